This design comes from an exercise in tuning for small area, a short achievable clock period and few clock cycles per item on the open sky130 flow, not from production work. At most, simulation tests tie the RTL to the original design; equivalence was not proved. The runs stand in the order in which they began. Some may have run side by side, so a run need not build on the results above it, and the first need not be the original design. Not every run is shown, and edits may drop behaviour that the tests do not exercise. No functional check of the RTL was part of runs 3 to 11, 13 to 17 and 30.

==> flow/design.v <==
package r2b_pkg;
  localparam int PIX_W      = 16;
  localparam int BYTE_W     = 8;
  localparam int CFG_W      = 13;
  localparam int CFG_IDX_W  = 1;
  localparam int DIM_EXT_W  = 17;    
  localparam int MAX_WIDTH_DEF  = 4096;
  localparam int MAX_HEIGHT_DEF = 4096;
  localparam logic [CFG_IDX_W-1:0] REG_IMAGE_WIDTH  = 1'd0;
  localparam logic [CFG_IDX_W-1:0] REG_IMAGE_HEIGHT = 1'd1;
  localparam logic [CFG_W-1:0] WIDTH_RST  = 13'd320;
  localparam logic [CFG_W-1:0] HEIGHT_RST = 13'd240;
  localparam int IDX_W     = 6;
  localparam int HDR_LEN   = 54;
  localparam int PIX_BYTES = 3;
  localparam logic [IDX_W-1:0] OFS_SIG_B   = 6'd0;
  localparam logic [IDX_W-1:0] OFS_SIG_M   = 6'd1;
  localparam logic [IDX_W-1:0] OFS_FSIZE   = 6'd2;
  localparam logic [IDX_W-1:0] OFS_DATA    = 6'd10;
  localparam logic [IDX_W-1:0] OFS_INFO    = 6'd14;
  localparam logic [IDX_W-1:0] OFS_WIDTH   = 6'd18;
  localparam logic [IDX_W-1:0] OFS_HEIGHT  = 6'd22;
  localparam logic [IDX_W-1:0] OFS_PLANES  = 6'd26;
  localparam logic [IDX_W-1:0] OFS_BPP     = 6'd28;
  localparam logic [IDX_W-1:0] OFS_ISIZE   = 6'd34;
  localparam logic [7:0]  SIG_B      = 8'h42;
  localparam logic [7:0]  SIG_M      = 8'h4D;
  localparam logic [31:0] DATA_OFS   = 32'd54;
  localparam logic [31:0] INFO_SIZE  = 32'd40;
  localparam logic [7:0]  PLANES     = 8'd1;
  localparam logic [7:0]  BPP        = 8'd24;
  localparam logic [7:0]  FULL_SCALE = 8'd255;
  localparam logic [13:0] RECIP31    = 14'd8457;    
  localparam int          SHIFT31    = 18;
  localparam logic [14:0] RECIP63    = 15'd16645;   
  localparam int          SHIFT63    = 20;
  typedef enum logic [2:0] {
    ST_IDLE,
    ST_CALC,
    ST_HDR,
    ST_PIX,
    ST_PAD
  } ctl_state_e;
  typedef enum logic [1:0] {
    SEL_HDR,
    SEL_PIX,
    SEL_PAD
  } byte_sel_e;
  typedef struct packed {
    logic      load_pix;
    logic      calc;
    logic      clr_idx;
    logic      inc_idx;
    logic      emit;
    byte_sel_e sel;
  } ctl_cmd_t;
  typedef struct packed {
    logic first;
    logic hdr_last;
    logic pix_last;
    logic pad_last;
    logic pad_none;
    logic out_free;
  } dp_status_t;
endpackage
import r2b_pkg::*;
module r2b_ctrl (
  input  logic                clk_i,
  input  logic                rst_ni,
  input  logic                in_valid_i,
  output logic                in_ready_o,
  input  r2b_pkg::dp_status_t status_i,
  output r2b_pkg::ctl_cmd_t   cmd_o
);
  r2b_pkg::ctl_state_e state_q, state_d;
  logic       finish;
  always_ff @(posedge clk_i or negedge rst_ni) begin
    if (!rst_ni) begin
      state_q <= ST_IDLE;
    end else begin
      state_q <= state_d;
    end
  end
  always_comb begin
    state_d     = state_q;
    in_ready_o  = 1'b0;
    finish      = 1'b0;
    cmd_o       = '0;
    cmd_o.sel   = SEL_HDR;
    case (state_q)
      ST_IDLE: begin
        in_ready_o = 1'b1;
        if (in_valid_i) begin
          cmd_o.load_pix = 1'b1;
          cmd_o.clr_idx  = 1'b1;
          state_d        = status_i.first ? ST_CALC : ST_PIX;
        end
      end
      ST_CALC: begin
        cmd_o.calc = 1'b1;
        state_d    = ST_HDR;
      end
      ST_HDR: begin
        if (status_i.out_free) begin
          cmd_o.emit    = 1'b1;
          cmd_o.sel     = SEL_HDR;
          cmd_o.inc_idx = 1'b1;
          if (status_i.hdr_last) begin
            cmd_o.clr_idx = 1'b1;
            state_d       = ST_PIX;
          end
        end
      end
      ST_PIX: begin
        if (status_i.out_free) begin
          cmd_o.emit    = 1'b1;
          cmd_o.sel     = SEL_PIX;
          cmd_o.inc_idx = 1'b1;
          if (status_i.pix_last) begin
            cmd_o.clr_idx = 1'b1;
            if (status_i.pad_none) begin
              finish = 1'b1;
            end else begin
              state_d = ST_PAD;
            end
          end
        end
      end
      ST_PAD: begin
        if (status_i.out_free) begin
          cmd_o.emit    = 1'b1;
          cmd_o.sel     = SEL_PAD;
          cmd_o.inc_idx = 1'b1;
          if (status_i.pad_last) begin
            cmd_o.clr_idx = 1'b1;
            finish        = 1'b1;
          end
        end
      end
      default: state_d = ST_IDLE;
    endcase
    if (finish) begin
      in_ready_o = 1'b1;
      state_d    = ST_IDLE;
      if (in_valid_i) begin
        cmd_o.load_pix = 1'b1;
        state_d        = status_i.first ? ST_CALC : ST_PIX;
      end
    end
  end
endmodule
import r2b_pkg::*;
module r2b_datapath #(
  parameter int MAX_WIDTH  = r2b_pkg::MAX_WIDTH_DEF,
  parameter int MAX_HEIGHT = r2b_pkg::MAX_HEIGHT_DEF
) (
  input  logic                          clk_i,
  input  logic                          rst_ni,
  input  r2b_pkg::ctl_cmd_t             cmd_i,
  output r2b_pkg::dp_status_t           status_o,
  input  logic [r2b_pkg::PIX_W-1:0]     pixel_i,
  input  logic                          cfg_we_i,
  input  logic [r2b_pkg::CFG_IDX_W-1:0] cfg_idx_i,
  input  logic [r2b_pkg::CFG_W-1:0]     cfg_data_i,
  output logic                          out_valid_o,
  input  logic                          out_ready_i,
  output logic [r2b_pkg::BYTE_W-1:0]    out_byte_o,
  output logic                          out_last_o,
  output logic                          out_eoi_o
);
  function automatic logic [7:0] scale5(logic [4:0] v);
    logic [12:0] x;
    logic [26:0] p;
    x = 13'(v) * 13'(FULL_SCALE);
    p = 27'(x) * 27'(RECIP31);
    scale5 = p[SHIFT31 +: 8];
  endfunction
  function automatic logic [7:0] scale6(logic [5:0] v);
    logic [13:0] x;
    logic [28:0] p;
    x = 14'(v) * 14'(FULL_SCALE);
    p = 29'(x) * 29'(RECIP63);
    scale6 = p[SHIFT63 +: 8];
  endfunction
  function automatic logic [7:0] le_byte(logic [31:0] word, logic [IDX_W-1:0] pos,
                                         logic [IDX_W-1:0] base);
    logic [IDX_W-1:0] k;
    k = pos - base;
    le_byte = word[{k[1:0], 3'b000} +: 8];
  endfunction
  function automatic logic [7:0] hdr_byte(logic [IDX_W-1:0] idx, logic [31:0] w,
                                          logic [31:0] h, logic [31:0] img_size);
    logic [7:0] b;
    b = 8'h00;
    if (idx == OFS_SIG_B) begin
      b = SIG_B;
    end else if (idx == OFS_SIG_M) begin
      b = SIG_M;
    end else if (idx >= OFS_FSIZE && idx <= OFS_FSIZE+6'd3) begin
      b = le_byte(DATA_OFS + img_size, idx, OFS_FSIZE);
    end else if (idx >= OFS_DATA && idx <= OFS_DATA+6'd3) begin
      b = le_byte(DATA_OFS, idx, OFS_DATA);
    end else if (idx >= OFS_INFO && idx <= OFS_INFO+6'd3) begin
      b = le_byte(INFO_SIZE, idx, OFS_INFO);
    end else if (idx >= OFS_WIDTH && idx <= OFS_WIDTH+6'd3) begin
      b = le_byte(w, idx, OFS_WIDTH);
    end else if (idx >= OFS_HEIGHT && idx <= OFS_HEIGHT+6'd3) begin
      b = le_byte(32'd0 - h, idx, OFS_HEIGHT);
    end else if (idx == OFS_PLANES) begin
      b = PLANES;
    end else if (idx == OFS_BPP) begin
      b = BPP;
    end else if (idx >= OFS_ISIZE && idx <= OFS_ISIZE+6'd3) begin
      b = le_byte(img_size, idx, OFS_ISIZE);
    end else begin
      b = 8'h00;
    end
    hdr_byte = b;
  endfunction
  localparam int WW = $clog2(MAX_WIDTH + 1);
  localparam int HW = $clog2(MAX_HEIGHT + 1);
  localparam int CW = (MAX_WIDTH > 1) ? $clog2(MAX_WIDTH) : 1;
  localparam int RW = (MAX_HEIGHT > 1) ? $clog2(MAX_HEIGHT) : 1;
  localparam int BW = WW + 2;    
  logic [CFG_W-1:0]     width_q, height_q;
  logic [CW-1:0]        col_q, col_d;
  logic [RW-1:0]        row_q, row_d;
  logic [PIX_W-1:0]     pix_q;
  logic                 frame_end_q;
  logic [1:0]           pad_q;
  logic [IDX_W-1:0]     idx_q;
  logic [31:0]          img_size_q;
  logic                 out_valid_q;
  logic [BYTE_W-1:0]    byte_q, byte_d;
  logic                 last_q, last_d;
  logic                 eoi_q;
  logic [DIM_EXT_W-1:0] w_ext, h_ext, w_lim, h_lim;
  logic [WW-1:0]        w;
  logic [HW-1:0]        h;
  logic [BW-1:0]        row_sum, row_bytes;
  logic [BW+HW-1:0]     img_prod;
  logic                 row_end, frame_end;
  logic                 out_free;
  always_ff @(posedge clk_i or negedge rst_ni) begin
    if (!rst_ni) begin
      width_q  <= WIDTH_RST;
      height_q <= HEIGHT_RST;
    end else if (cfg_we_i) begin
      case (cfg_idx_i)
        REG_IMAGE_WIDTH:  width_q  <= cfg_data_i;
        REG_IMAGE_HEIGHT: height_q <= cfg_data_i;
        default: ;
      endcase
    end
  end
  always_comb begin
    w_ext = DIM_EXT_W'(width_q);
    h_ext = DIM_EXT_W'(height_q);
    if (width_q == '0) begin
      w_lim = DIM_EXT_W'(1);
    end else if (w_ext > DIM_EXT_W'(MAX_WIDTH)) begin
      w_lim = DIM_EXT_W'(MAX_WIDTH);
    end else begin
      w_lim = w_ext;
    end
    if (height_q == '0) begin
      h_lim = DIM_EXT_W'(1);
    end else if (h_ext > DIM_EXT_W'(MAX_HEIGHT)) begin
      h_lim = DIM_EXT_W'(MAX_HEIGHT);
    end else begin
      h_lim = h_ext;
    end
    w = WW'(w_lim);
    h = HW'(h_lim);
  end
  assign row_end   = ((WW+1)'(col_q) + (WW+1)'(1)) >= (WW+1)'(w);
  assign frame_end = row_end && (((HW+1)'(row_q) + (HW+1)'(1)) >= (HW+1)'(h));
  always_comb begin
    col_d = col_q;
    row_d = row_q;
    if (frame_end) begin
      col_d = '0;
      row_d = '0;
    end else if (row_end) begin
      col_d = '0;
      row_d = row_q + RW'(1);
    end else begin
      col_d = col_q + CW'(1);
    end
  end
  always_ff @(posedge clk_i or negedge rst_ni) begin
    if (!rst_ni) begin
      col_q <= '0;
      row_q <= '0;
    end else if (cmd_i.load_pix) begin
      col_q <= col_d;
      row_q <= row_d;
    end
  end
  always_ff @(posedge clk_i) begin
    if (cmd_i.load_pix) begin
      pix_q       <= pixel_i;
      frame_end_q <= frame_end;
      pad_q       <= row_end ? 2'(w) : 2'd0;
    end
  end
  assign row_sum   = {2'b00, w} + {1'b0, w, 1'b0} + BW'(3);
  assign row_bytes = {row_sum[BW-1:2], 2'b00};
  assign img_prod  = {{HW{1'b0}}, row_bytes} * {{BW{1'b0}}, h};
  always_ff @(posedge clk_i) begin
    if (cmd_i.calc) begin
      img_size_q <= 32'(img_prod);
    end
  end
  always_ff @(posedge clk_i or negedge rst_ni) begin
    if (!rst_ni) begin
      idx_q <= '0;
    end else if (cmd_i.clr_idx) begin
      idx_q <= '0;
    end else if (cmd_i.inc_idx) begin
      idx_q <= idx_q + IDX_W'(1);
    end
  end
  assign out_free = !out_valid_q || out_ready_i;
  always_comb begin
    status_o.first    = (col_q == '0) && (row_q == '0);
    status_o.hdr_last = (idx_q == IDX_W'(HDR_LEN - 1));
    status_o.pix_last = (idx_q == IDX_W'(PIX_BYTES - 1));
    status_o.pad_last = ((idx_q[1:0] + 2'd1) == pad_q);
    status_o.pad_none = (pad_q == 2'd0);
    status_o.out_free = out_free;
  end
  always_comb begin
    byte_d = '0;
    last_d = 1'b0;
    case (cmd_i.sel)
      SEL_HDR: begin
        byte_d = hdr_byte(idx_q, 32'(w), 32'(h), img_size_q);
      end
      SEL_PIX: begin
        case (idx_q[1:0])
          2'd0:    byte_d = scale5(pix_q[4:0]);
          2'd1:    byte_d = scale6(pix_q[10:5]);
          default: byte_d = scale5(pix_q[15:11]);
        endcase
        last_d = status_o.pix_last && status_o.pad_none;
      end
      SEL_PAD: begin
        byte_d = '0;
        last_d = status_o.pad_last;
      end
      default: ;
    endcase
  end
  always_ff @(posedge clk_i or negedge rst_ni) begin
    if (!rst_ni) begin
      out_valid_q <= 1'b0;
    end else if (cmd_i.emit) begin
      out_valid_q <= 1'b1;
    end else if (out_ready_i) begin
      out_valid_q <= 1'b0;
    end
  end
  always_ff @(posedge clk_i) begin
    if (cmd_i.emit) begin
      byte_q <= byte_d;
      last_q <= last_d;
      eoi_q  <= last_d && frame_end_q;
    end
  end
  assign out_valid_o = out_valid_q;
  assign out_byte_o  = byte_q;
  assign out_last_o  = last_q;
  assign out_eoi_o   = eoi_q;
endmodule
import r2b_pkg::*;
module rgb565_to_bmp24_stream_writer #(
  parameter int MAX_WIDTH  = r2b_pkg::MAX_WIDTH_DEF,
  parameter int MAX_HEIGHT = r2b_pkg::MAX_HEIGHT_DEF
) (
  input  logic                          clk_i,
  input  logic                          rst_ni,
  input  logic                          pix_valid_i,
  output logic                          pix_ready_o,
  input  logic [r2b_pkg::PIX_W-1:0]     pix_rgb565_i,
  output logic                          out_valid_o,
  input  logic                          out_ready_i,
  output logic [r2b_pkg::BYTE_W-1:0]    out_byte_o,
  output logic                          out_last_of_run_o,
  output logic                          out_end_of_image_o,
  input  logic                          cfg_we_i,
  input  logic [r2b_pkg::CFG_IDX_W-1:0] cfg_idx_i,
  input  logic [r2b_pkg::CFG_W-1:0]     cfg_data_i
);
  r2b_pkg::ctl_cmd_t   cmd;
  r2b_pkg::dp_status_t status;
  r2b_ctrl u_ctrl (
    .clk_i      (clk_i),
    .rst_ni     (rst_ni),
    .in_valid_i (pix_valid_i),
    .in_ready_o (pix_ready_o),
    .status_i   (status),
    .cmd_o      (cmd)
  );
  r2b_datapath #(
    .MAX_WIDTH  (MAX_WIDTH),
    .MAX_HEIGHT (MAX_HEIGHT)
  ) u_datapath (
    .clk_i       (clk_i),
    .rst_ni      (rst_ni),
    .cmd_i       (cmd),
    .status_o    (status),
    .pixel_i     (pix_rgb565_i),
    .cfg_we_i    (cfg_we_i),
    .cfg_idx_i   (cfg_idx_i),
    .cfg_data_i  (cfg_data_i),
    .out_valid_o (out_valid_o),
    .out_ready_i (out_ready_i),
    .out_byte_o  (out_byte_o),
    .out_last_o  (out_last_of_run_o),
    .out_eoi_o   (out_end_of_image_o)
  );
endmodule
==> flow/run.sh <==
#!/bin/bash
# synth_recipe.tcl (not shown) runs the flow's synth.tcl, then flattens the netlist and writes it again
# the make line also repeats each setting of config.mk as NAME=value (left out here)
make -C /OpenROAD-flow-scripts/flow DESIGN_CONFIG=/design/flow/config.mk WORK_HOME=/design/flow/orfs CLKGATE_MAP_FILE= SYNTH_SCRIPT=/design/flow/synth_recipe.tcl finish
==> flow/config.mk <==
export PLATFORM = sky130hd
export DESIGN_NAME = rgb565_to_bmp24_stream_writer
export DESIGN_NICKNAME = rgb565_to_bmp24_stream_writer
export VERILOG_FILES = /design/flow/design.v
export SDC_FILE = /design/flow/constraint.sdc
export NUM_CORES = 4
export LEC_CHECK = 0
export CAP_MARGIN = 20
export CORE_MARGIN = 2
export CORE_UTILIZATION = 40
export SLEW_MARGIN = 20
==> flow/constraint.sdc <==
create_clock -name core_clock -period 9.0 [get_ports {clk_i}]
set_input_delay 1.8000 -clock core_clock [delete_from_list [all_inputs] [get_ports {clk_i}]]
set_output_delay 1.8000 -clock core_clock [all_outputs]
set_load 0.01 [all_outputs]
==> results.cfg, run 1 <==
[worst_setup_path]
reg2reg_to = u_datapath.byte_q[7]$_DFFE_PP_
reg2reg_from = u_datapath.pix_q[8]$_DFFE_PP_
r2r_slack_ns = 0.48
r2r_cells = 29
cp-start-kind = register
crit_type = reg2reg
worst-endpoint-required_ns = 9.18
cp_slowest_cell = fa_2
worstPathArrival_ns = 8.70
cp_max_fo = 6
crit_path_end_kind = register
max_stage_delay_ns = 0.75
path_common_cell = ha_1

[detailed_routing]
avgViaCountPerCell = 5.440
via_count = 16640
dr.pass1.iters = 5
antenna_left = 0
drc = 0
wl_per_cell_microns = 17.45
wirelength_mm = 53.36
drt_iter0_drc = 1070

[grt]
gr-total-overflow = 0
grt_usage_pct = 20.69
grt_pass1_vias = 17220
grt_max_degree = 61
grt_pass1_wl_mm = 87.93
antenna_found_initial = 0

[hold_path]
hold_end = u_datapath.eoi_q$_DFFE_PP_
min_from = u_datapath.frame_end_q$_DFFE_PP_
min_path_type = reg2reg
whs_path_depth = 1

[sta]
clock.fmax_mhz = 117.4
period_share_pct = 94.62
finClkSkew_ns = 0.01440
slew_violations = 0
finalSetupViolCount = 0
setup-tns-final_ns = 0
finalWorstPathRequiredPeriod_ns = 8.516
max_slew_margin_pct = 38.25
worstMarginPinSlew_ns = 0.9244
rsz0062_at_grt = false
hold_violations = 0

[logic_synthesis]
syn_area_sq_um = 20640
yosysUniqueCellTypes = 88
synth_top_area_share_pct = 23.45
synth_nets = 2927
synthCells = 2323
seq_area_frac_synth_pct = 15.31
synth-seq-cells = 115
synthFlopType = edfxtp_1
synth_edf_count = 55
synth.avg_cell_area_sq_um = 8.887
yosys.area.top_type = ha_1
ys_top_cells_by_area = ha_1 (23%), fa_1 (18%), edfxtp_1 (8.0%), inv_1 (6.9%), dfrtp_1 (6.5%)
async_flop_share_pct = 52.17
yosysWarningCount = 2

[clocking]
cts_buffers = 17
cts-root-buf = clkbuf_16
cts_sinks = 115
ctsHoldBuffers = 0
insertion_delay_ns = 0.47
cts_tree = built
clockBufferDepth = 2
clk_pin_slew_ns = 0.06
htree_levels = 4

[finish]
fillers = 5015
synthToLayoutAreaGrowth_pct = 9.267
antenna_cells = 0
layout_common_cells = ha_1 (387), inv_1 (378), nand2_1 (194)
nNetsFinal = 2969
layout_commonest_cell = ha_1
layout-drive-gt1-share_pct = 5.677

[placement]
io_buffers = 46
gp_congestion = 0.9353
place_hpwl_mm = 44.25

[die]
die_y_microns = 231.2
num_rows = 83
initial_utilization_pct = 40.32
die_width_microns = 231.2
core-area_sq_um = 51200
die-area_sq_um = 53440
io-pin-count = 47

[job]
maxCapViolCount = 0

[status]
status = no timing/DRC/antenna violations
## worst max path at each step
stage	endpoint	slack (ns)	start
4_1_cts	u_datapath.img_size_q[27]$_DFFE_PP_	0.29	u_datapath.width_q[12]$_DFFE_PN0P_
3_3_place_gp	u_datapath.img_size_q[27]$_DFFE_PP_	0.61	u_datapath.width_q[12]$_DFFE_PN0P_
5_1_grt	u_datapath.img_size_q[27]$_DFFE_PP_	0.04	u_datapath.width_q[12]$_DFFE_PN0P_
2_1_floorplan	u_datapath.byte_q[7]$_DFFE_PP_	1.03	u_datapath.pix_q[8]$_DFFE_PP_
3_5_place_dp	u_datapath.img_size_q[27]$_DFFE_PP_	0.35	u_datapath.width_q[12]$_DFFE_PN0P_
6_report	u_datapath.byte_q[7]$_DFFE_PP_	0.48	u_datapath.pix_q[8]$_DFFE_PP_
## cell families (layout without fill, tap and decap cells)
group	count (synthesis)	after routing	synth area share [%]
multiplexers	47	47	2.636
flip-flops	115	115	15.31
XOR/XNOR	127	127	5.388
AO/OA/AOI/OAI	384	384	12.66
adder cells (fa/ha/maj)	569	569	41.10
buffers and inverters	436	491	7.964
AND/OR/NAND/NOR	645	645	14.94
## state kept, by name, summed over array words and instances (netlist names)
register and flops:
u_datapath.img_size_q 26, u_datapath.pad_q 2, u_datapath.row_q 12, u_datapath.width_q 13, u_datapath.pix_q 16, u_datapath.out_valid_q 1, u_datapath.idx_q 6, u_datapath.frame_end_q 1
u_ctrl.state_q 3, u_datapath.eoi_q 1, u_datapath.height_q 13, u_datapath.byte_q 8, u_datapath.last_q 1, u_datapath.col_q 12
## cell type report
type	instances	area [sq um]	share of cell area, %
multi-input cells	1772	15880	70.38
flip-flops and latches	115	3161	14.01
inverters	383	1438	6.373
well taps	680	850.8	3.772
repair buffers	76	680.7	3.017
clock buffers	20	446.7	1.980
clock inverters	12	105.1	0.4659
## stage by stage
stage	cell area, sq um	hold slack, ns	worst slack [ns]	std cells	util (%)
floorplan	20640	0.4947	1.034	2323	-
global placement	21940	0.5120	0.6118	3021	42.85
detailed placement	21940	0.5189	0.3510	3021	42.85
CTS	22490	0.5362	0.2872	3053	43.93
global route	22560	0.5458	0.03583	3058	44.06
finish	22560	0.5280	0.4839	3058	44.06
## cells in the mapped netlist (all sizes together), types with 7 or more instances
library cell / number
edfxtp: 55
o21bai: 9
nor2: 184
nor2b: 38
clkbuf: 44
o221ai: 8
o21a: 12
nand4: 20
o21ai: 73
o22ai: 14
nand3: 47
a21o: 18
inv: 378
or3: 12
xnor2: 80
o311ai: 16
and2: 16
nand2: 194
buf: 9
a31oi: 11
a211oi: 27
dfrtp: 54
and3: 23
mux2: 29
nor3: 34
nand2b: 23
and4: 8
o2bb2ai: 7
o2111ai: 9
or2: 9
o211ai: 13
xor2: 47
fa: 182
nor4: 24
a21oi: 97
mux2i: 15
ha: 387
## critical path, delay by kind of cell, from the launching register on
kind | cells | cell delay [ns]
adders and majority gates | 10 | 3.98
buffers and inverters | 4 | 0.24
xor gates and xnor gates | 1 | 0.16
DFF | 1 | 0.50
and+or+nand+nor | 3 | 0.48
AOI/OAI and AO/OA | 10 | 2.57
muxes | 1 | 0.28
## what timing repair did
| item | 4_1_cts | 5_1_grt |
|---|---|---|
| resized for setup | 0 | 7 |
| setup endpoints to repair | 0 | 6 |
| setup buffers | 0 | 5 |
## metal layers
| layer | up-vias | routed length, microns | track usage, % |
|---|---|---|---|
| li1 | 8032 | - | - |
| met1 | 8096 | 23280 | 26.51 |
| met2 | 407 | 25880 | 35.06 |
| met3 | 102 | 2661 | 3.666 |
| met4 | 0 | 1538 | 7.137 |
| met5 | - | 0 | 0 |
Testbench counts, summed over its fixed seeds: cycles 80,112, pixels 25,456.
Power of run 1 is left out: the tool's default activity adds up to more than one toggle a clock period on the data nets, which glitch-free logic cannot reach.
==> inputs of run 2 (changes only) <==
==> flow/design.v (replaced) <==
package r2b_pkg;
  localparam logic [5:0] K_HDR0   = 6'd10;
  localparam logic [5:0] K_M1LAST = 6'd11;
  localparam logic [5:0] K_M2INIT = 6'd15;
  localparam logic [5:0] K_M2LAST = 6'd27;
  localparam logic [5:0] K_RCINC  = 6'd1;
endpackage
import r2b_pkg::*;
module rgb565_to_bmp24_stream_writer (
  input  logic        clk_i,
  input  logic        rst_ni,
  input  logic        pix_valid_i,
  output logic        pix_ready_o,
  input  logic [15:0] pix_rgb565_i,
  output logic        out_valid_o,
  input  logic        out_ready_i,
  output logic [7:0]  out_byte_o,
  output logic        out_last_of_run_o,
  output logic        out_end_of_image_o,
  input  logic        cfg_we_i,
  input  logic [0:0]  cfg_idx_i,
  input  logic [12:0] cfg_data_i
);
  function automatic logic [7:0] scale5(logic [4:0] v);
    logic [2:0] u;
    if (v >= 5'd31)      u = 3'd7;
    else if (v >= 5'd27) u = 3'd6;
    else if (v >= 5'd23) u = 3'd5;
    else if (v >= 5'd18) u = 3'd4;
    else if (v >= 5'd14) u = 3'd3;
    else if (v >= 5'd9)  u = 3'd2;
    else if (v >= 5'd5)  u = 3'd1;
    else                 u = 3'd0;
    scale5 = {v, u};
  endfunction
  function automatic logic [7:0] scale6(logic [5:0] v);
    logic [1:0] t;
    if (v == 6'd63)      t = 2'd3;
    else if (v >= 6'd42) t = 2'd2;
    else if (v >= 6'd21) t = 2'd1;
    else                 t = 2'd0;
    scale6 = {v, t};
  endfunction
  function automatic logic [12:0] clamp_dim(logic [12:0] d);
    clamp_dim[12]   = d[12];
    clamp_dim[11:1] = d[12] ? 11'd0 : d[11:1];
    clamp_dim[0]    = d[12] ? 1'b0 : (d[0] | (d[11:1] == 11'd0));
  endfunction
  logic [12:0] w_q, h_q;
  always_ff @(posedge clk_i or negedge rst_ni) begin
    if (!rst_ni) begin
      w_q <= 13'd320;
      h_q <= 13'd240;
    end else if (cfg_we_i) begin
      if (cfg_idx_i[0]) h_q <= clamp_dim(cfg_data_i);
      else              w_q <= clamp_dim(cfg_data_i);
    end
  end
  logic        nf_q;         
  logic        pb_full_q;    
  logic        ph_q;         
  logic        rr_v_q;       
  logic [1:0]  pad_q;        
  logic        hdr_q;        
  logic [5:0]  hidx_q;       
  logic        ov_q;         
  logic [15:0] pb_q;
  logic [4:0]  rr_q;
  logic        re_l_q, fe_l_q;    
  logic [12:0] cc_q, rc_q;        
  logic [12:0] acc_q, lo_q;       
  logic        bw_q;              
  logic [7:0]  byte_q;
  logic        last_q, eoi_q;
  wire re_cur = (cc_q == 13'h1FFE);
  wire fe_cur = re_cur & (rc_q == 13'h1FFF);
  wire first  = nf_q | fe_cur;
  wire accept   = pix_valid_i & ~pb_full_q;
  wire out_free = ~ov_q | out_ready_i;
  wire pad_pend = (pad_q != 2'd0);
  wire k_ge10   = (hidx_q >= K_HDR0);
  wire sel_r   = rr_v_q;
  wire sel_pad = ~rr_v_q & pad_pend;
  wire sel_hdr = ~rr_v_q & ~pad_pend & hdr_q & k_ge10;
  wire sel_pix = ~rr_v_q & ~pad_pend & ~hdr_q & pb_full_q;
  wire load    = out_free & (sel_r | sel_pad | sel_hdr | sel_pix);
  wire load_g  = out_free & sel_pix & ph_q;
  wire hstep   = hdr_q & (k_ge10 ? (out_free & sel_hdr) : 1'b1);
  wire m1 = (hidx_q <= K_M1LAST);
  wire m2 = (hidx_q > K_M2INIT) && (hidx_q <= K_M2LAST);
  wire mstep = hstep & (m1 | m2);
  wire w0 = lo_q[0];
  wire w2 = lo_q[2] & ~((hidx_q == K_M1LAST) | (hidx_q == K_M2LAST));
  wire qi = w0 ^ w2 ^ bw_q;
  wire [13:0] msum = {1'b0, acc_q} + ({14{qi}} & {1'b0, h_q});
  wire init1 = accept & first;
  wire init2 = hstep & (hidx_q == K_M2INIT);
  always_ff @(posedge clk_i) begin
    if (init1 | init2) begin
      acc_q <= init1 ? 13'd13 : 13'd0;      
      lo_q  <= w_q;
      bw_q  <= 1'b0;
    end else if (mstep) begin
      acc_q <= msum[13:1];
      lo_q  <= {msum[0], lo_q[12:1]};
      bw_q  <= (~w0 & (w2 | bw_q)) | (w2 & bw_q);
    end
  end
  wire [24:0] prod = {acc_q, lo_q[12:1]};
  function automatic logic [7:0] size_byte(logic [24:0] p, logic [1:0] k, logic lsb1);
    case (k)
      2'd0:    size_byte = {p[5:0], lsb1, 1'b0};
      2'd1:    size_byte = p[13:6];
      2'd2:    size_byte = p[21:14];
      default: size_byte = {6'd0, p[23:22]};
    endcase
  endfunction
  logic [7:0] hdr_byte;
  always_comb begin
    case (hidx_q)
      6'd10: hdr_byte = 8'h42;
      6'd11: hdr_byte = 8'h4D;
      6'd12, 6'd13, 6'd14, 6'd15: hdr_byte = size_byte(prod, hidx_q[1:0], 1'b1);
      6'd20: hdr_byte = 8'd54;
      6'd24: hdr_byte = 8'd40;
      6'd28: hdr_byte = w_q[7:0];
      6'd29: hdr_byte = {3'd0, w_q[12:8]};
      6'd32: hdr_byte = rc_q[7:0];
      6'd33: hdr_byte = {3'b111, rc_q[12:8]};
      6'd34, 6'd35: hdr_byte = 8'hFF;
      6'd36: hdr_byte = 8'd1;
      6'd38: hdr_byte = 8'd24;
      6'd44, 6'd45, 6'd46, 6'd47: hdr_byte = size_byte(prod, hidx_q[1:0], 1'b0);
      default: hdr_byte = 8'h00;
    endcase
  end
  always_ff @(posedge clk_i or negedge rst_ni) begin
    if (!rst_ni) begin
      nf_q      <= 1'b1;
      pb_full_q <= 1'b0;
      ph_q      <= 1'b0;
      rr_v_q    <= 1'b0;
      pad_q     <= 2'd0;
      hdr_q     <= 1'b0;
      ov_q      <= 1'b0;
    end else begin
      if (accept) nf_q <= 1'b0;
      pb_full_q <= accept | (pb_full_q & ~load_g);
      if (out_free & sel_pix) ph_q <= ~ph_q;
      if (load_g)                     rr_v_q <= 1'b1;
      else if (out_free & sel_r)      rr_v_q <= 1'b0;
      if (out_free & sel_r)           pad_q <= re_l_q ? w_q[1:0] : 2'd0;
      else if (out_free & sel_pad)    pad_q <= pad_q - 2'd1;
      if (init1)                                   hdr_q <= 1'b1;
      else if (hstep & (hidx_q == 6'd63))          hdr_q <= 1'b0;
      ov_q <= load | (ov_q & ~out_ready_i);
    end
  end
  always_ff @(posedge clk_i) begin
    if (init1)      hidx_q <= 6'd0;
    else if (hstep) hidx_q <= hidx_q + 6'd1;
  end
  always_ff @(posedge clk_i) begin
    if (accept) pb_q <= pix_rgb565_i;
    if (load_g) begin
      rr_q   <= pb_q[15:11];
      re_l_q <= re_cur;
      fe_l_q <= fe_cur;
    end
    if (accept) begin
      cc_q <= (first | re_cur) ? ~w_q : cc_q + 13'd1;
    end
    if (accept & first)                                  rc_q <= ~h_q;
    else if ((accept & re_cur) | (hstep & (hidx_q == K_RCINC))) rc_q <= rc_q + 13'd1;
  end
  logic [7:0] byte_d;
  logic       last_d, eoi_d;
  wire        pad0 = (w_q[1:0] == 2'd0);
  always_comb begin
    byte_d = 8'h00;
    last_d = 1'b0;
    eoi_d  = 1'b0;
    if (sel_r) begin
      byte_d = scale5(rr_q);
      last_d = ~re_l_q | pad0;
      eoi_d  = fe_l_q & pad0;
    end else if (sel_pad) begin
      last_d = (pad_q == 2'd1);
      eoi_d  = fe_l_q & (pad_q == 2'd1);
    end else if (hdr_q) begin
      byte_d = hdr_byte;
    end else if (ph_q) begin
      byte_d = scale6(pb_q[10:5]);
    end else begin
      byte_d = scale5(pb_q[4:0]);
    end
  end
  always_ff @(posedge clk_i) begin
    if (out_free) begin
      byte_q <= byte_d;
      last_q <= last_d;
      eoi_q  <= eoi_d;
    end
  end
  assign pix_ready_o        = ~pb_full_q;
  assign out_valid_o        = ov_q;
  assign out_byte_o         = byte_q;
  assign out_last_of_run_o  = last_q;
  assign out_end_of_image_o = eoi_q;
endmodule
==> run 2 against run 1 <==
Compared with the run above:
- first-iteration DRC count shrank 52%
- design area shrank 63%
- highest routed layer unchanged
- global-route usage shrank 0.19 points
- count of clock-buffer cells in the layout is the same
==> results.cfg, run 2 <==
[status]
status = no timing/DRC/antenna violations

[die]
initial_utilization_pct = 41.02
io-pin-count = 47
die_y_microns = 137.2
num_rows = 48
die-area_sq_um = 18820
die_width_microns = 137.2
core-area_sq_um = 17300

[clocking]
htree_levels = 4
ctsHoldBuffers = 0
cts-root-buf = clkbuf_16
cts_resized = 0
insertion_delay_ns = 0.43
cts_sinks = 126
post_cts_buffers = 0
cts_tree = built
clk_pin_slew_ns = 0.06
clockBufferDepth = 2
cts_buffers = 17

[worst_setup_path]
r2r_slack_ns = 4.72
worst-endpoint-required_ns = 9.06
startpoint = out_ready_i
cp_max_fo = 26
reg2reg_from = hidx_q[3]$_SDFFE_PP0P_
worstPathArrival_ns = 4.37
crit_type = in2reg
reg2reg_to = acc_q[9]$_SDFFCE_PN0P_
cp-start-kind = input port
crit_path_end_kind = register
r2r_cells = 13

[detailed_routing]
wl_per_cell_microns = 19.55
via_count = 5402
antenna_left = 0
drc = 0
dr.pass1.iters = 5
avgViaCountPerCell = 5.735
wirelength_mm = 18.42
drt_iter0_drc = 512

[sta]
hold_violations = 0
slew_violations = 0
finalWorstPathRequiredPeriod_ns = 4.312
timing.hold.ws_ns = 0.4231
period_share_pct = 47.91
rsz0062_at_grt = false
worstMarginPinSlew_ns = 0.7696
clock.fmax_mhz = 231.9
finalWorstSetupSlack_ns = 4.688
finClkSkew_ns = 0.008256
finalSetupViolCount = 0
setup-tns-final_ns = 0
max_slew_margin_pct = 48.69

[logic_synthesis]
synth_edf_count = 85
synth_nets = 725
synthFlopType = edfxtp_1
synth.avg_cell_area_sq_um = 10.67
yosysMostFrequentCell = edfxtp_1
yosysUniqueCellTypes = 74
synth_commonest_cells = edfxtp_1 (85), nand2_1 (61), o21ai_0 (45)
yosysWarningCount = 1
ys_top_cells_by_area = edfxtp_1 (36%), dfrtp_1 (9.5%), ha_1 (4.1%), nand2_1 (3.2%), o21ai_0 (3.2%)
yosys.area.top_type = edfxtp_1
seq_area_frac_synth_pct = 50.06
async_flop_share_pct = 26.98
synth_top_area_share_pct = 35.97
syn_area_sq_um = 7096
synth-seq-cells = 126
synthCells = 665

[grt]
gr-total-overflow = 0
grt_pass1_vias = 5345
grt_pass1_wl_mm = 28.81
grt_usage_pct = 20.50
grt_max_degree = 35
antenna_found_initial = 2

[placement]
gp_congestion = 0.9011
io_buffers = 46
place_hpwl_mm = 13.32
dp_slack_ns = 3.820

[finish]
layout_commonest_cell = edfxtp_1
synthToLayoutAreaGrowth_pct = 16.75
final_util_pct = 47.89
largest_register = pb_q
layout-drive-gt1-share_pct = 9.371
fillers = 1589
largest_reg_flops = 16
nNetsFinal = 762
regArea_sq_um = 3552
multi_input_area_sq_um = 3291
layout_common_cells = edfxtp_1 (85), nand2_1 (61), clkdlybuf4s50_1 (46)

[job]
maxCapViolCount = 0

[hold_path]
whs_path_depth = 0
min_from = pb_q[11]$_DFFE_PP_
hold_end = rr_q[0]$_DFFE_PP_
min_path_type = reg2reg
-- run 2: cell count changes after synthesis, moves of 27 or more --
cell | previous run | this run
nand2_1 | 194 | 61
ha_1 | 387 | 23
clkbuf_1 | 44 | 15
fa_1 | 182 | 2
dfrtp_1 | 54 | 27
xor2_1 | 47 | 19
a21oi_1 | 95 | 37
nor2b_1 | 38 | 10
nor2_1 | 184 | 40
xnor2_1 | 80 | 14
nand3_1 | 47 | 14
edfxtp_1 | 55 | 85
inv_1 | 378 | 22
-- run 2: stage by stage --
stage / cell area, sq um / instances
6_report: 8284 / 942
5_1_grt: 8282 / 941
4_1_cts: 8273 / 940
3_5_place_dp: 7687 / 908
3_3_place_gp: 7685 / 908
2_1_floorplan: 7096 / 665
-- run 2: logic make-up (layout without fill, tap and decap cells) --
logic type / after synthesis / after routing / share of synthesized area, %
simple gates: 224 / 224 / 16.28
xor+xnor: 33 / 33 / 4.073
compound gates: 165 / 165 / 15.59
buf+inv: 54 / 104 / 3.720
other cells: 0 / 2 / 0
flops: 126 / 126 / 50.06
fa+ha+maj: 26 / 26 / 4.761
mux: 37 / 37 / 5.519
-- run 2: final cells by class --
cell class / count / share of cell area, %
flip-flops and latches: 126 / 42.88
multi-input cells: 485 / 39.72
clock buffers: 20 / 5.905
repair buffers: 49 / 5.830
well taps: 225 / 3.398
clock inverters: 12 / 1.163
inverters: 23 / 1.042
diodes: 2 / 0.06041
-- run 2: routing by layer --
layer	vias to the layer above	routed length, microns	GRT usage (%)
li1	2554	-	-
met5	-	0	0
met4	0	478	8.190
met3	36	1341	5.666
met1	2590	8116	27.02
met2	222	8481	32.03
-- run 2: critical path: stages --
cell and delay, ns:
clkdlybuf4s50_1 0.45, nor2b_1 0.10, inv_2 0.25, nand2_4 0.11
or4_4 0.52, nand2b_2 0.44, nand2b_2 0.67
-- run 2: how the worst max path moves through the flow --
| stage | to | slack [ns] | depth (start not counted) |
|---|---|---|---|
| finish | acc_q[6]$_SDFFCE_PN0P_ | 4.69 | 7 |
| CTS | lo_q[3]$_DFFE_PP_ | 4.27 | 7 |
| global placement | acc_q[12]$_SDFFCE_PN0P_ | 3.55 | 7 |
| global route | acc_q[9]$_SDFFCE_PN0P_ | 4.21 | 13 |
| floorplan | acc_q[0]$_DFFE_PP_ | 3.97 | 6 |
| detailed placement | acc_q[8]$_SDFFCE_PN0P_ | 3.82 | 7 |
Testbench counts for the RTL of run 2, summed over its fixed seeds: cycles 80,503, pixels 25,456.
Power of run 2 is not shown: the default activity estimate is doubtful for this run.
==> inputs of run 3 (changes only) <==
--- a/flow/design.v
+++ b/flow/design.v
@@ -41,21 +41,22 @@
     else                 t = 2'd0;
     scale6 = {v, t};
   endfunction
-  function automatic logic [12:0] clamp_dim(logic [12:0] d);
-    clamp_dim[12]   = d[12];
+  function automatic logic [11:0] clamp_dim(logic [12:0] d);
     clamp_dim[11:1] = d[12] ? 11'd0 : d[11:1];
-    clamp_dim[0]    = d[12] ? 1'b0 : (d[0] | (d[11:1] == 11'd0));
-  endfunction
-  logic [12:0] w_q, h_q;
+    clamp_dim[0]    = ~d[12] & (d[0] | (d[11:1] == 11'd0));
+  endfunction
+  logic [11:0] w_q, h_q;
   always_ff @(posedge clk_i or negedge rst_ni) begin
     if (!rst_ni) begin
-      w_q <= 13'd320;
-      h_q <= 13'd240;
+      w_q <= 12'd320;
+      h_q <= 12'd240;
     end else if (cfg_we_i) begin
       if (cfg_idx_i[0]) h_q <= clamp_dim(cfg_data_i);
       else              w_q <= clamp_dim(cfg_data_i);
     end
   end
+  wire [12:0] w_full = {w_q == 12'd0, w_q};
+  wire [12:0] h_full = {h_q == 12'd0, h_q};
   logic        nf_q;         
   logic        pb_full_q;    
   logic        ph_q;         
@@ -67,13 +68,14 @@
   logic [15:0] pb_q;
   logic [4:0]  rr_q;
   logic        re_l_q, fe_l_q;    
-  logic [12:0] cc_q, rc_q;        
+  logic [11:0] rc_q;              
   logic [12:0] acc_q, lo_q;       
   logic        bw_q;              
   logic [7:0]  byte_q;
   logic        last_q, eoi_q;
-  wire re_cur = (cc_q == 13'h1FFE);
-  wire fe_cur = re_cur & (rc_q == 13'h1FFF);
+  wire [11:0] cc = lo_q[11:0];
+  wire re_cur = (cc == 12'hFFE);
+  wire fe_cur = re_cur & (rc_q == 12'hFFF);
   wire first  = nf_q | fe_cur;
   wire accept   = pix_valid_i & ~pb_full_q;
   wire out_free = ~ov_q | out_ready_i;
@@ -89,22 +91,25 @@
   wire m1 = (hidx_q <= K_M1LAST);
   wire m2 = (hidx_q > K_M2INIT) && (hidx_q <= K_M2LAST);
   wire mstep = hstep & (m1 | m2);
-  wire w0 = lo_q[0];
-  wire w2 = lo_q[2] & ~((hidx_q == K_M1LAST) | (hidx_q == K_M2LAST));
+  wire w0 = ~lo_q[0];
+  wire w2 = ~lo_q[2] & ~((hidx_q == K_M1LAST) | (hidx_q == K_M2LAST));
   wire qi = w0 ^ w2 ^ bw_q;
-  wire [13:0] msum = {1'b0, acc_q} + ({14{qi}} & {1'b0, h_q});
-  wire init1 = accept & first;
-  wire init2 = hstep & (hidx_q == K_M2INIT);
+  wire [13:0] msum = {1'b0, acc_q} + ({14{qi}} & {1'b0, h_full});
+  wire init1  = accept & first;
+  wire init2  = hstep & (hidx_q == K_M2INIT);
+  wire hlast  = hstep & (hidx_q == 6'd63);
+  wire cc_inc = accept & ~first & ~re_cur;
   always_ff @(posedge clk_i) begin
     if (init1 | init2) begin
       acc_q <= init1 ? 13'd13 : 13'd0;      
-      lo_q  <= w_q;
       bw_q  <= 1'b0;
     end else if (mstep) begin
       acc_q <= msum[13:1];
-      lo_q  <= {msum[0], lo_q[12:1]};
       bw_q  <= (~w0 & (w2 | bw_q)) | (w2 & bw_q);
     end
+    if (init1 | init2 | hlast | (accept & re_cur)) lo_q <= ~w_full;
+    else if (mstep)                             lo_q <= {msum[0], lo_q[12:1]};
+    else if (cc_inc)                            lo_q <= {lo_q[12], cc + 12'd1};
   end
   wire [24:0] prod = {acc_q, lo_q[12:1]};
   function automatic logic [7:0] size_byte(logic [24:0] p, logic [1:0] k, logic lsb1);
@@ -123,10 +128,10 @@
       6'd12, 6'd13, 6'd14, 6'd15: hdr_byte = size_byte(prod, hidx_q[1:0], 1'b1);
       6'd20: hdr_byte = 8'd54;
       6'd24: hdr_byte = 8'd40;
-      6'd28: hdr_byte = w_q[7:0];
-      6'd29: hdr_byte = {3'd0, w_q[12:8]};
+      6'd28: hdr_byte = w_full[7:0];
+      6'd29: hdr_byte = {3'd0, w_full[12:8]};
       6'd32: hdr_byte = rc_q[7:0];
-      6'd33: hdr_byte = {3'b111, rc_q[12:8]};
+      6'd33: hdr_byte = {4'hF, rc_q[11:8]};
       6'd34, 6'd35: hdr_byte = 8'hFF;
       6'd36: hdr_byte = 8'd1;
       6'd38: hdr_byte = 8'd24;
@@ -151,8 +156,8 @@
       else if (out_free & sel_r)      rr_v_q <= 1'b0;
       if (out_free & sel_r)           pad_q <= re_l_q ? w_q[1:0] : 2'd0;
       else if (out_free & sel_pad)    pad_q <= pad_q - 2'd1;
-      if (init1)                                   hdr_q <= 1'b1;
-      else if (hstep & (hidx_q == 6'd63))          hdr_q <= 1'b0;
+      if (init1)      hdr_q <= 1'b1;
+      else if (hlast) hdr_q <= 1'b0;
       ov_q <= load | (ov_q & ~out_ready_i);
     end
   end
@@ -167,11 +172,8 @@
       re_l_q <= re_cur;
       fe_l_q <= fe_cur;
     end
-    if (accept) begin
-      cc_q <= (first | re_cur) ? ~w_q : cc_q + 13'd1;
-    end
-    if (accept & first)                                  rc_q <= ~h_q;
-    else if ((accept & re_cur) | (hstep & (hidx_q == K_RCINC))) rc_q <= rc_q + 13'd1;
+    if (init1)                                                  rc_q <= ~h_q;
+    else if ((accept & re_cur) | (hstep & (hidx_q == K_RCINC))) rc_q <= rc_q + 12'd1;
   end
   logic [7:0] byte_d;
   logic       last_d, eoi_d;
==> run 3 against run 2 <==
Compared with the run above:
- still clean
- via count hardly changed
- register-to-register slack better by 0.09 ns
- critical path depth is 1 lower
- final cell count is 2.1% lower
- worst setup slack better by 0.036 ns
- non-clock buffer count stayed put
- utilization is 1.4 points lower
- count of clock-buffer cells in the layout is 11 lower
- synthesized cell count is 1.4% higher
- clock skew is 0.00061 ns lower
- flip-flop and latch count is 16 lower
- first-iteration DRC count is 7.8% higher
==> results.cfg, run 3 <==
[die]
io-pin-count = 47
core-area_sq_um = 16640
num_rows = 47
initial_utilization_pct = 41.06
die-area_sq_um = 18150
die_y_microns = 134.7
die_width_microns = 134.7

[hold_path]
min_from = pb_q[12]$_DFFE_PP_
hold_end = rr_q[1]$_DFFE_PP_
whs_path_depth = 0
min_path_type = reg2reg

[placement]
io_buffers = 46
place_hpwl_mm = 13.94
place_inst = 906
gp_congestion = 0.8961

[logic_synthesis]
syn_area_sq_um = 6834
synth_edf_count = 71
synthFlopType = edfxtp_1
yosysWarningCount = 1
synth_commonest_cells = edfxtp_1 (71), nand2_1 (56), mux2i_1 (46)
synth_nets = 734
synthCells = 674
async_flop_share_pct = 29.09
yosysMostFrequentCell = edfxtp_1
seq_area_frac_synth_pct = 45.09
synth.avg_cell_area_sq_um = 10.14
yosys.area.top_type = edfxtp_1
synth_top_area_share_pct = 31.20
ys_top_cells_by_area = edfxtp_1 (31%), dfrtp_1 (9.2%), mux2i_1 (6.7%), ha_1 (4.2%), nand2_1 (3.1%)
synth-seq-cells = 110
yosysUniqueCellTypes = 73

[clocking]
htree_levels = 3
clk_pin_slew_ns = 0.08
cts_resized = 0
insertion_delay_ns = 0.36
clockBufferDepth = 2
cts_buffers = 9
cts_sinks = 110
ctsHoldBuffers = 0
post_cts_buffers = 0
cts-root-buf = clkbuf_16
cts_tree = built

[finish]
multi_input_area_sq_um = 3506
antenna_cells = 0
nNetsFinal = 757
largest_register = pb_q
regArea_sq_um = 3082
largest_reg_flops = 16
synthToLayoutAreaGrowth_pct = 13.33
final_util_pct = 46.54
layout-drive-gt1-share_pct = 6.125
stdcell_count = 922
reg_top3 = pb_q x16, acc_q x13, lo_q x13
layout_common_cells = edfxtp_1 (71), nand2_1 (56), mux2i_1 (46), clkdlybuf4s50_1 (46), o21ai_0 (39)
layout_commonest_cell = edfxtp_1
fillers = 1561

[sta]
setup-tns-final_ns = 0
rsz0062_at_grt = false
finClkSkew_ns = 0.007648
max_slew_margin_pct = 40.55
period_share_pct = 47.51
finalWorstPathRequiredPeriod_ns = 4.276
clock.fmax_mhz = 233.9
slew_violations = 0
finalSetupViolCount = 0
timing.hold.ws_ns = 0.4362
worstMarginPinSlew_ns = 0.8858
hold_violations = 0

[grt]
antenna_found_initial = 0
grt_max_degree = 33
gr-total-overflow = 0
grt_pass1_vias = 5193
grt_usage_pct = 20.59
grt_pass1_wl_mm = 28.62

[worst_setup_path]
cp_slowest_cell = o21ai_1
crit_chain = clkdlybuf4s50_1 -> nor2b_1 -> nor2_1 -> nand4_1 -> o21ai_1 -> nand2b_1
crit_type = in2reg
r2r_cells = 11
r2r_slack_ns = 4.81
reg2reg_to = acc_q[7]$_SDFFCE_PP0P_
cp-start-kind = input port
worst-endpoint-required_ns = 9.00
worstPathArrival_ns = 4.28
max_stage_delay_ns = 0.61
reg2reg_from = hidx_q[1]$_SDFFE_PP0P_
crit_path_end_kind = register
cp_max_fo = 13

[detailed_routing]
drt_iter0_drc = 552
avgViaCountPerCell = 5.857
via_count = 5400
drc = 0
wl_per_cell_microns = 19.70
antenna_left = 0
wirelength_mm = 18.17
dr.pass1.iters = 8

[job]
maxCapViolCount = 0

[status]
status = no timing/DRC/antenna violations
## run 3: metal layers
layer	GRT usage [%]	part of all wire, %	up-vias
met3	3.754	5.5	33
li1	-	-	2578
met5	0	0	-
met1	28.46	45	2586
met4	7.778	3.1	0
met2	32.26	46	203
## run 3: final cells by class
type                            instances  share of cell area (%)
Inverter                               22                   1.066
Sequential cell                       110                   39.79
Clock inverter                          7                   1.179
Tap cell                              220                   3.554
Multi-Input combinational cell        505                   45.27
Timing Repair Buffer                   49                   6.236
Clock buffer                            9                   2.908
## run 3: per-stage QoR
stage / instance area [sq um] / setup slack (ns)
CTS: 7740 / 4.725
finish: 7745 / 4.724
detailed placement: 7423 / 4.370
floorplan: 6834 / 5.328
global route: 7745 / 4.487
global placement: 7423 / 4.515
## run 3: cell families (layout without fill, tap and decap cells)
kind of cell | after synthesis | in the layout | synth area share (%)
simple gates | 242 | 242 | 19.00
compound gates | 161 | 161 | 16.72
flops | 110 | 110 | 45.09
buf+inv | 59 | 87 | 3.680
mux | 46 | 46 | 6.737
xor+xnor | 31 | 31 | 3.973
fa+ha+maj | 25 | 25 | 4.797
## run 3: worst max-delay path by stage
stage | cells past startpoint | startpoint | to | slack (ns)
after floorplan | 5 | out_ready_i | rc_q[0]$_DFFE_PP_ | 5.33
after global placement | 6 | out_ready_i | acc_q[9]$_SDFFCE_PP0P_ | 4.52
after detailed placement | 6 | out_ready_i | acc_q[6]$_SDFFCE_PP0P_ | 4.37
after CTS | 6 | out_ready_i | acc_q[12]$_SDFFCE_PP0P_ | 4.73
after global routing | 11 | hidx_q[1]$_SDFFE_PP0P_ | acc_q[7]$_SDFFCE_PP0P_ | 4.49
final | 6 | out_ready_i | acc_q[12]$_SDFFCE_PP0P_ | 4.72
## run 3: worst max-delay path, delay by kind of cell
| kind | cells | cell delay (ns) |
|---|---|---|
| AO/OA/AOI/OAI | 1 | 0.61 |
| buffers and inverters | 1 | 0.46 |
| AND/OR/NAND/NOR | 4 | 1.40 |
Power of run 3 is not shown: the default activity estimate is doubtful for this run.
==> inputs of run 4 (changes only) <==
--- a/flow/config.mk
+++ b/flow/config.mk
@@ -5,7 +5,9 @@
 export SDC_FILE = /design/flow/constraint.sdc
 export NUM_CORES = 4
 export LEC_CHECK = 0
+export ABC_CLOCK_PERIOD_IN_PS = 2500
 export CAP_MARGIN = 20
 export CORE_MARGIN = 2
 export CORE_UTILIZATION = 40
+export SETUP_SLACK_MARGIN = 5
 export SLEW_MARGIN = 20
==> run 4 against run 3 <==
Compared with the run above:
- register-to-register slack improved by 0.37 ns
- via count barely moved
- die area did not move
- global-route usage did not move
- synthesized area did not move
- fmax rose by 12%
- non-clock buffer count did not move
- utilization rose by 0.15 points
- final cell count did not move
==> results.cfg, run 4 <==
[finish]
largest_register = pb_q
antenna_cells = 0
largest_reg_flops = 16
reg_top3 = pb_q x16, acc_q x13, lo_q x13
synthToLayoutAreaGrowth_pct = 13.69
layout_common_cells = edfxtp_1 (71), nand2_1 (56), mux2i_1 (46), clkdlybuf4s50_1 (46), o21ai_0 (39)
nNetsFinal = 757
layout-drive-gt1-share_pct = 7.265
layout_commonest_cell = edfxtp_1

[logic_synthesis]
yosysUniqueCellTypes = 73
synth_edf_count = 71
yosysMostFrequentCell = edfxtp_1
synth_nets = 734
synth.avg_cell_area_sq_um = 10.14
synthFlopType = edfxtp_1
yosys.area.top_type = edfxtp_1
synthCells = 674
synth_top_area_share_pct = 31.20
yosysWarningCount = 1
ys_top_cells_by_area = edfxtp_1 (31%), dfrtp_1 (9.2%), mux2i_1 (6.7%), ha_1 (4.2%), nand2_1 (3.1%)
synth-seq-cells = 110
syn_area_sq_um = 6834
synth_commonest_cells = edfxtp_1 (71), nand2_1 (56), mux2i_1 (46)
seq_area_frac_synth_pct = 45.09
async_flop_share_pct = 29.09

[sta]
hold_violations = 0
finalSetupViolCount = 0
rsz0062_at_grt = true
finClkSkew_ns = 0.008253
period_share_pct = 42.43
finalWorstPathRequiredPeriod_ns = 3.818
setup-tns-final_ns = 0
clock.fmax_mhz = 261.9
max_slew_margin_pct = 47.46
worstMarginPinSlew_ns = 0.7881
slew_violations = 0

[clocking]
clk_pin_slew_ns = 0.08
cts_tree = built
cts_buffers = 9
cts-root-buf = clkbuf_16
insertion_delay_ns = 0.36
ctsHoldBuffers = 0
cts_sinks = 110
clockBufferDepth = 2
htree_levels = 3

[placement]
place_hpwl_mm = 13.94
gp_congestion = 0.8961
io_buffers = 46

[hold_path]
whs_path_depth = 0
min_path_type = reg2reg
min_from = pb_q[12]$_DFFE_PP_
hold_end = rr_q[1]$_DFFE_PP_

[grt]
grt_max_degree = 33
met3_usage_pct = 3.754
use_met2_pct = 32.26
gr-total-overflow = 0
use_met1_pct = 28.46
grt_usage_pct = 20.59
grt_pass1_wl_mm = 28.62
antenna_found_initial = 0
grt_pass1_vias = 5193
busiest_layer = met2

[die]
die_y_microns = 134.7
io-pin-count = 47
die_width_microns = 134.7
initial_utilization_pct = 41.06
die-area_sq_um = 18150
num_rows = 47
core-area_sq_um = 16640

[worst_setup_path]
r2r_cells = 10
crit_path_end_kind = register
crit_type = reg2reg
worstPathArrival_ns = 3.91
cp_max_fo = 15
reg2reg_to = acc_q[7]$_SDFFCE_PP0P_
worst-endpoint-required_ns = 9.09
cp-start-kind = register
reg2reg_from = hidx_q[2]$_SDFFE_PP0P_
r2r_slack_ns = 5.18

[detailed_routing]
drc = 0
antenna_left = 0
wl_per_cell_microns = 19.75
avgViaCountPerCell = 5.855
drt_iter0_drc = 541
wirelength_mm = 18.21
via_count = 5398
dr.pass1.iters = 6

[job]
maxCapViolCount = 0

[status]
status = no timing/DRC/antenna violations
[run 4: cell counts after synthesis]
Identical to the previous run, type by type.
[run 4: what timing repair did]
action	4_1_cts	5_1_grt
setup buffers	0	0
setup endpoints to repair	16	42
gates resized for setup	4	6
[run 4: per-layer routing]
metal | up-vias | part of all wire (%)
met5 | - | 0
met4 | 0 | 3.0
met3 | 35 | 4.9
met2 | 175 | 46
met1 | 2609 | 46
li1 | 2579 | -
[run 4: critical path, stage by stage (launching register included)]
cell       delay [ns]
dfxtp_1          0.69
nor2_1           0.18
a31oi_1          0.31
fa_2             0.61
nor2b_1          0.29
ha_1             0.36
a211oi_1         0.28
o21bai_1         0.16
a2111oi_2        0.43
o21a_1           0.18
nor3_1           0.04
[run 4: cell families after synthesis]
group,after synthesis,synth area share (%)
xor+xnor,31,3.973
mux,46,6.737
flops,110,45.09
simple gates,242,19.00
buf+inv,59,3.680
compound gates,161,16.72
fa+ha+maj,25,4.797
[run 4: per-stage QoR]
step / cell area [sq um] / hold slack (ns) / std cells / utilization, % / worst slack (ns)
3_3_place_gp: 7423 / 0.4163 / 906 / 44.61 / 4.515
3_5_place_dp: 7423 / 0.4144 / 906 / 44.61 / 4.370
5_1_grt: 7770 / 0.4444 / 922 / 46.69 / 4.946
6_report: 7770 / 0.4351 / 922 / 46.69 / 5.182
2_1_floorplan: 6834 / 0.4003 / 674 / - / 5.328
4_1_cts: 7750 / 0.4353 / 922 / 46.57 / 5.030
[run 4: worst max path at each step]
stage                           start                      to  slack (ns)  cells past startpoint
2_1_floorplan             out_ready_i       rc_q[0]$_DFFE_PP_        5.33                      5
3_3_place_gp              out_ready_i  acc_q[9]$_SDFFCE_PP0P_        4.52                      6
3_5_place_dp              out_ready_i  acc_q[6]$_SDFFCE_PP0P_        4.37                      6
4_1_cts        hidx_q[1]$_SDFFE_PP0P_  acc_q[7]$_SDFFCE_PP0P_        5.03                     11
5_1_grt        hidx_q[2]$_SDFFE_PP0P_  acc_q[7]$_SDFFCE_PP0P_        4.95                     11
6_report       hidx_q[2]$_SDFFE_PP0P_  acc_q[7]$_SDFFCE_PP0P_        5.18                     10
[run 4: area by class of cell]
class	instances	area, sq um
Timing Repair Buffer	49	483.0
Sequential cell	110	3083
Multi-Input combinational cell	505	3526
Clock inverter	7	91.34
Fill cell	1560	8872
Clock buffer	9	225.2
Inverter	22	86.33
Tap cell	220	275.3
Power of run 4 is not shown: the default activity estimate is doubtful for this run.
==> inputs of run 5 (changes only) <==
--- a/flow/design.v
+++ b/flow/design.v
@@ -58,7 +58,8 @@
   wire [12:0] w_full = {w_q == 12'd0, w_q};
   wire [12:0] h_full = {h_q == 12'd0, h_q};
   logic        nf_q;         
-  logic        pb_full_q;    
+  logic        pb_empty_q;   
+  logic        pnew_q;       
   logic        ph_q;         
   logic        rr_v_q;       
   logic [1:0]  pad_q;        
@@ -71,45 +72,49 @@
   logic [11:0] rc_q;              
   logic [12:0] acc_q, lo_q;       
   logic        bw_q;              
+  logic        qi_q;              
   logic [7:0]  byte_q;
   logic        last_q, eoi_q;
   wire [11:0] cc = lo_q[11:0];
   wire re_cur = (cc == 12'hFFE);
   wire fe_cur = re_cur & (rc_q == 12'hFFF);
   wire first  = nf_q | fe_cur;
-  wire accept   = pix_valid_i & ~pb_full_q;
-  wire out_free = ~ov_q | out_ready_i;
+  wire go       = ~ov_q | out_ready_i;       
   wire pad_pend = (pad_q != 2'd0);
   wire k_ge10   = (hidx_q >= K_HDR0);
   wire sel_r   = rr_v_q;
   wire sel_pad = ~rr_v_q & pad_pend;
   wire sel_hdr = ~rr_v_q & ~pad_pend & hdr_q & k_ge10;
-  wire sel_pix = ~rr_v_q & ~pad_pend & ~hdr_q & pb_full_q;
-  wire load    = out_free & (sel_r | sel_pad | sel_hdr | sel_pix);
-  wire load_g  = out_free & sel_pix & ph_q;
-  wire hstep   = hdr_q & (k_ge10 ? (out_free & sel_hdr) : 1'b1);
-  wire m1 = (hidx_q <= K_M1LAST);
-  wire m2 = (hidx_q > K_M2INIT) && (hidx_q <= K_M2LAST);
+  wire sel_pix = ~rr_v_q & ~pad_pend & ~hdr_q & ~pb_empty_q & ~(pnew_q & first);
+  wire sel_any = sel_r | sel_pad | sel_hdr | sel_pix;
+  wire sel_g   = sel_pix & ph_q;
+  wire hfree   = hdr_q & ~k_ge10;
+  wire hstep   = hfree | (go & sel_hdr);
+  wire init1 = pnew_q & first;
+  wire m1    = (hidx_q <= K_M1LAST);
+  wire m2    = (hidx_q > K_M2INIT) && (hidx_q <= K_M2LAST);
   wire mstep = hstep & (m1 | m2);
-  wire w0 = ~lo_q[0];
-  wire w2 = ~lo_q[2] & ~((hidx_q == K_M1LAST) | (hidx_q == K_M2LAST));
-  wire qi = w0 ^ w2 ^ bw_q;
-  wire [13:0] msum = {1'b0, acc_q} + ({14{qi}} & {1'b0, h_full});
-  wire init1  = accept & first;
-  wire init2  = hstep & (hidx_q == K_M2INIT);
-  wire hlast  = hstep & (hidx_q == 6'd63);
-  wire cc_inc = accept & ~first & ~re_cur;
+  wire init2 = hstep & (hidx_q == K_M2INIT);
+  wire hlast = hstep & (hidx_q == 6'd63);
+  wire mask3 = (hidx_q == K_M1LAST - 6'd1) | (hidx_q == K_M2LAST - 6'd1);
+  wire bw_n  = (lo_q[0] & (~lo_q[2] | bw_q)) | (~lo_q[2] & bw_q);
+  wire qi_n  = ~lo_q[1] ^ (~lo_q[3] & ~mask3) ^ bw_n;
+  wire [13:0] msum = {1'b0, acc_q} + ({14{qi_q}} & {1'b0, h_full});
+  wire cc_adv  = pnew_q & ~first;
+  wire lo_load = init1 | init2 | hlast | (cc_adv & re_cur);
   always_ff @(posedge clk_i) begin
     if (init1 | init2) begin
       acc_q <= init1 ? 13'd13 : 13'd0;      
       bw_q  <= 1'b0;
+      qi_q  <= w_full[0] ^ w_full[2];
     end else if (mstep) begin
       acc_q <= msum[13:1];
-      bw_q  <= (~w0 & (w2 | bw_q)) | (w2 & bw_q);
-    end
-    if (init1 | init2 | hlast | (accept & re_cur)) lo_q <= ~w_full;
-    else if (mstep)                             lo_q <= {msum[0], lo_q[12:1]};
-    else if (cc_inc)                            lo_q <= {lo_q[12], cc + 12'd1};
+      bw_q  <= bw_n;
+      qi_q  <= qi_n;
+    end
+    if (lo_load)     lo_q <= ~w_full;
+    else if (mstep)  lo_q <= {msum[0], lo_q[12:1]};
+    else if (cc_adv) lo_q <= {lo_q[12], cc + 12'd1};
   end
   wire [24:0] prod = {acc_q, lo_q[12:1]};
   function automatic logic [7:0] size_byte(logic [24:0] p, logic [1:0] k, logic lsb1);
@@ -141,24 +146,28 @@
   end
   always_ff @(posedge clk_i or negedge rst_ni) begin
     if (!rst_ni) begin
-      nf_q      <= 1'b1;
-      pb_full_q <= 1'b0;
-      ph_q      <= 1'b0;
-      rr_v_q    <= 1'b0;
-      pad_q     <= 2'd0;
-      hdr_q     <= 1'b0;
-      ov_q      <= 1'b0;
+      nf_q       <= 1'b1;
+      pb_empty_q <= 1'b1;
+      pnew_q     <= 1'b0;
+      ph_q       <= 1'b0;
+      rr_v_q     <= 1'b0;
+      pad_q      <= 2'd0;
+      hdr_q      <= 1'b0;
+      ov_q       <= 1'b0;
     end else begin
-      if (accept) nf_q <= 1'b0;
-      pb_full_q <= accept | (pb_full_q & ~load_g);
-      if (out_free & sel_pix) ph_q <= ~ph_q;
-      if (load_g)                     rr_v_q <= 1'b1;
-      else if (out_free & sel_r)      rr_v_q <= 1'b0;
-      if (out_free & sel_r)           pad_q <= re_l_q ? w_q[1:0] : 2'd0;
-      else if (out_free & sel_pad)    pad_q <= pad_q - 2'd1;
+      pnew_q     <= pb_empty_q & pix_valid_i;
+      pb_empty_q <= pb_empty_q ? ~pix_valid_i : (go & sel_g);
+      if (pnew_q) nf_q <= 1'b0;
+      if (go & sel_pix) ph_q <= ~ph_q;
+      if (go) begin
+        if (sel_g)      rr_v_q <= 1'b1;
+        else if (sel_r) rr_v_q <= 1'b0;
+        if (sel_r)        pad_q <= re_l_q ? w_q[1:0] : 2'd0;
+        else if (sel_pad) pad_q <= pad_q - 2'd1;
+      end
       if (init1)      hdr_q <= 1'b1;
       else if (hlast) hdr_q <= 1'b0;
-      ov_q <= load | (ov_q & ~out_ready_i);
+      ov_q <= sel_any | ~go;
     end
   end
   always_ff @(posedge clk_i) begin
@@ -166,14 +175,14 @@
     else if (hstep) hidx_q <= hidx_q + 6'd1;
   end
   always_ff @(posedge clk_i) begin
-    if (accept) pb_q <= pix_rgb565_i;
-    if (load_g) begin
+    if (pb_empty_q) pb_q <= pix_rgb565_i;
+    if (go & sel_g) begin
       rr_q   <= pb_q[15:11];
       re_l_q <= re_cur;
       fe_l_q <= fe_cur;
     end
-    if (init1)                                                  rc_q <= ~h_q;
-    else if ((accept & re_cur) | (hstep & (hidx_q == K_RCINC))) rc_q <= rc_q + 12'd1;
+    if (init1)                                                 rc_q <= ~h_q;
+    else if ((cc_adv & re_cur) | (hstep & (hidx_q == K_RCINC))) rc_q <= rc_q + 12'd1;
   end
   logic [7:0] byte_d;
   logic       last_d, eoi_d;
@@ -198,13 +207,13 @@
     end
   end
   always_ff @(posedge clk_i) begin
-    if (out_free) begin
+    if (go) begin
       byte_q <= byte_d;
       last_q <= last_d;
       eoi_q  <= eoi_d;
     end
   end
-  assign pix_ready_o        = ~pb_full_q;
+  assign pix_ready_o        = pb_empty_q;
   assign out_valid_o        = ov_q;
   assign out_byte_o         = byte_q;
   assign out_last_of_run_o  = last_q;
==> run 5 against run 4 <==
Compared with the run above:
- die area shrank 0.43%
- final cell count grew 1.8%
- synthesized cell count increased by 1.8%
- sequential share of layout area rose by 0.90 points
- wire length is 0.24% higher
- clock skew increased by 0.0046 ns
- critical path depth decreased by 3
- global-route usage rose by 0.44 points
- critical path type is now in2reg
- critical endpoint is now acc_q[1]$_SDFFCE_PP0P_
- largest cell class unchanged
- highest routed layer unchanged
==> results.cfg, run 5 <==
[status]
status = no timing/DRC/antenna violations

[finish]
regArea_sq_um = 3138
largest_reg_flops = 16
synthToLayoutAreaGrowth_pct = 13.64
layout_common_cells = edfxtp_1 (72), nand2_1 (65), nor2_1 (51)
antenna_cells = 0
layout_commonest_cell = edfxtp_1
fillers = 1569
nNetsFinal = 773
reg_top3 = pb_q x16, acc_q x13, lo_q x13
layout-drive-gt1-share_pct = 8.623
multi_input_area_sq_um = 3369
largest_register = pb_q

[worst_setup_path]
max_stage_delay_ns = 0.47
worstPathArrival_ns = 3.88
crit_path_end_kind = register
crit_chain = clkdlybuf4s50_1 -> nor2b_4 -> clkinvlp_4 -> buf_4 -> a22o_1 -> and4_4 -> or2_2
cp-start-kind = input port
cp_max_fo = 27
cp_slowest_cell = or2_2
worst-endpoint-required_ns = 9.07
crit_type = in2reg

[detailed_routing]
wirelength_mm = 18.25
antenna_left = 0
drt_iter0_drc = 564
drc = 0
wl_per_cell_microns = 19.43
avgViaCountPerCell = 5.826
via_count = 5471
dr.pass1.iters = 5

[grt]
use_met1_pct = 30.01
met3_usage_pct = 2.721
use_met2_pct = 32.23
grt_max_degree = 34
grt_usage_pct = 21.03
grt_pass1_wl_mm = 29.07
gr-total-overflow = 0
grt_pass1_vias = 5249
antenna_found_initial = 0
busiest_layer = met2

[logic_synthesis]
async_flop_share_pct = 29.46
synthCells = 686
synth_edf_count = 72
synth_nets = 745
yosys.area.top_type = edfxtp_1
synth_commonest_cells = edfxtp_1 (72), nand2_1 (65), nor2_1 (51)
synth_top_area_share_pct = 31.78
yosysMostFrequentCell = edfxtp_1
synth-seq-cells = 112
synth.avg_cell_area_sq_um = 9.918
yosysWarningCount = 1
yosysUniqueCellTypes = 80
ys_top_cells_by_area = edfxtp_1 (32%), dfrtp_1 (9.2%), ha_1 (4.2%), nand2_1 (3.6%), o21ai_0 (3.2%)
syn_area_sq_um = 6804
synthFlopType = edfxtp_1
seq_area_frac_synth_pct = 46.12

[clocking]
insertion_delay_ns = 0.36
cts-root-buf = clkbuf_16
htree_levels = 3
clockBufferDepth = 2
cts_tree = built
cts_sinks = 112
cts_buffers = 9
ctsHoldBuffers = 0
clk_pin_slew_ns = 0.08

[placement]
place_hpwl_mm = 13.71
io_buffers = 46
gp_congestion = 0.9157

[hold_path]
min_path_type = reg2reg

[sta]
worstMarginPinSlew_ns = 0.8152
finalSetupViolCount = 0
finalWorstPathRequiredPeriod_ns = 3.810
slew_violations = 0
setup-tns-final_ns = 0
finClkSkew_ns = 0.01283
rsz0062_at_grt = false
hold_violations = 0
clock.fmax_mhz = 262.4
max_slew_margin_pct = 45.65
period_share_pct = 42.34

[die]
die_width_microns = 134.4
die-area_sq_um = 18070
core-area_sq_um = 16580
io-pin-count = 47
die_y_microns = 134.4
num_rows = 47
initial_utilization_pct = 41.03

[job]
maxCapViolCount = 0
run 5: changes by cell type after synthesis, sizes merged, moves of 6 or more:
cell | before | now
mux2i | 46 | 10
a21oi | 25 | 44
and2 | 6 | 19
nor2 | 38 | 51
o21ai | 42 | 52
a211oi | 6 | 15
nand2 | 57 | 66
nor2b | 21 | 12
a21o | 14 | 6
nand4 | 14 | 7
xnor2 | 15 | 22
inv | 22 | 28
run 5: worst paths after layout:
kind,to,slack [ns],from,depth (start not counted)
setup / recovery,acc_q[1]$_SDFFCE_PP0P_,5.19,out_ready_i,7
max in group asynchronous,nf_q$_DFFE_PN1P_,6.80,rst_ni,2
min in group asynchronous,w_q[0]$_DFFE_PN0P_,1.85,rst_ni,2
hold reg to reg,rr_q[1]$_DFFE_PP_,0.43,pb_q[12]$_DFFE_PP_,0
hold / removal,rr_q[1]$_DFFE_PP_,0.43,pb_q[12]$_DFFE_PP_,0
setup reg to reg,byte_q[6]$_DFFE_PP_,5.93,hidx_q[1]$_SDFFE_PP0P_,8
run 5: layout make-up:
cell class,count,area share (%)
clock buffers,9,2.913
repair buffers,54,6.731
clock inverters,7,1.230
well taps,220,3.560
inverters,28,1.408
flip-flops and latches,112,40.58
multi-input cells,509,43.58
run 5: cell families after synthesis:
logic type / after synthesis / synth area share [%]
AND/OR/NAND/NOR: 246 / 19.40
AO/OA/AOI/OAI: 193 / 19.33
flip-flops: 112 / 46.12
buffers and inverters: 65 / 4.432
XOR/XNOR: 33 / 4.248
adder cells (fa/ha/maj): 25 / 4.671
multiplexers: 12 / 1.802
run 5: worst max-delay path, delay by kind of cell:
kind,cells,cell delay (ns)
buffers and inverters,3,0.89
AOI/OAI and AO/OA,1,0.21
and+or+nand+nor,3,0.96
run 5: what timing repair did:
| item | in CTS | in global routing |
|---|---|---|
| gates resized for setup | 3 | 0 |
| setup endpoints to repair | 26 | 15 |
| gates cloned | 0 | 0 |
| setup buffers | 0 | 7 |
run 5: routing by layer:
layer  vias to the layer above  wire, microns
li1                       2606              -
met1                      2632           8315
met3                        41           1082
met2                       192           8221
met5                         -              0
met4                         0            631
run 5: stage by stage:
stage	std cells	worst slack (ns)	util [%]	hold slack [ns]	instance area [sq um]
2_1_floorplan	686	5.377	-	0.4003	6804
5_1_grt	939	5.060	46.63	0.4356	7732
3_3_place_gp	916	4.531	44.33	0.4220	7351
3_5_place_dp	916	4.441	44.33	0.4089	7351
6_report	939	5.190	46.63	0.4299	7732
4_1_cts	932	5.128	46.31	0.4298	7680
Power of run 5 is not shown: the default activity estimate is doubtful for this run.
==> inputs of run 6 (changes only) <==
==> flow/flow/run.sh (new file) <==
#!/bin/bash
# The standard layout, with plain buffers (buf_1) on the ports instead of the default port
# buffer cell; the resizer still sizes them up where timing needs it.
set -euo pipefail
bash standard.sh "BUFFER_PORTS_ARGS=-buffer_cell sky130_fd_sc_hd__buf_1" finish > standard_make.log 2>&1
==> flow/standard.sh (new file) <==
#!/bin/bash
# synth_recipe.tcl (not shown) runs the flow's synth.tcl, then flattens the netlist and writes it again
# the make line also repeats each setting of config.mk as NAME=value (left out here)
make -C /OpenROAD-flow-scripts/flow DESIGN_CONFIG=/design/flow/config.mk WORK_HOME=/design/flow/orfs CLKGATE_MAP_FILE= SYNTH_SCRIPT=/design/flow/synth_recipe.tcl "${@:-finish}"
removed: flow/run.sh
==> run 6 against run 5 <==
Compared with the run above:
- still clean
- utilization down 2.1 points
- first-iteration DRC count down 8.9%
- design area down 4.6%
- sequential share of layout area up 1.9 points
- flip-flop and latch count unchanged
- fmax up 3.0%
- non-clock buffer count down 8
==> results.cfg, run 6 <==
[status]
status = no timing/DRC/antenna violations

[sta]
finClkSkew_ns = 0.01131
clock.fmax_mhz = 270.4
max_slew_margin_pct = 40.56
finalSetupViolCount = 0
worstMarginPinSlew_ns = 0.8916
rsz0062_at_grt = false
period_share_pct = 41.09
slew_violations = 0
setup-tns-final_ns = 0
finalWorstPathRequiredPeriod_ns = 3.698
hold_violations = 0

[clocking]
cts_sinks = 112
clockBufferDepth = 2
insertion_delay_ns = 0.37
htree_levels = 3
ctsHoldBuffers = 0
cts-root-buf = clkbuf_16
cts_tree = built
post_cts_buffers = 0
cts_resized = 0
cts_buffers = 9
clk_pin_slew_ns = 0.09

[detailed_routing]
drc = 0
antenna_left = 0
drt_iter0_drc = 514
wl_per_cell_microns = 19.68
avgViaCountPerCell = 5.836
m1WireLength_mm = 8.395
routed-wl-met3_mm = 1.225
highest_layer = met4
via_count = 5433
dr.pass1.iters = 6
wirelength_mm = 18.33
wl_met2_mm = 8.295

[finish]
largest_register = pb_q
fin_area_sq_um = 7378
largest_reg_flops = 16
reg_top3 = pb_q x16, acc_q x13, lo_q x13
layout_commonest_cell = edfxtp_1
final_util_pct = 44.49
fillers = 1652
nNetsFinal = 765
antenna_cells = 0
synthToLayoutAreaGrowth_pct = 8.441
layout_common_cells = edfxtp_1 (72), nand2_1 (65), nor2_1 (51)
layout-drive-gt1-share_pct = 7.454

[worst_setup_path]
crit_chain = buf_1 -> nor2b_4 -> inv_1 -> a22o_1 -> and4_4 -> or3_1
cp-start-kind = input port
r2r_cells = 8
worst-endpoint-required_ns = 9.00
cp_max_fo = 27
worstPathArrival_ns = 3.70
cp_slowest_cell = or3_1
r2r_slack_ns = 5.95
reg2reg_from = hidx_q[1]$_SDFFE_PP0P_
crit_type = in2reg
max_stage_delay_ns = 0.53
crit_path_end_kind = register
reg2reg_to = byte_q[6]$_DFFE_PP_

[grt]
gr-total-overflow = 0
grt_pass1_wl_mm = 28.70
grt_max_degree = 34
grt_usage_pct = 20.75
antenna_found_initial = 0
grt_pass1_vias = 5164

[logic_synthesis]
ys_top_cells_by_area = edfxtp_1 (32%), dfrtp_1 (9.2%), ha_1 (4.2%), nand2_1 (3.6%), o21ai_0 (3.2%)
synth_comb_area_leader = simple AND/OR/NAND/NOR gates
synth_top_area_share_pct = 31.78
yosysUniqueCellTypes = 80
seq_area_frac_synth_pct = 46.12
synth_commonest_cells = edfxtp_1 (72), nand2_1 (65), nor2_1 (51)
yosys.area.top_type = edfxtp_1
synth.area.mux_share_pct = 1.802
synth-seq-cells = 112
synth.avg_cell_area_sq_um = 9.918
syn_area_sq_um = 6804
yosysMostFrequentCell = edfxtp_1
yosysWarningCount = 1
synth_edf_count = 72
synthCells = 686
synth_fa_ha_area_share_pct = 4.671
synth_nets = 745
synth_xor_area_share_pct = 4.248
synthFlopType = edfxtp_1
async_flop_share_pct = 29.46
synth_compound_area_share_pct = 19.33
synth-simple-area-share_pct = 19.40

[job]
maxCapViolCount = 0

[placement]
gp_congestion = 0.9742
dpl_cell_area_sq_um = 7057
place_hpwl_mm = 13.66
io_buffers = 46

[die]
die_width_microns = 134.4
core-area_sq_um = 16580
num_rows = 47
die_y_microns = 134.4
initial_utilization_pct = 41.03
io-pin-count = 47
die-area_sq_um = 18070

[hold_path]
hold_end = rr_q[4]$_DFFE_PP_
whs_path_depth = 0
min_from = pb_q[15]$_DFFE_PP_
min_path_type = reg2reg
run 6: how the worst max path moves through the flow:
stage / from / slack [ns] / to / cells past startpoint
6_report: out_ready_i / 5.30 / lo_q[0]$_DFFE_PP_ / 6
5_1_grt: out_ready_i / 5.20 / qi_q$_DFFE_PP_ / 7
4_1_cts: out_ready_i / 5.16 / qi_q$_DFFE_PP_ / 7
3_5_place_dp: out_ready_i / 4.79 / acc_q[12]$_SDFFCE_PP0P_ / 7
3_3_place_gp: out_ready_i / 4.89 / acc_q[2]$_DFFE_PP_ / 7
2_1_floorplan: out_ready_i / 5.38 / lo_q[0]$_DFFE_PP_ / 7
run 6: final cells by class:
cell class	instances	area, sq um	share of cell area [%]
Inverter	28	105.1	1.424
Clock buffer	9	225.2	3.052
Clock inverter	7	96.34	1.306
Timing Repair Buffer	46	173.9	2.357
Sequential cell	112	3138	42.53
Tap cell	220	275.3	3.731
Multi-Input combinational cell	509	3364	45.60
run 6: cells by family after synthesis:
kind of cell / after synthesis
and+or+nand+nor: 246
muxes: 12
buffers and inverters: 65
AOI/OAI and AO/OA: 193
adders and majority gates: 25
DFF: 112
xor gates and xnor gates: 33
run 6: worst max-delay path: cells and delay by family:
kind	cells	cell delay, ns
simple gates	3	1.03
buf+inv	2	0.58
compound gates	1	0.27
run 6: per-stage QoR:
step / instances / hold WS (ns) / worst slack (ns)
3_5_place_dp: 915 / 0.4075 / 4.787
6_report: 931 / 0.4281 / 5.302
2_1_floorplan: 686 / 0.4003 / 5.377
4_1_cts: 931 / 0.4296 / 5.159
5_1_grt: 931 / 0.4424 / 5.205
3_3_place_gp: 915 / 0.4173 / 4.894
run 6: per-layer routing:
layer | GRT usage [%] | vias to the layer above
li1 | - | 2583
met1 | 29.99 | 2585
met2 | 31.97 | 238
met3 | 3.137 | 27
met4 | 6.901 | 0
met5 | 0 | -
Power of run 6 is not shown: the default activity estimate is doubtful for this run.
==> inputs of run 7 (changes only) <==
==> flow/flow/run.sh (replaced) <==
#!/bin/bash
# The standard layout, with plain buffers (buf_1) on the ports instead of the default port
# buffer cell (the resizer still sizes them up where timing needs it), and timing repair
# aiming for 6.0 ns of setup slack.
set -euo pipefail
bash standard.sh "BUFFER_PORTS_ARGS=-buffer_cell sky130_fd_sc_hd__buf_1" SETUP_SLACK_MARGIN=6.0 finish > standard_make.log 2>&1
--- a/flow/config.mk
+++ b/flow/config.mk
@@ -9,5 +9,4 @@
 export CAP_MARGIN = 20
 export CORE_MARGIN = 2
 export CORE_UTILIZATION = 40
-export SETUP_SLACK_MARGIN = 5
 export SLEW_MARGIN = 20
==> run 7 against run 6 <==
Compared with the run above:
- still clean
- wire length rose by 8.7%
- global-route usage rose by 1.0 points
- synthesized cell count did not move
- register-to-register slack improved by 0.28 ns
- fmax rose by 18%
- first-iteration DRC count fell by 9.9%
- die area did not move
- worst setup slack improved by 0.58 ns
- synthesized area did not move
- design area rose by 5.0%
- via count rose by 5.0%
- utilization rose by 2.2 points
- critical path type unchanged
==> results.cfg, run 7 <==
[status]
status = no timing/DRC/antenna violations

[logic_synthesis]
ys_top_cells_by_area = edfxtp_1 (32%), dfrtp_1 (9.2%), ha_1 (4.2%), nand2_1 (3.6%), o21ai_0 (3.2%)
synth.avg_cell_area_sq_um = 9.918
synthCells = 686
async_flop_share_pct = 29.46
synthFlopType = edfxtp_1
yosys.area.top_type = edfxtp_1
synth_commonest_cells = edfxtp_1 (72), nand2_1 (65), nor2_1 (51)
seq_area_frac_synth_pct = 46.12
synth-seq-cells = 112
synth_nets = 745
synth_top_area_share_pct = 31.78
yosysUniqueCellTypes = 80
yosysMostFrequentCell = edfxtp_1
syn_area_sq_um = 6804
yosysWarningCount = 1
synth_edf_count = 72

[clocking]
cts_tree = built
cts_buffers = 9
htree_levels = 3
cts-root-buf = clkbuf_16
insertion_delay_ns = 0.36
clockBufferDepth = 2
clk_pin_slew_ns = 0.08
cts_sinks = 112

[die]
io-pin-count = 47
core-area_sq_um = 16580
num_rows = 47
die-area_sq_um = 18070
initial_utilization_pct = 41.03
die_y_microns = 134.4
die_width_microns = 134.4

[worst_setup_path]
crit_type = in2reg
crit_path_end_kind = register
cp_max_fo = 8
r2r_slack_ns = 6.23
startpoint = out_ready_i
cp-start-kind = input port
worstPathArrival_ns = 3.24
reg2reg_from = pad_q[0]$_DFFE_PN0P_
worst-endpoint-required_ns = 9.11

[detailed_routing]
m1WireLength_mm = 8.701
drt_iter0_drc = 463
highest_layer = met4
antenna_left = 0
routed-wl-met3_mm = 1.501
dr.pass1.iters = 5
via_count = 5702
wirelength_mm = 19.92
wl_per_cell_microns = 20.93
drc = 0
avgViaCountPerCell = 5.989
wl_met2_mm = 9.021

[grt]
grt_pass1_wl_mm = 30.14
grt_usage_pct = 21.78
gr-total-overflow = 0
grt_pass1_vias = 5369
antenna_found_initial = 0
grt_max_degree = 34

[sta]
setup-tns-final_ns = 0
finClkSkew_ns = 0.01128
rsz0062_at_grt = true
finalSetupViolCount = 0
max_slew_margin_pct = 40.13
period_share_pct = 34.69
slew_violations = 0
finalWorstPathRequiredPeriod_ns = 3.122
worstMarginPinSlew_ns = 0.8981
clock.fmax_mhz = 320.3
hold_violations = 0

[finish]
layout_common_cells = edfxtp_1 (72), nand2_1 (65), nor2_1 (49)
stdcell_count = 952
antenna_cells = 0
final_util_pct = 46.70
largest_reg_flops = 16
nNetsFinal = 786
largest_register = pb_q
layout_commonest_cell = edfxtp_1
synthToLayoutAreaGrowth_pct = 13.81
layout-drive-gt1-share_pct = 13.11
reg_top3 = pb_q x16, acc_q x13, lo_q x13

[placement]
place_hpwl_mm = 13.72
gp_congestion = 0.9076
io_buffers = 46
place_inst = 915

[hold_path]
min_from = pb_q[12]$_DFFE_PP_
min_path_type = reg2reg

[job]
maxCapViolCount = 0
-- run 7: cell counts after synthesis --
No cell type changed its count.
-- run 7: worst max-delay path, cell delays in order --
cell        delay (ns)
buf_6             0.09
nor2b_4           0.13
clkinvlp_4        0.17
nand4_1           0.20
o31ai_4           0.11
a41o_4            0.36
buf_6             0.16
a211oi_2          0.16
a21oi_1           0.06
-- run 7: final timing paths --
check	cells after the start	endpoint
worst max-delay path	9	lo_q[8]$_DFFE_PP_
worst min-delay path	0	rr_q[1]$_DFFE_PP_
worst max register to register	8	acc_q[0]$_DFFE_PP_
worst min register to register	0	rr_q[1]$_DFFE_PP_
max in group asynchronous	1	pad_q[1]$_DFFE_PN0P_
min in group asynchronous	1	h_q[9]$_DFFE_PN0P_
-- run 7: per-stage QoR --
stage                     area (sq um)  worst slack [ns]  hold WS, ns
final                             7744             5.878       0.4260
after detailed placement          7066             5.082       0.4066
after global placement            7066             5.148       0.4094
after global routing              7744             5.823       0.4417
after floorplan                   6813             5.505       0.4003
after CTS                         7528             5.931       0.4270
-- run 7: kinds of logic after synthesis --
group                      count (synthesis)  synth area share, %
AOI/OAI and AO/OA                        193                19.33
xor gates and xnor gates                  33                4.248
adders and majority gates                 25                4.671
buffers and inverters                     65                4.432
DFF                                      112                46.12
muxes                                     12                1.802
and+or+nand+nor                          246                19.40
-- run 7: routing by layer --
layer,GRT usage (%),vias up
met5,0,-
met4,7.836,0
met3,5.102,45
met2,33.76,247
met1,29.89,2767
li1,-,2643
-- run 7: area by class of cell --
cell class	instances	area, sq um
flip-flops and latches	112	3142
clock inverters	7	98.84
fillers	1570	8840
inverters	28	108.9
well taps	220	275.3
repair buffers	61	311.5
clock buffers	9	225.2
multi-input cells	515	3582
-- run 7: repair_timing --
item                       in CTS  in global routing
setup buffers                   6                  9
hold buffers                    0                  0
setup endpoints to repair      73                 56
cloned                          4                  2
gates resized for setup         9                 28
pin swaps                       3                  6
Power of run 7 is not shown: the default activity estimate is doubtful for this run.
==> inputs of run 8 (changes only) <==
--- a/flow/design.v
+++ b/flow/design.v
@@ -69,15 +69,15 @@
   logic [15:0] pb_q;
   logic [4:0]  rr_q;
   logic        re_l_q, fe_l_q;    
-  logic [11:0] rc_q;              
   logic [12:0] acc_q, lo_q;       
   logic        bw_q;              
   logic        qi_q;              
   logic [7:0]  byte_q;
   logic        last_q, eoi_q;
   wire [11:0] cc = lo_q[11:0];
+  wire [11:0] rc = acc_q[11:0];
   wire re_cur = (cc == 12'hFFE);
-  wire fe_cur = re_cur & (rc_q == 12'hFFF);
+  wire fe_cur = re_cur & (rc == 12'hFFE);
   wire first  = nf_q | fe_cur;
   wire go       = ~ov_q | out_ready_i;       
   wire pad_pend = (pad_q != 2'd0);
@@ -102,6 +102,8 @@
   wire [13:0] msum = {1'b0, acc_q} + ({14{qi_q}} & {1'b0, h_full});
   wire cc_adv  = pnew_q & ~first;
   wire lo_load = init1 | init2 | hlast | (cc_adv & re_cur);
+  wire [11:0] inc_in  = hdr_q ? ~h_q : (re_cur ? rc : cc);
+  wire [11:0] inc_out = inc_in + 12'd1;
   always_ff @(posedge clk_i) begin
     if (init1 | init2) begin
       acc_q <= init1 ? 13'd13 : 13'd0;      
@@ -111,10 +113,14 @@
       acc_q <= msum[13:1];
       bw_q  <= bw_n;
       qi_q  <= qi_n;
+    end else if (hlast) begin
+      acc_q <= {1'b0, ~h_q};
+    end else if (cc_adv & re_cur) begin
+      acc_q <= {1'b0, inc_out};
     end
     if (lo_load)     lo_q <= ~w_full;
     else if (mstep)  lo_q <= {msum[0], lo_q[12:1]};
-    else if (cc_adv) lo_q <= {lo_q[12], cc + 12'd1};
+    else if (cc_adv) lo_q <= {lo_q[12], inc_out};
   end
   wire [24:0] prod = {acc_q, lo_q[12:1]};
   function automatic logic [7:0] size_byte(logic [24:0] p, logic [1:0] k, logic lsb1);
@@ -135,8 +141,8 @@
       6'd24: hdr_byte = 8'd40;
       6'd28: hdr_byte = w_full[7:0];
       6'd29: hdr_byte = {3'd0, w_full[12:8]};
-      6'd32: hdr_byte = rc_q[7:0];
-      6'd33: hdr_byte = {4'hF, rc_q[11:8]};
+      6'd32: hdr_byte = inc_out[7:0];
+      6'd33: hdr_byte = {4'hF, inc_out[11:8]};
       6'd34, 6'd35: hdr_byte = 8'hFF;
       6'd36: hdr_byte = 8'd1;
       6'd38: hdr_byte = 8'd24;
@@ -181,18 +187,17 @@
       re_l_q <= re_cur;
       fe_l_q <= fe_cur;
     end
-    if (init1)                                                 rc_q <= ~h_q;
-    else if ((cc_adv & re_cur) | (hstep & (hidx_q == K_RCINC))) rc_q <= rc_q + 12'd1;
   end
   logic [7:0] byte_d;
   logic       last_d, eoi_d;
   wire        pad0 = (w_q[1:0] == 2'd0);
+  wire [4:0]  s5_in = sel_r ? rr_q : pb_q[4:0];
   always_comb begin
     byte_d = 8'h00;
     last_d = 1'b0;
     eoi_d  = 1'b0;
     if (sel_r) begin
-      byte_d = scale5(rr_q);
+      byte_d = scale5(s5_in);
       last_d = ~re_l_q | pad0;
       eoi_d  = fe_l_q & pad0;
     end else if (sel_pad) begin
@@ -203,7 +208,7 @@
     end else if (ph_q) begin
       byte_d = scale6(pb_q[10:5]);
     end else begin
-      byte_d = scale5(pb_q[4:0]);
+      byte_d = scale5(s5_in);
     end
   end
   always_ff @(posedge clk_i) begin
==> flow/flow/run.sh (replaced) <==
#!/bin/bash
# The standard layout, with plain buffers (buf_1) on the ports instead of the default port
# buffer cell; the resizer still sizes them up where timing needs it.
set -euo pipefail
bash standard.sh "BUFFER_PORTS_ARGS=-buffer_cell sky130_fd_sc_hd__buf_1" finish > standard_make.log 2>&1
--- a/flow/config.mk
+++ b/flow/config.mk
@@ -9,4 +9,5 @@
 export CAP_MARGIN = 20
 export CORE_MARGIN = 2
 export CORE_UTILIZATION = 40
+export SETUP_SLACK_MARGIN = 5
 export SLEW_MARGIN = 20
==> run 8 against run 7 <==
Compared with the run above:
- still clean on timing, DRC and antenna
- die area shrank 2.8%
- wire length rose by 1.1%
- critical path depth stayed put
- via count increased by 2.8%
- count of clock-buffer cells in the layout up 2
- non-clock buffer count decreased by 10
- final cell count is 0.53% lower
- critical endpoint is now acc_q[3]$_DFFE_PP_
==> results.cfg, run 8 <==
[worst_setup_path]
cp_max_fo = 13
crit_chain = buf_1 -> nor2b_2 -> inv_2 -> and2_1 -> nor2_1 -> nor4_4 -> nand3b_1 -> nor2_2 -> inv_1
r2r_slack_ns = 5.50
max_stage_delay_ns = 0.46
cp_slowest_cell = nor4_4
r2r_cells = 7
critPathTopFamily = simple AND/OR/NAND/NOR gates
reg2reg_to = acc_q[9]$_SDFFCE_PP0P_
worstPathArrival_ns = 3.86
reg2reg_from = lo_q[1]$_DFFE_PP_
critPathBufInv = 3
crit_type = in2reg
crit_path_end_kind = register
worst-endpoint-required_ns = 9.00
cp-start-kind = input port
startpoint = out_ready_i

[detailed_routing]
wirelength_mm = 20.14
drc = 0
via_count = 5863
drt_iter0_drc = 688
dr.pass1.iters = 10
avgViaCountPerCell = 6.191
wl_per_cell_microns = 21.26
antenna_left = 0

[logic_synthesis]
yosysMostFrequentCell = nand2_1
synthFlopType = edfxtp_1
async_flop_share_pct = 33.00
seq_area_frac_synth_pct = 42.03
yosysWarningCount = 1
yosys.area.top_type = edfxtp_1
synth_nets = 758
ys_top_cells_by_area = edfxtp_1 (27%), dfrtp_1 (9.5%), o21ai_0 (4.6%), nand2_1 (4.1%), ha_1 (3.8%)
yosysUniqueCellTypes = 88
synth_top_area_share_pct = 27.26
synth_commonest_cells = nand2_1 (72), o21ai_0 (61), edfxtp_1 (60)
synth-seq-cells = 100
synth.avg_cell_area_sq_um = 9.414
syn_area_sq_um = 6609
synthCells = 702
synth_edf_count = 60

[hold_path]
hold_end = rr_q[4]$_DFFE_PP_
whs_path_depth = 0
min_from = pb_q[15]$_DFFE_PP_
min_path_type = reg2reg

[sta]
setup-tns-final_ns = 0
finalSetupViolCount = 0
worstMarginPinSlew_ns = 0.9346
finalWorstPathRequiredPeriod_ns = 3.857
hold_violations = 0
slew_violations = 0
clock.fmax_mhz = 259.3
period_share_pct = 42.86
finClkSkew_ns = 0.01448
rsz0062_at_grt = false
max_slew_margin_pct = 37.69
timing.hold.ws_ns = 0.4241

[grt]
grt_max_degree = 40
grt_pass1_vias = 5634
antenna_found_initial = 0
grt_usage_pct = 23.07
gr-total-overflow = 0
grt_pass1_wl_mm = 31.57

[clocking]
cts_sinks = 100
htree_levels = 3
insertion_delay_ns = 0.36
clockBufferDepth = 2
clk_pin_slew_ns = 0.07
cts_tree = built
cts-root-buf = clkbuf_16
cts_buffers = 9

[die]
num_rows = 46
die-area_sq_um = 17570
initial_utilization_pct = 41.30
die_width_microns = 132.5
die_y_microns = 132.5
core-area_sq_um = 16000
io-pin-count = 47

[placement]
place_inst = 928
place_hpwl_mm = 15.26
gp_congestion = 0.9238
io_buffers = 46

[finish]
antenna_cells = 0
layout_common_cells = nand2_1 (70), o21ai_0 (61), edfxtp_1 (60)
regArea_sq_um = 2778
final_util_pct = 44.99
largest_register = pb_q
fillers = 1630
layout_commonest_cell = nand2_1
multi_input_area_sq_um = 3571
stdcell_count = 947
synthToLayoutAreaGrowth_pct = 8.917
nNetsFinal = 782
layout-drive-gt1-share_pct = 7.934
reg_top3 = pb_q x16, acc_q x13, lo_q x13
largest_reg_flops = 16

[job]
maxCapViolCount = 0

[status]
status = no timing/DRC/antenna violations
-- run 8: repair_timing --
action | in CTS | in global routing
resized for setup | 4 | 2
setup buffers | 0 | 3
hold endpoints to repair | 0 | 0
endpoints found under the setup margin | 39 | 37
hold buffers | 0 | 0
gates cloned | 0 | 0
-- run 8: cells by family (layout without fill, tap and decap cells) --
logic type | count (synthesis) | in the layout | share of synthesized area (%)
muxes | 13 | 13 | 2.007
adders and majority gates | 22 | 22 | 4.241
and+or+nand+nor | 266 | 266 | 21.51
AOI/OAI and AO/OA | 215 | 215 | 23.06
xor gates and xnor gates | 23 | 23 | 3.048
DFF | 100 | 100 | 42.03
buffers and inverters | 63 | 92 | 4.108
-- run 8: final cells by class --
class                      count  share of cell area, %
multi-input combinational    539                  49.61
sequential                   100                  38.59
tap                          216                  3.755
clock buffer                  11                  3.250
timing repair buffer          51                  2.938
inverter                      25                  1.321
clock inverter                 5                 0.5388
-- run 8: worst max-delay path by stage --
stage / end / slack (ns) / cells after the start
detailed placement: acc_q[4]$_SDFFCE_PP0P_ / 4.18 / 9
global route: acc_q[2]$_DFFE_PP_ / 5.02 / 8
floorplan: acc_q[0]$_DFFE_PP_ / 5.19 / 9
global placement: acc_q[12]$_SDFFCE_PP0P_ / 4.34 / 9
CTS: acc_q[7]$_SDFFCE_PP0P_ / 5.02 / 9
finish: acc_q[3]$_DFFE_PP_ / 5.14 / 9
-- run 8: routing by layer --
layer / share of wire, % / GRT usage, % / wire (microns)
met5: 0 / 0 / 0
met2: 45 / 35.84 / 8999
met4: 2.8 / 8.124 / 571
met3: 10 / 5.747 / 2072
met1: 42 / 31.37 / 8493
-- run 8: stage by stage --
| step | cell area (sq um) | setup WS, ns |
|---|---|---|
| floorplan | 6609 | 5.188 |
| global placement | 6892 | 4.342 |
| detailed placement | 6892 | 4.176 |
| CTS | 7171 | 5.021 |
| global route | 7198 | 5.016 |
| finish | 7198 | 5.143 |
Power of run 8 is not shown: the default activity estimate is doubtful for this run.
==> inputs of run 9 (changes only) <==
==> flow/flow/run.sh (replaced) <==
#!/bin/bash
# The standard layout, with plain buffers (buf_1) on the ports instead of the default port
# buffer cell (the resizer still sizes them up where timing needs it), and timing repair
# aiming for 6.0 ns of setup slack.
set -euo pipefail
bash standard.sh "BUFFER_PORTS_ARGS=-buffer_cell sky130_fd_sc_hd__buf_1" SETUP_SLACK_MARGIN=6.0 finish > standard_make.log 2>&1
--- a/flow/config.mk
+++ b/flow/config.mk
@@ -9,5 +9,4 @@
 export CAP_MARGIN = 20
 export CORE_MARGIN = 2
 export CORE_UTILIZATION = 40
-export SETUP_SLACK_MARGIN = 5
 export SLEW_MARGIN = 20
==> run 9 against run 8 <==
Compared with the run above:
- design area is 14% higher
- flip-flop and latch count stayed put
- die area unchanged
- global-route usage grew 1.3 points
- synthesized area unchanged
- hold slack worse by 0.0017 ns
- synthesized cell count stayed put
- utilization rose by 6.2 points
==> results.cfg, run 9 <==
[finish]
synthToLayoutAreaGrowth_pct = 23.95
layout-drive-gt1-share_pct = 20.59
largest_reg_flops = 16
nNetsFinal = 833
layout_common_cells = nand2_1 (68), edfxtp_1 (60), o21ai_0 (53)
final_util_pct = 51.20
fin_area_sq_um = 8192
layout_commonest_cell = nand2_1
largest_register = pb_q
reg_top3 = pb_q x16, acc_q x13, lo_q x13
antenna_cells = 0
stdcell_count = 998

[placement]
place_inst = 927
gp_congestion = 0.9431
dpl_cell_area_sq_um = 6972
place_hpwl_mm = 15.62
io_buffers = 46

[die]
initial_utilization_pct = 41.30
die_y_microns = 132.5
die_width_microns = 132.5
io-pin-count = 47
num_rows = 46
core-area_sq_um = 16000
die-area_sq_um = 17570

[worst_setup_path]
max_stage_delay_ns = 0.21
path_common_cell = buf_6
cp_max_fo = 7
r2r_cells = 8
worst-endpoint-required_ns = 9.09
worstPathArrival_ns = 3.30
cp_slowest_cell = nand3b_1
crit_path_end_kind = register
crit_type = in2reg
crit_chain = buf_6 -> nor2b_4 -> clkinvlp_4 -> buf_6 -> and2_4 -> nor2_4 -> nor4_4 -> nand3b_1 -> buf_6 -> nor2_4 -> buf_12 -> a221oi_2
cp-start-kind = input port

[logic_synthesis]
synth_nets = 758
synth_top_area_share_pct = 27.26
synth.avg_cell_area_sq_um = 9.414
synthCells = 702
yosysUniqueCellTypes = 88
yosysWarningCount = 1
synth_commonest_cells = nand2_1 (72), o21ai_0 (61), edfxtp_1 (60)
async_flop_share_pct = 33.00
yosysMostFrequentCell = nand2_1
yosys.area.top_type = edfxtp_1
seq_area_frac_synth_pct = 42.03
synth-seq-cells = 100
synthFlopType = edfxtp_1
ys_top_cells_by_area = edfxtp_1 (27%), dfrtp_1 (9.5%), o21ai_0 (4.6%), nand2_1 (4.1%), ha_1 (3.8%)
syn_area_sq_um = 6609
synth_edf_count = 60

[detailed_routing]
dr.pass1.iters = 9
antenna_left = 0
wirelength_mm = 21.64
via_count = 6206
wl_per_cell_microns = 21.68
drt_iter0_drc = 903
drc = 0
avgViaCountPerCell = 6.218

[hold_path]
min_path_type = reg2reg
whs_path_depth = 0

[sta]
period_share_pct = 35.70
max_slew_margin_pct = 38.95
finalSetupViolCount = 0
rsz0062_at_grt = true
setup-tns-final_ns = 0
clock.fmax_mhz = 311.2
worstMarginPinSlew_ns = 0.9157
finalWorstPathRequiredPeriod_ns = 3.213
hold_violations = 0
slew_violations = 0
finClkSkew_ns = 0.01036

[grt]
grt_usage_pct = 24.39
antenna_found_initial = 0
grt_pass1_wl_mm = 33.31
grt_max_degree = 40
grt_pass1_vias = 5811
gr-total-overflow = 0

[clocking]
insertion_delay_ns = 0.36
cts_buffers = 9
clk_pin_slew_ns = 0.08
ctsHoldBuffers = 0
clockBufferDepth = 2
cts_sinks = 100
cts-root-buf = clkbuf_16
cts_tree = built
htree_levels = 3

[status]
status = no timing/DRC/antenna violations

[job]
maxCapViolCount = 0
-- run 9: cell count changes in the layout (fill, tap and decap cells not counted), moves of 7 or more --
cell and delta:
buf_12 +7, buf_6 +13, o21ai_0 -8, a21oi_1 -7
buf_4 +26
-- run 9: cells by family (layout without fill, tap and decap cells) --
| logic type | count (synthesis) | count (layout) | synth area share, % |
|---|---|---|---|
| buffers and inverters | 63 | 140 | 4.108 |
| DFF | 100 | 100 | 42.03 |
| xor gates and xnor gates | 23 | 23 | 3.048 |
| and+or+nand+nor | 266 | 269 | 21.51 |
| AOI/OAI and AO/OA | 215 | 215 | 23.06 |
| muxes | 13 | 13 | 2.007 |
| adders and majority gates | 22 | 22 | 4.241 |
-- run 9: stage by stage --
| step | setup WS, ns | hold WS, ns |
|---|---|---|
| finish | 5.787 | 0.4224 |
| global route | 5.709 | 0.4324 |
| CTS | 5.766 | 0.4228 |
| detailed placement | 4.209 | 0.4052 |
| global placement | 4.423 | 0.4030 |
| floorplan | 5.480 | 0.4003 |
-- run 9: cell type report --
type / count / area [sq um]
inverters: 25 / 106.4
fillers: 1504 / 7809
clock buffers: 11 / 264.0
clock inverters: 5 / 58.81
repair inverters: 1 / 11.26
multi-input cells: 542 / 3968
flip-flops and latches: 100 / 2781
well taps: 216 / 270.3
repair buffers: 98 / 732.0
-- run 9: worst paths after layout --
check | start | to | slack (ns)
min in group asynchronous | rst_ni | w_q[4]$_DFFE_PN0P_ | 1.55
max | out_ready_i | lo_q[7]$_DFFE_PP_ | 5.79
min reg2reg | pb_q[11]$_DFFE_PP_ | rr_q[0]$_DFFE_PP_ | 0.42
min | pb_q[11]$_DFFE_PP_ | rr_q[0]$_DFFE_PP_ | 0.42
max in group asynchronous | rst_ni | h_q[1]$_DFFE_PN0P_ | 6.92
max reg2reg | hdr_q$_DFFE_PN0P_ | acc_q[11]$_SDFFCE_PP0P_ | 5.93
-- run 9: metal layers --
layer / share of wire, % / vias up / track usage (%)
li1: - / 2811 / -
met1: 42 / 2946 / 33.83
met2: 45 / 359 / 37.22
met3: 9.2 / 90 / 5.287
met4: 4.1 / 0 / 9.558
met5: 0 / - / 0
-- run 9: repair_timing --
item | 4_1_cts | 5_1_grt
setup buffers | 35 | 15
endpoints found under the setup margin | 74 | 69
resized for setup | 52 | 38
gates cloned | 4 | 1
pin swaps | 16 | 11
-- run 9: worst max-delay path: cells and delay by family --
family / cells / cell delay (ns)
compound gates: 1 / 0.06
buf+inv: 5 / 0.64
simple gates: 6 / 0.81
Power of run 9 is not shown: the default activity estimate is doubtful for this run.
==> inputs of run 10 (changes only) <==
--- a/flow/design.v
+++ b/flow/design.v
@@ -66,20 +66,22 @@
   logic        hdr_q;        
   logic [5:0]  hidx_q;       
   logic        ov_q;         
+  logic        sf_q;         
   logic [15:0] pb_q;
   logic [4:0]  rr_q;
   logic        re_l_q, fe_l_q;    
   logic [12:0] acc_q, lo_q;       
   logic        bw_q;              
   logic        qi_q;              
-  logic [7:0]  byte_q;
-  logic        last_q, eoi_q;
+  logic [7:0]  byte_q, sbyte_q;
+  logic        last_q, eoi_q, slast_q, seoi_q;
   wire [11:0] cc = lo_q[11:0];
   wire [11:0] rc = acc_q[11:0];
   wire re_cur = (cc == 12'hFFE);
   wire fe_cur = re_cur & (rc == 12'hFFE);
   wire first  = nf_q | fe_cur;
-  wire go       = ~ov_q | out_ready_i;       
+  wire go       = ~sf_q;                     
+  wire out_free = ~ov_q | out_ready_i;       
   wire pad_pend = (pad_q != 2'd0);
   wire k_ge10   = (hidx_q >= K_HDR0);
   wire sel_r   = rr_v_q;
@@ -160,6 +162,7 @@
       pad_q      <= 2'd0;
       hdr_q      <= 1'b0;
       ov_q       <= 1'b0;
+      sf_q       <= 1'b0;
     end else begin
       pnew_q     <= pb_empty_q & pix_valid_i;
       pb_empty_q <= pb_empty_q ? ~pix_valid_i : (go & sel_g);
@@ -173,7 +176,8 @@
       end
       if (init1)      hdr_q <= 1'b1;
       else if (hlast) hdr_q <= 1'b0;
-      ov_q <= sel_any | ~go;
+      ov_q <= sf_q | (go & sel_any) | ~out_free;
+      sf_q <= ~out_free & (sf_q | sel_any);
     end
   end
   always_ff @(posedge clk_i) begin
@@ -212,10 +216,15 @@
     end
   end
   always_ff @(posedge clk_i) begin
-    if (go) begin
-      byte_q <= byte_d;
-      last_q <= last_d;
-      eoi_q  <= eoi_d;
+    if (~sf_q) begin
+      sbyte_q <= byte_d;
+      slast_q <= last_d;
+      seoi_q  <= eoi_d;
+    end
+    if (out_free) begin
+      byte_q <= sf_q ? sbyte_q : byte_d;
+      last_q <= sf_q ? slast_q : last_d;
+      eoi_q  <= sf_q ? seoi_q  : eoi_d;
     end
   end
   assign pix_ready_o        = pb_empty_q;
==> run 10 against run 9 <==
Compared with the run above:
- still clean
- worst setup slack improved by 0.18 ns
- final cell count up 3.3%
- via count grew 0.66%
- design area shrank 1.4%
- die area increased by 3.3%
- count of clock-buffer cells in the layout decreased by 2
==> results.cfg, run 10 <==
[finish]
final_util_pct = 48.55
layout-drive-gt1-share_pct = 16.28
largest_reg_flops = 16
multi_input_area_sq_um = 3846
largest_register = pb_q
layout_common_cells = nor2_1 (78), nand2_1 (70), o21ai_0 (65)
fin_area_sq_um = 8079
regArea_sq_um = 3009
fillers = 1552
antenna_cells = 0
synthToLayoutAreaGrowth_pct = 18.22
nNetsFinal = 862
reg_top3 = pb_q x16, acc_q x13, lo_q x13
layout_commonest_cell = nor2_1

[grt]
grt_usage_pct = 24.57
grt_pass1_vias = 5892
gr-total-overflow = 0
antenna_found_initial = 0
grt_pass1_wl_mm = 34.00
grt_max_degree = 42

[clocking]
clk_pin_slew_ns = 0.08
insertion_delay_ns = 0.36
cts_tree = built
htree_levels = 3
cts_sinks = 111
cts_buffers = 9
cts-root-buf = clkbuf_16
clockBufferDepth = 2

[sta]
rsz0062_at_grt = true
period_share_pct = 33.66
timing.hold.ws_ns = 0.4240
hold_violations = 0
slew_violations = 0
finalWorstPathRequiredPeriod_ns = 3.029
setup-tns-final_ns = 0
worstMarginPinSlew_ns = 0.9464
max_slew_margin_pct = 36.90
finClkSkew_ns = 0.01036
clock.fmax_mhz = 330.1
finalSetupViolCount = 0

[placement]
place_hpwl_mm = 16.01
gp_congestion = 0.9928
dpl_cell_area_sq_um = 7139
io_buffers = 46

[job]
maxCapViolCount = 0

[worst_setup_path]
cp-start-kind = register
reg2reg_from = qi_q$_DFFE_PP_
crit_path_end_kind = register
r2r_slack_ns = 5.97
crit_type = reg2reg
startpoint = qi_q$_DFFE_PP_
worstPathArrival_ns = 3.14
worst-endpoint-required_ns = 9.11
cp_max_fo = 5

[detailed_routing]
antenna_left = 0
via_count = 6247
wl_per_cell_microns = 21.69
drc = 0
dr.pass1.iters = 5
wirelength_mm = 22.36
drt_iter0_drc = 697
avgViaCountPerCell = 6.059

[status]
status = no timing/DRC/antenna violations

[logic_synthesis]
synth_compound_area_share_pct = 21.90
yosysWarningCount = 1
synth_nets = 794
synth.avg_cell_area_sq_um = 9.260
yosysUniqueCellTypes = 75
yosysMostFrequentCell = nor2_1
yosys.area.top_type = edfxtp_1
async_flop_share_pct = 30.63
synth_fa_ha_area_share_pct = 4.248
synth_edf_count = 60
synth_xor_area_share_pct = 3.698
synth-simple-area-share_pct = 20.10
syn_area_sq_um = 6834
synthCells = 738
synth.area.mux_share_pct = 2.215
synth_comb_area_leader = compound AO/OA/AOI/OAI gates
synth-seq-cells = 111
synth_top_area_share_pct = 26.36
ys_top_cells_by_area = edfxtp_1 (26%), dfrtp_1 (9.5%), dfxtp_1 (5.0%), o21ai_0 (4.9%), nor2_1 (4.3%)
synthFlopType = edfxtp_1
synth_commonest_cells = nor2_1 (78), nand2_1 (70), o21ai_0 (67)
seq_area_frac_synth_pct = 43.94

[die]
initial_utilization_pct = 41.06
die-area_sq_um = 18150
die_y_microns = 134.7
io-pin-count = 47
num_rows = 47
core-area_sq_um = 16640
die_width_microns = 134.7

[hold_path]
min_path_type = reg2reg
min_from = pb_q[11]$_DFFE_PP_
## run 10: cell count changes in the layout (fill, tap and decap cells not counted), moves of 5 or more
cell,previous run,this run
nor2_4,5,0
buf_12,7,1
o21ai_0,53,65
a21o_1,8,3
ha_1,20,15
buf_6,13,0
a21oi_1,29,55
nor2_1,48,78
buf_4,31,45
a221oi_2,8,0
dfxtp_1,7,17
## run 10: critical path, stage by stage, from the launching register on
cell	delay, ns
edfxtp_1	0.48
and2_1	0.19
ha_2	0.18
inv_2	0.06
fa_2	0.21
nor2b_1	0.06
o31a_1	0.33
or3_4	0.36
a21oi_4	0.19
o21ai_2	0.10
o41ai_2	0.31
xor2_1	0.22
a21oi_1	0.09
## run 10: kinds of logic (layout without fill, tap and decap cells)
| group | count (synthesis) | count (layout) |
|---|---|---|
| compound gates | 226 | 226 |
| buf+inv | 62 | 135 |
| fa+ha+maj | 23 | 23 |
| xor+xnor | 28 | 28 |
| mux | 15 | 15 |
| simple gates | 273 | 273 |
| flops | 111 | 111 |
## run 10: final cells by class
| class | count | share of cell area [%] |
|---|---|---|
| clock buffers | 9 | 2.788 |
| multi-input cells | 565 | 47.61 |
| inverters | 26 | 1.208 |
| repair buffers | 93 | 6.768 |
| well taps | 220 | 3.407 |
| flip-flops and latches | 111 | 37.25 |
| clock inverters | 7 | 0.9757 |
## run 10: final timing paths
check,to,cells after the start
setup / recovery,acc_q[11]$_SDFFCE_PP0P_,12
hold / removal,rr_q[0]$_DFFE_PP_,0
setup reg to reg,acc_q[11]$_SDFFCE_PP0P_,12
hold reg to reg,rr_q[0]$_DFFE_PP_,0
max in group asynchronous,rr_v_q$_DFFE_PN0N_,1
min in group asynchronous,h_q[8]$_DFFE_PN0P_,1
## run 10: through the flow
stage / setup WS (ns) / std cells
2_1_floorplan: 6.129 / 738
3_3_place_gp: 5.305 / 970
3_5_place_dp: 5.089 / 970
4_1_cts: 6.002 / 1012
5_1_grt: 5.895 / 1031
6_report: 5.971 / 1031
## run 10: repair_timing
action / in CTS / in global routing
pin swaps: 14 / 22
hold buffers: 0 / 0
endpoints found under the setup margin: 66 / 65
gates cloned: 0 / 0
gates resized for setup: 25 / 31
setup buffers: 26 / 19
## run 10: per-layer routing
layer  wire length (microns)  share of wire (%)  track usage, %
met1                    9486                 42           33.51
met2                   10420                 47           38.78
met3                    1550                6.9           4.279
met4                     901                4.0           10.06
met5                       0                  0               0
Power of run 10 is not shown: the default activity estimate is doubtful for this run.
==> inputs of run 11 (changes only) <==
--- a/flow/design.v
+++ b/flow/design.v
@@ -77,9 +77,8 @@
   logic        last_q, eoi_q, slast_q, seoi_q;
   wire [11:0] cc = lo_q[11:0];
   wire [11:0] rc = acc_q[11:0];
-  wire re_cur = (cc == 12'hFFE);
-  wire fe_cur = re_cur & (rc == 12'hFFE);
-  wire first  = nf_q | fe_cur;
+  logic re_q, fe_q;
+  wire  first = nf_q | fe_q;
   wire go       = ~sf_q;                     
   wire out_free = ~ov_q | out_ready_i;       
   wire pad_pend = (pad_q != 2'd0);
@@ -103,8 +102,8 @@
   wire qi_n  = ~lo_q[1] ^ (~lo_q[3] & ~mask3) ^ bw_n;
   wire [13:0] msum = {1'b0, acc_q} + ({14{qi_q}} & {1'b0, h_full});
   wire cc_adv  = pnew_q & ~first;
-  wire lo_load = init1 | init2 | hlast | (cc_adv & re_cur);
-  wire [11:0] inc_in  = hdr_q ? ~h_q : (re_cur ? rc : cc);
+  wire lo_load = init1 | init2 | hlast | (cc_adv & re_q);
+  wire [11:0] inc_in  = hdr_q ? ~h_q : (re_q ? rc : cc);
   wire [11:0] inc_out = inc_in + 12'd1;
   always_ff @(posedge clk_i) begin
     if (init1 | init2) begin
@@ -115,9 +114,7 @@
       acc_q <= msum[13:1];
       bw_q  <= bw_n;
       qi_q  <= qi_n;
-    end else if (hlast) begin
-      acc_q <= {1'b0, ~h_q};
-    end else if (cc_adv & re_cur) begin
+    end else if (hlast | (cc_adv & re_q)) begin
       acc_q <= {1'b0, inc_out};
     end
     if (lo_load)     lo_q <= ~w_full;
@@ -184,12 +181,27 @@
     if (init1)      hidx_q <= 6'd0;
     else if (hstep) hidx_q <= hidx_q + 6'd1;
   end
+  wire w1 = (w_q == 12'd1);
+  always_ff @(posedge clk_i) begin
+    if (hlast) begin
+      re_q <= w1;
+      fe_q <= w1 & (h_q == 12'd1);
+    end else if (cc_adv) begin
+      if (re_q) begin
+        re_q <= w1;
+        fe_q <= w1 & (rc == 12'hFFE);
+      end else begin
+        re_q <= (cc == 12'hFFD);
+        fe_q <= (cc == 12'hFFD) & (rc == 12'hFFF);
+      end
+    end
+  end
   always_ff @(posedge clk_i) begin
     if (pb_empty_q) pb_q <= pix_rgb565_i;
     if (go & sel_g) begin
       rr_q   <= pb_q[15:11];
-      re_l_q <= re_cur;
-      fe_l_q <= fe_cur;
+      re_l_q <= re_q;
+      fe_l_q <= fe_q;
     end
   end
   logic [7:0] byte_d;
==> run 11 against run 10 <==
Compared with the run above:
- synthesized cell count is 1.4% lower
- critical endpoint is now pix_ready_o
- non-clock buffer count is 39 lower
- via count is 3.9% lower
- synthesized area is 0.15% higher
- final cell count is 3.5% lower
- wire length is 2.1% lower
- still clean on timing, DRC and antenna
- hold slack better by 0.0021 ns
- clock skew is 0.0020 ns higher
- first-iteration DRC count is 12% higher
==> results.cfg, run 11 <==
[hold_path]
min_path_type = reg2reg
whs_path_depth = 0

[worst_setup_path]
crit_type = reg2out
crit_cells = 1
crit_path_end_kind = output pin
worst-endpoint-required_ns = 7.20
worstPathArrival_ns = 1.17
critPathBufInv = 1
cp-start-kind = register
critPathTopFamily = flip-flops
cp_slowest_cell = dfstp_4
crit_chain = clkbuf_2
r2r_cells = 9
max_stage_delay_ns = 0.62
cp_max_fo = 2

[detailed_routing]
dr.pass1.iters = 6
antenna_left = 0
wl_per_cell_microns = 21.99
wirelength_mm = 21.89
avgViaCountPerCell = 6.036
drt_iter0_drc = 778
drc = 0
via_count = 6006

[logic_synthesis]
synth_compound_area_share_pct = 18.70
synth.area.mux_share_pct = 4.570
ys_top_cells_by_area = edfxtp_1 (27%), dfrtp_1 (9.5%), o21ai_0 (5.2%), dfxtp_1 (5.0%), nand2_1 (4.6%)
seq_area_frac_synth_pct = 44.75
synth_top_area_share_pct = 27.20
yosysMostFrequentCell = nand2_1
synth_fa_ha_area_share_pct = 4.278
synth_commonest_cells = nand2_1 (83), o21ai_0 (71), edfxtp_1 (62)
synth.avg_cell_area_sq_um = 9.401
yosysWarningCount = 1
synth_edf_count = 62
async_flop_share_pct = 30.09
synthCells = 728
synth_xor_area_share_pct = 3.071
synth-simple-area-share_pct = 20.44
synth-seq-cells = 113
yosysUniqueCellTypes = 77
synth_comb_area_leader = simple AND/OR/NAND/NOR gates
syn_area_sq_um = 6844
synthFlopType = edfxtp_1
synth_nets = 785
yosys.area.top_type = edfxtp_1

[clocking]
htree_levels = 4
insertion_delay_ns = 0.43
clk_pin_slew_ns = 0.06
ctsHoldBuffers = 0
cts-root-buf = clkbuf_16
cts_tree = built
clockBufferDepth = 2
cts_buffers = 17
cts_sinks = 113

[grt]
gr-total-overflow = 0
grt_usage_pct = 24.79
antenna_found_initial = 0
grt_pass1_wl_mm = 33.40
grt_max_degree = 35
grt_pass1_vias = 5643

[die]
die-area_sq_um = 18170
num_rows = 47
initial_utilization_pct = 41.12
die_width_microns = 134.8
io-pin-count = 47
core-area_sq_um = 16640
die_y_microns = 134.8

[sta]
finalWorstPathRequiredPeriod_ns = 2.967
finalSetupViolCount = 0
period_share_pct = 32.97
max_slew_margin_pct = 27.12
worstMarginPinSlew_ns = 1.082
rsz0062_at_grt = true
slew_violations = 0
setup-tns-final_ns = 0
clock.fmax_mhz = 337.0
finalWorstSetupSlack_ns = 6.033
finClkSkew_ns = 0.01239
hold_violations = 0

[finish]
largest_register = pb_q
layout_common_cells = nand2_1 (82), o21ai_0 (71), edfxtp_1 (62)
layout-drive-gt1-share_pct = 10.58
antenna_cells = 0
reg_top3 = pb_q x16, acc_q x13, lo_q x13
layout_commonest_cell = nand2_1
largest_reg_flops = 16
nNetsFinal = 819
synthToLayoutAreaGrowth_pct = 14.20
stdcell_count = 995

[placement]
gp_congestion = 0.9561
io_buffers = 46
place_hpwl_mm = 15.99
dp_slack_ns = 5.831
place_inst = 957

[job]
maxCapViolCount = 0

[status]
status = no timing/DRC/antenna violations
run 11: cells by family (layout without fill, tap and decap cells):
| kind of cell | after synthesis | after routing |
|---|---|---|
| simple gates | 277 | 277 |
| compound gates | 196 | 196 |
| flops | 113 | 113 |
| buf+inv | 65 | 112 |
| mux | 30 | 30 |
| xor+xnor | 24 | 24 |
| fa+ha+maj | 23 | 23 |
run 11: repair_timing:
item                       4_1_cts  5_1_grt
resized for setup                5       13
gates cloned                     0        0
setup endpoints to repair       22       24
setup buffers                    6        0
run 11: area by class of cell:
cell class	count	area [sq um]
Fill cell	1583	8826
Timing Repair Buffer	54	235.2
Clock inverter	15	173.9
Clock buffer	17	425.4
Multi-Input combinational cell	550	3536
Tap cell	220	275.3
Sequential cell	113	3070
Inverter	26	100.1
run 11: final timing paths:
| kind | startpoint | endpoint | slack [ns] |
|---|---|---|---|
| worst max-delay path | pb_empty_q$_DFF_PN1_ | pix_ready_o | 6.03 |
| worst min-delay path | pb_q[15]$_DFFE_PP_ | rr_q[4]$_DFFE_PP_ | 0.43 |
| worst max register to register | hidx_q[0]$_SDFFE_PP0P_ | byte_q[2]$_DFFE_PN_ | 6.09 |
| worst min register to register | pb_q[15]$_DFFE_PP_ | rr_q[4]$_DFFE_PP_ | 0.43 |
| max in group asynchronous | rst_ni | hdr_q$_DFFE_PN0P_ | 6.95 |
| min in group asynchronous | rst_ni | pad_q[0]$_DFFE_PN0P_ | 1.47 |
run 11: layer usage:
layer  vias up  global-route usage, %  routed length (microns)
li1       2764                      -                        -
met4         0                  9.766                      605
met1      2910                  34.55                     9594
met3        40                  5.968                     1830
met2       292                  37.25                     9856
met5         -                      0                        0
run 11: through the flow:
step           utilization, %  area, sq um  hold slack (ns)
5_1_grt                 46.97         7816           0.4364
3_3_place_gp            42.78         7119           0.4033
2_1_floorplan               -         6844           0.4003
3_5_place_dp            42.78         7119           0.4109
6_report                46.97         7816           0.4261
4_1_cts                 46.72         7775           0.4261
Power of run 11 is not shown: the default activity estimate is doubtful for this run.
==> inputs of run 12 (changes only) <==
--- a/flow/design.v
+++ b/flow/design.v
@@ -77,8 +77,9 @@
   logic        last_q, eoi_q, slast_q, seoi_q;
   wire [11:0] cc = lo_q[11:0];
   wire [11:0] rc = acc_q[11:0];
-  logic re_q, fe_q;
-  wire  first = nf_q | fe_q;
+  wire re_cur = (cc == 12'hFFE);
+  wire fe_cur = re_cur & (rc == 12'hFFF);
+  wire first  = nf_q | fe_cur;
   wire go       = ~sf_q;                     
   wire out_free = ~ov_q | out_ready_i;       
   wire pad_pend = (pad_q != 2'd0);
@@ -102,8 +103,8 @@
   wire qi_n  = ~lo_q[1] ^ (~lo_q[3] & ~mask3) ^ bw_n;
   wire [13:0] msum = {1'b0, acc_q} + ({14{qi_q}} & {1'b0, h_full});
   wire cc_adv  = pnew_q & ~first;
-  wire lo_load = init1 | init2 | hlast | (cc_adv & re_q);
-  wire [11:0] inc_in  = hdr_q ? ~h_q : (re_q ? rc : cc);
+  wire lo_load = init1 | init2 | hlast | (cc_adv & re_cur);
+  wire [11:0] inc_in  = hdr_q ? ~h_q : (re_cur ? rc : cc);
   wire [11:0] inc_out = inc_in + 12'd1;
   always_ff @(posedge clk_i) begin
     if (init1 | init2) begin
@@ -114,7 +115,7 @@
       acc_q <= msum[13:1];
       bw_q  <= bw_n;
       qi_q  <= qi_n;
-    end else if (hlast | (cc_adv & re_q)) begin
+    end else if (hlast | (cc_adv & re_cur)) begin
       acc_q <= {1'b0, inc_out};
     end
     if (lo_load)     lo_q <= ~w_full;
@@ -181,27 +182,12 @@
     if (init1)      hidx_q <= 6'd0;
     else if (hstep) hidx_q <= hidx_q + 6'd1;
   end
-  wire w1 = (w_q == 12'd1);
-  always_ff @(posedge clk_i) begin
-    if (hlast) begin
-      re_q <= w1;
-      fe_q <= w1 & (h_q == 12'd1);
-    end else if (cc_adv) begin
-      if (re_q) begin
-        re_q <= w1;
-        fe_q <= w1 & (rc == 12'hFFE);
-      end else begin
-        re_q <= (cc == 12'hFFD);
-        fe_q <= (cc == 12'hFFD) & (rc == 12'hFFF);
-      end
-    end
-  end
   always_ff @(posedge clk_i) begin
     if (pb_empty_q) pb_q <= pix_rgb565_i;
     if (go & sel_g) begin
       rr_q   <= pb_q[15:11];
-      re_l_q <= re_q;
-      fe_l_q <= fe_q;
+      re_l_q <= re_cur;
+      fe_l_q <= fe_cur;
     end
   end
   logic [7:0] byte_d;
==> run 12 against run 11 <==
Compared with the run above:
- design area fell by 2.2%
- global-route usage fell by 2.0 points
- clock skew fell by 0.0025 ns
- first-iteration DRC count rose by 14%
- critical path depth rose by 9
- fmax rose by 0.36%
- sequential share of layout area rose by 0.079 points
- critical path type is now reg2reg
- largest cell class unchanged
- highest routed layer unchanged
==> results.cfg, run 12 <==
[sta]
finalWorstPathRequiredPeriod_ns = 2.956
hold_violations = 0
slew_violations = 0
clock.fmax_mhz = 338.3
max_slew_margin_pct = 41.54
rsz0062_at_grt = false
worstMarginPinSlew_ns = 0.8770
period_share_pct = 32.85
finalSetupViolCount = 0
finClkSkew_ns = 0.009903
setup-tns-final_ns = 0

[worst_setup_path]
cp-start-kind = register
startpoint = lo_q[1]$_DFFE_PP_
crit_type = reg2reg
r2r_cells = 10
cp_max_fo = 5
crit_path_end_kind = register
crit_chain = nand4_1 -> nor4_4 -> a21boi_2 -> inv_2 -> ha_2 -> o311ai_2 -> nor4_1 -> xnor2_1 -> nor2_1 -> o22ai_1
worstPathArrival_ns = 3.06
cp_slowest_cell = edfxtp_1
worst-endpoint-required_ns = 9.10
reg2reg_to = lo_q[6]$_DFFE_PP_
r2r_slack_ns = 6.04
reg2reg_from = lo_q[1]$_DFFE_PP_
max_stage_delay_ns = 0.47

[finish]
reg_top3 = pb_q x16, acc_q x13, lo_q x13
nNetsFinal = 817
fin_area_sq_um = 7645
layout-drive-gt1-share_pct = 13.58
layout_common_cells = nand2_1 (70), nor2_1 (63), o21ai_0 (62)
largest_reg_flops = 16
largest_register = pb_q
layout_commonest_cell = nand2_1
synthToLayoutAreaGrowth_pct = 14.53
antenna_cells = 0

[detailed_routing]
drt_iter0_drc = 885
wl_per_cell_microns = 20.78
drc = 0
dr.pass1.iters = 6
avgViaCountPerCell = 6.025
via_count = 5941
antenna_left = 0
wirelength_mm = 20.49

[clocking]
clk_pin_slew_ns = 0.08
cts-root-buf = clkbuf_16
cts_tree = built
insertion_delay_ns = 0.36
cts_sinks = 111
htree_levels = 3
ctsHoldBuffers = 0
clockBufferDepth = 2
cts_buffers = 9

[grt]
grt_pass1_vias = 5514
grt_usage_pct = 22.79
antenna_found_initial = 0
gr-total-overflow = 0
grt_pass1_wl_mm = 31.13
grt_max_degree = 35

[die]
die_width_microns = 133.2
initial_utilization_pct = 40.54
num_rows = 47
die_y_microns = 133.2
core-area_sq_um = 16470
io-pin-count = 47
die-area_sq_um = 17740

[logic_synthesis]
yosys.area.top_type = edfxtp_1
syn_area_sq_um = 6675
synth-seq-cells = 111
synth.avg_cell_area_sq_um = 9.415
yosysMostFrequentCell = nand2_1
synth_edf_count = 60
synth_nets = 765
synth_top_area_share_pct = 26.99
synthCells = 709
async_flop_share_pct = 30.63
synth_commonest_cells = nand2_1 (71), nor2_1 (65), o21ai_0 (65)
ys_top_cells_by_area = edfxtp_1 (27%), dfrtp_1 (9.7%), dfxtp_1 (5.1%), o21ai_0 (4.9%), nand2_1 (4.0%)
yosysWarningCount = 1
synthFlopType = edfxtp_1
yosysUniqueCellTypes = 80
seq_area_frac_synth_pct = 44.99

[hold_path]
min_path_type = reg2reg
min_from = pb_q[11]$_DFFE_PP_
whs_path_depth = 0
hold_end = rr_q[0]$_DFFE_PP_

[placement]
gp_congestion = 0.9391
dpl_cell_area_sq_um = 6989
io_buffers = 46
place_hpwl_mm = 15.27

[status]
status = no timing/DRC/antenna violations

[job]
maxCapViolCount = 0
run 12: routing by layer:
layer	GRT usage, %	vias to the layer above	part of all wire, %
met5	0	-	0
met4	6.324	0	2.5
met3	5.175	45	8.4
met2	35.61	317	45
met1	32.00	2840	44
li1	-	2739	-
run 12: cell type report:
type	count	area (sq um)
multi-input cells	542	3577
repair buffers	73	389.1
flip-flops and latches	111	3009
clock buffers	10	250.2
fillers	1591	8821
clock inverters	6	48.80
inverters	24	95.09
well taps	220	275.3
run 12: cells by family after synthesis:
family	count (synthesis)	share of synthesized area [%]
DFF	111	44.99
xor gates and xnor gates	24	3.149
adders and majority gates	22	4.199
muxes	12	2.006
buffers and inverters	57	3.562
and+or+nand+nor	260	19.89
AOI/OAI and AO/OA	223	22.21
run 12: worst max-delay path, delay by kind of cell, from the launching register on:
kind | cells | cell delay [ns]
AOI/OAI and AO/OA | 3 | 0.43
buffers and inverters | 1 | 0.13
and+or+nand+nor | 4 | 1.28
DFF | 1 | 0.47
xor gates and xnor gates | 1 | 0.19
adders and majority gates | 1 | 0.21
run 12: how the worst max path moves through the flow:
stage,endpoint,cells after the start
after floorplan,acc_q[12]$_SDFFCE_PP0P_,12
after global placement,acc_q[8]$_SDFFCE_PP0P_,7
after detailed placement,acc_q[7]$_SDFFCE_PP0P_,7
after CTS,byte_q[2]$_DFFE_PN_,11
after global routing,byte_q[4]$_DFFE_PN_,11
final,lo_q[6]$_DFFE_PP_,10
run 12: repair_timing:
| item | 4_1_cts | 5_1_grt |
|---|---|---|
| resized for setup | 19 | 17 |
| gates cloned | 0 | 1 |
| pin swaps | 1 | 9 |
| setup buffers | 7 | 19 |
| endpoints found under the setup margin | 62 | 55 |
run 12: metrics by stage:
stage / hold WS (ns) / setup slack, ns / cells / util, %
3_3_place_gp: 0.4068 / 5.485 / 943 / 42.45
3_5_place_dp: 0.4123 / 5.344 / 943 / 42.45
2_1_floorplan: 0.4003 / 6.325 / 709 / -
6_report: 0.4285 / 6.044 / 986 / 46.43
5_1_grt: 0.4415 / 5.912 / 986 / 46.43
4_1_cts: 0.4300 / 6.014 / 966 / 45.08
Testbench counts for the RTL of run 12, summed over its fixed seeds: cycles 80,551, pixels 25,456.
Power of run 12 is not shown: the default activity estimate is doubtful for this run.
==> inputs of run 13 (changes only) <==
--- a/flow/design.v
+++ b/flow/design.v
@@ -58,7 +58,8 @@
   wire [12:0] w_full = {w_q == 12'd0, w_q};
   wire [12:0] h_full = {h_q == 12'd0, h_q};
   logic        nf_q;         
-  logic        pb_empty_q;   
+  logic        pb_full_q;    
+  logic        pbf_o_q;      
   logic        pnew_q;       
   logic        ph_q;         
   logic        rr_v_q;       
@@ -77,9 +78,8 @@
   logic        last_q, eoi_q, slast_q, seoi_q;
   wire [11:0] cc = lo_q[11:0];
   wire [11:0] rc = acc_q[11:0];
-  wire re_cur = (cc == 12'hFFE);
-  wire fe_cur = re_cur & (rc == 12'hFFF);
-  wire first  = nf_q | fe_cur;
+  logic re_q, fe_q;
+  wire  first = nf_q | fe_q;
   wire go       = ~sf_q;                     
   wire out_free = ~ov_q | out_ready_i;       
   wire pad_pend = (pad_q != 2'd0);
@@ -87,7 +87,7 @@
   wire sel_r   = rr_v_q;
   wire sel_pad = ~rr_v_q & pad_pend;
   wire sel_hdr = ~rr_v_q & ~pad_pend & hdr_q & k_ge10;
-  wire sel_pix = ~rr_v_q & ~pad_pend & ~hdr_q & ~pb_empty_q & ~(pnew_q & first);
+  wire sel_pix = ~rr_v_q & ~pad_pend & ~hdr_q & pb_full_q & ~(pnew_q & first);
   wire sel_any = sel_r | sel_pad | sel_hdr | sel_pix;
   wire sel_g   = sel_pix & ph_q;
   wire hfree   = hdr_q & ~k_ge10;
@@ -103,8 +103,8 @@
   wire qi_n  = ~lo_q[1] ^ (~lo_q[3] & ~mask3) ^ bw_n;
   wire [13:0] msum = {1'b0, acc_q} + ({14{qi_q}} & {1'b0, h_full});
   wire cc_adv  = pnew_q & ~first;
-  wire lo_load = init1 | init2 | hlast | (cc_adv & re_cur);
-  wire [11:0] inc_in  = hdr_q ? ~h_q : (re_cur ? rc : cc);
+  wire lo_load = init1 | init2 | hlast | (cc_adv & re_q);
+  wire [11:0] inc_in  = hdr_q ? ~h_q : (re_q ? rc : cc);
   wire [11:0] inc_out = inc_in + 12'd1;
   always_ff @(posedge clk_i) begin
     if (init1 | init2) begin
@@ -115,7 +115,7 @@
       acc_q <= msum[13:1];
       bw_q  <= bw_n;
       qi_q  <= qi_n;
-    end else if (hlast | (cc_adv & re_cur)) begin
+    end else if (hlast | (cc_adv & re_q)) begin
       acc_q <= {1'b0, inc_out};
     end
     if (lo_load)     lo_q <= ~w_full;
@@ -153,7 +153,8 @@
   always_ff @(posedge clk_i or negedge rst_ni) begin
     if (!rst_ni) begin
       nf_q       <= 1'b1;
-      pb_empty_q <= 1'b1;
+      pb_full_q  <= 1'b0;
+      pbf_o_q    <= 1'b0;
       pnew_q     <= 1'b0;
       ph_q       <= 1'b0;
       rr_v_q     <= 1'b0;
@@ -162,8 +163,9 @@
       ov_q       <= 1'b0;
       sf_q       <= 1'b0;
     end else begin
-      pnew_q     <= pb_empty_q & pix_valid_i;
-      pb_empty_q <= pb_empty_q ? ~pix_valid_i : (go & sel_g);
+      pnew_q     <= ~pb_full_q & pix_valid_i;
+      pb_full_q  <= pb_full_q ? ~(go & sel_g) : pix_valid_i;
+      pbf_o_q    <= pb_full_q ? ~(go & sel_g) : pix_valid_i;
       if (pnew_q) nf_q <= 1'b0;
       if (go & sel_pix) ph_q <= ~ph_q;
       if (go) begin
@@ -182,12 +184,27 @@
     if (init1)      hidx_q <= 6'd0;
     else if (hstep) hidx_q <= hidx_q + 6'd1;
   end
-  always_ff @(posedge clk_i) begin
-    if (pb_empty_q) pb_q <= pix_rgb565_i;
+  wire w1 = (w_q == 12'd1);
+  always_ff @(posedge clk_i) begin
+    if (hlast) begin
+      re_q <= w1;
+      fe_q <= w1 & (h_q == 12'd1);
+    end else if (cc_adv) begin
+      if (re_q) begin
+        re_q <= w1;
+        fe_q <= w1 & (rc == 12'hFFE);
+      end else begin
+        re_q <= (cc == 12'hFFD);
+        fe_q <= (cc == 12'hFFD) & (rc == 12'hFFF);
+      end
+    end
+  end
+  always_ff @(posedge clk_i) begin
+    if (~pb_full_q) pb_q <= pix_rgb565_i;
     if (go & sel_g) begin
       rr_q   <= pb_q[15:11];
-      re_l_q <= re_cur;
-      fe_l_q <= fe_cur;
+      re_l_q <= re_q;
+      fe_l_q <= fe_q;
     end
   end
   logic [7:0] byte_d;
@@ -225,7 +242,7 @@
       eoi_q  <= sf_q ? seoi_q  : eoi_d;
     end
   end
-  assign pix_ready_o        = pb_empty_q;
+  assign pix_ready_o        = ~pbf_o_q;
   assign out_valid_o        = ov_q;
   assign out_byte_o         = byte_q;
   assign out_last_of_run_o  = last_q;
==> flow/flow/run.sh (replaced) <==
#!/bin/bash
# The standard layout, with plain buffers (buf_1) on the ports instead of the default port
# buffer cell (the resizer still sizes them up where timing needs it), and timing repair
# aiming for 6.3 ns of setup slack.
set -euo pipefail
bash standard.sh "BUFFER_PORTS_ARGS=-buffer_cell sky130_fd_sc_hd__buf_1" SETUP_SLACK_MARGIN=6.3 finish > standard_make.log 2>&1
==> run 13 against run 12 <==
Compared with the run above:
- count of clock-buffer cells in the layout grew 7
- clock skew grew 0.0068 ns
- die area grew 3.3%
- fmax grew 2.8%
- flip-flop and latch count grew 2
- global-route usage grew 2.8 points
- wire length grew 13%
- critical path depth shrank 7
- utilization grew 3.2 points
- design area grew 11%
- critical path type is now reg2out
==> results.cfg, run 13 <==
[logic_synthesis]
synthFlopType = edfxtp_1
yosysMostFrequentCell = nand2_1
synthCells = 715
synth-seq-cells = 113
synth_top_area_share_pct = 26.99
yosys.area.top_type = edfxtp_1
seq_area_frac_synth_pct = 44.38
synth.avg_cell_area_sq_um = 9.649
syn_area_sq_um = 6899
yosysWarningCount = 1
synth_commonest_cells = nand2_1 (65), o21ai_0 (63), edfxtp_1 (62)
synth_edf_count = 62
yosysUniqueCellTypes = 82
async_flop_share_pct = 30.09
ys_top_cells_by_area = edfxtp_1 (27%), dfrtp_1 (9.8%), dfxtp_1 (4.9%), o21ai_0 (4.6%), mux2i_1 (3.9%)
synth_nets = 772

[clocking]
cts_tree = built
clk_pin_slew_ns = 0.06
clockBufferDepth = 2
htree_levels = 4
cts-root-buf = clkbuf_16
insertion_delay_ns = 0.43
cts_sinks = 113
cts_buffers = 17

[hold_path]
min_from = pb_q[14]$_DFFE_PN_
hold_end = rr_q[3]$_DFFE_PP_
min_path_type = reg2reg
whs_path_depth = 0

[worst_setup_path]
crit_path_end_kind = output pin
r2r_cells = 11
cp_max_fo = 2
reg2reg_to = acc_q[11]$_SDFFCE_PP0P_
cp-start-kind = register
reg2reg_from = qi_q$_DFFE_PP_
worst-endpoint-required_ns = 7.20
r2r_slack_ns = 6.29
crit_type = reg2out
worstPathArrival_ns = 1.08

[job]
maxCapViolCount = 0

[sta]
period_share_pct = 31.96
hold_violations = 0
finClkSkew_ns = 0.01666
setup-tns-final_ns = 0
slew_violations = 0
worstMarginPinSlew_ns = 0.8499
rsz0062_at_grt = true
clock.fmax_mhz = 347.7
finalWorstPathRequiredPeriod_ns = 2.876
finalSetupViolCount = 0
max_slew_margin_pct = 43.34

[grt]
grt_pass1_vias = 5883
grt_max_degree = 35
grt_pass1_wl_mm = 34.55
antenna_found_initial = 0
gr-total-overflow = 0
grt_usage_pct = 25.57

[finish]
synthToLayoutAreaGrowth_pct = 22.58
reg_top3 = pb_q x16, acc_q x13, lo_q x13
stdcell_count = 1017
antenna_cells = 0
final_util_pct = 49.58
largest_register = pb_q
largest_reg_flops = 16
nNetsFinal = 836
layout-drive-gt1-share_pct = 21.59
fin_area_sq_um = 8457
layout_common_cells = nand2_1 (62), edfxtp_1 (62), nor2_1 (59), o21ai_0 (59)

[die]
die_y_microns = 135.3
num_rows = 48
die_width_microns = 135.3
die-area_sq_um = 18310
initial_utilization_pct = 40.45
core-area_sq_um = 17060
io-pin-count = 47

[detailed_routing]
drc = 0
dr.pass1.iters = 7
antenna_left = 0
wl_per_cell_microns = 22.69
via_count = 6126
avgViaCountPerCell = 6.024
wirelength_mm = 23.07
drt_iter0_drc = 621

[placement]
dpl_cell_area_sq_um = 7207
gp_congestion = 1.007
place_hpwl_mm = 16.20
place_inst = 949
io_buffers = 46

[status]
status = no timing/DRC/antenna violations
## run 13: area by class of cell
cell class                      instances  area (sq um)
Timing Repair Buffer                   85         535.5
Fill cell                            1626          8600
Multi-Input combinational cell        540          3908
Sequential cell                       113          3080
Inverter                               22         90.09
Tap cell                              225         281.5
Clock buffer                           17         425.4
Clock inverter                         15         136.4
## run 13: metal layers
layer / GRT usage [%] / part of all wire [%]
met3: 6.584 / 8.4
met2: 39.73 / 47
met1: 34.32 / 42
met5: 0 / 0
met4: 10.01 / 3.2
## run 13: metrics by stage
| step | setup WS, ns | hold slack, ns |
|---|---|---|
| floorplan | 6.364 | 0.4003 |
| global placement | 5.666 | 0.4022 |
| detailed placement | 5.607 | 0.4065 |
| CTS | 6.109 | 0.4198 |
| global route | 6.088 | 0.4317 |
| finish | 6.124 | 0.4191 |
## run 13: critical path, stage by stage, from the launching register on
cell     delay [ns]
dfrtp_1        0.39
inv_2          0.07
buf_12         0.10
buf_6          0.09
## run 13: how the worst max path moves through the flow
stage               slack (ns)                   start  depth (start not counted)             endpoint
floorplan                 6.36       hdr_q$_DFFE_PN0P_                         10  byte_q[0]$_DFFE_PN_
global placement          5.67  hidx_q[0]$_SDFFE_PP0P_                          8   lo_q[11]$_DFFE_PP_
detailed placement        5.61       hdr_q$_DFFE_PN0P_                          9  byte_q[0]$_DFFE_PN_
CTS                       6.11     pb_full_q$_DFF_PN0_                          3          pix_ready_o
global route              6.09     pb_full_q$_DFF_PN0_                          3          pix_ready_o
finish                    6.12     pb_full_q$_DFF_PN0_                          3          pix_ready_o
## run 13: cell families (layout without fill, tap and decap cells)
kind of cell	count (synthesis)	count (layout)	synth area share [%]
AOI/OAI and AO/OA	203	203	19.90
xor gates and xnor gates	26	26	3.301
adders and majority gates	23	23	4.244
buffers and inverters	63	139	3.808
DFF	113	113	44.38
muxes	34	34	5.114
and+or+nand+nor	253	254	19.26
## run 13: what timing repair did
action / in CTS / in global routing
hold buffers: 0 / 0
pin swaps: 14 / 21
setup buffers: 21 / 14
cloned: 1 / 0
gates resized for setup: 42 / 55
setup endpoints to repair: 87 / 60
Power of run 13 is not shown: the default activity estimate is doubtful for this run.
==> inputs of run 14 (changes only) <==
--- a/flow/config.mk
+++ b/flow/config.mk
@@ -9,4 +9,7 @@
 export CAP_MARGIN = 20
 export CORE_MARGIN = 2
 export CORE_UTILIZATION = 40
+export CTS_BUF_LIST = sky130_fd_sc_hd__clkbuf_8
+export CTS_CLUSTER_DIAMETER = 100
+export CTS_CLUSTER_SIZE = 30
 export SLEW_MARGIN = 20
==> run 14 against run 13 <==
Compared with the run above:
- global-route usage down 0.28 points
- register-to-register slack about the same
- design area down 2.6%
- clock skew down 0.0045 ns
- highest routed layer unchanged
- fmax down 0.59%
- die area unchanged
- sequential share of layout area up 0.97 points
- utilization down 1.3 points
==> results.cfg, run 14 <==
[status]
status = no timing/DRC/antenna violations

[detailed_routing]
drt_iter0_drc = 665
via_count = 6136
wirelength_mm = 22.95
wl_per_cell_microns = 22.64
antenna_left = 0
dr.pass1.iters = 6
drc = 0
avgViaCountPerCell = 6.051

[clocking]
cts_sinks = 113
cts-root-buf = clkbuf_8
clk_pin_slew_ns = 0.07
cts_tree = built
ctsHoldBuffers = 0
cts_buffers = 17
clockBufferDepth = 2
htree_levels = 4
insertion_delay_ns = 0.44

[finish]
fin_area_sq_um = 8237
largest_register = pb_q
antenna_cells = 0
largest_reg_flops = 16
reg_top3 = pb_q x16, acc_q x13, lo_q x13
layout-drive-gt1-share_pct = 20.91
layout_commonest_cell = nand2_1
nNetsFinal = 833
layout_common_cells = nand2_1 (63), edfxtp_1 (62), nor2_1 (59), o21ai_0 (59), buf_1 (33)
synthToLayoutAreaGrowth_pct = 19.39

[sta]
clock.fmax_mhz = 345.6
max_slew_margin_pct = 42.67
finClkSkew_ns = 0.01214
slew_violations = 0
finalSetupViolCount = 0
rsz0062_at_grt = true
hold_violations = 0
setup-tns-final_ns = 0
worstMarginPinSlew_ns = 0.8600
finalWorstPathRequiredPeriod_ns = 2.893
period_share_pct = 32.15

[logic_synthesis]
seq_area_frac_synth_pct = 44.38
yosys.area.top_type = edfxtp_1
yosysMostFrequentCell = nand2_1
synth_nets = 772
ys_top_cells_by_area = edfxtp_1 (27%), dfrtp_1 (9.8%), dfxtp_1 (4.9%), o21ai_0 (4.6%), mux2i_1 (3.9%)
synth.avg_cell_area_sq_um = 9.649
synth_top_area_share_pct = 26.99
synth_commonest_cells = nand2_1 (65), o21ai_0 (63), edfxtp_1 (62)
yosysWarningCount = 1
synth_edf_count = 62
synth-seq-cells = 113
syn_area_sq_um = 6899
async_flop_share_pct = 30.09
yosysUniqueCellTypes = 82
synthFlopType = edfxtp_1
synthCells = 715

[die]
core-area_sq_um = 17060
die_width_microns = 135.3
io-pin-count = 47
initial_utilization_pct = 40.45
die-area_sq_um = 18310
num_rows = 48
die_y_microns = 135.3

[grt]
antenna_found_initial = 0
grt_max_degree = 35
gr-total-overflow = 0
grt_usage_pct = 25.29
grt_pass1_vias = 5889
grt_pass1_wl_mm = 34.35

[worst_setup_path]
crit_path_end_kind = output pin
crit_type = reg2out
worst-endpoint-required_ns = 7.20
cp_max_fo = 2
worstPathArrival_ns = 1.09
cp-start-kind = register

[job]
maxCapViolCount = 0

[placement]
dpl_cell_area_sq_um = 7207
gp_congestion = 1.007
io_buffers = 46
place_hpwl_mm = 16.20

[hold_path]
min_path_type = reg2reg
==> run 14: cell counts after synthesis <==
No cell type changed its count.
==> run 14: path summary, 6_finish.rpt <==
kind | from | to | slack, ns | depth (start not counted)
min | pb_q[11]$_DFFE_PN_ | rr_q[0]$_DFFE_PP_ | 0.42 | 0
max | pb_full_q$_DFF_PN0_ | pix_ready_o | 6.11 | 3
max in group asynchronous | rst_ni | sf_q$_DFF_PN0_ | 6.91 | 1
max reg2reg | hdr_q$_DFFE_PN0P_ | byte_q[0]$_DFFE_PN_ | 6.29 | 9
min in group asynchronous | rst_ni | h_q[10]$_DFFE_PN0P_ | 1.47 | 1
min reg2reg | pb_q[11]$_DFFE_PN_ | rr_q[0]$_DFFE_PP_ | 0.42 | 0
==> run 14: through the flow <==
step	setup WS (ns)	util, %	hold WS, ns	std cells
after floorplan	6.364	-	0.4003	715
after global placement	5.666	42.25	0.4022	949
after detailed placement	5.607	42.25	0.4065	949
after CTS	6.067	46.63	0.4244	1004
after global routing	6.058	48.29	0.4364	1014
final	6.107	48.29	0.4238	1014
==> run 14: cell families after synthesis <==
group	synth area share, %
adders and majority gates	4.244
buffers and inverters	3.808
xor gates and xnor gates	3.301
DFF	44.38
and+or+nand+nor	19.26
AOI/OAI and AO/OA	19.90
muxes	5.114
==> run 14: timing repair <==
action / CTS / global route
setup buffers: 22 / 10
endpoints found under the setup margin: 87 / 59
endpoints found under the hold margin: 0 / 0
gates resized for setup: 44 / 50
cloned: 1 / 0
pin swaps: 14 / 17
==> run 14: cell type report <==
type / instances / area [sq um]
fillers: 1644 / 8820
multi-input cells: 540 / 3901
flip-flops and latches: 113 / 3080
clock buffers: 17 / 234.0
well taps: 225 / 281.5
repair buffers: 82 / 513.0
clock inverters: 15 / 136.4
inverters: 22 / 90.09
==> run 14: critical path, cell delays in order (launching register included) <==
cell and delay [ns]:
dfrtp_1 0.40, inv_2 0.07, buf_12 0.10, buf_6 0.09
==> run 14: per-layer routing <==
metal  routed length, microns  track usage [%]  share of wire [%]  vias up
met5                        0                0                  0        -
met4                      757            10.82                3.3        0
met3                     1736            5.537                7.6       69
met2                    10700            39.59                 47      289
met1                     9756            33.95                 43     2974
li1                         -                -                  -     2804
Power of run 14 is not shown: the default activity estimate is doubtful for this run.
==> inputs of run 15 (changes only) <==
--- a/flow/design.v
+++ b/flow/design.v
@@ -70,7 +70,6 @@
   logic        sf_q;         
   logic [15:0] pb_q;
   logic [4:0]  rr_q;
-  logic        re_l_q, fe_l_q;    
   logic [12:0] acc_q, lo_q;       
   logic        bw_q;              
   logic        qi_q;              
@@ -171,7 +170,7 @@
       if (go) begin
         if (sel_g)      rr_v_q <= 1'b1;
         else if (sel_r) rr_v_q <= 1'b0;
-        if (sel_r)        pad_q <= re_l_q ? w_q[1:0] : 2'd0;
+        if (sel_r)        pad_q <= re_q ? w_q[1:0] : 2'd0;
         else if (sel_pad) pad_q <= pad_q - 2'd1;
       end
       if (init1)      hdr_q <= 1'b1;
@@ -184,27 +183,12 @@
     if (init1)      hidx_q <= 6'd0;
     else if (hstep) hidx_q <= hidx_q + 6'd1;
   end
-  wire w1 = (w_q == 12'd1);
-  always_ff @(posedge clk_i) begin
-    if (hlast) begin
-      re_q <= w1;
-      fe_q <= w1 & (h_q == 12'd1);
-    end else if (cc_adv) begin
-      if (re_q) begin
-        re_q <= w1;
-        fe_q <= w1 & (rc == 12'hFFE);
-      end else begin
-        re_q <= (cc == 12'hFFD);
-        fe_q <= (cc == 12'hFFD) & (rc == 12'hFFF);
-      end
-    end
-  end
   always_ff @(posedge clk_i) begin
     if (~pb_full_q) pb_q <= pix_rgb565_i;
     if (go & sel_g) begin
-      rr_q   <= pb_q[15:11];
-      re_l_q <= re_q;
-      fe_l_q <= fe_q;
+      rr_q <= pb_q[15:11];
+      re_q <= (cc == 12'hFFE);
+      fe_q <= (cc == 12'hFFE) & (rc == 12'hFFF);
     end
   end
   logic [7:0] byte_d;
@@ -217,11 +201,11 @@
     eoi_d  = 1'b0;
     if (sel_r) begin
       byte_d = scale5(s5_in);
-      last_d = ~re_l_q | pad0;
-      eoi_d  = fe_l_q & pad0;
+      last_d = ~re_q | pad0;
+      eoi_d  = fe_q & pad0;
     end else if (sel_pad) begin
       last_d = (pad_q == 2'd1);
-      eoi_d  = fe_l_q & (pad_q == 2'd1);
+      eoi_d  = fe_q & (pad_q == 2'd1);
     end else if (hdr_q) begin
       byte_d = hdr_byte;
     end else if (ph_q) begin
--- a/flow/config.mk
+++ b/flow/config.mk
@@ -9,7 +9,4 @@
 export CAP_MARGIN = 20
 export CORE_MARGIN = 2
 export CORE_UTILIZATION = 40
-export CTS_BUF_LIST = sky130_fd_sc_hd__clkbuf_8
-export CTS_CLUSTER_DIAMETER = 100
-export CTS_CLUSTER_SIZE = 30
 export SLEW_MARGIN = 20
==> run 15 against run 14 <==
Compared with the run above:
- die area decreased by 2.2%
- hold slack lost 0.00095 ns
- wire length down 10%
- via count shrank 3.8%
- register-to-register slack got worse by 0.02 ns
- global-route usage shrank 2.0 points
- utilization down 2.0 points
- highest routed layer unchanged
==> results.cfg, run 15 <==
[worst_setup_path]
cp-start-kind = register
worstPathArrival_ns = 1.02
crit_type = reg2out
r2r_slack_ns = 6.27
worst-endpoint-required_ns = 7.20
cp_max_fo = 3
crit_path_end_kind = output pin

[logic_synthesis]
async_flop_share_pct = 30.63
synth.avg_cell_area_sq_um = 9.554
ys_top_cells_by_area = edfxtp_1 (27%), dfrtp_1 (10%), dfxtp_1 (5.0%), nand2_1 (4.6%), o21ai_0 (4.4%)
synthFlopType = edfxtp_1
yosysUniqueCellTypes = 69
synth_nets = 763
yosysMostFrequentCell = nand2_1
yosys.area.top_type = edfxtp_1
synth-seq-cells = 111
seq_area_frac_synth_pct = 44.50
syn_area_sq_um = 6745
synth_top_area_share_pct = 26.71
synth_edf_count = 60
synth_commonest_cells = nand2_1 (83), edfxtp_1 (60), o21ai_0 (59)
synthCells = 706
yosysWarningCount = 1

[finish]
largest_reg_flops = 16
layout_common_cells = nand2_1 (81), edfxtp_1 (60), o21ai_0 (58)
largest_register = pb_q
synthToLayoutAreaGrowth_pct = 13.52
layout_commonest_cell = nand2_1
reg_top3 = pb_q x16, acc_q x13, lo_q x13
fillers = 1566
nNetsFinal = 802
layout-drive-gt1-share_pct = 13.60

[clocking]
clk_pin_slew_ns = 0.09
cts_sinks = 111
cts-root-buf = clkbuf_16
clockBufferDepth = 2
insertion_delay_ns = 0.37
htree_levels = 3
cts_buffers = 9
cts_tree = built

[placement]
io_buffers = 46
gp_congestion = 0.9872
place_hpwl_mm = 15.09

[detailed_routing]
wl_per_cell_microns = 21.25
avgViaCountPerCell = 6.076
dr.pass1.iters = 5
via_count = 5900
drt_iter0_drc = 644
antenna_left = 0
drc = 0
wirelength_mm = 20.64

[sta]
period_share_pct = 31.33
worstMarginPinSlew_ns = 0.8981
max_slew_margin_pct = 40.12
hold_violations = 0
rsz0062_at_grt = true
finalWorstPathRequiredPeriod_ns = 2.820
setup-tns-final_ns = 0
slew_violations = 0
finalSetupViolCount = 0
finClkSkew_ns = 0.01520
clock.fmax_mhz = 354.7

[die]
die_y_microns = 133.9
die-area_sq_um = 17920
io-pin-count = 47
num_rows = 47
core-area_sq_um = 16520
die_width_microns = 133.9
initial_utilization_pct = 40.82

[job]
maxCapViolCount = 0

[hold_path]
min_path_type = reg2reg

[grt]
grt_pass1_wl_mm = 31.73
grt_pass1_vias = 5462
gr-total-overflow = 0
grt_usage_pct = 23.29
antenna_found_initial = 1
grt_max_degree = 35

[status]
status = no timing/DRC/antenna violations
==> run 15: cell count changes after synthesis, moves of 6 or more <==
cell | previous run | this run
xnor2_1 | 19 | 13
clkbuf_1 | 27 | 21
mux2i_1 | 27 | 16
o21ai_1 | 2 | 10
nand2_1 | 65 | 83
nand3_1 | 10 | 18
nor2_1 | 59 | 46
==> run 15: cells by family after synthesis <==
family	share of synthesized area, %
buffers and inverters	3.487
adder cells (fa/ha/maj)	4.192
multiplexers	5.323
AO/OA/AOI/OAI	19.31
flip-flops	44.50
AND/OR/NAND/NOR	20.07
XOR/XNOR	3.116
==> run 15: through the flow <==
stage / hold WS [ns] / area [sq um] / instances / util (%) / setup slack, ns
after global routing: 0.4388 / 7655 / 970 / 46.32 / 6.135
after CTS: 0.4270 / 7456 / 963 / 45.12 / 6.107
after floorplan: 0.4003 / 6745 / 706 / - / 6.396
after global placement: 0.4030 / 7057 / 940 / 42.70 / 5.965
after detailed placement: 0.4045 / 7057 / 940 / 42.70 / 5.925
final: 0.4228 / 7657 / 971 / 46.34 / 6.180
==> run 15: cell type report <==
class | instances | area (sq um) | area share, %
Antenna cell | 1 | 2.502 | 0.03268
Clock buffer | 9 | 225.2 | 2.941
Clock inverter | 7 | 82.58 | 1.078
Inverter | 19 | 75.07 | 0.9804
Multi-Input combinational cell | 542 | 3680 | 48.06
Sequential cell | 111 | 3005 | 39.25
Tap cell | 220 | 275.3 | 3.595
Timing Repair Buffer | 62 | 311.5 | 4.069
==> run 15: critical path, cell delays in order, from the launching register on <==
cell and delay (ns):
dfrtp_2 0.44, clkinvlp_4 0.09, clkbuf_2 0.13
==> run 15: path summary, 6_finish.rpt <==
kind	startpoint	endpoint	cells past startpoint
max in group asynchronous	rst_ni	pb_full_q$_DFF_PN0_	1
min in group asynchronous	rst_ni	pad_q[1]$_DFFE_PN0P_	1
worst min-delay path	pb_q[14]$_DFFE_PN_	rr_q[3]$_DFFE_PP_	0
worst max register to register	qi_q$_DFFE_PP_	acc_q[7]$_SDFFCE_PP0P_	11
worst min register to register	pb_q[14]$_DFFE_PN_	rr_q[3]$_DFFE_PP_	0
worst max-delay path	pb_full_q$_DFF_PN0_	pix_ready_o	2
==> run 15: routing by layer <==
| layer | vias to the layer above | GRT usage, % | share of wire [%] |
|---|---|---|---|
| met1 | 2866 | 33.35 | 44 |
| met5 | - | 0 | 0 |
| li1 | 2719 | - | - |
| met2 | 271 | 34.79 | 44 |
| met3 | 44 | 5.556 | 8.7 |
| met4 | 0 | 7.624 | 2.6 |
==> run 15: what timing repair did <==
action / in CTS / in global routing
gates resized for setup: 15 / 38
endpoints found under the setup margin: 63 / 58
setup buffers: 7 / 6
gates cloned: 0 / 1
hold buffers: 0 / 0
pin swaps: 0 / 3
Power of run 15 is not shown: the default activity estimate is doubtful for this run.
==> inputs of run 16 (changes only) <==
--- a/flow/design.v
+++ b/flow/design.v
@@ -59,17 +59,15 @@
   wire [12:0] h_full = {h_q == 12'd0, h_q};
   logic        nf_q;         
   logic        pb_full_q;    
-  logic        pbf_o_q;      
+  logic        rdy_q;        
   logic        pnew_q;       
-  logic        ph_q;         
-  logic        rr_v_q;       
+  logic [1:0]  ph_q;         
   logic [1:0]  pad_q;        
   logic        hdr_q;        
   logic [5:0]  hidx_q;       
   logic        ov_q;         
   logic        sf_q;         
   logic [15:0] pb_q;
-  logic [4:0]  rr_q;
   logic [12:0] acc_q, lo_q;       
   logic        bw_q;              
   logic        qi_q;              
@@ -83,12 +81,12 @@
   wire out_free = ~ov_q | out_ready_i;       
   wire pad_pend = (pad_q != 2'd0);
   wire k_ge10   = (hidx_q >= K_HDR0);
-  wire sel_r   = rr_v_q;
-  wire sel_pad = ~rr_v_q & pad_pend;
-  wire sel_hdr = ~rr_v_q & ~pad_pend & hdr_q & k_ge10;
-  wire sel_pix = ~rr_v_q & ~pad_pend & ~hdr_q & pb_full_q & ~(pnew_q & first);
-  wire sel_any = sel_r | sel_pad | sel_hdr | sel_pix;
-  wire sel_g   = sel_pix & ph_q;
+  wire sel_pad = pad_pend;
+  wire sel_hdr = ~pad_pend & hdr_q & k_ge10;
+  wire sel_pix = ~pad_pend & ~hdr_q & pb_full_q & ~(pnew_q & first);
+  wire sel_any = sel_pad | sel_hdr | sel_pix;
+  wire sel_g   = sel_pix & ph_q[0];
+  wire sel_r   = sel_pix & ph_q[1];
   wire hfree   = hdr_q & ~k_ge10;
   wire hstep   = hfree | (go & sel_hdr);
   wire init1 = pnew_q & first;
@@ -149,34 +147,35 @@
       default: hdr_byte = 8'h00;
     endcase
   end
+  wire       accept    = pix_valid_i & rdy_q;
+  wire       pb_full_d = rdy_q ? pix_valid_i : pb_full_q;
+  wire [1:0] ph_d      = (go & sel_pix) ? (ph_q[1] ? 2'd0 : ph_q + 2'd1) : ph_q;
+  wire       sf_d      = ~out_free & (sf_q | sel_any);
   always_ff @(posedge clk_i or negedge rst_ni) begin
     if (!rst_ni) begin
       nf_q       <= 1'b1;
       pb_full_q  <= 1'b0;
-      pbf_o_q    <= 1'b0;
+      rdy_q      <= 1'b0;
       pnew_q     <= 1'b0;
-      ph_q       <= 1'b0;
-      rr_v_q     <= 1'b0;
+      ph_q       <= 2'd0;
       pad_q      <= 2'd0;
       hdr_q      <= 1'b0;
       ov_q       <= 1'b0;
       sf_q       <= 1'b0;
     end else begin
-      pnew_q     <= ~pb_full_q & pix_valid_i;
-      pb_full_q  <= pb_full_q ? ~(go & sel_g) : pix_valid_i;
-      pbf_o_q    <= pb_full_q ? ~(go & sel_g) : pix_valid_i;
+      pnew_q     <= accept;
+      pb_full_q  <= pb_full_d;
+      rdy_q      <= ~pb_full_d | ((ph_d == 2'd2) & ~sf_d);
+      ph_q       <= ph_d;
       if (pnew_q) nf_q <= 1'b0;
-      if (go & sel_pix) ph_q <= ~ph_q;
       if (go) begin
-        if (sel_g)      rr_v_q <= 1'b1;
-        else if (sel_r) rr_v_q <= 1'b0;
         if (sel_r)        pad_q <= re_q ? w_q[1:0] : 2'd0;
         else if (sel_pad) pad_q <= pad_q - 2'd1;
       end
       if (init1)      hdr_q <= 1'b1;
       else if (hlast) hdr_q <= 1'b0;
       ov_q <= sf_q | (go & sel_any) | ~out_free;
-      sf_q <= ~out_free & (sf_q | sel_any);
+      sf_q <= sf_d;
     end
   end
   always_ff @(posedge clk_i) begin
@@ -184,9 +183,8 @@
     else if (hstep) hidx_q <= hidx_q + 6'd1;
   end
   always_ff @(posedge clk_i) begin
-    if (~pb_full_q) pb_q <= pix_rgb565_i;
+    if (rdy_q) pb_q <= pix_rgb565_i;
     if (go & sel_g) begin
-      rr_q <= pb_q[15:11];
       re_q <= (cc == 12'hFFE);
       fe_q <= (cc == 12'hFFE) & (rc == 12'hFFF);
     end
@@ -194,24 +192,22 @@
   logic [7:0] byte_d;
   logic       last_d, eoi_d;
   wire        pad0 = (w_q[1:0] == 2'd0);
-  wire [4:0]  s5_in = sel_r ? rr_q : pb_q[4:0];
+  wire [4:0]  s5_in = ph_q[1] ? pb_q[15:11] : pb_q[4:0];
   always_comb begin
     byte_d = 8'h00;
     last_d = 1'b0;
     eoi_d  = 1'b0;
-    if (sel_r) begin
-      byte_d = scale5(s5_in);
-      last_d = ~re_q | pad0;
-      eoi_d  = fe_q & pad0;
-    end else if (sel_pad) begin
+    if (sel_pad) begin
       last_d = (pad_q == 2'd1);
       eoi_d  = fe_q & (pad_q == 2'd1);
     end else if (hdr_q) begin
       byte_d = hdr_byte;
-    end else if (ph_q) begin
+    end else if (ph_q[0]) begin
       byte_d = scale6(pb_q[10:5]);
     end else begin
       byte_d = scale5(s5_in);
+      last_d = ph_q[1] & (~re_q | pad0);
+      eoi_d  = ph_q[1] & fe_q & pad0;
     end
   end
   always_ff @(posedge clk_i) begin
@@ -226,7 +222,7 @@
       eoi_q  <= sf_q ? seoi_q  : eoi_d;
     end
   end
-  assign pix_ready_o        = ~pbf_o_q;
+  assign pix_ready_o        = rdy_q;
   assign out_valid_o        = ov_q;
   assign out_byte_o         = byte_q;
   assign out_last_of_run_o  = last_q;
==> flow/flow/run.sh (replaced) <==
#!/bin/bash
# The standard layout, with plain buffers (buf_1) on the ports instead of the default port
# buffer cell (the resizer still sizes them up where timing needs it), and timing repair
# aiming for 6.0 ns of setup slack.
set -euo pipefail
bash standard.sh "BUFFER_PORTS_ARGS=-buffer_cell sky130_fd_sc_hd__buf_1" SETUP_SLACK_MARGIN=6.0 finish > standard_make.log 2>&1
--- a/flow/config.mk
+++ b/flow/config.mk
@@ -9,4 +9,5 @@
 export CAP_MARGIN = 20
 export CORE_MARGIN = 2
 export CORE_UTILIZATION = 40
+export CTS_BUF_LIST = sky130_fd_sc_hd__clkbuf_8
 export SLEW_MARGIN = 20
==> run 16 against run 15 <==
Compared with the run above:
- still clean on timing, DRC and antenna
- hold slack better by 0.045 ns
- synthesized cell count down 3.0%
- non-clock buffer count grew 2
- worst setup slack worse by 0.11 ns
- count of clock-buffer cells in the layout unchanged
- register-to-register slack lost 0.13 ns
- global-route usage is 0.36 points lower
- largest cell class unchanged
==> results.cfg, run 16 <==
[clocking]
cts-root-buf = clkbuf_8
insertion_delay_ns = 0.40
cts_buffers = 9
ctsHoldBuffers = 0
htree_levels = 3
cts_tree = built
clockBufferDepth = 2
clk_pin_slew_ns = 0.11
cts_sinks = 107

[logic_synthesis]
synth_nets = 742
async_flop_share_pct = 32.71
synthFlopType = edfxtp_1
yosys.area.top_type = edfxtp_1
ys_top_cells_by_area = edfxtp_1 (25%), dfrtp_1 (11%), dfxtp_1 (5.2%), o21ai_0 (4.6%), nand2_1 (4.1%)
yosysMostFrequentCell = nand2_1
yosysUniqueCellTypes = 75
seq_area_frac_synth_pct = 43.74
synth-seq-cells = 107
yosysWarningCount = 1
syn_area_sq_um = 6576
synth_top_area_share_pct = 25.11
synth_edf_count = 55
synth_commonest_cells = nand2_1 (72), o21ai_0 (61), edfxtp_1 (55)
synth.avg_cell_area_sq_um = 9.600
synthCells = 685

[finish]
layout_common_cells = nand2_1 (71), o21ai_0 (59), edfxtp_1 (55)
synthToLayoutAreaGrowth_pct = 10.29
layout-drive-gt1-share_pct = 12.48
fillers = 1613
antenna_cells = 0
nNetsFinal = 781
largest_register = pb_q
reg_top3 = pb_q x16, acc_q x13, lo_q x13
largest_reg_flops = 16
layout_commonest_cell = nand2_1

[sta]
hold_violations = 0
finalWorstPathRequiredPeriod_ns = 2.932
slew_violations = 0
clock.fmax_mhz = 341.1
period_share_pct = 32.58
finClkSkew_ns = 0.01810
worstMarginPinSlew_ns = 0.9259
rsz0062_at_grt = true
max_slew_margin_pct = 38.27
setup-tns-final_ns = 0
finalSetupViolCount = 0

[worst_setup_path]
reg2reg_from = re_q$_DFFE_PP_
cp-start-kind = register
critPathBufInv = 1
cp_slowest_cell = dfrtp_4
cp_max_fo = 15
critPathTopFamily = flip-flops
worstPathArrival_ns = 1.13
startpoint = rdy_q$_DFF_PN0_
crit_type = reg2out
max_stage_delay_ns = 0.58
crit_path_end_kind = output pin
worst-endpoint-required_ns = 7.20
crit_chain = buf_1

[detailed_routing]
highest_layer = met4
wirelength_mm = 19.87
via_count = 5667
antenna_left = 0
routed-wl-met3_mm = 1.547
wl_met2_mm = 9.007
drc = 0
avgViaCountPerCell = 5.997
wl_per_cell_microns = 21.02
drt_iter0_drc = 563
dr.pass1.iters = 5
m1WireLength_mm = 8.540

[placement]
gp_congestion = 0.9964
place_hpwl_mm = 14.59
io_buffers = 46

[grt]
grt_pass1_vias = 5306
grt_pass1_wl_mm = 30.55
antenna_found_initial = 0
gr-total-overflow = 0
grt_max_degree = 36
grt_usage_pct = 22.93

[hold_path]
min_from = slast_q$_DFF_P_
min_path_type = reg2reg

[die]
io-pin-count = 47
die_y_microns = 132.2
die-area_sq_um = 17480
die_width_microns = 132.2
initial_utilization_pct = 41.10
core-area_sq_um = 16000
num_rows = 46

[status]
status = no timing/DRC/antenna violations

[job]
maxCapViolCount = 0
[run 16: cell types whose count changed after synthesis, moves of 5 or more]
| cell | delta |
|---|---|
| nand2_1 | -11 |
| a21oi_1 | +9 |
| o21ai_1 | -9 |
| mux2i_1 | +8 |
| nand3_1 | -8 |
| o21ai_2 | +8 |
| o211ai_1 | -6 |
| clkbuf_1 | +5 |
| edfxtp_1 | -5 |
[run 16: kinds of logic (layout without fill, tap and decap cells)]
family          Yosys count  after routing  share of synthesized area, %
compound gates          192            193                         19.24
xor+xnor                 25             25                         3.330
fa+ha+maj                23             23                         4.452
buf+inv                  54             97                         3.976
flops                   107            107                         43.74
mux                      31             31                         5.061
simple gates            253            253                         20.21
[run 16: per-stage QoR]
step / instances / setup WS (ns) / utilization (%) / hold WS (ns) / area (sq um)
after global routing: 945 / 5.942 / 45.33 / 0.4854 / 7253
after detailed placement: 912 / 5.429 / 42.74 / 0.4607 / 6838
after CTS: 932 / 6.003 / 44.35 / 0.4777 / 7097
after global placement: 912 / 5.542 / 42.74 / 0.4492 / 6838
final: 945 / 6.068 / 45.33 / 0.4679 / 7253
after floorplan: 685 / 6.166 / - / 0.4210 / 6576
[run 16: what timing repair did]
item                                    in CTS  in global routing
endpoints found under the setup margin      53                 45
setup buffers                                4                 12
resized for setup                           13                 15
cloned                                       0                  1
pin swaps                                    0                  1
hold endpoints to repair                     0                  0
[run 16: area by class of cell]
cell class / instances / area (sq um) / share of cell area [%]
inverters: 17 / 63.81 / 0.8798
repair buffers: 64 / 309.0 / 4.261
flip-flops and latches: 107 / 2885 / 39.78
clock inverters: 7 / 66.31 / 0.9143
multi-input cells: 525 / 3535 / 48.73
clock buffers: 9 / 123.9 / 1.708
well taps: 216 / 270.3 / 3.726
[run 16: worst paths after layout]
kind / endpoint / slack (ns) / depth (start not counted)
max: pix_ready_o / 6.07 / 1
min: slast_q$_DFF_P_ / 0.47 / 2
max reg2reg: byte_q[2]$_DFFE_PN_ / 6.14 / 10
min reg2reg: slast_q$_DFF_P_ / 0.47 / 2
max in group asynchronous: hdr_q$_DFFE_PN0P_ / 6.79 / 1
min in group asynchronous: pb_full_q$_DFF_PN0_ / 1.52 / 1
[run 16: per-layer routing]
| layer | vias to the layer above | global-route usage (%) |
|---|---|---|
| met5 | - | 0 |
| li1 | 2618 | - |
| met1 | 2742 | 31.01 |
| met4 | 0 | 10.10 |
| met3 | 60 | 4.921 |
| met2 | 247 | 35.53 |
Power of run 16 is not shown: the default activity estimate is doubtful for this run.
==> inputs of run 17 (changes only) <==
==> flow/flow/run.sh (replaced) <==
#!/bin/bash
# The standard layout, with plain buffers (buf_1) on the ports instead of the default port
# buffer cell (the resizer still sizes them up where timing needs it), and timing repair
# aiming for 6.3 ns of setup slack.
set -euo pipefail
bash standard.sh "BUFFER_PORTS_ARGS=-buffer_cell sky130_fd_sc_hd__buf_1" SETUP_SLACK_MARGIN=6.3 finish > standard_make.log 2>&1
--- a/flow/config.mk
+++ b/flow/config.mk
@@ -9,5 +9,4 @@
 export CAP_MARGIN = 20
 export CORE_MARGIN = 2
 export CORE_UTILIZATION = 40
-export CTS_BUF_LIST = sky130_fd_sc_hd__clkbuf_8
 export SLEW_MARGIN = 20
==> run 17 against run 16 <==
Compared with the run above:
- wire length rose by 4.2%
- critical path depth did not move
- die area did not move
- highest routed layer unchanged
- hold slack got worse by 0.012 ns
- design area rose by 7.4%
- final cell count rose by 1.7%
- synthesized area did not move
- register-to-register slack improved by 0.12 ns
==> results.cfg, run 17 <==
[finish]
antenna_cells = 0
largest_reg_flops = 16
layout_common_cells = nand2_1 (68), o21ai_0 (55), edfxtp_1 (55)
layout-drive-gt1-share_pct = 19.19
nNetsFinal = 797
fillers = 1555
fin_area_sq_um = 7790
regArea_sq_um = 2890
layout_commonest_cell = nand2_1
largest_register = pb_q
synthToLayoutAreaGrowth_pct = 18.46
reg_top3 = pb_q x16, acc_q x13, lo_q x13
multi_input_area_sq_um = 3755

[clocking]
cts_tree = built
cts-root-buf = clkbuf_16
clockBufferDepth = 2
ctsHoldBuffers = 0
cts_sinks = 107
htree_levels = 3
insertion_delay_ns = 0.37
cts_buffers = 9
clk_pin_slew_ns = 0.08

[logic_synthesis]
synthFlopType = edfxtp_1
yosysWarningCount = 1
synth.avg_cell_area_sq_um = 9.600
synth_top_area_share_pct = 25.11
synth-seq-cells = 107
seq_area_frac_synth_pct = 43.74
yosysMostFrequentCell = nand2_1
yosysUniqueCellTypes = 75
synth_xor_area_share_pct = 3.330
ys_top_cells_by_area = edfxtp_1 (25%), dfrtp_1 (11%), dfxtp_1 (5.2%), o21ai_0 (4.6%), nand2_1 (4.1%)
synth-simple-area-share_pct = 20.21
synth_compound_area_share_pct = 19.24
async_flop_share_pct = 32.71
synthCells = 685
synth_fa_ha_area_share_pct = 4.452
yosys.area.top_type = edfxtp_1
synth_nets = 742
syn_area_sq_um = 6576
synth_comb_area_leader = simple AND/OR/NAND/NOR gates
synth_edf_count = 55
synth.area.mux_share_pct = 5.061
synth_commonest_cells = nand2_1 (72), o21ai_0 (61), edfxtp_1 (55)

[grt]
grt_usage_pct = 23.24
grt_max_degree = 36
grt_pass1_vias = 5329
gr-total-overflow = 0
use_met2_pct = 35.59
antenna_found_initial = 0
busiest_layer = met2
use_met1_pct = 30.94
grt_pass1_wl_mm = 31.15
met3_usage_pct = 5.959

[detailed_routing]
drt_iter0_drc = 645
wl_per_cell_microns = 21.53
avgViaCountPerCell = 5.978
via_count = 5745
dr.pass1.iters = 5
wirelength_mm = 20.69
drc = 0
antenna_left = 0

[die]
initial_utilization_pct = 41.10
num_rows = 46
die_y_microns = 132.2
die-area_sq_um = 17480
io-pin-count = 47
die_width_microns = 132.2
core-area_sq_um = 16000

[worst_setup_path]
critPathBufInv = 1
max_stage_delay_ns = 0.51
crit_path_end_kind = output pin
crit_chain = buf_6
worst-endpoint-required_ns = 7.20
critPathTopFamily = flip-flops
cp_max_fo = 2
crit_type = reg2out
reg2reg_to = byte_q[0]$_DFFE_PN_
crit_cells = 1
r2r_cells = 10
reg2reg_from = re_q$_DFFE_PP_
cp_slowest_cell = dfrtp_4
r2r_slack_ns = 6.26
cp-start-kind = register
worstPathArrival_ns = 1.00

[hold_path]
whs_path_depth = 2
min_path_type = reg2reg
min_from = slast_q$_DFF_P_
hold_end = slast_q$_DFF_P_

[placement]
place_hpwl_mm = 14.87
dpl_cell_area_sq_um = 6849
io_buffers = 46
gp_congestion = 0.9606

[sta]
finalWorstPathRequiredPeriod_ns = 2.801
max_slew_margin_pct = 30.24
setup-tns-final_ns = 0
worstMarginPinSlew_ns = 1.044
finalSetupViolCount = 0
hold_violations = 0
slew_violations = 0
rsz0062_at_grt = true
clock.fmax_mhz = 357.0
finClkSkew_ns = 0.01072
period_share_pct = 31.12

[job]
maxCapViolCount = 0

[status]
status = no timing/DRC/antenna violations
## run 17: cell types whose count changed in the layout (fill, tap and decap cells not counted), moves of 4 or more
cell       change
buf_1          -6
o21ai_0        -4
clkbuf_16      +9
clkbuf_8       -9
buf_4         +12
clkbuf_2       +5
mux2i_1        -4
## run 17: how the worst max path moves through the flow
stage                                       from                   to  slack (ns)
after floorplan           hidx_q[0]$_SDFFE_PP0P_   acc_q[0]$_DFFE_PP_        6.31
after global placement            re_q$_DFFE_PP_  byte_q[2]$_DFFE_PN_        5.71
after detailed placement          re_q$_DFFE_PP_  byte_q[0]$_DFFE_PN_        5.61
after CTS                        rdy_q$_DFF_PN0_          pix_ready_o        6.19
after global routing              re_q$_DFFE_PP_  byte_q[2]$_DFFE_PN_        6.16
final                            rdy_q$_DFF_PN0_          pix_ready_o        6.20
## run 17: cell families after synthesis
kind of cell               count (synthesis)
DFF                                      107
AOI/OAI and AO/OA                        192
xor gates and xnor gates                  25
adders and majority gates                 23
and+or+nand+nor                          253
muxes                                     31
buffers and inverters                     54
## run 17: layer usage
metal	vias to the layer above	part of all wire [%]
met5	-	0
met4	0	3.8
met3	52	8.0
met2	262	46
met1	2776	43
li1	2655	-
## run 17: area by class of cell
type | instances | area share [%]
multi-input combinational | 525 | 48.20
clock buffer | 9 | 2.891
clock inverter | 7 | 1.413
timing repair buffer | 80 | 6.103
inverter | 17 | 0.8191
tap | 216 | 3.469
sequential | 107 | 37.10
## run 17: repair_timing
| item | 4_1_cts | 5_1_grt |
|---|---|---|
| gates cloned | 1 | 0 |
| pin swaps | 1 | 17 |
| setup endpoints to repair | 76 | 62 |
| setup buffers | 13 | 18 |
| resized for setup | 39 | 47 |
## run 17: per-stage QoR
step                util (%)  setup WS (ns)  cells  hold slack (ns)
floorplan                  -          6.309    685           0.4208
global placement       42.81          5.710    913           0.4470
detailed placement     42.81          5.609    913           0.4452
CTS                    46.51          6.190    943           0.4578
global route           48.69          6.165    961           0.4979
finish                 48.69          6.199    961           0.4558
Power of run 17 is not shown: the default activity estimate is doubtful for this run.
==> inputs of run 18 (changes only) <==
--- a/flow/design.v
+++ b/flow/design.v
@@ -59,7 +59,7 @@
   wire [12:0] h_full = {h_q == 12'd0, h_q};
   logic        nf_q;         
   logic        pb_full_q;    
-  logic        rdy_q;        
+  logic        nrdy_q;       
   logic        pnew_q;       
   logic [1:0]  ph_q;         
   logic [1:0]  pad_q;        
@@ -147,15 +147,16 @@
       default: hdr_byte = 8'h00;
     endcase
   end
-  wire       accept    = pix_valid_i & rdy_q;
-  wire       pb_full_d = rdy_q ? pix_valid_i : pb_full_q;
+  wire       pb_free   = ~pb_full_q | (ph_q[1] & go);
+  wire       accept    = pix_valid_i & pb_free;
+  wire       pb_full_d = pb_free ? pix_valid_i : pb_full_q;
   wire [1:0] ph_d      = (go & sel_pix) ? (ph_q[1] ? 2'd0 : ph_q + 2'd1) : ph_q;
   wire       sf_d      = ~out_free & (sf_q | sel_any);
   always_ff @(posedge clk_i or negedge rst_ni) begin
     if (!rst_ni) begin
       nf_q       <= 1'b1;
       pb_full_q  <= 1'b0;
-      rdy_q      <= 1'b0;
+      nrdy_q     <= 1'b0;
       pnew_q     <= 1'b0;
       ph_q       <= 2'd0;
       pad_q      <= 2'd0;
@@ -165,7 +166,7 @@
     end else begin
       pnew_q     <= accept;
       pb_full_q  <= pb_full_d;
-      rdy_q      <= ~pb_full_d | ((ph_d == 2'd2) & ~sf_d);
+      nrdy_q     <= pb_full_d & ~(ph_d[1] & ~sf_d);
       ph_q       <= ph_d;
       if (pnew_q) nf_q <= 1'b0;
       if (go) begin
@@ -183,7 +184,7 @@
     else if (hstep) hidx_q <= hidx_q + 6'd1;
   end
   always_ff @(posedge clk_i) begin
-    if (rdy_q) pb_q <= pix_rgb565_i;
+    if (pb_free) pb_q <= pix_rgb565_i;
     if (go & sel_g) begin
       re_q <= (cc == 12'hFFE);
       fe_q <= (cc == 12'hFFE) & (rc == 12'hFFF);
@@ -222,7 +223,7 @@
       eoi_q  <= sf_q ? seoi_q  : eoi_d;
     end
   end
-  assign pix_ready_o        = rdy_q;
+  assign pix_ready_o        = ~nrdy_q;
   assign out_valid_o        = ov_q;
   assign out_byte_o         = byte_q;
   assign out_last_of_run_o  = last_q;
==> flow/flow/run.sh (replaced) <==
#!/bin/bash
# The standard layout, with plain buffers (buf_1) on the ports instead of the default port
# buffer cell (the resizer still sizes them up where timing needs it), and timing repair
# aiming for 6.0 ns of setup slack.
set -euo pipefail
bash standard.sh "BUFFER_PORTS_ARGS=-buffer_cell sky130_fd_sc_hd__buf_1" SETUP_SLACK_MARGIN=6.0 finish > standard_make.log 2>&1
--- a/flow/config.mk
+++ b/flow/config.mk
@@ -9,4 +9,5 @@
 export CAP_MARGIN = 20
 export CORE_MARGIN = 2
 export CORE_UTILIZATION = 40
+export CTS_BUF_LIST = sky130_fd_sc_hd__clkbuf_8
 export SLEW_MARGIN = 20
==> run 18 against run 17 <==
Compared with the run above:
- fmax decreased by 0.47%
- first-iteration DRC count increased by 0.47%
- count of clock-buffer cells in the layout increased by 1
- critical endpoint is now acc_q[9]$_SDFFCE_PP0P_
- hold slack improved by 0.033 ns
- wire length increased by 2.4%
- die area increased by 2.6%
- synthesized area increased by 2.7%
- global-route usage increased by 1.3 points
- critical path depth increased by 7
- highest routed layer unchanged
- synthesized cell count increased by 4.2%
- sequential share of layout area increased by 1.9 points
==> results.cfg, run 18 <==
[die]
die-area_sq_um = 17940
die_width_microns = 133.9
initial_utilization_pct = 40.87
die_y_microns = 133.9
core-area_sq_um = 16520
num_rows = 47
io-pin-count = 47

[finish]
final_util_pct = 44.66
layout_common_cells = nand2_1 (77), edfxtp_1 (55), o21ai_0 (54)
largest_reg_flops = 16
nNetsFinal = 798
regArea_sq_um = 2880
largest_register = pb_q
fillers = 1593
multi_input_area_sq_um = 3727
reg_top3 = pb_q x16, acc_q x13, lo_q x13
synthToLayoutAreaGrowth_pct = 9.263
layout-drive-gt1-share_pct = 10.19
layout_commonest_cell = nand2_1
antenna_cells = 0

[worst_setup_path]
worst-endpoint-required_ns = 9.09
crit_path_end_kind = register
cp-start-kind = register
max_stage_delay_ns = 0.46
critPathBufInv = 3
crit_type = reg2reg
startpoint = hidx_q[0]$_SDFFE_PP0P_
cp_slowest_cell = dfxtp_1
critPathTopFamily = simple AND/OR/NAND/NOR gates
reg2reg_from = hidx_q[0]$_SDFFE_PP0P_
crit_chain = inv_1 -> ha_2 -> o31ai_2 -> a21o_1 -> nand3_4 -> and2_1 -> clkinvlp_4 -> buf_4
cp_max_fo = 27
worstPathArrival_ns = 2.91

[clocking]
cts-root-buf = clkbuf_8
clockBufferDepth = 2
ctsHoldBuffers = 0
htree_levels = 3
insertion_delay_ns = 0.39
cts_buffers = 9
clk_pin_slew_ns = 0.10
cts_tree = built
cts_sinks = 107

[logic_synthesis]
synthFlopType = edfxtp_1
ys_top_cells_by_area = edfxtp_1 (24%), dfrtp_1 (10%), dfxtp_1 (5.0%), nand2_1 (4.3%), o21ai_0 (4.1%)
yosysUniqueCellTypes = 83
yosysMostFrequentCell = nand2_1
seq_area_frac_synth_pct = 42.59
async_flop_share_pct = 32.71
synth_top_area_share_pct = 24.45
yosysWarningCount = 1
synth.avg_cell_area_sq_um = 9.459
synth_commonest_cells = nand2_1 (78), edfxtp_1 (55), o21ai_0 (55)
syn_area_sq_um = 6754
yosys.area.top_type = edfxtp_1
synthCells = 714
synth-seq-cells = 107
synth_edf_count = 55
synth_nets = 771

[sta]
finClkSkew_ns = 0.01392
clock.fmax_mhz = 355.3
finalWorstSetupSlack_ns = 6.186
finalWorstPathRequiredPeriod_ns = 2.814
slew_violations = 0
max_slew_margin_pct = 18.29
hold_violations = 0
rsz0062_at_grt = false
finalSetupViolCount = 0
worstMarginPinSlew_ns = 1.213
period_share_pct = 31.27
timing.hold.ws_ns = 0.4893
setup-tns-final_ns = 0

[placement]
dp_slack_ns = 5.428
place_hpwl_mm = 15.83
io_buffers = 46
gp_congestion = 1.022

[detailed_routing]
via_count = 5842
drt_iter0_drc = 648
dr.pass1.iters = 5
drc = 0
avgViaCountPerCell = 6.048
antenna_left = 0
wirelength_mm = 21.20
wl_per_cell_microns = 21.94

[job]
maxCapViolCount = 0

[hold_path]
min_path_type = reg2reg
min_from = seoi_q$_DFF_P_

[grt]
gr-total-overflow = 0
grt_max_degree = 36
antenna_found_initial = 0
grt_usage_pct = 24.51
grt_pass1_vias = 5645
grt_pass1_wl_mm = 33.23

[status]
status = no timing/DRC/antenna violations
-- run 18: cell count changes in the layout (fill, tap and decap cells not counted), moves of 6 or more --
cell and delta:
nand2_1 +9, o21ai_2 -7, clkbuf_16 -9, buf_1 +6, buf_4 -26, o22ai_1 +6
clkbuf_8 +10
-- run 18: metrics by stage --
step	cell area [sq um]	instances
finish	7380	966
global route	7380	966
CTS	7306	964
detailed placement	7046	946
global placement	7046	946
floorplan	6754	714
-- run 18: path summary, 6_finish.rpt --
kind	slack, ns	endpoint	cells after the start
setup / recovery	6.19	acc_q[9]$_SDFFCE_PP0P_	8
hold / removal	0.49	seoi_q$_DFF_P_	2
setup reg to reg	6.19	acc_q[9]$_SDFFCE_PP0P_	8
hold reg to reg	0.49	seoi_q$_DFF_P_	2
max in group asynchronous	6.88	hdr_q$_DFFE_PN0P_	1
min in group asynchronous	1.51	ov_q$_DFF_PN0_	1
-- run 18: kinds of logic after synthesis --
kind of cell               Yosys count  synth area share (%)
and+or+nand+nor                    267                 20.38
adders and majority gates           22                 4.187
AOI/OAI and AO/OA                  200                 20.10
xor gates and xnor gates            23                 2.983
muxes                               37                 5.947
buffers and inverters               58                 3.816
DFF                                107                 42.59
-- run 18: cell type report --
class,count,area share (%)
multi-input cells,550,50.51
flip-flops and latches,107,39.03
well taps,220,3.730
repair buffers,50,2.764
clock buffers,10,1.865
inverters,23,1.322
clock inverters,6,0.7799
-- run 18: what timing repair did --
action	CTS	global route
setup endpoints to repair	56	55
pin swaps	1	0
resized for setup	10	16
setup buffers	1	2
gates cloned	1	0
-- run 18: worst reg2reg max path, cell delays in order (launching register included) --
cell        delay [ns]
dfxtp_1           0.46
inv_1             0.13
ha_2              0.31
o31ai_2           0.29
a21o_1            0.35
nand3_4           0.30
and2_1            0.35
clkinvlp_4        0.10
buf_4             0.22
-- run 18: metal layers --
metal	global-route usage, %	routed length [microns]	vias to the layer above
met5	0	0	-
met4	9.811	730	0
met3	3.930	1563	52
met2	37.21	9414	243
met1	35.05	9489	2825
li1	-	-	2722
Testbench counts for the RTL of run 18, summed over its fixed seeds: cycles 80,551, pixels 25,456.
Power of run 18 is not shown: the default activity estimate is doubtful for this run.
==> inputs of run 19 (changes only) <==
--- a/flow/config.mk
+++ b/flow/config.mk
@@ -6,8 +6,8 @@
 export NUM_CORES = 4
 export LEC_CHECK = 0
 export ABC_CLOCK_PERIOD_IN_PS = 2500
-export CAP_MARGIN = 20
+export CAP_MARGIN = 10
 export CORE_MARGIN = 2
-export CORE_UTILIZATION = 40
+export CORE_UTILIZATION = 60
 export CTS_BUF_LIST = sky130_fd_sc_hd__clkbuf_8
-export SLEW_MARGIN = 20
+export SLEW_MARGIN = 10
==> run 19 against run 18 <==
Compared with the run above:
- synthesized cell count did not move
- non-clock buffer count rose by 11
- synthesized area did not move
- count of clock-buffer cells in the layout fell by 1
- utilization rose by 22 points
- fmax fell by 1.7%
- sequential share of layout area rose by 0.63 points
- via count rose by 2.6%
- hold slack got worse by 0.0043 ns
- critical path type unchanged
- global-route usage rose by 9.9 points
- largest cell class unchanged
- flip-flop and latch count did not move
- design area fell by 1.7%
==> results.cfg, run 19 <==
[placement]
gp_congestion = 1.026
place_hpwl_mm = 15.05
io_buffers = 46

[worst_setup_path]
crit_chain = inv_1 -> ha_1 -> nor4_1 -> or3_1 -> nor3_1 -> a2111oi_1 -> o221a_2 -> o31ai_1
cp_slowest_cell = a2111oi_1
crit_path_end_kind = register
cp_max_fo = 13
worstPathArrival_ns = 3.01
max_stage_delay_ns = 0.59
critPathTopFamily = compound AO/OA/AOI/OAI gates
cp-start-kind = register
worst-endpoint-required_ns = 9.14
crit_type = reg2reg
critPathBufInv = 1
r2r_slack_ns = 6.14

[sta]
max_slew_margin_pct = 20.19
rsz0062_at_grt = true
hold_violations = 0
period_share_pct = 31.82
finClkSkew_ns = 0.01289
worstMarginPinSlew_ns = 1.185
slew_violations = 0
finalWorstPathRequiredPeriod_ns = 2.864
setup-tns-final_ns = 0
finalSetupViolCount = 0
clock.fmax_mhz = 349.1

[die]
io-pin-count = 47
die-area_sq_um = 12120
num_rows = 38
core-area_sq_um = 10890
die_y_microns = 110.1
die_width_microns = 110.1
initial_utilization_pct = 62.03

[detailed_routing]
via_count = 5991
drt_iter0_drc = 691
antenna_left = 0
drc = 0
wirelength_mm = 19.92
avgViaCountPerCell = 6.686
dr.pass1.iters = 5
wl_per_cell_microns = 22.23

[finish]
regArea_sq_um = 2878
antenna_cells = 0
layout_common_cells = nand2_1 (77), edfxtp_1 (55), o21ai_0 (54)
reg_top3 = pb_q x16, acc_q x13, lo_q x13
final_util_pct = 66.65
nNetsFinal = 808
largest_register = pb_q
largest_reg_flops = 16
layout_commonest_cell = nand2_1
layout-drive-gt1-share_pct = 10.19
multi_input_area_sq_um = 3640
fillers = 910
synthToLayoutAreaGrowth_pct = 7.447

[grt]
grt_pass1_wl_mm = 30.44
grt_usage_pct = 34.39
grt_pass1_vias = 5701
grt_max_degree = 36
antenna_found_initial = 0
gr-total-overflow = 0

[clocking]
cts_buffers = 9
clk_pin_slew_ns = 0.11
htree_levels = 3
cts-root-buf = clkbuf_8
cts_tree = built
insertion_delay_ns = 0.40
cts_sinks = 107
ctsHoldBuffers = 0
clockBufferDepth = 2

[logic_synthesis]
synth_top_area_share_pct = 24.45
yosysMostFrequentCell = nand2_1
async_flop_share_pct = 32.71
syn_area_sq_um = 6754
yosys.area.top_type = edfxtp_1
synth.avg_cell_area_sq_um = 9.459
synth_commonest_cells = nand2_1 (78), edfxtp_1 (55), o21ai_0 (55)
synth-seq-cells = 107
yosysUniqueCellTypes = 83
synth_nets = 771
yosysWarningCount = 1
synthCells = 714
synth_edf_count = 55
synthFlopType = edfxtp_1
ys_top_cells_by_area = edfxtp_1 (24%), dfrtp_1 (10%), dfxtp_1 (5.0%), nand2_1 (4.3%), o21ai_0 (4.1%)
seq_area_frac_synth_pct = 42.59

[status]
status = no timing/DRC/antenna violations

[hold_path]
min_path_type = reg2reg

[job]
maxCapViolCount = 0
==> run 19: cell types whose count changed in the layout (fill, tap and decap cells not counted), sizes merged <==
cell and change:
a31oi -1, inv +2, clkbuf -1, bufinv -1, clkinvlp -1, clkinv +1
buf +11
==> run 19: repair_timing <==
action / 4_1_cts / 5_1_grt
resized for setup: 4 / 6
setup buffers: 0 / 12
endpoints found under the setup margin: 27 / 29
pin swaps: 0 / 0
==> run 19: area by class of cell <==
class | count | area share (%)
Multi-Input combinational cell | 549 | 50.16
Sequential cell | 107 | 39.66
Timing Repair Buffer | 61 | 3.948
Tap cell | 140 | 2.414
Clock buffer | 9 | 1.707
Inverter | 23 | 1.310
Clock inverter | 7 | 0.8103
==> run 19: kinds of logic after synthesis <==
family          Yosys count  synth area share, %
simple gates            267                20.38
compound gates          200                20.10
flops                   107                42.59
buf+inv                  58                3.816
mux                      37                5.947
xor+xnor                 23                2.983
fa+ha+maj                22                4.187
==> run 19: worst paths after layout <==
check / cells past startpoint / endpoint / start
max: 8 / byte_q[0]$_DFFE_PN_ / hidx_q[1]$_SDFFE_PP0P_
min: 1 / nf_q$_DFFE_PN1P_ / pnew_q$_DFF_PN0_
max reg2reg: 8 / byte_q[0]$_DFFE_PN_ / hidx_q[1]$_SDFFE_PP0P_
min reg2reg: 1 / nf_q$_DFFE_PN1P_ / pnew_q$_DFF_PN0_
max in group asynchronous: 1 / hdr_q$_DFFE_PN0P_ / rst_ni
min in group asynchronous: 1 / hdr_q$_DFFE_PN0P_ / rst_ni
==> run 19: routing by layer <==
layer	global-route usage, %	wire, microns	share of wire, %	vias to the layer above
li1	-	-	-	2753
met4	14.37	855	4.3	0
met2	53.72	8992	45	308
met1	45.20	8227	41	2861
met3	9.406	1845	9.3	69
met5	0	0	0	-
==> run 19: worst register-to-register path, delay by kind of cell (launching register included) <==
kind | cells | cell delay, ns
DFF | 1 | 0.45
AOI/OAI and AO/OA | 3 | 0.96
adders and majority gates | 1 | 0.37
buffers and inverters | 1 | 0.13
and+or+nand+nor | 3 | 0.71
==> run 19: metrics by stage <==
stage / instances / hold slack (ns) / setup slack, ns / area, sq um
floorplan: 714 / 0.4180 / 6.315 / 6754
global placement: 868 / 0.4558 / 6.005 / 6960
detailed placement: 868 / 0.4588 / 5.954 / 6960
CTS: 884 / 0.4761 / 6.069 / 7154
global route: 896 / 0.5256 / 5.985 / 7257
finish: 896 / 0.4849 / 6.136 / 7257
Power of run 19 is not shown: the default activity estimate is doubtful for this run.
==> inputs of run 20 (changes only) <==
==> flow/flow/run.sh (replaced) <==
#!/bin/bash
# The standard layout, with plain buffers (buf_1) on the ports instead of the default port
# buffer cell (the resizer still sizes them up where timing needs it), and timing repair
# aiming for 6.3 ns of setup slack.
set -euo pipefail
bash standard.sh "BUFFER_PORTS_ARGS=-buffer_cell sky130_fd_sc_hd__buf_1" SETUP_SLACK_MARGIN=6.3 finish > standard_make.log 2>&1
--- a/flow/config.mk
+++ b/flow/config.mk
@@ -6,8 +6,8 @@
 export NUM_CORES = 4
 export LEC_CHECK = 0
 export ABC_CLOCK_PERIOD_IN_PS = 2500
-export CAP_MARGIN = 10
+export CAP_MARGIN = 20
 export CORE_MARGIN = 2
-export CORE_UTILIZATION = 60
+export CORE_UTILIZATION = 40
 export CTS_BUF_LIST = sky130_fd_sc_hd__clkbuf_8
-export SLEW_MARGIN = 10
+export SLEW_MARGIN = 20
==> run 20 against run 19 <==
Compared with the run above:
- still clean
- worst setup slack improved by 0.12 ns
- fmax increased by 4.4%
- design area increased by 5.8%
- utilization decreased by 20 points
- wire length increased by 7.4%
- count of clock-buffer cells in the layout increased by 1
- critical path type is now reg2out
- largest cell class unchanged
- highest routed layer unchanged
==> results.cfg, run 20 <==
[status]
status = no timing/DRC/antenna violations

[worst_setup_path]
crit_path_end_kind = output pin
crit_type = reg2out
reg2reg_from = hidx_q[0]$_SDFFE_PP0P_
worst-endpoint-required_ns = 7.20
worstPathArrival_ns = 0.94
max_stage_delay_ns = 0.42
cp-start-kind = register
critPathTopFamily = flip-flops
cp_slowest_cell = dfrtp_1
cp_max_fo = 2
reg2reg_to = byte_q[2]$_DFFE_PN_
critPathBufInv = 1
r2r_slack_ns = 6.30
crit_chain = clkbuf_2
r2r_cells = 8

[logic_synthesis]
synth.avg_cell_area_sq_um = 9.459
yosysMostFrequentCell = nand2_1
yosysWarningCount = 1
synth_commonest_cells = nand2_1 (78), edfxtp_1 (55), o21ai_0 (55)
synth_top_area_share_pct = 24.45
yosys.area.top_type = edfxtp_1
synthCells = 714
synth_edf_count = 55
synthFlopType = edfxtp_1
ys_top_cells_by_area = edfxtp_1 (24%), dfrtp_1 (10%), dfxtp_1 (5.0%), nand2_1 (4.3%), o21ai_0 (4.1%)
syn_area_sq_um = 6754
synth_nets = 771
seq_area_frac_synth_pct = 42.59
synth-seq-cells = 107
yosysUniqueCellTypes = 83
async_flop_share_pct = 32.71

[sta]
slew_violations = 0
finalSetupViolCount = 0
finClkSkew_ns = 0.01544
period_share_pct = 30.48
max_slew_margin_pct = 42.50
hold_violations = 0
clock.fmax_mhz = 364.6
rsz0062_at_grt = true
finalWorstSetupSlack_ns = 6.257
timing.hold.ws_ns = 0.4861
finalWorstPathRequiredPeriod_ns = 2.743
setup-tns-final_ns = 0
worstMarginPinSlew_ns = 0.8626

[hold_path]
whs_path_depth = 2
hold_end = seoi_q$_DFF_P_
min_from = seoi_q$_DFF_P_
min_path_type = reg2reg

[placement]
gp_congestion = 1.022
dpl_cell_area_sq_um = 7046
io_buffers = 46
place_hpwl_mm = 15.83
dp_slack_ns = 5.428

[detailed_routing]
dr.pass1.iters = 8
wl_per_cell_microns = 21.72
via_count = 5954
antenna_left = 0
drt_iter0_drc = 615
drc = 0
avgViaCountPerCell = 6.045
wirelength_mm = 21.39

[clocking]
cts_tree = built
cts-root-buf = clkbuf_8
cts_buffers = 9
insertion_delay_ns = 0.39
htree_levels = 3
clockBufferDepth = 2
clk_pin_slew_ns = 0.10
cts_sinks = 107

[die]
die_width_microns = 133.9
die-area_sq_um = 17940
num_rows = 47
core-area_sq_um = 16520
die_y_microns = 133.9
io-pin-count = 47
initial_utilization_pct = 40.87

[grt]
grt_pass1_vias = 5691
grt_usage_pct = 24.67
grt_max_degree = 36
antenna_found_initial = 0
gr-total-overflow = 0
grt_pass1_wl_mm = 33.47

[finish]
antenna_cells = 0
layout-drive-gt1-share_pct = 16.34
fin_area_sq_um = 7680
fillers = 1571
synthToLayoutAreaGrowth_pct = 13.71
regArea_sq_um = 2885
layout_common_cells = nand2_1 (77), edfxtp_1 (55), o21ai_0 (53)
reg_top3 = pb_q x16, acc_q x13, lo_q x13
largest_reg_flops = 16
layout_commonest_cell = nand2_1
nNetsFinal = 817
largest_register = pb_q
multi_input_area_sq_um = 3850

[job]
maxCapViolCount = 0
[run 20: timing repair]
item,CTS,global route
hold buffers,0,0
pin swaps,2,8
gates cloned,1,0
setup buffers,5,17
setup endpoints to repair,82,64
endpoints found under the hold margin,0,0
gates resized for setup,31,33
[run 20: per-layer routing]
layer | up-vias | part of all wire, % | track usage (%)
met5 | - | 0 | 0
met4 | 0 | 3.7 | 10.11
met3 | 51 | 8.5 | 4.308
met2 | 253 | 44 | 37.32
met1 | 2882 | 44 | 35.05
li1 | 2768 | - | -
[run 20: cells by family after synthesis]
| logic type | share of synthesized area (%) |
|---|---|
| muxes | 5.947 |
| xor gates and xnor gates | 2.983 |
| and+or+nand+nor | 20.38 |
| DFF | 42.59 |
| buffers and inverters | 3.816 |
| AOI/OAI and AO/OA | 20.10 |
| adders and majority gates | 4.187 |
[run 20: through the flow]
stage          cells  utilization [%]
2_1_floorplan    714                -
3_5_place_dp     946            42.64
5_1_grt          985            46.48
6_report         985            46.48
3_3_place_gp     946            42.64
4_1_cts          968            44.92
[run 20: how the worst max path moves through the flow]
stage                                        end  cells past startpoint                    from
after global routing         byte_q[5]$_DFFE_PN_                      8  hidx_q[0]$_SDFFE_PP0P_
final                                out_valid_o                      1          ov_q$_DFF_PN0_
after detailed placement  acc_q[4]$_SDFFCE_PP0P_                      7  hidx_q[0]$_SDFFE_PP0P_
after floorplan                 nrdy_q$_DFF_PN0_                      3             out_ready_i
after global placement    acc_q[4]$_SDFFCE_PP0P_                      7  hidx_q[0]$_SDFFE_PP0P_
after CTS                            out_valid_o                      1          ov_q$_DFF_PN0_
[run 20: final cells by class]
type	count	share of cell area [%]
Clock buffer	10	1.792
Clock inverter	6	0.7494
Inverter	23	1.336
Multi-Input combinational cell	550	50.13
Sequential cell	107	37.57
Tap cell	220	3.584
Timing Repair Buffer	69	4.839
Power of run 20 is not shown: the default activity estimate is doubtful for this run.
==> inputs of run 21 (changes only) <==
--- a/flow/config.mk
+++ b/flow/config.mk
@@ -10,4 +10,5 @@
 export CORE_MARGIN = 2
 export CORE_UTILIZATION = 40
 export CTS_BUF_LIST = sky130_fd_sc_hd__clkbuf_8
+export GPL_TIMING_DRIVEN = 1
 export SLEW_MARGIN = 20
==> run 21 against run 20 <==
Compared with the run above:
- critical path depth did not move
- register-to-register slack barely moved
- wire length did not move
- fmax did not move
- die area did not move
- worst setup slack did not move
- global-route usage did not move
- synthesized cell count did not move
- via count did not move
- clock skew did not move
- critical endpoint unchanged
- hold slack did not move
==> results.cfg, run 21 <==
[worst_setup_path]
cp_max_fo = 2
startpoint = ov_q$_DFF_PN0_
worstPathArrival_ns = 0.94
cp_slowest_cell = dfrtp_1
critPathBufInv = 1
crit_path_end = out_valid_o
r2r_cells = 8
critPathTopFamily = flip-flops
cp-start-kind = register
worst-endpoint-required_ns = 7.20
crit_path_end_kind = output pin
crit_type = reg2out
reg2reg_to = byte_q[2]$_DFFE_PN_
reg2reg_from = hidx_q[0]$_SDFFE_PP0P_
crit_cells = 1
r2r_slack_ns = 6.30
crit_chain = clkbuf_2
max_stage_delay_ns = 0.42

[clocking]
cts-root-buf = clkbuf_8
clk_pin_slew_ns = 0.10
cts_sinks = 107
htree_levels = 3
cts_tree = built
insertion_delay_ns = 0.39
cts_buffers = 9
ctsHoldBuffers = 0
clockBufferDepth = 2

[logic_synthesis]
synth_top_area_share_pct = 24.45
synthCells = 714
synth_nets = 771
synth-simple-area-share_pct = 20.38
synth.area.mux_share_pct = 5.947
synth_comb_area_leader = simple AND/OR/NAND/NOR gates
synth_fa_ha_area_share_pct = 4.187
yosysMostFrequentCell = nand2_1
synth-seq-cells = 107
syn_area_sq_um = 6754
ys_top_cells_by_area = edfxtp_1 (24%), dfrtp_1 (10%), dfxtp_1 (5.0%), nand2_1 (4.3%), o21ai_0 (4.1%)
yosysWarningCount = 1
synthFlopType = edfxtp_1
async_flop_share_pct = 32.71
yosys.area.top_type = edfxtp_1
synth_compound_area_share_pct = 20.10
yosysUniqueCellTypes = 83
synth_xor_area_share_pct = 2.983
synth_edf_count = 55
synth_commonest_cells = nand2_1 (78), edfxtp_1 (55), o21ai_0 (55)
synth.avg_cell_area_sq_um = 9.459
seq_area_frac_synth_pct = 42.59

[sta]
clock.fmax_mhz = 364.6
rsz0062_at_grt = true
slew_violations = 0
period_share_pct = 30.48
hold_violations = 0
max_slew_margin_pct = 42.50
timing.hold.ws_ns = 0.4861
finalSetupViolCount = 0
setup-tns-final_ns = 0
worstMarginPinSlew_ns = 0.8626
finClkSkew_ns = 0.01544
finalWorstSetupSlack_ns = 6.257
finalWorstPathRequiredPeriod_ns = 2.743

[finish]
largest_reg_flops = 16
largest_register = pb_q
fillers = 1571
regArea_sq_um = 2885
layout_common_cells = nand2_1 (77), edfxtp_1 (55), o21ai_0 (53)
layout-drive-gt1-share_pct = 16.34
nNetsFinal = 817
reg_top3 = pb_q x16, acc_q x13, lo_q x13
final_util_pct = 46.48
layout_commonest_cell = nand2_1
multi_input_area_sq_um = 3850
antenna_cells = 0
synthToLayoutAreaGrowth_pct = 13.71

[grt]
grt_max_degree = 36
grt_pass1_wl_mm = 33.47
antenna_found_initial = 0
grt_pass1_vias = 5691
grt_usage_pct = 24.67
gr-total-overflow = 0

[detailed_routing]
avgViaCountPerCell = 6.045
drt_iter0_drc = 615
wl_per_cell_microns = 21.72
drc = 0
antenna_left = 0
via_count = 5954
wirelength_mm = 21.39
dr.pass1.iters = 8

[job]
maxCapViolCount = 0

[die]
die_width_microns = 133.9
num_rows = 47
die_y_microns = 133.9
core-area_sq_um = 16520
io-pin-count = 47
initial_utilization_pct = 40.87
die-area_sq_um = 17940

[status]
status = no timing/DRC/antenna violations

[hold_path]
min_path_type = reg2reg

[placement]
dp_slack_ns = 5.428
io_buffers = 46
gp_congestion = 1.022
place_hpwl_mm = 15.83
run 21: worst reg2reg max path, cell delays in order (launching register included):
cell	delay, ns
dfxtp_2	0.42
inv_1	0.15
ha_4	0.25
or2_2	0.33
a22o_1	0.23
a211oi_1	0.28
o311ai_0	0.22
a211oi_1	0.39
a221oi_2	0.13
run 21: cell families after synthesis:
logic type,after synthesis
AND/OR/NAND/NOR,267
XOR/XNOR,23
multiplexers,37
flip-flops,107
buffers and inverters,58
AO/OA/AOI/OAI,200
adder cells (fa/ha/maj),22
run 21: metrics by stage:
step / area (sq um) / std cells
floorplan: 6754 / 714
global placement: 7046 / 946
detailed placement: 7046 / 946
CTS: 7423 / 968
global route: 7680 / 985
finish: 7680 / 985
run 21: routing by layer:
| metal | wire [microns] | up-vias | track usage [%] |
|---|---|---|---|
| li1 | - | 2768 | - |
| met1 | 9306 | 2882 | 35.05 |
| met2 | 9466 | 253 | 37.32 |
| met3 | 1820 | 51 | 4.308 |
| met4 | 797 | 0 | 10.11 |
| met5 | 0 | - | 0 |
run 21: repair_timing:
| action | CTS | global route |
|---|---|---|
| gates resized for setup | 31 | 33 |
| pin swaps | 2 | 8 |
| gates cloned | 1 | 0 |
| setup endpoints to repair | 82 | 64 |
| setup buffers | 5 | 17 |
run 21: area by class of cell:
type                       count  area share (%)
clock buffer                  10           1.792
clock inverter                 6          0.7494
inverter                      23           1.336
multi-input combinational    550           50.13
sequential                   107           37.57
tap                          220           3.584
timing repair buffer          69           4.839
run 21: worst min path at each step:
stage / from / depth (start not counted) / slack [ns] / to
after floorplan: pnew_q$_DFF_PN0_ / 1 / 0.42 / nf_q$_DFFE_PN1P_
after global placement: seoi_q$_DFF_P_ / 2 / 0.48 / seoi_q$_DFF_P_
after detailed placement: seoi_q$_DFF_P_ / 2 / 0.47 / seoi_q$_DFF_P_
after CTS: seoi_q$_DFF_P_ / 2 / 0.49 / seoi_q$_DFF_P_
after global routing: sbyte_q[4]$_DFF_P_ / 2 / 0.52 / sbyte_q[4]$_DFF_P_
final: seoi_q$_DFF_P_ / 2 / 0.49 / seoi_q$_DFF_P_
Power of run 21 is not shown: the default activity estimate is doubtful for this run.
==> inputs of run 22 (changes only) <==
--- a/flow/design.v
+++ b/flow/design.v
@@ -57,7 +57,6 @@
   end
   wire [12:0] w_full = {w_q == 12'd0, w_q};
   wire [12:0] h_full = {h_q == 12'd0, h_q};
-  logic        nf_q;         
   logic        pb_full_q;    
   logic        nrdy_q;       
   logic        pnew_q;       
@@ -68,15 +67,16 @@
   logic        ov_q;         
   logic        sf_q;         
   logic [15:0] pb_q;
-  logic [12:0] acc_q, lo_q;       
+  logic [12:0] acc_q;             
+  logic [11:0] lo_q;              
   logic        bw_q;              
   logic        qi_q;              
   logic [7:0]  byte_q, sbyte_q;
   logic        last_q, eoi_q, slast_q, seoi_q;
-  wire [11:0] cc = lo_q[11:0];
+  wire [11:0] cc = lo_q;
   wire [11:0] rc = acc_q[11:0];
   logic re_q, fe_q;
-  wire  first = nf_q | fe_q;
+  wire  first = fe_q;
   wire go       = ~sf_q;                     
   wire out_free = ~ov_q | out_ready_i;       
   wire pad_pend = (pad_q != 2'd0);
@@ -95,9 +95,14 @@
   wire mstep = hstep & (m1 | m2);
   wire init2 = hstep & (hidx_q == K_M2INIT);
   wire hlast = hstep & (hidx_q == 6'd63);
-  wire mask3 = (hidx_q == K_M1LAST - 6'd1) | (hidx_q == K_M2LAST - 6'd1);
-  wire bw_n  = (lo_q[0] & (~lo_q[2] | bw_q)) | (~lo_q[2] & bw_q);
-  wire qi_n  = ~lo_q[1] ^ (~lo_q[3] & ~mask3) ^ bw_n;
+  wire at9   = (hidx_q == K_M1LAST - 6'd2) | (hidx_q == K_M2LAST - 6'd2);
+  wire at10  = (hidx_q == K_M1LAST - 6'd1) | (hidx_q == K_M2LAST - 6'd1);
+  wire ws0   = ~lo_q[0];
+  wire ws1   = ~lo_q[1];
+  wire ws2   = at10 ? w_full[12] : ~lo_q[2];
+  wire ws3   = at9 ? w_full[12] : (~lo_q[3] & ~at10);
+  wire bw_n  = (~ws0 & (ws2 | bw_q)) | (ws2 & bw_q);
+  wire qi_n  = ws1 ^ ws3 ^ bw_n;
   wire [13:0] msum = {1'b0, acc_q} + ({14{qi_q}} & {1'b0, h_full});
   wire cc_adv  = pnew_q & ~first;
   wire lo_load = init1 | init2 | hlast | (cc_adv & re_q);
@@ -115,11 +120,11 @@
     end else if (hlast | (cc_adv & re_q)) begin
       acc_q <= {1'b0, inc_out};
     end
-    if (lo_load)     lo_q <= ~w_full;
-    else if (mstep)  lo_q <= {msum[0], lo_q[12:1]};
-    else if (cc_adv) lo_q <= {lo_q[12], inc_out};
-  end
-  wire [24:0] prod = {acc_q, lo_q[12:1]};
+    if (lo_load)     lo_q <= ~w_q;
+    else if (mstep)  lo_q <= {msum[0], lo_q[11:1]};
+    else if (cc_adv) lo_q <= inc_out;
+  end
+  wire [24:0] prod = {acc_q, lo_q};
   function automatic logic [7:0] size_byte(logic [24:0] p, logic [1:0] k, logic lsb1);
     case (k)
       2'd0:    size_byte = {p[5:0], lsb1, 1'b0};
@@ -154,7 +159,7 @@
   wire       sf_d      = ~out_free & (sf_q | sel_any);
   always_ff @(posedge clk_i or negedge rst_ni) begin
     if (!rst_ni) begin
-      nf_q       <= 1'b1;
+      fe_q       <= 1'b1;
       pb_full_q  <= 1'b0;
       nrdy_q     <= 1'b0;
       pnew_q     <= 1'b0;
@@ -168,7 +173,7 @@
       pb_full_q  <= pb_full_d;
       nrdy_q     <= pb_full_d & ~(ph_d[1] & ~sf_d);
       ph_q       <= ph_d;
-      if (pnew_q) nf_q <= 1'b0;
+      if (go & sel_g) fe_q <= (cc == 12'hFFE) & (rc == 12'hFFF);
       if (go) begin
         if (sel_r)        pad_q <= re_q ? w_q[1:0] : 2'd0;
         else if (sel_pad) pad_q <= pad_q - 2'd1;
@@ -187,7 +192,6 @@
     if (pb_free) pb_q <= pix_rgb565_i;
     if (go & sel_g) begin
       re_q <= (cc == 12'hFFE);
-      fe_q <= (cc == 12'hFFE) & (rc == 12'hFFF);
     end
   end
   logic [7:0] byte_d;
--- a/flow/config.mk
+++ b/flow/config.mk
@@ -10,5 +10,4 @@
 export CORE_MARGIN = 2
 export CORE_UTILIZATION = 40
 export CTS_BUF_LIST = sky130_fd_sc_hd__clkbuf_8
-export GPL_TIMING_DRIVEN = 1
 export SLEW_MARGIN = 20
==> run 22 against run 21 <==
Compared with the run above:
- still clean
- die area down 0.79%
- global-route usage down 2.4 points
- worst setup slack better by 0.010 ns
- critical path depth up 1
- via count down 4.0%
- flip-flop and latch count down 2
- critical path type unchanged
==> results.cfg, run 22 <==
[placement]
io_buffers = 46
place_inst = 929
gp_congestion = 0.9407
place_hpwl_mm = 14.61

[logic_synthesis]
synth.avg_cell_area_sq_um = 9.611
yosysUniqueCellTypes = 86
synth_xor_area_share_pct = 3.399
synth_edf_count = 53
syn_area_sq_um = 6699
yosys.area.top_type = edfxtp_1
synth_nets = 754
yosysMostFrequentCell = nand2_1
async_flop_share_pct = 33.33
synth_top_area_share_pct = 23.76
synth-seq-cells = 105
synth_compound_area_share_pct = 18.81
synth-simple-area-share_pct = 20.30
yosysWarningCount = 1
ys_top_cells_by_area = edfxtp_1 (24%), dfrtp_1 (10%), dfxtp_1 (5.1%), nand2_1 (4.7%), o21ai_0 (4.3%)
synth.area.mux_share_pct = 6.873
synth_fa_ha_area_share_pct = 4.371
synthCells = 697
synth_comb_area_leader = simple AND/OR/NAND/NOR gates
synth_commonest_cells = nand2_1 (84), o21ai_0 (58), edfxtp_1 (53)
synthFlopType = edfxtp_1
seq_area_frac_synth_pct = 42.04

[clocking]
insertion_delay_ns = 0.40
cts_tree = built
cts_sinks = 105
clockBufferDepth = 2
htree_levels = 3
ctsHoldBuffers = 0
cts-root-buf = clkbuf_8
clk_pin_slew_ns = 0.10
cts_buffers = 9

[die]
die_y_microns = 133.4
die-area_sq_um = 17800
die_width_microns = 133.4
io-pin-count = 47
core-area_sq_um = 16470
num_rows = 47
initial_utilization_pct = 40.68

[detailed_routing]
drt_iter0_drc = 526
avgViaCountPerCell = 5.883
wl_per_cell_microns = 20.24
antenna_left = 0
dr.pass1.iters = 7
drc = 0
via_count = 5718
wirelength_mm = 19.67

[sta]
worstMarginPinSlew_ns = 0.8146
max_slew_margin_pct = 45.70
finClkSkew_ns = 0.01394
clock.fmax_mhz = 366.0
slew_violations = 0
setup-tns-final_ns = 0
finalWorstPathRequiredPeriod_ns = 2.733
rsz0062_at_grt = true
hold_violations = 0
period_share_pct = 30.36
finalSetupViolCount = 0

[finish]
layout-drive-gt1-share_pct = 18.09
stdcell_count = 972
synthToLayoutAreaGrowth_pct = 13.65
layout_commonest_cell = nand2_1
layout_common_cells = nand2_1 (83), o21ai_0 (55), edfxtp_1 (53)
antenna_cells = 0
largest_reg_flops = 16
largest_register = pb_q
reg_top3 = pb_q x16, acc_q x13
nNetsFinal = 804

[worst_setup_path]
worst-endpoint-required_ns = 7.20
cp_max_fo = 1
crit_path_end_kind = output pin
worstPathArrival_ns = 0.93
crit_type = reg2out
cp-start-kind = register

[job]
maxCapViolCount = 0

[grt]
grt_max_degree = 36
grt_usage_pct = 22.22
grt_pass1_wl_mm = 30.30
grt_pass1_vias = 5435
antenna_found_initial = 0
gr-total-overflow = 0

[status]
status = no timing/DRC/antenna violations

[hold_path]
min_path_type = reg2reg
[run 22: cell types whose count changed after synthesis, sizes merged, moves of 6 or more]
cell,delta
nor2b,-11
a211oi,-6
nand2,+6
a21oi,+6
o21ai,+15
[run 22: timing repair]
item / in CTS / in global routing
pin swaps: 1 / 7
resized for setup: 20 / 42
setup endpoints to repair: 77 / 61
setup buffers: 5 / 22
[run 22: cells by family (layout without fill, tap and decap cells)]
logic type      after synthesis  in the layout
xor+xnor                     26             26
simple gates                258            258
compound gates              191            191
flops                       105            105
buf+inv                      58            113
mux                          36             36
fa+ha+maj                    23             23
[run 22: critical path: stages (launching register included)]
cell	delay (ns)
dfrtp_1	0.39
inv_2	0.06
buf_6	0.09
[run 22: cell type report]
type / count / area, sq um
Sequential cell: 105 / 2829
Clock inverter: 7 / 65.06
Clock buffer: 9 / 123.9
Multi-Input combinational cell: 534 / 3799
Tap cell: 220 / 275.3
Inverter: 21 / 78.83
Fill cell: 1580 / 8852
Timing Repair Buffer: 76 / 442.9
[run 22: stage by stage]
stage          util, %  area, sq um  setup slack, ns  hold slack (ns)
2_1_floorplan        -         6701            6.364           0.4298
3_3_place_gp     42.33         6970            5.523           0.4461
3_5_place_dp     42.33         6970            5.383           0.4518
4_1_cts          44.10         7262            6.222           0.4666
5_1_grt          46.24         7614            6.236           0.4973
6_report         46.24         7614            6.267           0.4620
[run 22: per-layer routing]
| layer | up-vias | track usage, % | wire, microns |
|---|---|---|---|
| li1 | 2684 | - | - |
| met1 | 2707 | 30.89 | 8472 |
| met2 | 275 | 33.28 | 8816 |
| met3 | 52 | 4.795 | 1708 |
| met4 | 0 | 10.11 | 673 |
| met5 | - | 0 | 0 |
[run 22: path summary, 6_finish.rpt]
| kind | start | to | slack (ns) | depth (start not counted) |
|---|---|---|---|---|
| min in group asynchronous | rst_ni | h_q[2]$_DFFE_PN0P_ | 1.48 | 1 |
| min | slast_q$_DFF_P_ | slast_q$_DFF_P_ | 0.46 | 2 |
| max in group asynchronous | rst_ni | sf_q$_DFF_PN0_ | 6.96 | 1 |
| max | nrdy_q$_DFF_PN0_ | pix_ready_o | 6.27 | 2 |
| max reg2reg | re_q$_DFFE_PP_ | byte_q[6]$_DFFE_PN_ | 6.35 | 7 |
| min reg2reg | slast_q$_DFF_P_ | slast_q$_DFF_P_ | 0.46 | 2 |
Testbench counts for the RTL of run 22, summed over its fixed seeds: cycles 80,551, pixels 25,456.
Power of run 22 is not shown: the default activity estimate is doubtful for this run.
==> inputs of run 23 (changes only) <==
==> flow/flow/run.sh (replaced) <==
#!/bin/bash
# The standard layout, with plain buffers (buf_1) on the ports instead of the default port
# buffer cell (the resizer still sizes them up where timing needs it), and timing repair
# aiming for 6.4 ns of setup slack.
set -euo pipefail
bash standard.sh "BUFFER_PORTS_ARGS=-buffer_cell sky130_fd_sc_hd__buf_1" SETUP_SLACK_MARGIN=6.4 finish > standard_make.log 2>&1
==> run 23 against run 22 <==
Compared with the run above:
- hold slack worse by 0.0083 ns
- synthesized area unchanged
- flip-flop and latch count unchanged
- synthesized cell count unchanged
- final cell count up 1.7%
- critical endpoint is now out_byte_o[2]
- worst setup slack better by 0.024 ns
- fmax up 0.89%
- register-to-register slack better by 0.06 ns
- utilization up 2.5 points
- non-clock buffer count up 16
- global-route usage up 0.69 points
==> results.cfg, run 23 <==
[worst_setup_path]
reg2reg_to = byte_q[1]$_DFFE_PN_
crit_path_end_kind = output pin
r2r_cells = 9
reg2reg_from = re_q$_DFFE_PP_
cp-start-kind = register
r2r_slack_ns = 6.41
cp_slowest_cell = edfxtp_1
critPathBufInv = 1
critPathTopFamily = flip-flops
worst-endpoint-required_ns = 7.20
crit_type = reg2out
max_stage_delay_ns = 0.39
crit_chain = clkbuf_2
worstPathArrival_ns = 0.91
startpoint = byte_q[2]$_DFFE_PN_
cp_max_fo = 1

[sta]
hold_violations = 0
slew_violations = 0
clock.fmax_mhz = 369.2
finClkSkew_ns = 0.01415
rsz0062_at_grt = true
setup-tns-final_ns = 0
finalWorstPathRequiredPeriod_ns = 2.709
period_share_pct = 30.09
worstMarginPinSlew_ns = 0.8179
finalSetupViolCount = 0
max_slew_margin_pct = 45.47

[finish]
largest_reg_flops = 16
reg_top3 = pb_q x16, acc_q x13
largest_register = pb_q
layout_common_cells = nand2_1 (83), o21ai_0 (55), edfxtp_1 (53)
synthToLayoutAreaGrowth_pct = 19.78
nNetsFinal = 821
antenna_cells = 0
layout-drive-gt1-share_pct = 23.54
layout_commonest_cell = nand2_1

[hold_path]
hold_end = slast_q$_DFF_P_
whs_path_depth = 2
min_from = slast_q$_DFF_P_
min_path_type = reg2reg

[detailed_routing]
via_count = 5911
drt_iter0_drc = 592
antenna_left = 0
dr.pass1.iters = 6
wl_per_cell_microns = 20.94
wirelength_mm = 20.71
avgViaCountPerCell = 5.977
drc = 0

[logic_synthesis]
synth_commonest_cells = nand2_1 (84), o21ai_0 (58), edfxtp_1 (53)
yosysWarningCount = 1
syn_area_sq_um = 6699
synth-seq-cells = 105
synthCells = 697
seq_area_frac_synth_pct = 42.04
yosysUniqueCellTypes = 86
synth_edf_count = 53
async_flop_share_pct = 33.33
yosys.area.top_type = edfxtp_1
synth_nets = 754
synthFlopType = edfxtp_1
synth.avg_cell_area_sq_um = 9.611
ys_top_cells_by_area = edfxtp_1 (24%), dfrtp_1 (10%), dfxtp_1 (5.1%), nand2_1 (4.7%), o21ai_0 (4.3%)
synth_top_area_share_pct = 23.76
yosysMostFrequentCell = nand2_1

[clocking]
clk_pin_slew_ns = 0.10
insertion_delay_ns = 0.39
htree_levels = 3
cts_buffers = 9
cts-root-buf = clkbuf_8
cts_sinks = 105
clockBufferDepth = 2
cts_tree = built

[grt]
gr-total-overflow = 0
grt_max_degree = 36
grt_pass1_wl_mm = 30.97
grt_usage_pct = 22.91
grt_pass1_vias = 5413
antenna_found_initial = 0

[placement]
gp_congestion = 0.9171
place_hpwl_mm = 14.87
io_buffers = 46

[die]
initial_utilization_pct = 40.68
die_width_microns = 133.4
io-pin-count = 47
die_y_microns = 133.4
num_rows = 47
core-area_sq_um = 16470
die-area_sq_um = 17800

[job]
maxCapViolCount = 0

[status]
status = no timing/DRC/antenna violations
run 23: kinds of logic (layout without fill, tap and decap cells):
logic type               after synthesis  after routing  synth area share (%)
flip-flops                           105            105                 42.04
XOR/XNOR                              26             26                 3.399
buffers and inverters                 58            129                 4.202
AO/OA/AOI/OAI                        191            191                 18.81
AND/OR/NAND/NOR                      258            259                 20.30
multiplexers                          36             36                 6.873
adder cells (fa/ha/maj)               23             23                 4.371
run 23: worst max-delay path by stage:
stage	endpoint	cells past startpoint
after floorplan	acc_q[12]$_SDFFCE_PP0P_	11
after global placement	lo_q[4]$_DFFE_PP_	7
after detailed placement	lo_q[5]$_DFFE_PP_	7
after CTS	out_byte_o[2]	1
after global routing	pix_ready_o	2
final	out_byte_o[2]	1
run 23: repair_timing:
item,in CTS,in global routing
hold buffers,0,0
gates resized for setup,44,53
gates cloned,0,1
setup buffers,20,24
setup endpoints to repair,80,57
pin swaps,10,25
endpoints found under the hold margin,0,0
run 23: through the flow:
stage | util [%] | cells | setup slack, ns | hold WS [ns] | area [sq um]
after floorplan | - | 697 | 6.426 | 0.4298 | 6703
final | 48.73 | 989 | 6.291 | 0.4537 | 8024
after detailed placement | 42.29 | 928 | 5.375 | 0.4460 | 6964
after global routing | 48.73 | 989 | 6.238 | 0.4906 | 8024
after CTS | 45.90 | 964 | 6.255 | 0.4602 | 7559
after global placement | 42.29 | 928 | 5.451 | 0.4599 | 6964
run 23: layer usage:
metal | vias up | global-route usage (%) | part of all wire [%] | wire (microns)
met3 | 45 | 4.947 | 8.5 | 1761
li1 | 2714 | - | - | -
met5 | - | 0 | 0 | 0
met1 | 2874 | 32.05 | 43 | 8897
met2 | 278 | 34.31 | 45 | 9418
met4 | 0 | 9.988 | 3.1 | 635
run 23: cell type report:
| class | instances | area (sq um) |
|---|---|---|
| clock buffers | 9 | 123.9 |
| clock inverters | 7 | 101.3 |
| fillers | 1546 | 8442 |
| inverters | 21 | 82.58 |
| multi-input cells | 535 | 4018 |
| flip-flops and latches | 105 | 2830 |
| well taps | 220 | 275.3 |
| repair buffers | 92 | 593.1 |
Power of run 23 is not shown: the default activity estimate is doubtful for this run.
==> inputs of run 24 (changes only) <==
==> flow/flow/run.sh (replaced) <==
#!/bin/bash
# The standard layout, with plain buffers (buf_1) on the ports instead of the default port
# buffer cell (the resizer still sizes them up where timing needs it), and timing repair
# aiming for 6.3 ns of setup slack.
set -euo pipefail
bash standard.sh "BUFFER_PORTS_ARGS=-buffer_cell sky130_fd_sc_hd__buf_1" SETUP_SLACK_MARGIN=6.3 finish > standard_make.log 2>&1
--- a/flow/config.mk
+++ b/flow/config.mk
@@ -11,3 +11,4 @@
 export CORE_UTILIZATION = 40
 export CTS_BUF_LIST = sky130_fd_sc_hd__clkbuf_8
 export SLEW_MARGIN = 20
+export TNS_END_PERCENT = 0
==> run 24 against run 23 <==
Compared with the run above:
- worst setup slack got worse by 0.037 ns
- fmax fell by 1.3%
- count of clock-buffer cells in the layout did not move
- critical path depth rose by 1
- register-to-register slack got worse by 0.11 ns
- hold slack improved by 0.0091 ns
- design area fell by 7.9%
- global-route usage fell by 0.79 points
- synthesized area did not move
- final cell count fell by 3.6%
- synthesized cell count did not move
- clock skew barely moved
- critical endpoint is now pix_ready_o
- largest cell class unchanged
==> results.cfg, run 24 <==
[job]
maxCapViolCount = 0

[logic_synthesis]
syn_area_sq_um = 6699
synthFlopType = edfxtp_1
synth-seq-cells = 105
yosys.area.top_type = edfxtp_1
synth_commonest_cells = nand2_1 (84), o21ai_0 (58), edfxtp_1 (53)
synth_xor_area_share_pct = 3.399
synth_comb_area_leader = simple AND/OR/NAND/NOR gates
synth.area.mux_share_pct = 6.873
yosysUniqueCellTypes = 86
synth-simple-area-share_pct = 20.30
synth_edf_count = 53
synthCells = 697
ys_top_cells_by_area = edfxtp_1 (24%), dfrtp_1 (10%), dfxtp_1 (5.1%), nand2_1 (4.7%), o21ai_0 (4.3%)
synth_compound_area_share_pct = 18.81
synth_top_area_share_pct = 23.76
seq_area_frac_synth_pct = 42.04
synth_nets = 754
synth.avg_cell_area_sq_um = 9.611
yosysWarningCount = 1
async_flop_share_pct = 33.33
yosysMostFrequentCell = nand2_1
synth_fa_ha_area_share_pct = 4.371

[finish]
fillers = 1606
reg_top3 = pb_q x16, acc_q x13
nNetsFinal = 785
synthToLayoutAreaGrowth_pct = 10.35
layout_common_cells = nand2_1 (84), o21ai_0 (56), edfxtp_1 (53)
layout-drive-gt1-share_pct = 13.92
largest_register = pb_q
antenna_cells = 0
layout_commonest_cell = nand2_1
largest_reg_flops = 16

[clocking]
htree_levels = 3
cts_sinks = 105
clk_pin_slew_ns = 0.10
insertion_delay_ns = 0.40
clockBufferDepth = 2
ctsHoldBuffers = 0
cts-root-buf = clkbuf_8
cts_tree = built
cts_buffers = 9

[grt]
grt_pass1_wl_mm = 30.20
gr-total-overflow = 0
grt_max_degree = 36
antenna_found_initial = 0
grt_pass1_vias = 5430
grt_usage_pct = 22.12

[sta]
max_slew_margin_pct = 45.40
rsz0062_at_grt = true
setup-tns-final_ns = 0
worstMarginPinSlew_ns = 0.8190
hold_violations = 0
period_share_pct = 30.50
finClkSkew_ns = 0.01388
finalSetupViolCount = 0
finalWorstPathRequiredPeriod_ns = 2.745
slew_violations = 0
clock.fmax_mhz = 364.3

[worst_setup_path]
crit_type = reg2out
crit_path_end = pix_ready_o
crit_path_end_kind = output pin
cp-start-kind = register
worst-endpoint-required_ns = 7.20
r2r_cells = 10
reg2reg_to = acc_q[12]$_SDFFCE_PP0P_
worstPathArrival_ns = 0.95
reg2reg_from = qi_q$_DFFE_PP_
r2r_slack_ns = 6.30
startpoint = nrdy_q$_DFF_PN0_
cp_max_fo = 1

[die]
die_width_microns = 133.4
die_y_microns = 133.4
io-pin-count = 47
initial_utilization_pct = 40.68
die-area_sq_um = 17800
num_rows = 47
core-area_sq_um = 16470

[detailed_routing]
via_count = 5627
drt_iter0_drc = 482
wl_per_cell_microns = 20.43
wirelength_mm = 19.47
antenna_left = 0
avgViaCountPerCell = 5.905
drc = 0
dr.pass1.iters = 7

[placement]
place_hpwl_mm = 14.61
gp_congestion = 0.9407
io_buffers = 46

[status]
status = no timing/DRC/antenna violations

[hold_path]
min_path_type = reg2reg
==> run 24: critical path, cell delays in order, from the launching register on <==
cell and delay, ns:
dfrtp_1 0.38, inv_1 0.07, buf_6 0.10
==> run 24: area by class of cell <==
| class | count | area, sq um | area share (%) |
|---|---|---|---|
| clock inverter | 7 | 65.06 | 0.8802 |
| timing repair buffer | 57 | 276.5 | 3.741 |
| tap | 220 | 275.3 | 3.724 |
| inverter | 21 | 78.83 | 1.066 |
| multi-input combinational | 534 | 3746 | 50.68 |
| clock buffer | 9 | 123.9 | 1.676 |
| sequential | 105 | 2826 | 38.24 |
==> run 24: logic make-up after synthesis <==
kind of cell    count (synthesis)
simple gates                  258
compound gates                191
flops                         105
buf+inv                        58
mux                            36
xor+xnor                       26
fa+ha+maj                      23
==> run 24: through the flow <==
stage	instance area [sq um]	hold slack (ns)	utilization, %	worst slack [ns]	std cells
after floorplan	6701	0.4298	-	6.364	697
after global placement	6970	0.4461	42.33	5.523	929
after detailed placement	6970	0.4518	42.33	5.383	929
after CTS	7224	0.4666	43.88	6.204	949
after global routing	7392	0.4973	44.89	6.222	953
final	7392	0.4627	44.89	6.255	953
==> run 24: how the worst min path moves through the flow <==
| stage | from | endpoint | slack, ns | depth (start not counted) |
|---|---|---|---|---|
| 6_report | slast_q$_DFF_P_ | slast_q$_DFF_P_ | 0.46 | 2 |
| 5_1_grt | bw_q$_SDFFE_PP0P_ | bw_q$_SDFFE_PP0P_ | 0.50 | 2 |
| 4_1_cts | slast_q$_DFF_P_ | slast_q$_DFF_P_ | 0.47 | 2 |
| 3_5_place_dp | slast_q$_DFF_P_ | slast_q$_DFF_P_ | 0.45 | 2 |
| 3_3_place_gp | slast_q$_DFF_P_ | slast_q$_DFF_P_ | 0.45 | 2 |
| 2_1_floorplan | slast_q$_DFF_P_ | slast_q$_DFF_P_ | 0.43 | 2 |
==> run 24: routing by layer <==
metal | vias to the layer above | wire length, microns | track usage [%]
li1 | 2648 | - | -
met1 | 2660 | 8418 | 31.02
met2 | 260 | 8640 | 32.85
met3 | 59 | 1595 | 4.490
met4 | 0 | 811 | 10.46
met5 | - | 0 | 0
==> run 24: repair_timing <==
action / CTS / global route
setup buffers: 4 / 4
cloned: 0 / 0
resized for setup: 12 / 31
pin swaps: 1 / 2
endpoints found under the setup margin: 77 / 61
Power of run 24 is not shown: the default activity estimate is doubtful for this run.
==> inputs of run 25 (changes only) <==
==> flow/flow/run.sh (replaced) <==
#!/bin/bash
# The standard layout, with plain buffers (buf_1) on the ports instead of the default port
# buffer cell (the resizer still sizes them up where timing needs it), and timing repair
# aiming for 6.4 ns of setup slack.
set -euo pipefail
bash standard.sh "BUFFER_PORTS_ARGS=-buffer_cell sky130_fd_sc_hd__buf_1" SETUP_SLACK_MARGIN=6.4 finish > standard_make.log 2>&1
==> run 25 against run 24 <==
Compared with the run above:
- synthesized cell count stayed put
- critical path depth is 1 lower
- sequential share of layout area is 1.2 points lower
- die area stayed put
- utilization is 1.5 points higher
- hold slack worse by 0.0091 ns
- final cell count is 1.3% higher
- design area is 3.3% higher
- critical endpoint is now out_byte_o[2]
==> results.cfg, run 25 <==
[status]
status = no timing/DRC/antenna violations

[worst_setup_path]
cp_slowest_cell = edfxtp_1
crit_chain = buf_1
cp-start-kind = register
critPathBufInv = 1
crit_path_end_kind = output pin
critPathTopFamily = flip-flops
cp_max_fo = 1
worstPathArrival_ns = 0.91
crit_type = reg2out
worst-endpoint-required_ns = 7.20
max_stage_delay_ns = 0.39

[logic_synthesis]
synth-seq-cells = 105
synthFlopType = edfxtp_1
yosysUniqueCellTypes = 86
seq_area_frac_synth_pct = 42.04
async_flop_share_pct = 33.33
synth_nets = 754
synth_xor_area_share_pct = 3.399
synth_comb_area_leader = simple AND/OR/NAND/NOR gates
synth_compound_area_share_pct = 18.81
syn_area_sq_um = 6699
synth_commonest_cells = nand2_1 (84), o21ai_0 (58), edfxtp_1 (53)
ys_top_cells_by_area = edfxtp_1 (24%), dfrtp_1 (10%), dfxtp_1 (5.1%), nand2_1 (4.7%), o21ai_0 (4.3%)
yosys.area.top_type = edfxtp_1
yosysWarningCount = 1
synth.area.mux_share_pct = 6.873
synth_top_area_share_pct = 23.76
synth-simple-area-share_pct = 20.30
synth_fa_ha_area_share_pct = 4.371
synthCells = 697
yosysMostFrequentCell = nand2_1
synth_edf_count = 53
synth.avg_cell_area_sq_um = 9.611

[sta]
rsz0062_at_grt = true
worstMarginPinSlew_ns = 0.8139
period_share_pct = 30.13
slew_violations = 0
clock.fmax_mhz = 368.7
finalWorstPathRequiredPeriod_ns = 2.712
max_slew_margin_pct = 45.74
setup-tns-final_ns = 0
finClkSkew_ns = 0.01453
hold_violations = 0
finalSetupViolCount = 0

[clocking]
cts_buffers = 9
cts_tree = built
clk_pin_slew_ns = 0.10
insertion_delay_ns = 0.39
htree_levels = 3
ctsHoldBuffers = 0
cts_sinks = 105
cts-root-buf = clkbuf_8
clockBufferDepth = 2

[finish]
layout_common_cells = nand2_1 (84), o21ai_0 (56), edfxtp_1 (53)
largest_reg_flops = 16
layout-drive-gt1-share_pct = 16.11
fillers = 1590
largest_register = pb_q
synthToLayoutAreaGrowth_pct = 13.95
nNetsFinal = 797
layout_commonest_cell = nand2_1
antenna_cells = 0
reg_top3 = pb_q x16, acc_q x13

[grt]
grt_usage_pct = 22.48
gr-total-overflow = 0
grt_pass1_vias = 5305
antenna_found_initial = 0
grt_max_degree = 36
grt_pass1_wl_mm = 30.33

[die]
core-area_sq_um = 16470
die-area_sq_um = 17800
initial_utilization_pct = 40.68
io-pin-count = 47
die_width_microns = 133.4
num_rows = 47
die_y_microns = 133.4

[detailed_routing]
antenna_left = 0
highest_layer = met4
wl_per_cell_microns = 20.95
avgViaCountPerCell = 5.941
m1WireLength_mm = 9.049
wl_met2_mm = 9.034
dr.pass1.iters = 6
wirelength_mm = 20.22
routed-wl-met3_mm = 1.525
drt_iter0_drc = 600
drc = 0
via_count = 5733

[placement]
io_buffers = 46
place_hpwl_mm = 14.87
gp_congestion = 0.9171

[hold_path]
min_path_type = reg2reg

[job]
maxCapViolCount = 0
-- run 25: logic make-up after synthesis --
logic type	after synthesis
AOI/OAI and AO/OA	191
buffers and inverters	58
adders and majority gates	23
xor gates and xnor gates	26
and+or+nand+nor	258
DFF	105
muxes	36
-- run 25: metrics by stage --
| stage | setup WS [ns] | utilization (%) | hold slack [ns] | area, sq um | instances |
|---|---|---|---|---|---|
| after floorplan | 6.426 | - | 0.4298 | 6703 | 697 |
| after detailed placement | 5.375 | 42.29 | 0.4460 | 6964 | 928 |
| final | 6.288 | 46.36 | 0.4537 | 7634 | 965 |
| after global routing | 6.222 | 46.36 | 0.4906 | 7634 | 965 |
| after CTS | 6.255 | 44.46 | 0.4602 | 7321 | 952 |
| after global placement | 5.451 | 42.29 | 0.4599 | 6964 | 928 |
-- run 25: cell type report --
| class | count | area (sq um) | share of cell area, % |
|---|---|---|---|
| clock buffers | 9 | 123.9 | 1.623 |
| repair buffers | 68 | 395.4 | 5.179 |
| inverters | 21 | 78.83 | 1.033 |
| multi-input cells | 535 | 3831 | 50.19 |
| flip-flops and latches | 105 | 2828 | 37.04 |
| clock inverters | 7 | 101.3 | 1.328 |
| well taps | 220 | 275.3 | 3.606 |
-- run 25: timing repair --
| action | 4_1_cts | 5_1_grt |
|---|---|---|
| setup buffers | 8 | 12 |
| cloned | 0 | 1 |
| endpoints found under the setup margin | 80 | 78 |
| pin swaps | 2 | 6 |
| gates resized for setup | 19 | 32 |
-- run 25: per-layer routing --
metal  global-route usage [%]  vias up
li1                         -     2672
met1                    31.47     2764
met2                    33.88      251
met3                    5.289       46
met4                    8.629        0
met5                        0        -
-- run 25: worst paths after layout --
check / start / end / slack (ns) / cells after the start
max: byte_q[2]$_DFFE_PN_ / out_byte_o[2] / 6.29 / 1
min: slast_q$_DFF_P_ / slast_q$_DFF_P_ / 0.45 / 2
max reg2reg: qi_q$_DFFE_PP_ / acc_q[7]$_SDFFCE_PP0P_ / 6.32 / 9
min reg2reg: slast_q$_DFF_P_ / slast_q$_DFF_P_ / 0.45 / 2
max in group asynchronous: rst_ni / h_q[1]$_DFFE_PN0P_ / 6.95 / 1
min in group asynchronous: rst_ni / pad_q[1]$_DFFE_PN0P_ / 1.49 / 1
Power of run 25 is not shown: the default activity estimate is doubtful for this run.
==> inputs of run 26 (changes only) <==
==> flow/flow/run.sh (replaced) <==
#!/bin/bash
# The standard layout, with plain buffers (buf_1) on the ports instead of the default port
# buffer cell (the resizer still sizes them up where timing needs it), and timing repair
# aiming for 6.3 ns of setup slack, without its last-gasp pass.
set -euo pipefail
bash standard.sh "BUFFER_PORTS_ARGS=-buffer_cell sky130_fd_sc_hd__buf_1" SETUP_SLACK_MARGIN=6.3 SKIP_LAST_GASP=1 finish > standard_make.log 2>&1
==> run 26 against run 25 <==
Compared with the run above:
- still clean on timing, DRC and antenna
- flip-flop and latch count stayed put
- utilization is 1.5 points lower
- hold slack improved by 0.0091 ns
- first-iteration DRC count is 20% lower
- via count fell by 1.8%
- worst setup slack got worse by 0.033 ns
- die area is the same
- sequential share of layout area rose by 1.2 points
- register-to-register slack lost 0.02 ns
- wire length fell by 3.7%
- design area shrank 3.2%
- non-clock buffer count shrank 11
- highest routed layer unchanged
==> results.cfg, run 26 <==
[status]
status = no timing/DRC/antenna violations

[worst_setup_path]
crit_cells = 2
reg2reg_from = qi_q$_DFFE_PP_
startpoint = nrdy_q$_DFF_PN0_
critPathBufInv = 2
crit_chain = inv_1 -> buf_6
cp_slowest_cell = dfrtp_1
r2r_cells = 10
reg2reg_to = acc_q[12]$_SDFFCE_PP0P_
crit_path_end = pix_ready_o
max_stage_delay_ns = 0.38
crit_type = reg2out
cp-start-kind = register
cp_max_fo = 1
crit_path_end_kind = output pin
critPathTopFamily = flip-flops
worstPathArrival_ns = 0.95
worst-endpoint-required_ns = 7.20
r2r_slack_ns = 6.30

[finish]
reg_top3 = pb_q x16, acc_q x13
fin_area_sq_um = 7392
nNetsFinal = 785
largest_register = pb_q
layout_commonest_cell = nand2_1
largest_reg_flops = 16
antenna_cells = 0
layout-drive-gt1-share_pct = 13.92
layout_common_cells = nand2_1 (84), o21ai_0 (56), edfxtp_1 (53)
fillers = 1606
synthToLayoutAreaGrowth_pct = 10.35

[detailed_routing]
wirelength_mm = 19.47
antenna_left = 0
wl_per_cell_microns = 20.43
via_count = 5627
dr.pass1.iters = 7
avgViaCountPerCell = 5.905
drt_iter0_drc = 482
drc = 0

[job]
maxCapViolCount = 0

[clocking]
cts_sinks = 105
clockBufferDepth = 2
cts_tree = built
insertion_delay_ns = 0.40
htree_levels = 3
cts-root-buf = clkbuf_8
cts_buffers = 9
clk_pin_slew_ns = 0.10

[sta]
clock.fmax_mhz = 364.3
finalWorstPathRequiredPeriod_ns = 2.745
rsz0062_at_grt = true
setup-tns-final_ns = 0
finClkSkew_ns = 0.01388
finalSetupViolCount = 0
period_share_pct = 30.50
hold_violations = 0
max_slew_margin_pct = 45.40
worstMarginPinSlew_ns = 0.8190
slew_violations = 0

[hold_path]
min_path_type = reg2reg

[placement]
io_buffers = 46
place_hpwl_mm = 14.61
gp_congestion = 0.9407
dpl_cell_area_sq_um = 6970

[grt]
grt_max_degree = 36
grt_usage_pct = 22.12
antenna_found_initial = 0
gr-total-overflow = 0
grt_pass1_wl_mm = 30.20
grt_pass1_vias = 5430

[die]
initial_utilization_pct = 40.68
die_width_microns = 133.4
io-pin-count = 47
die-area_sq_um = 17800
num_rows = 47
core-area_sq_um = 16470
die_y_microns = 133.4

[logic_synthesis]
synthCells = 697
yosys.area.top_type = edfxtp_1
yosysUniqueCellTypes = 86
synth_nets = 754
async_flop_share_pct = 33.33
synth-seq-cells = 105
synth.avg_cell_area_sq_um = 9.611
yosysMostFrequentCell = nand2_1
synthFlopType = edfxtp_1
yosysWarningCount = 1
syn_area_sq_um = 6699
synth_edf_count = 53
synth_top_area_share_pct = 23.76
synth_commonest_cells = nand2_1 (84), o21ai_0 (58), edfxtp_1 (53)
ys_top_cells_by_area = edfxtp_1 (24%), dfrtp_1 (10%), dfxtp_1 (5.1%), nand2_1 (4.7%), o21ai_0 (4.3%)
seq_area_frac_synth_pct = 42.04
-- run 26: cell counts after synthesis --
No cell type changed its count.
-- run 26: what timing repair did --
| action | CTS | global route |
|---|---|---|
| gates resized for setup | 12 | 31 |
| setup endpoints to repair | 77 | 61 |
| hold buffers | 0 | 0 |
| setup buffers | 4 | 4 |
| pin swaps | 1 | 2 |
-- run 26: metrics by stage --
stage / worst slack [ns] / hold WS (ns) / std cells / util [%]
detailed placement: 5.383 / 0.4518 / 929 / 42.33
floorplan: 6.364 / 0.4298 / 697 / -
global placement: 5.523 / 0.4461 / 929 / 42.33
finish: 6.255 / 0.4627 / 953 / 44.89
global route: 6.222 / 0.4973 / 953 / 44.89
CTS: 6.204 / 0.4666 / 949 / 43.88
-- run 26: worst min-delay path by stage --
stage / from / to / slack [ns] / cells past startpoint
CTS: slast_q$_DFF_P_ / slast_q$_DFF_P_ / 0.47 / 2
global route: bw_q$_SDFFE_PP0P_ / bw_q$_SDFFE_PP0P_ / 0.50 / 2
finish: slast_q$_DFF_P_ / slast_q$_DFF_P_ / 0.46 / 2
detailed placement: slast_q$_DFF_P_ / slast_q$_DFF_P_ / 0.45 / 2
floorplan: slast_q$_DFF_P_ / slast_q$_DFF_P_ / 0.43 / 2
global placement: slast_q$_DFF_P_ / slast_q$_DFF_P_ / 0.45 / 2
-- run 26: worst register-to-register path: cells and delay by family (launching register included) --
kind	cells	cell delay [ns]
compound gates	4	1.01
flops	1	0.46
buf+inv	3	0.44
fa+ha+maj	1	0.32
simple gates	2	0.23
-- run 26: cell families (layout without fill, tap and decap cells) --
family | count (synthesis) | after routing | synth area share [%]
XOR/XNOR | 26 | 26 | 3.399
AO/OA/AOI/OAI | 191 | 191 | 18.81
buffers and inverters | 58 | 94 | 4.202
multiplexers | 36 | 36 | 6.873
flip-flops | 105 | 105 | 42.04
AND/OR/NAND/NOR | 258 | 258 | 20.30
adder cells (fa/ha/maj) | 23 | 23 | 4.371
-- run 26: layer usage --
layer / part of all wire, % / track usage [%] / vias to the layer above
met1: 43 / 31.02 / 2660
met2: 44 / 32.85 / 260
li1: - / - / 2648
met5: 0 / 0 / -
met3: 8.2 / 4.490 / 59
met4: 4.2 / 10.46 / 0
-- run 26: layout make-up --
class / count / area (sq um) / share of cell area, %
clock buffer: 9 / 123.9 / 1.676
tap: 220 / 275.3 / 3.724
inverter: 21 / 78.83 / 1.066
sequential: 105 / 2826 / 38.24
multi-input combinational: 534 / 3746 / 50.68
timing repair buffer: 57 / 276.5 / 3.741
clock inverter: 7 / 65.06 / 0.8802
Power of run 26 is not shown: the default activity estimate is doubtful for this run.
==> inputs of run 27 (changes only) <==
==> flow/flow/run.sh (replaced) <==
#!/bin/bash
# The standard layout, with plain buffers (buf_1) on the ports instead of the default port
# buffer cell (the resizer still sizes them up where timing needs it), and timing repair
# aiming for 6.3 ns of setup slack.
set -euo pipefail
bash standard.sh "BUFFER_PORTS_ARGS=-buffer_cell sky130_fd_sc_hd__buf_1" SETUP_SLACK_MARGIN=6.3 finish > standard_make.log 2>&1
--- a/flow/config.mk
+++ b/flow/config.mk
@@ -8,7 +8,7 @@
 export ABC_CLOCK_PERIOD_IN_PS = 2500
 export CAP_MARGIN = 20
 export CORE_MARGIN = 2
-export CORE_UTILIZATION = 40
+export CORE_UTILIZATION = 50
 export CTS_BUF_LIST = sky130_fd_sc_hd__clkbuf_8
 export SLEW_MARGIN = 20
 export TNS_END_PERCENT = 0
==> run 27 against run 26 <==
Compared with the run above:
- die area decreased by 19%
- final cell count decreased by 4.4%
- sequential share of layout area rose by 0.19 points
- non-clock buffer count is 2 higher
- utilization grew 11 points
- synthesized cell count did not move
- synthesized area stayed put
==> results.cfg, run 27 <==
[placement]
io_buffers = 46
gp_congestion = 0.9456
place_hpwl_mm = 15.10

[logic_synthesis]
synth_top_area_share_pct = 23.76
synth_nets = 754
synth.avg_cell_area_sq_um = 9.611
yosysUniqueCellTypes = 86
synthCells = 697
synth-seq-cells = 105
yosys.area.top_type = edfxtp_1
yosysWarningCount = 1
synthFlopType = edfxtp_1
seq_area_frac_synth_pct = 42.04
synth_commonest_cells = nand2_1 (84), o21ai_0 (58), edfxtp_1 (53)
syn_area_sq_um = 6699
synth_edf_count = 53
yosysMostFrequentCell = nand2_1
async_flop_share_pct = 33.33
ys_top_cells_by_area = edfxtp_1 (24%), dfrtp_1 (10%), dfxtp_1 (5.1%), nand2_1 (4.7%), o21ai_0 (4.3%)

[clocking]
cts_sinks = 105
cts_buffers = 9
ctsHoldBuffers = 0
clockBufferDepth = 2
cts-root-buf = clkbuf_8
cts_tree = built
clk_pin_slew_ns = 0.10
insertion_delay_ns = 0.40
htree_levels = 3

[detailed_routing]
wirelength_mm = 20.01
drt_iter0_drc = 539
drc = 0
avgViaCountPerCell = 6.220
antenna_left = 0
wl_per_cell_microns = 21.96
via_count = 5666
dr.pass1.iters = 11

[worst_setup_path]
cp_max_fo = 4
cp-start-kind = register
cp_slowest_cell = edfxtp_1
r2r_cells = 9
crit_type = reg2reg
reg2reg_to = byte_q[1]$_DFFE_PN_
critPathTopFamily = compound AO/OA/AOI/OAI gates
reg2reg_from = re_q$_DFFE_PP_
max_stage_delay_ns = 0.52
critPathBufInv = 1
worstPathArrival_ns = 3.00
crit_path_end_kind = register
r2r_slack_ns = 6.15
crit_chain = buf_4 -> mux2i_1 -> mux2i_2 -> ha_1 -> a211o_1 -> a221oi_1 -> nand3_1 -> a31oi_1 -> o21ai_1
worst-endpoint-required_ns = 9.15

[die]
die_width_microns = 119.8
initial_utilization_pct = 50.99
num_rows = 42
io-pin-count = 47
die-area_sq_um = 14340
core-area_sq_um = 13140
die_y_microns = 119.8

[hold_path]
hold_end = slast_q$_DFF_P_
min_from = slast_q$_DFF_P_
min_path_type = reg2reg
whs_path_depth = 2

[sta]
worstMarginPinSlew_ns = 0.8413
finalWorstPathRequiredPeriod_ns = 2.853
finalSetupViolCount = 0
clock.fmax_mhz = 350.5
finClkSkew_ns = 0.008399
period_share_pct = 31.70
hold_violations = 0
rsz0062_at_grt = true
slew_violations = 0
setup-tns-final_ns = 0
max_slew_margin_pct = 43.91

[grt]
antenna_found_initial = 0
gr-total-overflow = 0
grt_pass1_vias = 5364
grt_pass1_wl_mm = 30.85
grt_max_degree = 36
grt_usage_pct = 28.72

[job]
maxCapViolCount = 0

[finish]
largest_reg_flops = 16
layout_commonest_cell = nand2_1
largest_register = pb_q
nNetsFinal = 787
layout-drive-gt1-share_pct = 13.88
fillers = 1194
reg_top3 = pb_q x16, acc_q x13
antenna_cells = 0
layout_common_cells = nand2_1 (84), o21ai_0 (56), edfxtp_1 (53)
synthToLayoutAreaGrowth_pct = 9.656

[status]
status = no timing/DRC/antenna violations
-- run 27: cell types whose count changed in the layout (fill, tap and decap cells not counted), moves of 2 or more --
cell / change
xnor2_1: -3
xnor2_2: +3
dfxtp_1: +2
dfxtp_2: -2
-- run 27: area by class of cell --
| cell class | instances | area [sq um] | share of cell area (%) |
|---|---|---|---|
| multi-input combinational | 534 | 3747 | 51.01 |
| sequential | 105 | 2823 | 38.43 |
| timing repair buffer | 59 | 289.0 | 3.935 |
| tap | 176 | 220.2 | 2.998 |
| clock buffer | 9 | 123.9 | 1.686 |
| inverter | 21 | 78.83 | 1.073 |
| clock inverter | 7 | 63.81 | 0.8687 |
-- run 27: per-stage QoR --
stage / instances / instance area (sq um) / hold slack [ns] / worst slack (ns) / util (%)
finish: 911 / 7346 / 0.4607 / 6.147 / 55.91
global route: 911 / 7346 / 0.4889 / 6.113 / 55.91
CTS: 909 / 7212 / 0.4703 / 6.238 / 54.90
detailed placement: 886 / 6923 / 0.4551 / 5.404 / 52.70
global placement: 886 / 6923 / 0.4480 / 5.559 / 52.70
floorplan: 697 / 6701 / 0.4298 / 6.364 / -
-- run 27: worst max path at each step --
stage	endpoint	cells after the start	from	slack, ns
6_report	byte_q[1]$_DFFE_PN_	9	re_q$_DFFE_PP_	6.15
5_1_grt	byte_q[1]$_DFFE_PN_	9	re_q$_DFFE_PP_	6.11
4_1_cts	pix_ready_o	2	nrdy_q$_DFF_PN0_	6.24
3_5_place_dp	lo_q[0]$_DFFE_PP_	9	hidx_q[0]$_SDFFE_PP0P_	5.40
3_3_place_gp	lo_q[11]$_DFFE_PP_	9	hidx_q[0]$_SDFFE_PP0P_	5.56
2_1_floorplan	lo_q[0]$_DFFE_PP_	10	hidx_q[0]$_SDFFE_PP0P_	6.36
-- run 27: what timing repair did --
| action | 4_1_cts | 5_1_grt |
|---|---|---|
| resized for setup | 14 | 21 |
| setup buffers | 7 | 2 |
| pin swaps | 1 | 2 |
| endpoints found under the setup margin | 74 | 61 |
-- run 27: per-layer routing --
| metal | track usage [%] | vias up | wire, microns |
|---|---|---|---|
| li1 | - | 2638 | - |
| met1 | 42.05 | 2698 | 9113 |
| met2 | 43.54 | 275 | 8691 |
| met3 | 4.658 | 55 | 1560 |
| met4 | 9.412 | 0 | 645 |
| met5 | 0 | - | 0 |
-- run 27: worst min-delay path, stage by stage (launching register included) --
cell and delay, ns:
dfxtp_1 0.31, inv_1 0.04, a21oi_1 0.07
-- run 27: kinds of logic after synthesis --
kind of cell	count (synthesis)	synth area share [%]
DFF	105	42.04
xor gates and xnor gates	26	3.399
AOI/OAI and AO/OA	191	18.81
and+or+nand+nor	258	20.30
buffers and inverters	58	4.202
adders and majority gates	23	4.371
muxes	36	6.873
Power of run 27 is not shown: the default activity estimate is doubtful for this run.
==> inputs of run 28 (changes only) <==
--- a/flow/config.mk
+++ b/flow/config.mk
@@ -6,9 +6,9 @@
 export NUM_CORES = 4
 export LEC_CHECK = 0
 export ABC_CLOCK_PERIOD_IN_PS = 2500
-export CAP_MARGIN = 20
+export CAP_MARGIN = 5
 export CORE_MARGIN = 2
-export CORE_UTILIZATION = 50
+export CORE_UTILIZATION = 40
 export CTS_BUF_LIST = sky130_fd_sc_hd__clkbuf_8
-export SLEW_MARGIN = 20
+export SLEW_MARGIN = 5
 export TNS_END_PERCENT = 0
==> run 28 against run 27 <==
Compared with the run above:
- still clean on timing, DRC and antenna
- first-iteration DRC count is 11% lower
- synthesized cell count stayed put
- wire length is 2.7% lower
- utilization is 11 points lower
- non-clock buffer count is 2 lower
- via count is 0.69% lower
- synthesized area stayed put
- final cell count is 4.6% higher
- global-route usage is 6.6 points lower
- die area is 24% higher
- design area is 0.63% higher
- critical path type is now reg2out
- largest cell class unchanged
==> results.cfg, run 28 <==
[sta]
rsz0062_at_grt = true
worstMarginPinSlew_ns = 0.8190
finalWorstPathRequiredPeriod_ns = 2.745
finClkSkew_ns = 0.01388
slew_violations = 0
hold_violations = 0
setup-tns-final_ns = 0
finalSetupViolCount = 0
period_share_pct = 30.50
max_slew_margin_pct = 45.40
clock.fmax_mhz = 364.3

[detailed_routing]
avgViaCountPerCell = 5.905
dr.pass1.iters = 7
wl_per_cell_microns = 20.43
antenna_left = 0
wirelength_mm = 19.47
drc = 0
via_count = 5627
drt_iter0_drc = 482

[finish]
layout_commonest_cell = nand2_1
largest_register = pb_q
synthToLayoutAreaGrowth_pct = 10.35
fillers = 1606
antenna_cells = 0
stdcell_count = 953
layout-drive-gt1-share_pct = 13.92
reg_top3 = pb_q x16, acc_q x13
largest_reg_flops = 16
layout_common_cells = nand2_1 (84), o21ai_0 (56), edfxtp_1 (53)
nNetsFinal = 785

[job]
maxCapViolCount = 0

[placement]
io_buffers = 46
gp_congestion = 0.9407
place_inst = 929
place_hpwl_mm = 14.61

[clocking]
insertion_delay_ns = 0.40
htree_levels = 3
cts_tree = built
cts_buffers = 9
ctsHoldBuffers = 0
clockBufferDepth = 2
clk_pin_slew_ns = 0.10
cts_sinks = 105
cts-root-buf = clkbuf_8

[logic_synthesis]
yosysUniqueCellTypes = 86
yosys.area.top_type = edfxtp_1
seq_area_frac_synth_pct = 42.04
async_flop_share_pct = 33.33
synth.avg_cell_area_sq_um = 9.611
synthFlopType = edfxtp_1
yosysWarningCount = 1
synth_edf_count = 53
yosysMostFrequentCell = nand2_1
syn_area_sq_um = 6699
synth-seq-cells = 105
synth_nets = 754
synth_top_area_share_pct = 23.76
synthCells = 697
synth_commonest_cells = nand2_1 (84), o21ai_0 (58), edfxtp_1 (53)
ys_top_cells_by_area = edfxtp_1 (24%), dfrtp_1 (10%), dfxtp_1 (5.1%), nand2_1 (4.7%), o21ai_0 (4.3%)

[die]
initial_utilization_pct = 40.68
die_width_microns = 133.4
core-area_sq_um = 16470
die-area_sq_um = 17800
num_rows = 47
die_y_microns = 133.4
io-pin-count = 47

[worst_setup_path]
r2r_slack_ns = 6.30
worst-endpoint-required_ns = 7.20
crit_type = reg2out
startpoint = nrdy_q$_DFF_PN0_
crit_path_end = pix_ready_o
reg2reg_to = acc_q[12]$_SDFFCE_PP0P_
reg2reg_from = qi_q$_DFFE_PP_
r2r_cells = 10
worstPathArrival_ns = 0.95
cp-start-kind = register
crit_path_end_kind = output pin
cp_max_fo = 1

[hold_path]
min_path_type = reg2reg

[grt]
grt_usage_pct = 22.12
grt_pass1_vias = 5430
antenna_found_initial = 0
gr-total-overflow = 0
grt_pass1_wl_mm = 30.20
grt_max_degree = 36

[status]
status = no timing/DRC/antenna violations
-- run 28: stage by stage --
step / worst slack, ns / util (%) / instance area (sq um) / hold slack (ns)
after detailed placement: 5.383 / 42.33 / 6970 / 0.4518
final: 6.255 / 44.89 / 7392 / 0.4627
after global placement: 5.523 / 42.33 / 6970 / 0.4461
after CTS: 6.204 / 43.88 / 7224 / 0.4666
after global routing: 6.222 / 44.89 / 7392 / 0.4973
after floorplan: 6.364 / - / 6701 / 0.4298
-- run 28: repair_timing --
item	in CTS	in global routing
pin swaps	1	2
setup endpoints to repair	77	61
gates resized for setup	12	31
setup buffers	4	4
-- run 28: logic make-up (layout without fill, tap and decap cells) --
family	count (synthesis)	in the layout	synth area share, %
XOR/XNOR	26	26	3.399
flip-flops	105	105	42.04
multiplexers	36	36	6.873
AND/OR/NAND/NOR	258	258	20.30
adder cells (fa/ha/maj)	23	23	4.371
AO/OA/AOI/OAI	191	191	18.81
buffers and inverters	58	94	4.202
-- run 28: how the worst min path moves through the flow --
stage / from / cells after the start / end
after floorplan: slast_q$_DFF_P_ / 2 / slast_q$_DFF_P_
final: slast_q$_DFF_P_ / 2 / slast_q$_DFF_P_
after global routing: bw_q$_SDFFE_PP0P_ / 2 / bw_q$_SDFFE_PP0P_
after global placement: slast_q$_DFF_P_ / 2 / slast_q$_DFF_P_
after CTS: slast_q$_DFF_P_ / 2 / slast_q$_DFF_P_
after detailed placement: slast_q$_DFF_P_ / 2 / slast_q$_DFF_P_
-- run 28: per-layer routing --
metal	part of all wire [%]	vias to the layer above	GRT usage, %
met3	8.2	59	4.490
met2	44	260	32.85
met5	0	-	0
met1	43	2660	31.02
li1	-	2648	-
met4	4.2	0	10.46
-- run 28: final cells by class --
class                           count  area [sq um]  share of cell area, %
Multi-Input combinational cell    534          3746                  50.68
Sequential cell                   105          2826                  38.24
Timing Repair Buffer               57         276.5                  3.741
Tap cell                          220         275.3                  3.724
Clock buffer                        9         123.9                  1.676
Inverter                           21         78.83                  1.066
Clock inverter                      7         65.06                 0.8802
-- run 28: critical path, cell delays in order (launching register included) --
cell and delay [ns]:
dfrtp_1 0.38, inv_1 0.07, buf_6 0.10
Power of run 28 is not shown: the default activity estimate is doubtful for this run.
==> inputs of run 29 (changes only) <==
--- a/flow/config.mk
+++ b/flow/config.mk
@@ -6,9 +6,10 @@
 export NUM_CORES = 4
 export LEC_CHECK = 0
 export ABC_CLOCK_PERIOD_IN_PS = 2500
-export CAP_MARGIN = 5
+export CAP_MARGIN = 20
 export CORE_MARGIN = 2
 export CORE_UTILIZATION = 40
 export CTS_BUF_LIST = sky130_fd_sc_hd__clkbuf_8
-export SLEW_MARGIN = 5
+export PLACE_DENSITY = 0.75
+export SLEW_MARGIN = 20
 export TNS_END_PERCENT = 0
==> run 29 against run 28 <==
Compared with the run above:
- still clean
- utilization up 0.091 points
- first-iteration DRC count up 52%
- clock skew down 0.00058 ns
- die area unchanged
- hold slack worse by 0.0016 ns
- final cell count up 0.42%
- count of clock-buffer cells in the layout unchanged
- flip-flop and latch count unchanged
- critical endpoint is now byte_q[2]$_DFFE_PN_
- register-to-register slack worse by 0.06 ns
- non-clock buffer count up 4
- fmax down 0.44%
- sequential share of layout area down 0.14 points
==> results.cfg, run 29 <==
[status]
status = no timing/DRC/antenna violations

[worst_setup_path]
cp_max_fo = 22
crit_type = reg2reg
r2r_slack_ns = 6.24
crit_path_end_kind = register
worstPathArrival_ns = 2.91
cp-start-kind = register
worst-endpoint-required_ns = 9.15

[sta]
max_slew_margin_pct = 41.07
rsz0062_at_grt = true
worstMarginPinSlew_ns = 0.8839
finalWorstPathRequiredPeriod_ns = 2.757
slew_violations = 0
hold_violations = 0
finClkSkew_ns = 0.01330
clock.fmax_mhz = 362.7
setup-tns-final_ns = 0
period_share_pct = 30.64
finalSetupViolCount = 0

[detailed_routing]
avgViaCountPerCell = 5.989
drc = 0
drt_iter0_drc = 732
antenna_left = 0
wl_per_cell_microns = 19.28
via_count = 5731
dr.pass1.iters = 6
wirelength_mm = 18.46

[job]
maxCapViolCount = 0

[logic_synthesis]
synthFlopType = edfxtp_1
yosys.area.top_type = edfxtp_1
seq_area_frac_synth_pct = 42.04
yosysUniqueCellTypes = 86
synth-seq-cells = 105
synth_commonest_cells = nand2_1 (84), o21ai_0 (58), edfxtp_1 (53)
synth_top_area_share_pct = 23.76
syn_area_sq_um = 6699
synth_nets = 754
yosysMostFrequentCell = nand2_1
synth_edf_count = 53
synthCells = 697
async_flop_share_pct = 33.33
synth.avg_cell_area_sq_um = 9.611
yosysWarningCount = 1
ys_top_cells_by_area = edfxtp_1 (24%), dfrtp_1 (10%), dfxtp_1 (5.1%), nand2_1 (4.7%), o21ai_0 (4.3%)

[die]
num_rows = 47
die-area_sq_um = 17800
initial_utilization_pct = 40.68
die_y_microns = 133.4
core-area_sq_um = 16470
io-pin-count = 47
die_width_microns = 133.4

[placement]
place_inst = 928
io_buffers = 46
place_hpwl_mm = 13.55
gp_congestion = 1.014

[clocking]
clockBufferDepth = 2
insertion_delay_ns = 0.40
cts_tree = built
cts_buffers = 9
ctsHoldBuffers = 0
cts-root-buf = clkbuf_8
clk_pin_slew_ns = 0.11
cts_sinks = 105
htree_levels = 3

[finish]
layout-drive-gt1-share_pct = 13.03
largest_reg_flops = 16
layout_common_cells = nand2_1 (84), o21ai_0 (56), edfxtp_1 (53)
reg_top3 = pb_q x16, acc_q x13
multi_input_area_sq_um = 3691
synthToLayoutAreaGrowth_pct = 10.57
antenna_cells = 0
stdcell_count = 957
regArea_sq_um = 2821
layout_commonest_cell = nand2_1
nNetsFinal = 789
final_util_pct = 44.98
largest_register = pb_q
fillers = 1563

[grt]
grt_pass1_vias = 5183
antenna_found_initial = 0
grt_usage_pct = 20.97
gr-total-overflow = 0
grt_max_degree = 36
grt_pass1_wl_mm = 28.87

[hold_path]
min_path_type = reg2reg
==> run 29: critical path: stages (launching register included) <==
cell and delay, ns:
dfrtp_1 0.36, buf_6 0.31, mux2i_4 0.37, ha_1 0.26
o211ai_2 0.17, nor4_4 0.26, xnor2_1 0.36, o211ai_1 0.22
o211a_1 0.18
==> run 29: repair_timing <==
action                     4_1_cts  5_1_grt
gates resized for setup         16       10
setup endpoints to repair       80       60
pin swaps                        2        2
hold endpoints to repair         0        0
setup buffers                    8        5
==> run 29: cells by family (layout without fill, tap and decap cells) <==
group           after synthesis  count (layout)  synth area share, %
flops                       105             105                42.04
mux                          36              36                6.873
buf+inv                      58              98                4.202
simple gates                258             258                20.30
fa+ha+maj                    23              23                4.371
xor+xnor                     26              26                3.399
compound gates              191             191                18.81
==> run 29: path summary, 6_finish.rpt <==
| kind | from | end | cells past startpoint |
|---|---|---|---|
| worst max-delay path | hdr_q$_DFFE_PN0P_ | byte_q[2]$_DFFE_PN_ | 8 |
| worst min-delay path | slast_q$_DFF_P_ | slast_q$_DFF_P_ | 2 |
| worst max register to register | hdr_q$_DFFE_PN0P_ | byte_q[2]$_DFFE_PN_ | 8 |
| worst min register to register | slast_q$_DFF_P_ | slast_q$_DFF_P_ | 2 |
| max in group asynchronous | rst_ni | sf_q$_DFF_PN0_ | 1 |
| min in group asynchronous | rst_ni | h_q[8]$_DFFE_PN0P_ | 1 |
==> run 29: metrics by stage <==
step | setup slack, ns | instance area (sq um) | hold WS (ns)
detailed placement | 5.284 | 6963 | 0.4497
floorplan | 6.364 | 6701 | 0.4298
global route | 6.176 | 7407 | 0.4989
CTS | 6.240 | 7310 | 0.4655
global placement | 5.390 | 6963 | 0.4614
finish | 6.243 | 7407 | 0.4612
==> run 29: area by class of cell <==
class | instances | share of cell area, %
inverters | 21 | 1.064
well taps | 220 | 3.716
multi-input cells | 534 | 49.83
clock inverters | 7 | 1.520
clock buffers | 9 | 1.672
repair buffers | 61 | 4.105
flip-flops and latches | 105 | 38.09
==> run 29: routing by layer <==
metal | global-route usage, % | vias up | share of wire, %
met2 | 30.90 | 332 | 44
met4 | 9.693 | 0 | 4.5
li1 | - | 2659 | -
met1 | 29.95 | 2679 | 42
met3 | 3.881 | 61 | 9.9
met5 | 0 | - | 0
Power of run 29 is not shown: the default activity estimate is doubtful for this run.
==> inputs of run 30 (changes only) <==
--- a/flow/design.v
+++ b/flow/design.v
@@ -60,8 +60,7 @@
   logic        pb_full_q;    
   logic        nrdy_q;       
   logic        pnew_q;       
-  logic [1:0]  ph_q;         
-  logic [1:0]  pad_q;        
+  logic [2:0]  ph_q;         
   logic        hdr_q;        
   logic [5:0]  hidx_q;       
   logic        ov_q;         
@@ -79,14 +78,11 @@
   wire  first = fe_q;
   wire go       = ~sf_q;                     
   wire out_free = ~ov_q | out_ready_i;       
-  wire pad_pend = (pad_q != 2'd0);
   wire k_ge10   = (hidx_q >= K_HDR0);
-  wire sel_pad = pad_pend;
-  wire sel_hdr = ~pad_pend & hdr_q & k_ge10;
-  wire sel_pix = ~pad_pend & ~hdr_q & pb_full_q & ~(pnew_q & first);
-  wire sel_any = sel_pad | sel_hdr | sel_pix;
-  wire sel_g   = sel_pix & ph_q[0];
-  wire sel_r   = sel_pix & ph_q[1];
+  wire sel_hdr = hdr_q & k_ge10;
+  wire sel_pix = ~hdr_q & pb_full_q & ~(pnew_q & first);
+  wire sel_any = sel_hdr | sel_pix;
+  wire sel_g   = sel_pix & (ph_q == 3'd1);
   wire hfree   = hdr_q & ~k_ge10;
   wire hstep   = hfree | (go & sel_hdr);
   wire init1 = pnew_q & first;
@@ -152,10 +148,24 @@
       default: hdr_byte = 8'h00;
     endcase
   end
-  wire       pb_free   = ~pb_full_q | (ph_q[1] & go);
+  wire [1:0] npad = w_q[1:0];                   
+  function automatic logic run_last(logic [2:0] ph, logic re, logic [1:0] np);
+    run_last = ((ph == 3'd2) & (~re | (np == 2'd0))) | (ph[2] & (ph[1:0] == 2'd1));
+  endfunction
+  wire       pb_free   = ~pb_full_q | (run_last(ph_q, re_q, npad) & go);
   wire       accept    = pix_valid_i & pb_free;
   wire       pb_full_d = pb_free ? pix_valid_i : pb_full_q;
-  wire [1:0] ph_d      = (go & sel_pix) ? (ph_q[1] ? 2'd0 : ph_q + 2'd1) : ph_q;
+  logic [2:0] ph_step;
+  always_comb begin
+    case (ph_q)
+      3'd0:    ph_step = 3'd1;
+      3'd1:    ph_step = 3'd2;
+      3'd2:    ph_step = (re_q & (npad != 2'd0)) ? {1'b1, npad} : 3'd0;
+      default: ph_step = (ph_q[1:0] == 2'd1) ? 3'd0 : ph_q - 3'd1;
+    endcase
+  end
+  wire [2:0] ph_d      = (go & sel_pix) ? ph_step : ph_q;
+  wire       re_d      = (go & sel_g) ? (cc == 12'hFFE) : re_q;
   wire       sf_d      = ~out_free & (sf_q | sel_any);
   always_ff @(posedge clk_i or negedge rst_ni) begin
     if (!rst_ni) begin
@@ -163,21 +173,16 @@
       pb_full_q  <= 1'b0;
       nrdy_q     <= 1'b0;
       pnew_q     <= 1'b0;
-      ph_q       <= 2'd0;
-      pad_q      <= 2'd0;
+      ph_q       <= 3'd0;
       hdr_q      <= 1'b0;
       ov_q       <= 1'b0;
       sf_q       <= 1'b0;
     end else begin
       pnew_q     <= accept;
       pb_full_q  <= pb_full_d;
-      nrdy_q     <= pb_full_d & ~(ph_d[1] & ~sf_d);
+      nrdy_q     <= pb_full_d & ~(run_last(ph_d, re_d, npad) & ~sf_d);
       ph_q       <= ph_d;
       if (go & sel_g) fe_q <= (cc == 12'hFFE) & (rc == 12'hFFF);
-      if (go) begin
-        if (sel_r)        pad_q <= re_q ? w_q[1:0] : 2'd0;
-        else if (sel_pad) pad_q <= pad_q - 2'd1;
-      end
       if (init1)      hdr_q <= 1'b1;
       else if (hlast) hdr_q <= 1'b0;
       ov_q <= sf_q | (go & sel_any) | ~out_free;
@@ -190,29 +195,25 @@
   end
   always_ff @(posedge clk_i) begin
     if (pb_free) pb_q <= pix_rgb565_i;
-    if (go & sel_g) begin
-      re_q <= (cc == 12'hFFE);
-    end
+    re_q <= re_d;
   end
   logic [7:0] byte_d;
   logic       last_d, eoi_d;
-  wire        pad0 = (w_q[1:0] == 2'd0);
   wire [4:0]  s5_in = ph_q[1] ? pb_q[15:11] : pb_q[4:0];
   always_comb begin
     byte_d = 8'h00;
-    last_d = 1'b0;
-    eoi_d  = 1'b0;
-    if (sel_pad) begin
-      last_d = (pad_q == 2'd1);
-      eoi_d  = fe_q & (pad_q == 2'd1);
-    end else if (hdr_q) begin
+    last_d = run_last(ph_q, re_q, npad);
+    eoi_d  = fe_q & run_last(ph_q, re_q, npad);
+    if (hdr_q) begin
       byte_d = hdr_byte;
+      last_d = 1'b0;
+      eoi_d  = 1'b0;
+    end else if (ph_q[2]) begin
+      byte_d = 8'h00;
     end else if (ph_q[0]) begin
       byte_d = scale6(pb_q[10:5]);
     end else begin
       byte_d = scale5(s5_in);
-      last_d = ph_q[1] & (~re_q | pad0);
-      eoi_d  = ph_q[1] & fe_q & pad0;
     end
   end
   always_ff @(posedge clk_i) begin
--- a/flow/config.mk
+++ b/flow/config.mk
@@ -10,6 +10,5 @@
 export CORE_MARGIN = 2
 export CORE_UTILIZATION = 40
 export CTS_BUF_LIST = sky130_fd_sc_hd__clkbuf_8
-export PLACE_DENSITY = 0.75
 export SLEW_MARGIN = 20
 export TNS_END_PERCENT = 0
==> run 30 against run 29 <==
Compared with the run above:
- still clean on timing, DRC and antenna
- first-iteration DRC count down 19%
- synthesized cell count rose by 2.2%
- utilization increased by 0.41 points
- count of clock-buffer cells in the layout is the same
- synthesized area decreased by 0.56%
- global-route usage grew 3.3 points
- fmax decreased by 1.4%
- design area grew 0.56%
- via count increased by 3.5%
- hold slack improved by 0.00056 ns
- final cell count grew 1.6%
- flip-flop and latch count is 1 lower
- critical endpoint is now lo_q[11]$_DFFE_PP_
==> results.cfg, run 30 <==
[hold_path]
hold_end = slast_q$_DFF_P_
whs_path_depth = 1
min_path_type = reg2reg
min_from = slast_q$_DFF_P_

[die]
die-area_sq_um = 17700
initial_utilization_pct = 40.60
die_width_microns = 133.1
core-area_sq_um = 16410
io-pin-count = 47
num_rows = 47
die_y_microns = 133.1

[finish]
largest_register = pb_q
layout_commonest_cell = nand2_1
largest_reg_flops = 16
synthToLayoutAreaGrowth_pct = 11.81
antenna_cells = 0
layout-drive-gt1-share_pct = 12.23
nNetsFinal = 806
fillers = 1572
layout_common_cells = nand2_1 (76), o21ai_0 (58), edfxtp_1 (52)
reg_top3 = pb_q x16, acc_q x13
final_util_pct = 45.40

[placement]
gp_congestion = 0.9771
dp_slack_ns = 5.523
place_hpwl_mm = 15.14
io_buffers = 46

[clocking]
cts_buffers = 9
clockBufferDepth = 2
cts_tree = built
insertion_delay_ns = 0.39
clk_pin_slew_ns = 0.10
cts-root-buf = clkbuf_8
ctsHoldBuffers = 0
htree_levels = 3
cts_sinks = 104

[logic_synthesis]
yosysWarningCount = 1
synth_top_area_share_pct = 23.44
async_flop_share_pct = 32.69
ys_top_cells_by_area = edfxtp_1 (23%), dfrtp_1 (10%), dfxtp_1 (5.4%), o21ai_0 (4.6%), nand2_1 (4.3%)
yosys.area.top_type = edfxtp_1
synth.avg_cell_area_sq_um = 9.356
yosysMostFrequentCell = nand2_1
synth_edf_count = 52
seq_area_frac_synth_pct = 41.75
yosysUniqueCellTypes = 80
synthCells = 712
synthFlopType = edfxtp_1
synth-seq-cells = 104
synth_commonest_cells = nand2_1 (77), o21ai_0 (61), edfxtp_1 (52)
synth_nets = 771
syn_area_sq_um = 6661

[detailed_routing]
dr.pass1.iters = 7
avgViaCountPerCell = 6.101
wirelength_mm = 21.13
drc = 0
antenna_left = 0
wl_per_cell_microns = 21.74
via_count = 5930
drt_iter0_drc = 596

[grt]
grt_usage_pct = 24.31
antenna_found_initial = 0
grt_pass1_wl_mm = 32.78
grt_pass1_vias = 5680
gr-total-overflow = 0
grt_max_degree = 35

[sta]
max_slew_margin_pct = 42.77
finalWorstSetupSlack_ns = 6.204
hold_violations = 0
setup-tns-final_ns = 0
finalSetupViolCount = 0
rsz0062_at_grt = true
timing.hold.ws_ns = 0.4617
clock.fmax_mhz = 357.6
finalWorstPathRequiredPeriod_ns = 2.796
finClkSkew_ns = 0.01376
period_share_pct = 31.07
slew_violations = 0
worstMarginPinSlew_ns = 0.8584

[worst_setup_path]
crit_path_end_kind = register
critPathBufInv = 0
cp-start-kind = register
r2r_slack_ns = 6.20
r2r_cells = 7
cp_max_fo = 18
crit_type = reg2reg
reg2reg_from = hidx_q[1]$_SDFFE_PP0P_
worst-endpoint-required_ns = 9.25
cp_slowest_cell = a311oi_4
max_stage_delay_ns = 0.49
critPathTopFamily = compound AO/OA/AOI/OAI gates
reg2reg_to = lo_q[11]$_DFFE_PP_
crit_chain = ha_2 -> o31a_1 -> a2111oi_4 -> or2_4 -> a311oi_4 -> mux2_4 -> a31oi_1
worstPathArrival_ns = 3.05

[job]
maxCapViolCount = 0

[status]
status = no timing/DRC/antenna violations
run 30: repair_timing:
action	4_1_cts	5_1_grt
pin swaps	4	0
endpoints found under the setup margin	81	79
setup buffers	14	0
cloned	3	0
resized for setup	36	3
run 30: worst max path at each step:
stage | from | to | slack, ns | depth (start not counted)
2_1_floorplan | qi_q$_DFFE_PP_ | acc_q[10]$_SDFFCE_PP0P_ | 6.34 | 9
3_3_place_gp | hidx_q[0]$_SDFFE_PP0P_ | acc_q[4]$_SDFFCE_PP0P_ | 5.63 | 7
3_5_place_dp | hidx_q[0]$_SDFFE_PP0P_ | acc_q[1]$_SDFFCE_PP0P_ | 5.52 | 7
4_1_cts | nrdy_q$_DFF_PN0_ | pix_ready_o | 6.23 | 2
5_1_grt | re_q$_DFF_P_ | byte_q[2]$_DFFE_PN_ | 6.04 | 9
6_report | hidx_q[1]$_SDFFE_PP0P_ | lo_q[11]$_DFFE_PP_ | 6.20 | 7
run 30: routing by layer:
layer  track usage [%]  vias to the layer above  wire length (microns)
li1                  -                     2722                      -
met1             33.87                     2867                   9065
met2             37.71                      271                   9430
met3             3.946                       70                   1771
met4             10.04                        0                    867
met5                 0                        -                      0
run 30: layout make-up:
type                            instances  area, sq um  area share (%)
Clock buffer                            9        123.9           1.663
Clock inverter                          7        118.9           1.596
Inverter                               19        83.83           1.125
Multi-Input combinational cell        552         3769           50.60
Sequential cell                       104         2791           37.48
Tap cell                              220        275.3           3.696
Timing Repair Buffer                   61        286.5           3.847
run 30: kinds of logic (layout without fill, tap and decap cells):
| family | count (synthesis) | in the layout | synth area share (%) |
|---|---|---|---|
| adder cells (fa/ha/maj) | 25 | 25 | 4.771 |
| flip-flops | 104 | 104 | 41.75 |
| AO/OA/AOI/OAI | 194 | 196 | 19.52 |
| AND/OR/NAND/NOR | 272 | 273 | 21.24 |
| buffers and inverters | 59 | 96 | 3.925 |
| multiplexers | 31 | 31 | 5.240 |
| XOR/XNOR | 27 | 27 | 3.550 |
run 30: worst register-to-register path, stage by stage, from the launching register on:
cell and delay [ns]:
dfxtp_1 0.47, ha_2 0.44, o31a_1 0.30, a2111oi_4 0.14, or2_4 0.33, a311oi_4 0.49
mux2_4 0.34, a31oi_1 0.13
run 30: per-stage QoR:
stage / area [sq um] / instances
after floorplan: 6664 / 712
after global placement: 6930 / 939
after detailed placement: 6930 / 939
after CTS: 7433 / 972
after global routing: 7448 / 972
final: 7448 / 972
Power of run 30 is not shown: the default activity estimate is doubtful for this run.

==> what the ideal ports hide <==
The results above use ideal ports. As a check the final layouts listed here were re-extracted and re-timed, cells and wires unchanged. Step 1 (the two cells are an assumption about what drives the block):
set clk [get_ports {clk_i}]
set_driving_cell -lib_cell sky130_fd_sc_hd__clkbuf_16 $clk
set_driving_cell -lib_cell sky130_fd_sc_hd__buf_2 [delete_from_list [all_inputs] $clk]
Step 2, shift: input delay + t, output delay - t, t = (earliest + latest rising clock arrival at the registers) / 2. This alone moves slack from input paths to output paths. Slacks: no drivers / after step 1 / after step 2; pairs: no drivers / after step 1.
| run | t, ns | setup WS [ns] | hold slack, ns | slew at the worst register clock pin (ns) | worst data-port slew with drivers (ns) |
|---|---|---|---|---|---|
| run 1 | 0.512 | 0.484 / 0.484 / 0.484 | 0.528 / 0.528 / 0.528 | 0.06 / 0.06 | 0.06 |
| run 2 | 0.466 | 4.688 / 4.705 / 4.239 | 0.423 / 0.423 / 0.423 | 0.06 / 0.06 | 0.04 |
| run 3 | 0.406 | 4.724 / 4.746 / 4.339 | 0.436 / 0.436 / 0.436 | 0.08 / 0.08 | 0.04 |
| run 4 | 0.404 | 5.182 / 5.182 / 4.817 | 0.435 / 0.435 / 0.435 | 0.08 / 0.08 | 0.04 |
| run 5 | 0.400 | 5.190 / 5.203 / 4.803 | 0.430 / 0.430 / 0.430 | 0.09 / 0.09 | 0.05 |
| run 6 | 0.407 | 5.302 / 5.312 / 4.904 | 0.428 / 0.428 / 0.428 | 0.09 / 0.09 | 0.05 |
| run 7 | 0.400 | 5.878 / 5.886 / 5.486 | 0.426 / 0.426 / 0.426 | 0.09 / 0.09 | 0.05 |
| run 8 | 0.394 | 5.143 / 5.155 / 4.762 | 0.424 / 0.424 / 0.424 | 0.07 / 0.07 | 0.04 |
| run 9 | 0.400 | 5.787 / 5.799 / 5.399 | 0.422 / 0.422 / 0.422 | 0.08 / 0.08 | 0.04 |
| run 10 | 0.397 | 5.971 / 5.971 / 5.971 | 0.424 / 0.424 / 0.424 | 0.08 / 0.08 | 0.04 |
| run 11 | 0.467 | 6.033 / 5.990 / 6.091 | 0.426 / 0.426 / 0.426 | 0.07 / 0.07 | 0.03 |
| run 12 | 0.396 | 6.044 / 6.008 / 6.044 | 0.428 / 0.428 / 0.428 | 0.08 / 0.08 | 0.04 |
| run 13 | 0.466 | 6.124 / 6.077 / 6.173 | 0.419 / 0.419 / 0.419 | 0.06 / 0.06 | 0.04 |
| run 14 | 0.472 | 6.107 / 6.069 / 6.178 | 0.424 / 0.424 / 0.424 | 0.08 / 0.08 | 0.04 |
| run 15 | 0.405 | 6.180 / 6.134 / 6.214 | 0.423 / 0.423 / 0.423 | 0.09 / 0.09 | 0.03 |
| run 16 | 0.436 | 6.068 / 6.028 / 6.026 | 0.468 / 0.468 / 0.468 | 0.12 / 0.12 | 0.03 |
| run 17 | 0.407 | 6.199 / 6.156 / 6.097 | 0.456 / 0.456 / 0.456 | 0.09 / 0.09 | 0.03 |
| run 18 | 0.424 | 6.186 / 6.186 / 6.021 | 0.489 / 0.489 / 0.489 | 0.10 / 0.10 | 0.04 |
| run 19 | 0.430 | 6.136 / 6.136 / 6.039 | 0.485 / 0.485 / 0.485 | 0.11 / 0.11 | 0.04 |
| run 20 | 0.423 | 6.257 / 6.219 / 6.025 | 0.486 / 0.486 / 0.486 | 0.10 / 0.10 | 0.04 |
| run 21 | 0.423 | 6.257 / 6.219 / 6.025 | 0.486 / 0.486 / 0.486 | 0.10 / 0.10 | 0.04 |
| run 22 | 0.429 | 6.267 / 6.229 / 6.116 | 0.462 / 0.462 / 0.462 | 0.11 / 0.11 | 0.03 |
| run 23 | 0.417 | 6.291 / 6.254 / 6.145 | 0.454 / 0.454 / 0.454 | 0.11 / 0.11 | 0.03 |
| run 24 | 0.432 | 6.255 / 6.215 / 6.119 | 0.463 / 0.463 / 0.463 | 0.11 / 0.11 | 0.03 |
| run 25 | 0.418 | 6.288 / 6.251 / 6.142 | 0.454 / 0.454 / 0.454 | 0.11 / 0.11 | 0.03 |
| run 26 | 0.432 | 6.255 / 6.215 / 6.119 | 0.463 / 0.463 / 0.463 | 0.11 / 0.11 | 0.03 |
| run 27 | 0.431 | 6.147 / 6.147 / 6.132 | 0.461 / 0.461 / 0.461 | 0.11 / 0.11 | 0.03 |
| run 28 | 0.432 | 6.255 / 6.215 / 6.119 | 0.463 / 0.463 / 0.463 | 0.11 / 0.11 | 0.03 |
| run 29 | 0.431 | 6.243 / 6.223 / 6.131 | 0.461 / 0.461 / 0.461 | 0.11 / 0.11 | 0.04 |
| run 30 | 0.422 | 6.204 / 6.204 / 6.150 | 0.462 / 0.462 / 0.462 | 0.10 / 0.10 | 0.03 |
After both steps every run listed still meets setup and hold. The setup slack of run 2, which loses most, moves by +0.017 ns with the drivers and by -0.449 ns with both steps.
